What follows belongs to an exercise in optimizing a design on an open flow for small area; a production flow would make more cautious choices. Only simulation tests tie the RTL to the original design; equivalence was not proved. The runs stand in the order in which they began. Some may have run side by side, so a run need not build on the results above it, and the first need not be the original design. The series may have gaps, and a smaller design here may also do less where the tests do not look. No activity file was given, so power comes from the tool's default toggle rates. No driver is modelled on the clock port, so clocking that relies on it looks cheaper here than on a real chip.

$ cat flow/run.sh
#!/bin/bash
# synth_recipe.tcl (not shown) runs the flow's synth.tcl, then flattens the netlist and writes it again
# the make line also repeats each setting of config.mk as NAME=value (left out here)
make -C /OpenROAD-flow-scripts/flow DESIGN_CONFIG=/design/flow/config.mk WORK_HOME=/design/flow/orfs CLKGATE_MAP_FILE= SYNTH_SCRIPT=/design/flow/synth_recipe.tcl finish
$ cat flow/config.mk
export PLATFORM = sky130hd
export DESIGN_NAME = axil_regfile_slave
export DESIGN_NICKNAME = axil_regfile_slave
export VERILOG_FILES = /design/flow/design.v
export SDC_FILE = /design/flow/constraint.sdc
export NUM_CORES = 4
export LEC_CHECK = 0
export CAP_MARGIN = 20
export CORE_MARGIN = 2
export CORE_UTILIZATION = 40
export SLEW_MARGIN = 20
$ cat flow/constraint.sdc
create_clock -name core_clock -period 10.0 [get_ports {ACLK}]
set_input_delay 2.0000 -clock core_clock [delete_from_list [all_inputs] [get_ports {ACLK}]]
set_output_delay 2.0000 -clock core_clock [all_outputs]
set_load 0.01 [all_outputs]
$ cat flow/design.v
module axil_regfile_slave #(
  parameter int unsigned DATA_WIDTH = 32,
  parameter int unsigned ADDR_WIDTH = 32,
  parameter int unsigned NUM_REGS   = 32
) (
  input  logic                    ACLK,
  input  logic                    ARESETN,
  input  logic [ADDR_WIDTH-1:0]   AWADDR,
  input  logic                    AWVALID,
  output logic                    AWREADY,
  input  logic [DATA_WIDTH-1:0]   WDATA,
  input  logic [DATA_WIDTH/8-1:0] WSTRB,
  input  logic                    WVALID,
  output logic                    WREADY,
  output logic [1:0]              BRESP,
  output logic                    BVALID,
  input  logic                    BREADY,
  input  logic [ADDR_WIDTH-1:0]   ARADDR,
  input  logic                    ARVALID,
  output logic                    ARREADY,
  output logic [DATA_WIDTH-1:0]   RDATA,
  output logic [1:0]              RRESP,
  output logic                    RVALID,
  input  logic                    RREADY
);
  localparam int unsigned STRB_W = DATA_WIDTH / 8;
  localparam int unsigned LSB    = $clog2(STRB_W);
  localparam int unsigned IDX_W  = $clog2(NUM_REGS);
  localparam int unsigned HI     = LSB + IDX_W;
  localparam logic [1:0] RESP_OKAY   = 2'b00;
  localparam logic [1:0] RESP_SLVERR = 2'b10;
  logic [DATA_WIDTH-1:0] regs_q [NUM_REGS];
  logic                  aw_held_q, w_held_q;
  logic [ADDR_WIDTH-1:0] awaddr_q;
  logic [DATA_WIDTH-1:0] wdata_q;
  logic [STRB_W-1:0]     wstrb_q;
  logic                  bvalid_q, rvalid_q;
  logic [1:0]            bresp_q, rresp_q;
  logic [DATA_WIDTH-1:0] rdata_q;
  logic                  aw_hs, w_hs, ar_hs, commit;
  logic [ADDR_WIDTH-1:0] wr_addr;
  logic [DATA_WIDTH-1:0] wr_data;
  logic [STRB_W-1:0]     wr_strb;
  logic [IDX_W-1:0]      wr_idx, rd_idx;
  logic                  wr_ok, rd_ok;
  assign AWREADY = ARESETN && !aw_held_q && !bvalid_q;
  assign WREADY  = ARESETN && !w_held_q && !bvalid_q;
  assign ARREADY = ARESETN && !rvalid_q;
  assign BVALID  = bvalid_q;
  assign BRESP   = bresp_q;
  assign RVALID  = rvalid_q;
  assign RRESP   = rresp_q;
  assign RDATA   = rdata_q;
  always_comb begin
    aw_hs   = AWVALID && AWREADY;
    w_hs    = WVALID && WREADY;
    ar_hs   = ARVALID && ARREADY;
    commit  = (aw_held_q || aw_hs) && (w_held_q || w_hs);
    wr_addr = aw_held_q ? awaddr_q : AWADDR;
    wr_data = w_held_q ? wdata_q : WDATA;
    wr_strb = w_held_q ? wstrb_q : WSTRB;
    wr_idx  = wr_addr[LSB +: IDX_W];
    rd_idx  = ARADDR[LSB +: IDX_W];
    wr_ok   = (wr_addr >> HI) == '0;
    rd_ok   = (ARADDR >> HI) == '0;
  end
  logic unused_lsbs;
  assign unused_lsbs = ^{wr_addr[LSB-1:0], ARADDR[LSB-1:0]};
  always_ff @(posedge ACLK or negedge ARESETN) begin
    if (!ARESETN) begin
      aw_held_q <= 1'b0;
      w_held_q  <= 1'b0;
      awaddr_q  <= '0;
      wdata_q   <= '0;
      wstrb_q   <= '0;
      bvalid_q  <= 1'b0;
      bresp_q   <= RESP_OKAY;
    end else begin
      if (commit) begin
        aw_held_q <= 1'b0;
        w_held_q  <= 1'b0;
        bvalid_q  <= 1'b1;
        bresp_q   <= wr_ok ? RESP_OKAY : RESP_SLVERR;
      end else begin
        if (aw_hs) begin
          aw_held_q <= 1'b1;
          awaddr_q  <= AWADDR;
        end
        if (w_hs) begin
          w_held_q <= 1'b1;
          wdata_q  <= WDATA;
          wstrb_q  <= WSTRB;
        end
        if (bvalid_q && BREADY) bvalid_q <= 1'b0;
      end
    end
  end
  always_ff @(posedge ACLK or negedge ARESETN) begin
    if (!ARESETN) begin
      for (int i = 0; i < NUM_REGS; i++) regs_q[i] <= '0;
    end else if (commit && wr_ok) begin
      for (int b = 0; b < STRB_W; b++) begin
        if (wr_strb[b]) regs_q[wr_idx][8*b +: 8] <= wr_data[8*b +: 8];
      end
    end
  end
  always_ff @(posedge ACLK or negedge ARESETN) begin
    if (!ARESETN) begin
      rvalid_q <= 1'b0;
      rresp_q  <= RESP_OKAY;
      rdata_q  <= '0;
    end else if (ar_hs) begin
      rvalid_q <= 1'b1;
      rresp_q  <= rd_ok ? RESP_OKAY : RESP_SLVERR;
      rdata_q  <= rd_ok ? regs_q[rd_idx] : '0;
    end else if (rvalid_q && RREADY) begin
      rvalid_q <= 1'b0;
    end
  end
endmodule
==> notes.md, run 1 <==
maxcap violations=0; sequential fraction of the synthesis area=53.37%; minimum setup slack in the final design=3976 ps; outcome=complete, no violations; starting density of the core=40.29%; worst-case vdd ir drop=0.1775 mV; number of buffers created by CTS=120; horizontal die dimension=367.6 µm; final worst clock skew=35.45 ps; gr ovfl total=0; standby leakage power=24.14 nW; Hold Slack=472.1 ps; fraction of synthesis flops using an asynchronous set or reset pin=100.0%; detail-routed net length per standard cell=26.30 µm; element type at the critical path end=primary output; setup slack of the worst register-to-register path=5180 ps; endpoint of the most critical register-to-register path=regs_q[27][3]$_DFFE_PN0P_; origin of the critical flop-to-flop path=aw_held_q$_DFFE_PN0P_; slew at the pin closest to its max-slew limit=1255 ps; number of pins with negative max-slew slack in the final report=0; Period Utilization, post-route=60.24%; total track usage=26.42%; half-perimeter wire length of the detailed placement result=114800 µm; remaining number of nets flagged by the antenna check after routing=0; latest clock arrival within the worst-skew pair=760 ps; first-pass detailed-route iteration total=6; Synth top area share=53.37%; Setup Buffers After CTS=0; CTS-repair resized insts=0; number of antenna violations at the first check in global routing=6; boundary pin count=148; Max clock buf depth=3; hold buffer count at cts=0; post-detailed-placement cell area=55380 µm²; Power Density=186.5 nW/µm²; number of nets in the layout=5070; placed cell count=6594; crit path kind=primary input to primary output; clock tree from TritonCTS=built; Yosys warning total=2; required time reported for the critical path endpoint=8000 ps; H-Tree Level Count=3; cell types with the largest area share after synthesis=dfrtp_1 53%, nand2_1 8.2%, o21ai_1 6.0%, o2111ai_4 5.6%, a22oi_1 4.2%; data arrival time of the worst path=4020 ps; number of enable flip-flop cells after synthesis=0; Syn Inst Count=5003; Floorplan Core Area=131300 µm²; register bit total from synthesis=1128; count of input and output buffers=141; top flip-flop cell by instance count after synthesis=dfrtp_1; sinks on the clock net=1128; worst min-delay path class=register to register; worst-path fanout max=129; depth of the worst register-to-register path=8; number of different library cells in the post-synthesis netlist=74; routed wire length=179400 µm; die area=135200 µm²; remaining design rule violation count=0; height of the die=367.6 µm; Finished Layout Cells=6821; number of cells on the worst hold path=2; final standard cell area without fillers=59560 µm²; area taken by multi-input logic gates=22460 µm²; end of the worst hold path=regs_q[0][25]$_DFFE_PN0P_; number of endpoints failing setup at the final stage=0; fmax=0.1660 GHz; routed vias/inst=5.831; global-route wire length before repair=264800 µm; pin count of the biggest net entering global routing=171; final weighted congestion in routability-driven placement=0.9501; kind of launch point of the worst setup path=primary input; via count=39770; min-delay src=regs_q[0][25]$_DFFE_PN0P_; Syn-to-layout area delta=12.60%; cell accounting for the most synthesized area=dfrtp_1; number of failing hold endpoints at the final stage=0; initial DRC count=4103; setup repair after global routing missed its margin=no; worst setup timing slack at the placement stage=3925 ps; vias in the first global route=38520; Max transition margin=14.17%; fraction of final layout cells sized beyond drive strength 1=17.26%; Core Rows=133; setup_tns=0 ps; CTS clock-pin slew for the worst setup and hold paths=60 ps; average footprint of a synthesized cell=10.57 µm²; register area=28230 µm²; root buffer selected by CTS=clkbuf_16; fill cell instance count of the final layout=12390; combined area of all synthesized cells=52890 µm²; Tmin final=6024 ps
-- per-stage QoR --
stage	util (%)	power, mW
6_report	45.36	11.11
5_1_grt	45.36	11.46
4_1_cts	45.31	11.15
3_5_place_dp	42.18	6.534
3_3_place_gp	42.13	6.489
2_1_floorplan	-	5.769
-- placed cells by master (no fill, tap or decap), drive strengths merged, types with 28 or more instances in the layout --
master / count
nand4: 66
dfrtp: 1128
nand2: 1149
buf: 134
a22o: 60
mux2i: 104
clkinv: 28
clkdlybuf4s50: 135
o21ai: 1106
a22oi: 296
a21oi: 35
clkbuf: 173
o2111ai: 132
mux2: 97
nor2: 110
-- registers in the layout, indices dropped and copies added, names as in the netlist --
register,cells
w_held_q,1
bvalid_q,1
wdata_q,32
bresp_q,1
rvalid_q,1
awaddr_q,30
regs_q,1024
rdata_q,32
wstrb_q,4
rresp_q,1
aw_held_q,1
-- layout make-up --
| type | instances | area share (%) |
|---|---|---|
| multi-input combinational | 3433 | 37.71 |
| inverter | 11 | 0.06933 |
| antenna | 3 | 0.01260 |
| clock inverter | 49 | 0.9159 |
| sequential | 1128 | 47.40 |
| clock buffer | 173 | 5.989 |
| timing repair buffer | 269 | 4.220 |
| tap | 1755 | 3.687 |
-- layer usage --
metal  GRT usage (%)  wire (µm)  vias up
li1                -          -    18050
met1           36.29      76600    19750
met2           40.04      79210     1568
met3           5.490      14470      393
met4           12.20       9035        6
met5               0         44        -
-- worst max path at each step --
stage	from	endpoint	slack, ps	cells after the start
floorplan	ARESETN	ARREADY	5770	1
global placement	ARADDR[4]	rdata_q[26]$_DFFE_PN0P_	3930	9
detailed placement	ARADDR[4]	rdata_q[25]$_DFFE_PN0P_	3930	9
CTS	ARESETN	AWREADY	3930	5
global route	ARESETN	AWREADY	3800	5
finish	ARESETN	AWREADY	3980	5
-- synth_stat cells, types with 32 or more instances --
cell          n
a21oi_1      34
a22o_1       60
a22oi_1     296
buf_2        81
buf_6       101
clkbuf_1    199
dfrtp_1    1128
mux2_2       96
mux2i_1     104
nand2_1    1149
nand4_1      66
nor2_1       78
nor2_2       32
o2111ai_4   112
o21ai_0     256
o21ai_1     639
o21ai_2     211
-- where the power goes --
part / total, mW / leakage [nW] / switching [mW] / internal [mW]
Clock: 4.63 / 2.02 / 1.90 / 2.72
Sequential: 4.84 / 15.6 / 0.130 / 4.71
Combinational: 1.64 / 6.49 / 1.22 / 0.423
Total: 11.1 / 24.1 / 3.25 / 7.85
-- cell families after synthesis --
| group | Yosys count | synth area share [%] |
|---|---|---|
| DFF | 1128 | 53.37 |
| AOI/OAI and AO/OA | 1771 | 25.75 |
| other | 1 | 0.007090 |
| and+or+nand+nor | 1459 | 11.53 |
| muxes | 201 | 4.040 |
| buffers and inverters | 443 | 5.311 |
-- worst max-delay path: stages --
cell,delay (ps)
buf_8,370
buf_12,550
nand2_1,200
nor2_1,170
clkdlybuf4s50_1,560
==> run 2: changes to the inputs <==
==> flow/design.v (replaced) <==
module axil_regfile_slave #(
  parameter int unsigned DATA_WIDTH = 32,
  parameter int unsigned ADDR_WIDTH = 32,
  parameter int unsigned NUM_REGS   = 32
) (
  input  logic                    ACLK,
  input  logic                    ARESETN,
  input  logic [ADDR_WIDTH-1:0]   AWADDR,
  input  logic                    AWVALID,
  output logic                    AWREADY,
  input  logic [DATA_WIDTH-1:0]   WDATA,
  input  logic [DATA_WIDTH/8-1:0] WSTRB,
  input  logic                    WVALID,
  output logic                    WREADY,
  output logic [1:0]              BRESP,
  output logic                    BVALID,
  input  logic                    BREADY,
  input  logic [ADDR_WIDTH-1:0]   ARADDR,
  input  logic                    ARVALID,
  output logic                    ARREADY,
  output logic [DATA_WIDTH-1:0]   RDATA,
  output logic [1:0]              RRESP,
  output logic                    RVALID,
  input  logic                    RREADY
);
  localparam int unsigned STRB_W = DATA_WIDTH / 8;
  localparam int unsigned LSB    = $clog2(STRB_W);
  localparam int unsigned IDX_W  = $clog2(NUM_REGS);
  localparam int unsigned HI     = LSB + IDX_W;
  localparam int unsigned RING_N = NUM_REGS / 2;
  localparam int unsigned PTR_W  = IDX_W - 1;
  logic [DATA_WIDTH-1:0] ring0_q [RING_N];
  logic [DATA_WIDTH-1:0] ring1_q [RING_N];
  logic [PTR_W-1:0]      ptr_q;
  logic                  sweep_q;
  logic                  bvalid_q, bslverr_q;
  logic                  rvalid_q, rslverr_q;
  logic [DATA_WIDTH-1:0] rdata_q;
  logic                  wr_ok, rd_ok, wr_at_head, rd_at_head, commit, ar_hs;
  logic [DATA_WIDTH-1:0] head0, head1, tail0, tail1, rd_word;
  assign head0 = sweep_q ? '0 : ring0_q[0];
  assign head1 = sweep_q ? '0 : ring1_q[0];
  assign wr_ok      = (AWADDR >> HI) == '0;
  assign rd_ok      = (ARADDR >> HI) == '0;
  assign wr_at_head = AWADDR[LSB +: PTR_W] == ptr_q;
  assign rd_at_head = ARADDR[LSB +: PTR_W] == ptr_q;
  assign commit  = ARESETN && AWVALID && WVALID && !bvalid_q && (!wr_ok || wr_at_head);
  assign AWREADY = commit;
  assign WREADY  = commit;
  assign ARREADY = ARESETN && !rvalid_q && (!rd_ok || rd_at_head);
  assign ar_hs   = ARVALID && ARREADY;
  assign BVALID = bvalid_q;
  assign BRESP  = {bslverr_q, 1'b0};
  assign RVALID = rvalid_q;
  assign RRESP  = {rslverr_q, 1'b0};
  assign RDATA  = rdata_q;
  always_comb begin
    tail0 = head0;
    tail1 = head1;
    for (int b = 0; b < STRB_W; b++) begin
      if (commit && wr_ok && WSTRB[b]) begin
        if (AWADDR[HI-1]) tail1[8*b +: 8] = WDATA[8*b +: 8];
        else              tail0[8*b +: 8] = WDATA[8*b +: 8];
      end
    end
    rd_word = ARADDR[HI-1] ? head1 : head0;
  end
  logic unused_lsbs;
  assign unused_lsbs = ^{AWADDR[LSB-1:0], ARADDR[LSB-1:0]};
  always_ff @(posedge ACLK) begin
    for (int i = 0; i < RING_N - 1; i++) begin
      ring0_q[i] <= ring0_q[i+1];
      ring1_q[i] <= ring1_q[i+1];
    end
    ring0_q[RING_N-1] <= tail0;
    ring1_q[RING_N-1] <= tail1;
  end
  always_ff @(posedge ACLK or negedge ARESETN) begin
    if (!ARESETN) begin
      ptr_q   <= '0;
      sweep_q <= 1'b1;
    end else begin
      ptr_q <= ptr_q + 1'b1;
      if (&ptr_q) sweep_q <= 1'b0;
    end
  end
  always_ff @(posedge ACLK or negedge ARESETN) begin
    if (!ARESETN) begin
      bvalid_q <= 1'b0;
      rvalid_q <= 1'b0;
    end else begin
      if (commit) bvalid_q <= 1'b1;
      else if (BREADY) bvalid_q <= 1'b0;
      if (ar_hs) rvalid_q <= 1'b1;
      else if (RREADY) rvalid_q <= 1'b0;
    end
  end
  always_ff @(posedge ACLK) begin
    if (commit) bslverr_q <= !wr_ok;
    if (ar_hs) begin
      rslverr_q <= !rd_ok;
      rdata_q   <= rd_ok ? rd_word : '0;
    end
  end
endmodule
==> run 2 against run 1 <==
Still clean on timing, DRC and antenna. Area after synthesis decreased by 55%. Sequential cell count decreased by 63. Routed wire length decreased by 81%. Power decreased by 29%. Largest power group unchanged. Highest routed layer is now met4.
==> notes.md, run 2 <==
outcome=complete, no violations (unchanged); Setup Buffers After CTS=0 (unchanged); detail-routed net length per standard cell=13.94 µm (was 26.30 µm); Finished Layout Cells=2418 (was 6821); number of nets in the layout=1674 (was 5070); sequential share of power=54.4% (was 43.5%); vias in the first global route=9801 (was 38520); first-pass detailed-route iteration total=4 (was 6); number of endpoints failing setup at the final stage=0 (unchanged); required time reported for the critical path endpoint=8000 ps (about the same); biggest regs=ring0_q: 512 flops, ring1_q: 512 flops, rdata_q: 32 flops (was regs_q: 1024 flops, rdata_q: 32 flops, wdata_q: 32 flops); remaining number of nets flagged by the antenna check after routing=0 (unchanged); switching share of power=19.31% (was 29.28%); fill cell instance count of the final layout=4858 (was 12390); Power Density=268.2 nW/µm² (was 186.5 nW/µm²); minimum setup slack in the final design=3601 ps (was 3976 ps); post-detailed-placement cell area=26170 µm² (was 55380 µm²); worst setup timing slack at the placement stage=3563 ps (was 3925 ps); combined area of all synthesized cells=23870 µm² (was 52890 µm²); most frequent cell on the critical path=clkdlybuf4s50_1; die area=61650 µm² (was 135200 µm²); clock tree from TritonCTS=built (unchanged); data arrival time of the worst path=4400 ps (was 4020 ps); final worst clock skew=11.35 ps (was 35.45 ps); number of antenna violations at the first check in global routing=2 (was 6); number of enable flip-flop cells after synthesis=34 (was 0); cell types with the largest area share after synthesis=dfxtp_1 86%, edfxtp_1 4.3%, mux2_2 3.0%, nor2b_1 1.7%, mux2i_1 1.3% (was dfrtp_1 53%, nand2_1 8.2%, o21ai_1 6.0%, o2111ai_4 5.6%, a22oi_1 4.2%); element type at the critical path end=primary output (unchanged); clock network power share=44.5% (was 41.7%); Tmin final=6399 ps (was 6024 ps); Period Utilization, post-route=63.99% (was 60.24%); gr ovfl total=0 (unchanged); Floorplan Core Area=59020 µm² (was 131300 µm²); min-delay src=ring1_q[9][9]$_DFF_P_ (was regs_q[0][25]$_DFFE_PN0P_); H-Tree Level Count=3 (unchanged); worst-path fanout max=9 (was 129); routed wire length=33700 µm (was 179400 µm); maxcap violations=0 (unchanged); initial DRC count=297 (was 4103); fraction of final layout cells sized beyond drive strength 1=13.94% (was 17.26%); placed cell count=2242 (was 6594); Max transition margin=32.05% (was 14.17%); Worst setup startpoint=AWADDR[5] (was ARESETN); Yosys warning total=3 (was 2); sw power=1.517 mW (was 3.252 mW); number of failing hold endpoints at the final stage=0 (unchanged); cell accounting for the most synthesized area=dfxtp_1 (was dfrtp_1); area taken by multi-input logic gates=2063 µm² (was 22460 µm²); fmax=0.1563 GHz (was 0.1660 GHz); cell with the most instances after synthesis=dfxtp_1 (was nand2_1); height of the die=248.3 µm (was 367.6 µm); number of pins with negative max-slew slack in the final report=0 (unchanged); latest clock arrival within the worst-skew pair=620 ps (was 760 ps); Synth top area share=85.87% (was 53.37%); register bit total from synthesis=1065 (was 1128); number of different library cells in the post-synthesis netlist=37 (was 74); sequential fraction of the synthesis area=90.89% (was 53.37%); delay of the slowest cell on the worst path=730 ps (was 560 ps); CTS clock-pin slew for the worst setup and hold paths=60 ps (about the same); final standard cell area without fillers=29290 µm² (was 59560 µm²); final weighted congestion in routability-driven placement=0.7041 (was 0.9501); setup slack of the worst register-to-register path=7440 ps (was 5180 ps); Syn-to-layout area delta=22.68% (was 12.60%); most frequent standard cell in the layout excluding fill and tap cells=dfxtp_1 (was nand2_1); count of input and output buffers=141 (unchanged); Max clock buf depth=3 (unchanged); top flip-flop cell by instance count after synthesis=dfxtp_1 (was dfrtp_1); global-route wire length before repair=52810 µm (was 264800 µm); slowest cell on the critical path=nor4_4 (was clkdlybuf4s50_1); cells along the critical path=clkdlybuf4s50_1, xor2_1, nor4_4, nand3b_1, and2_1, clkdlybuf4s50_1 (was buf_8, buf_12, nand2_1, nor2_1, clkdlybuf4s50_1); sinks on the clock net=1065 (was 1128); register area=21700 µm² (was 28230 µm²); fraction of synthesis flops using an asynchronous set or reset pin=0.6573% (was 100.0%); worst-case vdd ir drop=0.1807 mV (was 0.1775 mV); kind of launch point of the worst setup path=primary input (unchanged); Syn Inst Count=1347 (was 5003); final core utilization=49.62% (was 45.36%); routed vias/inst=3.942 (was 5.831); setup repair after global routing missed its margin=no (unchanged); worst min-delay path class=register to register (unchanged); number of buffers created by CTS=95 (was 120); average footprint of a synthesized cell=17.72 µm² (was 10.57 µm²); slew at the pin closest to its max-slew limit=1019 ps (was 1255 ps); highest-count cells in the layout ignoring fill and taps=1024 x dfxtp_1, 140 x clkdlybuf4s50_1, 99 x clkbuf_16 (was 1148 x nand2_1, 1127 x dfrtp_1, 639 x o21ai_1); pin count of the biggest net entering global routing=66 (was 171); relative contribution of combinational cells to total power=1.1% (was 14.8%); boundary pin count=148 (unchanged); starting density of the core=40.45% (was 40.29%); internal power=6.338 mW (was 7.853 mW); crit path kind=primary input to primary output (unchanged); half-perimeter wire length of the detailed placement result=18950 µm (was 114800 µm); root buffer selected by CTS=clkbuf_16 (unchanged); via count=9532 (was 39770); CTS-repair resized insts=0 (unchanged); standby leakage power=11.79 nW (was 24.14 nW); hold buffer count at cts=0 (unchanged); horizontal die dimension=248.3 µm (was 367.6 µm); total track usage=11.23% (was 26.42%); Core Rows=89 (was 133); top cells by instance count after synthesis=1024 x dfxtp_1, 64 x mux2_2, 64 x nor2b_1 (was 1149 x nand2_1, 1128 x dfrtp_1, 639 x o21ai_1); setup_tns=0 ps (unchanged); remaining design rule violation count=0 (unchanged); origin of the critical flop-to-flop path=ptr_q[2]$_DFF_PN0_ (was aw_held_q$_DFFE_PN0P_)
run 2: cell count changes after synthesis, sizes merged, moves of 72 or more:
| cell | previous run | this run |
|---|---|---|
| nand2 | 1149 | 1 |
| dfrtp | 1128 | 6 |
| o21ai | 1106 | 0 |
| dfxtp | 0 | 1024 |
| a22oi | 296 | 0 |
| buf | 233 | 8 |
| clkbuf | 199 | 15 |
| o2111ai | 132 | 0 |
| nor2 | 110 | 35 |
| mux2i | 104 | 32 |
run 2: power groups by stage:
stage / sequential (mW) / combinational (mW) / clock (mW)
after floorplan: 4.37 / 0.0157 / 0
after global placement: 4.37 / 0.0850 / 0
after detailed placement: 4.37 / 0.0864 / 0
after CTS: 4.27 / 0.0867 / 3.61
after global routing: 4.27 / 0.0906 / 3.78
final: 4.27 / 0.0850 / 3.50
run 2: area by class of cell:
| class | instances | area share [%] |
|---|---|---|
| Tap cell | 773 | 3.303 |
| Multi-Input combinational cell | 256 | 7.045 |
| Sequential cell | 1065 | 74.09 |
| Antenna cell | 2 | 0.01709 |
| Clock inverter | 28 | 0.8374 |
| Timing Repair Buffer | 144 | 4.879 |
| Inverter | 4 | 0.05127 |
| Clock buffer | 146 | 9.780 |
run 2: worst paths after layout:
kind                                            to  depth (start not counted)
max                                         WREADY                          6
min                          ring1_q[8][9]$_DFF_P_                          0
max reg2reg                ring0_q[15][30]$_DFF_P_                          4
min reg2reg                  ring1_q[8][9]$_DFF_P_                          0
max in group asynchronous      sweep_q$_DFFE_PN1P_                          1
min in group asynchronous       ptr_q[3]$_DFF_PN0_                          1
run 2: kinds of logic (layout without fill, tap and decap cells):
family                   Yosys count  after routing  synth area share (%)
AO/OA/AOI/OAI                      3              3               0.08914
XOR/XNOR                          10             10                0.3669
adder cells (fa/ha/maj)            1              1               0.05241
buffers and inverters             27            322                0.5189
flip-flops                      1065           1065                 90.89
multiplexers                      96             96                 4.361
other                              1              4               0.01571
AND/OR/NAND/NOR                  144            144                 3.706
run 2: stage by stage:
step,power [mW],hold WS [ps]
floorplan,4.387,309.6
global placement,4.454,309.9
detailed placement,4.455,312.1
CTS,7.968,316.2
global route,8.142,320.5
finish,7.855,318.9
run 2: critical path: cells and delay by family:
| family | cells | cell delay (ps) |
|---|---|---|
| xor gates and xnor gates | 1 | 190 |
| buffers and inverters | 2 | 990 |
| and+or+nand+nor | 3 | 1200 |
run 2: layer usage:
metal  vias up  wire length [µm]  GRT usage [%]
li1       4761                 -              -
met1      4522             16260          14.92
met2       184             14700          16.99
met3        65              1889          3.135
met4         0               854          5.322
met5         -                 0              0
==> run 3: changes to the inputs <==
==> flow/flow/run.sh (new file) <==
#!/bin/bash
# Standard ORFS layout, with smaller port buffers and a clock tree without dummy loads.
set -euo pipefail
export BUFFER_PORTS_ARGS="-buffer_cell sky130_fd_sc_hd__buf_1"
export CTS_ARGS="-sink_clustering_enable -repair_clock_nets -sink_clustering_size 30 -sink_clustering_max_diameter 80 -buf_list sky130_fd_sc_hd__clkbuf_16 -dont_use_dummy_load"
bash standard.sh finish > standard.log 2>&1
==> flow/standard.sh (new file) <==
#!/bin/bash
# synth_recipe.tcl (not shown) runs the flow's synth.tcl, then flattens the netlist and writes it again
# the make line also repeats each setting of config.mk as NAME=value (left out here)
make -C /OpenROAD-flow-scripts/flow DESIGN_CONFIG=/design/flow/config.mk WORK_HOME=/design/flow/orfs CLKGATE_MAP_FILE= SYNTH_SCRIPT=/design/flow/synth_recipe.tcl "${@:-finish}"
--- a/flow/config.mk
+++ b/flow/config.mk
@@ -7,5 +7,8 @@
 export LEC_CHECK = 0
 export CAP_MARGIN = 20
 export CORE_MARGIN = 2
-export CORE_UTILIZATION = 40
+export CORE_UTILIZATION = 60
+export CTS_BUF_LIST = sky130_fd_sc_hd__clkbuf_8
+export CTS_CLUSTER_DIAMETER = 80
+export CTS_CLUSTER_SIZE = 40
 export SLEW_MARGIN = 20
removed: flow/run.sh
==> run 3 against run 2 <==
Area after synthesis did not move. Critical path depth did not move. Fmax rose by 14%. Setup slack improved by 800 ps. Register-to-register slack improved by 50 ps. Cell count fell by 16%. Core utilization rose by 16 points. Sequential cell count did not move. Non-clock buffer count did not move. Sequential share of layout area rose by 9.3 points. Clock power fell by 47%. Critical path type unchanged.
==> notes.md, run 3 <==
Top Layer Used=met5 (was met4); slew at the pin closest to its max-slew limit=974.0 ps (was 1019 ps); initial DRC count=399 (was 297); count of input and output buffers=141 (unchanged); origin of the critical flop-to-flop path=ptr_q[2]$_DFF_PN0_ (unchanged); final total power=6.185 mW (was 7.855 mW); minimum setup slack in the final design=4405 ps (was 3601 ps); Finished Layout Cells=2036 (was 2418); delay of the slowest cell on the worst path=730 ps (about the same); first-pass detailed-route iteration total=4 (unchanged); Setup Buffers After CTS=0 (unchanged); Max transition margin=35.07% (was 32.05%); most frequent standard cell in the layout excluding fill and tap cells=dfxtp_1 (unchanged); number of failing hold endpoints at the final stage=0 (unchanged); top cells by instance count after synthesis=1024 x dfxtp_1, 64 x mux2_2, 64 x nor2b_1 (unchanged); half-perimeter wire length of the detailed placement result=17610 µm (was 18950 µm); kind of launch point of the worst setup path=primary input (unchanged); Max clock buf depth=3 (unchanged); final worst clock skew=50.53 ps (was 11.35 ps); fraction of final layout cells sized beyond drive strength 1=8.079% (was 13.94%); final standard cell area without fillers=26010 µm² (was 29290 µm²); via count=9016 (was 9532); remaining design rule violation count=0 (unchanged); CTS clock-pin slew for the worst setup and hold paths=100 ps (was 60 ps); worst-case vdd ir drop=0.1858 mV (was 0.1807 mV); min-delay src=ring0_q[2][3]$_DFF_P_ (was ring1_q[9][9]$_DFF_P_); total routed wire length on the met1 layer=15720 µm (was 16260 µm); post-detailed-placement cell area=24990 µm² (was 26170 µm²); global-route wire length before repair=48080 µm (was 52810 µm); fmax=0.1787 GHz (was 0.1563 GHz); WL met3=1211 µm (was 1889 µm); starting density of the core=60.50% (was 40.45%); height of the die=203.5 µm (was 248.3 µm); vias in the first global route=8933 (was 9801); Worst setup startpoint=AWADDR[5] (unchanged); worst min-delay path class=register to register (unchanged); Syn Inst Count=1347 (unchanged); element type at the critical path end=primary output (unchanged); setup repair after global routing missed its margin=no (unchanged); number of cells on the worst hold path=0 (unchanged); worst setup timing slack at the placement stage=4412 ps (was 3563 ps); Period Utilization, post-route=55.95% (was 63.99%); clock tree from TritonCTS=built (unchanged); cells along the critical path=buf_1, xor2_1, nor4_4, nand3b_1, and2_1, buf_1 (was clkdlybuf4s50_1, xor2_1, nor4_4, nand3b_1, and2_1, clkdlybuf4s50_1); Yosys warning total=3 (unchanged); sinks on the clock net=1065 (unchanged); Syn-to-layout area delta=8.973% (was 22.68%); Power Density=237.8 nW/µm² (was 268.2 nW/µm²); number of endpoints failing setup at the final stage=0 (unchanged); cell accounting for the most synthesized area=dfxtp_1 (unchanged); final core utilization=65.93% (was 49.62%); H-Tree Level Count=2 (was 3); Tmin final=5595 ps (was 6399 ps); pin count of the biggest net entering global routing=66 (unchanged); Core Rows=73 (was 89); boundary pin count=148 (unchanged); top flip-flop cell by instance count after synthesis=dfxtp_1 (unchanged); depth of the worst register-to-register path=4 (unchanged); sequential fraction of the synthesis area=90.89% (unchanged); number of enable flip-flop cells after synthesis=34 (unchanged); horizontal die dimension=203.5 µm (was 248.3 µm); detail-routed net length per standard cell=14.99 µm (was 13.94 µm); final weighted congestion in routability-driven placement=0.7857 (was 0.7041); maxcap violations=0 (unchanged); placed cell count=1994 (was 2242); number of different library cells in the post-synthesis netlist=37 (unchanged); setup slack of the worst register-to-register path=7490 ps (was 7440 ps); hold buffer count at cts=0 (unchanged); average footprint of a synthesized cell=17.72 µm² (unchanged); CTS-repair resized insts=0 (unchanged); fraction of synthesis flops using an asynchronous set or reset pin=0.6573% (unchanged); register bit total from synthesis=1065 (unchanged); standby leakage power=10.37 nW (was 11.79 nW); worst-path fanout max=9 (unchanged); Floorplan Core Area=39460 µm² (was 59020 µm²); setup_tns=0 ps (unchanged); die area=41400 µm² (was 61650 µm²); biggest regs=ring0_q: 512 flops, ring1_q: 512 flops, rdata_q: 32 flops (unchanged); number of nets in the layout=1620 (was 1674); slowest cell on the critical path=nor4_4 (unchanged); met2 wire length=12800 µm (was 14700 µm); data arrival time of the worst path=3590 ps (was 4400 ps); number of pins with negative max-slew slack in the final report=0 (unchanged); latest clock arrival within the worst-skew pair=580 ps (was 620 ps); required time reported for the critical path endpoint=8000 ps (about the same); Hold Slack=296.6 ps (was 318.9 ps); cell with the most instances after synthesis=dfxtp_1 (unchanged); crit path kind=primary input to primary output (unchanged); routed vias/inst=4.428 (was 3.942); highest-count cells in the layout ignoring fill and taps=1024 x dfxtp_1, 140 x buf_1, 64 x nor2b_1, 64 x mux2_2, 41 x clkbuf_16 (was 1024 x dfxtp_1, 140 x clkdlybuf4s50_1, 99 x clkbuf_16); endpoint of the most critical register-to-register path=ring1_q[15][27]$_DFF_P_ (was ring0_q[15][30]$_DFF_P_); combined area of all synthesized cells=23870 µm² (unchanged); outcome=complete, no violations (unchanged); routed wire length=30520 µm (was 33700 µm); end of the worst hold path=ring0_q[1][3]$_DFF_P_ (was ring1_q[8][9]$_DFF_P_); number of antenna violations at the first check in global routing=3 (was 2); most frequent cell on the critical path=buf_1 (was clkdlybuf4s50_1); total track usage=15.20% (was 11.23%); Synth top area share=85.87% (unchanged); cell types with the largest area share after synthesis=dfxtp_1 86%, edfxtp_1 4.3%, mux2_2 3.0%, nor2b_1 1.7%, mux2i_1 1.3% (unchanged); remaining number of nets flagged by the antenna check after routing=0 (unchanged); root buffer selected by CTS=clkbuf_16 (unchanged); gr ovfl total=0 (unchanged); number of buffers created by CTS=41 (was 95)
-- run 3: cell count changes in the layout (fill, tap and decap cells not counted), sizes merged, moves of 2 or more --
| cell | before | now |
|---|---|---|
| inv | 10 | 4 |
| clkbuf | 146 | 42 |
| clkdlybuf4s50 | 140 | 0 |
| buf | 4 | 143 |
| clkinv | 19 | 0 |
| clkinvlp | 2 | 0 |
-- run 3: how the worst max path moves through the flow --
| stage | cells past startpoint | slack [ps] | end |
|---|---|---|---|
| final | 6 | 4410 | WREADY |
| after global routing | 6 | 4320 | WREADY |
| after global placement | 6 | 4420 | WREADY |
| after detailed placement | 6 | 4410 | AWREADY |
| after floorplan | 5 | 4720 | WREADY |
| after CTS | 6 | 4410 | AWREADY |
-- run 3: metal layers --
metal	vias up	global-route usage (%)
met3	56	3.324
li1	4574	-
met4	4	5.553
met1	4278	22.35
met5	-	0
met2	104	22.32
-- run 3: cells by family (layout without fill, tap and decap cells) --
family	Yosys count	after routing	synth area share [%]
xor+xnor	10	10	0.3669
compound gates	3	3	0.08914
buf+inv	27	189	0.5189
fa+ha+maj	1	1	0.05241
flops	1065	1065	90.89
other cells	1	3	0.01571
mux	96	96	4.361
simple gates	144	144	3.706
-- run 3: cell type report --
class / count / area (µm²)
Fill cell: 2860 / 13440
Sequential cell: 1065 / 21700
Clock buffer: 41 / 1026
Multi-Input combinational cell: 256 / 2063
Antenna cell: 1 / 2.502
Inverter: 4 / 15.01
Tap cell: 525 / 656.9
Timing Repair Buffer: 144 / 553.0
-- run 3: critical path, delay by kind of cell --
kind,cells,cell delay [ps]
xor+xnor,1,180
buf+inv,2,270
simple gates,3,1150
-- run 3: report_power, final --
group	total [mW]	internal (mW)	leakage, nW	switching, mW
combinational	0.0486	0.0187	1.24	0.0299
sequential	4.27	4.27	8.63	0.00301
clock	1.87	0.743	0.505	1.12
==> run 4: changes to the inputs <==
==> flow/flow/run.sh (replaced) <==
#!/bin/bash
# Standard ORFS layout, with smaller port buffers and a clock tree without dummy loads.
set -euo pipefail
export BUFFER_PORTS_ARGS="-buffer_cell sky130_fd_sc_hd__buf_1"
export CTS_ARGS="-sink_clustering_enable -repair_clock_nets -sink_clustering_size 20 -sink_clustering_max_diameter 60 -buf_list sky130_fd_sc_hd__clkbuf_8 -dont_use_dummy_load"
bash standard.sh finish > standard.log 2>&1
==> run 4 against run 3 <==
Clock-buffer cell count increased by 19. Still clean. Synthesized cell count unchanged. Global-route usage is essentially flat.
==> notes.md, run 4 <==
outcome=complete, no violations (unchanged); total track usage=15.22% (was 15.20%); global-route wire length before repair=48140 µm (was 48080 µm); worst min-delay path class=register to register (unchanged); combined area of all synthesized cells=23870 µm² (unchanged); vias in the first global route=9014 (was 8933); final weighted congestion in routability-driven placement=0.7857 (unchanged); Max clock buf depth=3 (unchanged); relative contribution of combinational cells to total power=0.8% (about the same); setup_tns=0 ps (unchanged); required time reported for the critical path endpoint=8000 ps (about the same); crit path kind=primary input to primary output (unchanged); detail-routed net length per standard cell=14.93 µm (was 14.99 µm); cell with the most instances after synthesis=dfxtp_1 (unchanged); clock tree from TritonCTS=built (unchanged); standby leakage power=10.30 nW (was 10.37 nW); Syn Inst Count=1347 (unchanged); via count=9118 (was 9016); top cells by instance count after synthesis=1024 x dfxtp_1, 64 x mux2_2, 64 x nor2b_1 (unchanged); fill cell instance count of the final layout=2903 (was 2860); sw power=1.146 mW (was 1.157 mW); starting density of the core=60.50% (unchanged); element type at the critical path end=primary output (unchanged); Floorplan Core Area=39460 µm² (unchanged); hold buffer count at cts=0 (unchanged); top flip-flop cell by instance count after synthesis=dfxtp_1 (unchanged); gr ovfl total=0 (unchanged); Power Density=231.3 nW/µm² (was 237.8 nW/µm²); H-Tree Level Count=2 (unchanged); height of the die=203.5 µm (unchanged); cell types with the largest area share after synthesis=dfxtp_1 86%, edfxtp_1 4.3%, mux2_2 3.0%, nor2b_1 1.7%, mux2i_1 1.3% (unchanged); count of input and output buffers=141 (unchanged); number of buffers created by CTS=60 (was 41); worst-case vdd ir drop=0.1676 mV (was 0.1858 mV); Yosys warning total=3 (unchanged); switching share of power=19.18% (was 18.70%); worst-path fanout max=9 (unchanged); Synth top area share=85.87% (unchanged); number of enable flip-flop cells after synthesis=34 (unchanged); horizontal die dimension=203.5 µm (unchanged); initial DRC count=374 (was 399); fraction of final layout cells sized beyond drive strength 1=9.222% (was 8.079%); register bit total from synthesis=1065 (unchanged); final total power=5.972 mW (was 6.185 mW); number of failing hold endpoints at the final stage=0 (unchanged); slew at the pin closest to its max-slew limit=994.9 ps (was 974.0 ps); clock network power share=27.7% (was 30.2%); CTS-repair resized insts=0 (unchanged); Tmin final=5592 ps (was 5595 ps); internal power=4.826 mW (was 5.028 mW); number of different library cells in the post-synthesis netlist=37 (unchanged); first-pass detailed-route iteration total=4 (unchanged); Syn-to-layout area delta=8.145% (was 8.973%); number of antenna violations at the first check in global routing=4 (was 3); placed cell count=1994 (unchanged); die area=41400 µm² (unchanged); final worst clock skew=80.70 ps (was 50.53 ps); number of endpoints failing setup at the final stage=0 (unchanged); routed vias/inst=4.435 (was 4.428); most frequent standard cell in the layout excluding fill and tap cells=dfxtp_1 (unchanged); half-perimeter wire length of the detailed placement result=17610 µm (unchanged); setup repair after global routing missed its margin=no (unchanged); remaining design rule violation count=0 (unchanged); biggest regs=ring0_q: 512 flops, ring1_q: 512 flops, rdata_q: 32 flops (unchanged); number of pins with negative max-slew slack in the final report=0 (unchanged); boundary pin count=148 (unchanged); sinks on the clock net=1065 (unchanged); Period Utilization, post-route=55.92% (was 55.95%); fmax=0.1788 GHz (was 0.1787 GHz); remaining number of nets flagged by the antenna check after routing=0 (unchanged); root buffer selected by CTS=clkbuf_8 (was clkbuf_16); cell accounting for the most synthesized area=dfxtp_1 (unchanged); kind of launch point of the worst setup path=primary input (unchanged); Max transition margin=33.67% (was 35.07%); maxcap violations=0 (unchanged); sequential fraction of the synthesis area=90.89% (unchanged); data arrival time of the worst path=3590 ps (about the same); Finished Layout Cells=2056 (was 2036); CTS clock-pin slew for the worst setup and hold paths=100 ps (about the same); Hold Slack=261.4 ps (was 296.6 ps); latest clock arrival within the worst-skew pair=670 ps (was 580 ps); fraction of synthesis flops using an asynchronous set or reset pin=0.6573% (unchanged); routed wire length=30690 µm (was 30520 µm); number of nets in the layout=1639 (was 1620); sequential share of power=71.5% (was 69.0%); highest-count cells in the layout ignoring fill and taps=1024 x dfxtp_1, 140 x buf_1, 64 x nor2b_1, 64 x mux2_2, 60 x clkbuf_8 (was 1024 x dfxtp_1, 140 x buf_1, 64 x nor2b_1, 64 x mux2_2, 41 x clkbuf_16); average footprint of a synthesized cell=17.72 µm² (unchanged); Core Rows=73 (unchanged); pin count of the biggest net entering global routing=66 (unchanged); Setup Buffers After CTS=0 (unchanged)
==> run 4: stage by stage <==
stage	worst slack, ps	util [%]	cell area [µm²]
global route	4318	65.41	25810
CTS	4408	65.41	25810
global placement	4417	63.32	24990
floorplan	4716	-	23880
detailed placement	4412	63.32	24990
finish	4408	65.43	25820
==> run 4: final cells by class <==
cell class,instances,area (µm²),share of cell area (%)
sequential,1065,21700,84.05
inverter,4,15.01,0.05816
timing repair buffer,144,553.0,2.142
tap,525,656.9,2.544
antenna,2,5.005,0.01939
multi-input combinational,256,2063,7.992
clock buffer,60,825.8,3.199
==> run 4: critical path: stages <==
cell and delay (ps):
buf_1 90, xor2_1 180, nor4_4 720, nand3b_1 210, and2_1 210, buf_1 170
==> run 4: layer usage <==
metal / vias to the layer above / track usage (%) / share of wire, %
met5: - / 0 / 0.075
met4: 4 / 5.892 / 2.6
met3: 66 / 3.771 / 4.9
met2: 139 / 22.25 / 42
met1: 4306 / 22.04 / 51
li1: 4603 / - / -
==> run 4: final timing paths <==
check	from	to	slack, ps	cells past startpoint
worst min register to register	ring0_q[14][4]$_DFF_P_	ring0_q[13][4]$_DFF_P_	260	0
max in group asynchronous	ARESETN	ptr_q[3]$_DFF_PN0_	8290	1
worst max register to register	ptr_q[2]$_DFF_PN0_	ring1_q[15][27]$_DFF_P_	7520	4
min in group asynchronous	ARESETN	rvalid_q$_DFFE_PN0P_	1280	1
worst min-delay path	ring0_q[14][4]$_DFF_P_	ring0_q[13][4]$_DFF_P_	260	0
worst max-delay path	AWADDR[5]	WREADY	4410	6
==> run 4: kinds of logic (layout without fill, tap and decap cells) <==
kind of cell,Yosys count,after routing,synth area share [%]
flops,1065,1065,90.89
compound gates,3,3,0.08914
buf+inv,27,208,0.5189
simple gates,144,144,3.706
mux,96,96,4.361
other cells,1,4,0.01571
fa+ha+maj,1,1,0.05241
xor+xnor,10,10,0.3669
==> run 4: power by group through the flow <==
stage / clock [mW] / combinational, mW / sequential [mW]
floorplan: 0 / 0.0157 / 4.37
finish: 1.65 / 0.0486 / 4.27
global placement: 0 / 0.0484 / 4.37
detailed placement: 0 / 0.0494 / 4.37
CTS: 1.73 / 0.0495 / 4.27
global route: 1.87 / 0.0532 / 4.27
==> run 5: changes to the inputs <==
--- a/flow/design.v
+++ b/flow/design.v
@@ -37,9 +37,9 @@
   logic                  rvalid_q, rslverr_q;
   logic [DATA_WIDTH-1:0] rdata_q;
   logic                  wr_ok, rd_ok, wr_at_head, rd_at_head, commit, ar_hs;
-  logic [DATA_WIDTH-1:0] head0, head1, tail0, tail1, rd_word;
-  assign head0 = sweep_q ? '0 : ring0_q[0];
-  assign head1 = sweep_q ? '0 : ring1_q[0];
+  logic [DATA_WIDTH-1:0] tail0, tail1;
+  logic [STRB_W-1:0]     wen0, wen1, keep0, keep1;
+  logic                  rd0, rd1;
   assign wr_ok      = (AWADDR >> HI) == '0;
   assign rd_ok      = (ARADDR >> HI) == '0;
   assign wr_at_head = AWADDR[LSB +: PTR_W] == ptr_q;
@@ -55,15 +55,14 @@
   assign RRESP  = {rslverr_q, 1'b0};
   assign RDATA  = rdata_q;
   always_comb begin
-    tail0 = head0;
-    tail1 = head1;
     for (int b = 0; b < STRB_W; b++) begin
-      if (commit && wr_ok && WSTRB[b]) begin
-        if (AWADDR[HI-1]) tail1[8*b +: 8] = WDATA[8*b +: 8];
-        else              tail0[8*b +: 8] = WDATA[8*b +: 8];
-      end
+      wen0[b]  = commit && wr_ok && WSTRB[b] && !AWADDR[HI-1];
+      wen1[b]  = commit && wr_ok && WSTRB[b] && AWADDR[HI-1];
+      keep0[b] = !wen0[b] && !sweep_q;
+      keep1[b] = !wen1[b] && !sweep_q;
+      tail0[8*b +: 8] = (WDATA[8*b +: 8] & {8{wen0[b]}}) | (ring0_q[0][8*b +: 8] & {8{keep0[b]}});
+      tail1[8*b +: 8] = (WDATA[8*b +: 8] & {8{wen1[b]}}) | (ring1_q[0][8*b +: 8] & {8{keep1[b]}});
     end
-    rd_word = ARADDR[HI-1] ? head1 : head0;
   end
   logic unused_lsbs;
   assign unused_lsbs = ^{AWADDR[LSB-1:0], ARADDR[LSB-1:0]};
@@ -95,11 +94,12 @@
       else if (RREADY) rvalid_q <= 1'b0;
     end
   end
+  assign rd0 = ar_hs && rd_ok && !sweep_q && !ARADDR[HI-1];
+  assign rd1 = ar_hs && rd_ok && !sweep_q && ARADDR[HI-1];
   always_ff @(posedge ACLK) begin
     if (commit) bslverr_q <= !wr_ok;
-    if (ar_hs) begin
-      rslverr_q <= !rd_ok;
-      rdata_q   <= rd_ok ? rd_word : '0;
-    end
+    if (ar_hs) rslverr_q <= !rd_ok;
+    rdata_q <= (ring0_q[0] & {DATA_WIDTH{rd0}}) | (ring1_q[0] & {DATA_WIDTH{rd1}})
+             | (rdata_q & {DATA_WIDTH{!ar_hs}});
   end
 endmodule
==> flow/config.mk (replaced) <==
export PLATFORM = sky130hd
export DESIGN_NAME = axil_regfile_slave
export DESIGN_NICKNAME = axil_regfile_slave
export VERILOG_FILES = /design/flow/design.v
export SDC_FILE = /design/flow/constraint.sdc
export NUM_CORES = 4
export LEC_CHECK = 0
export ABC_AREA = 1
export CAP_MARGIN = 20
export CORE_MARGIN = 2
export CORE_UTILIZATION = 60
export SLEW_MARGIN = 20
==> run 5 against run 4 <==
Via count rose by 12%. Core utilization is 0.46 points lower. Cell area shrank 0.70%. Setup slack improved by 170 ps. Sequential share of layout area decreased by 0.66 points. Register-to-register slack got worse by 160 ps. Critical path type unchanged. Critical path depth is 1 higher. Synthesized cell count up 15%. Largest power group unchanged. Routed wire length is 9.9% higher. Non-clock buffer count grew 4. Cell count is 8.9% higher.
==> notes.md, run 5 <==
outcome=complete, no violations (unchanged); total routed wire length on the met1 layer=16680 µm (was 15520 µm); sinks on the clock net=1065 (unchanged); worst-case vdd ir drop=0.1578 mV (was 0.1676 mV); most frequent standard cell in the layout excluding fill and tap cells=dfxtp_1 (unchanged); met2 wire length=14430 µm (was 12860 µm); crit path kind=primary input to primary output (unchanged); first-pass detailed-route iteration total=4 (unchanged); number of failing hold endpoints at the final stage=0 (unchanged); min-delay src=ring0_q[2][7]$_DFF_P_ (was ring0_q[14][4]$_DFF_P_); height of the die=203.5 µm (about the same); setup repair after global routing missed its margin=no (unchanged); number of different library cells in the post-synthesis netlist=34 (was 37); detail-routed net length per standard cell=15.05 µm (was 14.93 µm); number of buffer and inverter instances along the worst setup path=3 (was 2); delay-heaviest family, CP=buffers and inverters (was simple AND/OR/NAND/NOR gates); Worst setup startpoint=AWADDR[4] (was AWADDR[5]); data arrival time of the worst path=3420 ps (was 3590 ps); cell types with the largest area share after synthesis=dfxtp_1 89%, nand3_1 4.7%, nand2_1 1.9%, dfrtp_1 0.63%, nor2_1 0.46% (was dfxtp_1 86%, edfxtp_1 4.3%, mux2_2 3.0%, nor2b_1 1.7%, mux2i_1 1.3%); number of pins with negative max-slew slack in the final report=0 (unchanged); depth of the worst register-to-register path=8 (was 4); Hold Slack=282.3 ps (was 261.4 ps); final worst clock skew=70.25 ps (was 80.70 ps); hold buffer count at cts=0 (unchanged); cells along the critical path=buf_1, xnor2_4, nand3_2, nor2_2, o21ai_0, inv_1, buf_1 (was buf_1, xor2_1, nor4_4, nand3b_1, and2_1, buf_1); Syn-to-layout area delta=7.379% (was 8.145%); number of nets in the layout=1824 (was 1639); die area=41400 µm² (about the same); post-detailed-placement cell area=24820 µm² (was 24990 µm²); area taken by multi-input logic gates=2110 µm² (was 2063 µm²); origin of the critical flop-to-flop path=ptr_q[2]$_DFF_PN0_ (unchanged); final core utilization=64.97% (was 65.43%); via count=10240 (was 9118); root buffer selected by CTS=clkbuf_8 (unchanged); pin count of the biggest net entering global routing=43 (was 66); count of input and output buffers=141 (unchanged); Tmin final=5420 ps (was 5592 ps); Setup Buffers After CTS=0 (unchanged); cell with the most instances after synthesis=dfxtp_1 (unchanged); global-route wire length before repair=52170 µm (was 48140 µm); WL met3=1749 µm (was 1494 µm); H-Tree Level Count=2 (unchanged); setup slack of the worst register-to-register path=7360 ps (was 7520 ps); most frequent cell on the critical path=buf_1 (unchanged); CTS clock-pin slew for the worst setup and hold paths=110 ps (was 100 ps); initial DRC count=323 (was 374); biggest regs=ring0_q: 512 flops, ring1_q: 512 flops, rdata_q: 32 flops (unchanged); highest-count cells in the layout ignoring fill and taps=1056 x dfxtp_1, 226 x nand3_1, 139 x buf_1 (was 1024 x dfxtp_1, 140 x buf_1, 64 x nor2b_1, 64 x mux2_2, 60 x clkbuf_8); Synth top area share=88.55% (was 85.87%); standby leakage power=10.44 nW (was 10.30 nW); clock tree from TritonCTS=built (unchanged); register area=21380 µm² (was 21700 µm²); required time reported for the critical path endpoint=8000 ps (about the same); total track usage=16.65% (was 15.22%); worst-path fanout max=3 (was 9); starting density of the core=60.51% (was 60.50%); gr ovfl total=0 (unchanged); cell accounting for the most synthesized area=dfxtp_1 (unchanged); top flip-flop cell by instance count after synthesis=dfxtp_1 (unchanged); half-perimeter wire length of the detailed placement result=20780 µm (was 17610 µm); worst min-delay path class=register to register (unchanged); number of antenna violations at the first check in global routing=3 (was 4); horizontal die dimension=203.5 µm (about the same); fraction of synthesis flops using an asynchronous set or reset pin=0.6573% (unchanged); delay of the slowest cell on the worst path=350 ps (was 720 ps); Top Layer Used=met5 (unchanged); number of enable flip-flop cells after synthesis=2 (was 34); Max transition margin=29.86% (was 33.67%); Core Rows=73 (unchanged); element type at the critical path end=primary output (unchanged); final weighted congestion in routability-driven placement=0.7137 (was 0.7857); vias in the first global route=9898 (was 9014); number of endpoints failing setup at the final stage=0 (unchanged); final standard cell area without fillers=25640 µm² (was 25820 µm²); top cells by instance count after synthesis=1056 x dfxtp_1, 226 x nand3_1, 123 x nand2_1 (was 1024 x dfxtp_1, 64 x mux2_2, 64 x nor2b_1); Critical path destination=AWREADY (was WREADY); fmax=0.1845 GHz (was 0.1788 GHz); slew at the pin closest to its max-slew limit=1051 ps (was 994.9 ps); Power Density=231.6 nW/µm² (was 231.3 nW/µm²); Max clock buf depth=3 (unchanged); register bit total from synthesis=1065 (unchanged); setup_tns=0 ps (unchanged); fraction of final layout cells sized beyond drive strength 1=5.426% (was 9.222%); routed vias/inst=4.570 (was 4.435); remaining design rule violation count=0 (unchanged); number of buffers created by CTS=59 (was 60); average footprint of a synthesized cell=15.45 µm² (was 17.72 µm²); combined area of all synthesized cells=23870 µm² (about the same); Floorplan Core Area=39460 µm² (unchanged); Syn Inst Count=1545 (was 1347); Period Utilization, post-route=54.20% (was 55.92%); remaining number of nets flagged by the antenna check after routing=0 (unchanged); fill cell instance count of the final layout=2920 (was 2903); latest clock arrival within the worst-skew pair=680 ps (was 670 ps); maxcap violations=0 (unchanged); CTS-repair resized insts=0 (unchanged); endpoint of the most critical register-to-register path=rdata_q[13]$_DFF_P_ (was ring1_q[15][27]$_DFF_P_); routed wire length=33720 µm (was 30690 µm); sequential fraction of the synthesis area=89.54% (was 90.89%); critical path depth in cells=7 (was 6); slowest cell on the critical path=nor2_2 (was nor4_4); boundary pin count=148 (unchanged); kind of launch point of the worst setup path=primary input (unchanged); Yosys warning total=3 (unchanged)
run 5: cells by family (layout without fill, tap and decap cells):
| family | after synthesis | after routing | share of synthesized area (%) |
|---|---|---|---|
| flip-flops | 1065 | 1065 | 89.54 |
| adder cells (fa/ha/maj) | 1 | 1 | 0.05240 |
| XOR/XNOR | 7 | 7 | 0.3669 |
| buffers and inverters | 64 | 232 | 1.640 |
| AO/OA/AOI/OAI | 4 | 4 | 0.08386 |
| AND/OR/NAND/NOR | 403 | 403 | 8.301 |
| other | 1 | 3 | 0.01571 |
run 5: stage by stage:
stage,total power [mW],setup slack (ps),std cells
after floorplan,4.364,4990,1546
after global placement,4.393,4547,2180
after detailed placement,4.394,4543,2180
after CTS,6.020,4537,2239
after global routing,6.169,4506,2240
final,5.937,4580,2240
run 5: report_power, final:
part / switching (mW) / internal [mW]
registers: 0.000576 / 4.24
clock network: 1.11 / 0.531
logic: 0.0378 / 0.0156
run 5: area by class of cell:
class	instances	share of cell area (%)
Antenna cell	1	0.009761
Clock buffer	59	3.168
Inverter	25	0.3661
Multi-Input combinational cell	417	8.229
Sequential cell	1065	83.39
Tap cell	525	2.562
Timing Repair Buffer	148	2.279
run 5: how the worst min path moves through the flow:
stage | to | slack (ps) | depth (start not counted)
6_report | ring0_q[1][7]$_DFF_P_ | 280 | 0
5_1_grt | ring0_q[1][7]$_DFF_P_ | 310 | 0
4_1_cts | ring0_q[1][7]$_DFF_P_ | 280 | 0
3_5_place_dp | ring1_q[0][16]$_DFF_P_ | 310 | 0
3_3_place_gp | ring1_q[6][26]$_DFF_P_ | 310 | 0
2_1_floorplan | ring0_q[0][0]$_DFF_P_ | 310 | 0
run 5: per-layer routing:
metal	track usage, %	vias up
li1	-	5170
met1	23.14	4803
met2	25.43	194
met3	4.410	67
met4	5.918	2
met5	0	-
==> run 6: changes to the inputs <==
--- a/flow/config.mk
+++ b/flow/config.mk
@@ -5,8 +5,10 @@
 export SDC_FILE = /design/flow/constraint.sdc
 export NUM_CORES = 4
 export LEC_CHECK = 0
-export ABC_AREA = 1
 export CAP_MARGIN = 20
 export CORE_MARGIN = 2
 export CORE_UTILIZATION = 60
+export CTS_BUF_LIST = sky130_fd_sc_hd__clkbuf_8
+export CTS_CLUSTER_DIAMETER = 80
+export CTS_CLUSTER_SIZE = 40
 export SLEW_MARGIN = 20
==> run 6 against run 5 <==
Worst hold slack improved by 16 ps. Routed wire length decreased by 10%. Global-route usage decreased by 1.4 points. Sequential share of layout area about the same. Core utilization increased by 1.1 points. Area after synthesis decreased by 0.55%. Critical path depth decreased by 1. Clock power about the same. Highest routed layer is now met4. Synthesized cell count decreased by 12%.
==> notes.md, run 6 <==
clock tree from TritonCTS=built (unchanged); starting density of the core=61.15% (was 60.51%); outcome=complete, no violations (unchanged); average footprint of a synthesized cell=17.56 µm² (was 15.45 µm²); required time reported for the critical path endpoint=8000 ps (about the same); boundary pin count=148 (unchanged); number of failing hold endpoints at the final stage=0 (unchanged); Max clock buf depth=3 (unchanged); biggest regs=ring0_q: 512 flops, ring1_q: 512 flops, rdata_q: 32 flops (unchanged); number of enable flip-flop cells after synthesis=2 (unchanged); cell with the most instances after synthesis=dfxtp_1 (unchanged); data arrival time of the worst path=3690 ps (was 3420 ps); detail-routed net length per standard cell=14.78 µm (was 15.05 µm); element type at the critical path end=primary output (unchanged); Core Rows=72 (was 73); top cells by instance count after synthesis=1056 x dfxtp_1, 64 x mux2_2, 64 x nor2b_1 (was 1056 x dfxtp_1, 226 x nand3_1, 123 x nand2_1); Syn Inst Count=1352 (was 1545); die area=41180 µm² (was 41400 µm²); worst setup timing slack at the placement stage=4277 ps (was 4543 ps); H-Tree Level Count=2 (unchanged); final worst clock skew=66.61 ps (was 70.25 ps); number of nets in the layout=1641 (was 1824); sequential fraction of the synthesis area=90.03% (was 89.54%); maxcap violations=0 (unchanged); top flip-flop cell by instance count after synthesis=dfxtp_1 (unchanged); most frequent cell on the critical path=buf_1 (unchanged); cells along the critical path=buf_1, xor2_1, nor4_4, nand3b_1, and2_1, buf_1 (was buf_1, xnor2_4, nand3_2, nor2_2, o21ai_0, inv_1, buf_1); Floorplan Core Area=38830 µm² (was 39460 µm²); horizontal die dimension=202.9 µm (was 203.5 µm); worst min-delay path class=register to register (unchanged); Setup Buffers After CTS=0 (unchanged); Tmin final=5692 ps (was 5420 ps); kind of launch point of the worst setup path=primary input (unchanged); highest-count cells in the layout ignoring fill and taps=1056 x dfxtp_1, 140 x buf_1, 64 x nor2b_1, 64 x mux2_2, 59 x clkbuf_8 (was 1056 x dfxtp_1, 226 x nand3_1, 139 x buf_1); CTS clock-pin slew for the worst setup and hold paths=110 ps (about the same); number of pins with negative max-slew slack in the final report=0 (unchanged); height of the die=202.9 µm (was 203.5 µm); Syn-to-layout area delta=8.031% (was 7.379%); minimum setup slack in the final design=4308 ps (was 4580 ps); Yosys warning total=3 (unchanged); setup_tns=0 ps (unchanged); gr ovfl total=0 (unchanged); number of antenna violations at the first check in global routing=1 (was 3); combined area of all synthesized cells=23740 µm² (was 23870 µm²); register bit total from synthesis=1065 (unchanged); standby leakage power=10.31 nW (was 10.44 nW); remaining design rule violation count=0 (unchanged); root buffer selected by CTS=clkbuf_8 (unchanged); vias in the first global route=9024 (was 9898); Max transition margin=46.73% (was 29.86%); first-pass detailed-route iteration total=4 (unchanged); delay of the slowest cell on the worst path=740 ps (was 350 ps); Period Utilization, post-route=56.92% (was 54.20%); initial DRC count=279 (was 323); count of input and output buffers=141 (unchanged); total track usage=15.21% (was 16.65%); pin count of the biggest net entering global routing=48 (was 43); routed wire length=30310 µm (was 33720 µm); worst-path fanout max=9 (was 3); worst-case vdd ir drop=0.1897 mV (was 0.1578 mV); number of buffers created by CTS=59 (unchanged); half-perimeter wire length of the detailed placement result=17980 µm (was 20780 µm); Synth top area share=89.03% (was 88.55%); setup repair after global routing missed its margin=no (unchanged); fraction of final layout cells sized beyond drive strength 1=9.079% (was 5.426%); slew at the pin closest to its max-slew limit=793.1 ps (was 1051 ps); slowest cell on the critical path=nor4_4 (was nor2_2); fmax=0.1757 GHz (was 0.1845 GHz); Power Density=230.8 nW/µm² (was 231.6 nW/µm²); CTS-repair resized insts=0 (unchanged); global-route wire length before repair=47970 µm (was 52170 µm); crit path kind=primary input to primary output (unchanged); latest clock arrival within the worst-skew pair=670 ps (was 680 ps); cell types with the largest area share after synthesis=dfxtp_1 89%, mux2_2 3.0%, nor2b_1 1.7%, mux2i_1 1.3%, o2bb2ai_1 1.2% (was dfxtp_1 89%, nand3_1 4.7%, nand2_1 1.9%, dfrtp_1 0.63%, nor2_1 0.46%); most frequent standard cell in the layout excluding fill and tap cells=dfxtp_1 (unchanged); via count=9172 (was 10240); remaining number of nets flagged by the antenna check after routing=0 (unchanged); hold buffer count at cts=0 (unchanged); fraction of synthesis flops using an asynchronous set or reset pin=0.6573% (unchanged); number of different library cells in the post-synthesis netlist=37 (was 34); final weighted congestion in routability-driven placement=0.6891 (was 0.7137); number of endpoints failing setup at the final stage=0 (unchanged); final total power=5.920 mW (was 5.937 mW); sinks on the clock net=1065 (unchanged); cell accounting for the most synthesized area=dfxtp_1 (unchanged); routed vias/inst=4.474 (was 4.570)
## run 6: worst max-delay path: cells and delay by family
kind | cells | cell delay (ps)
buffers and inverters | 2 | 250
xor gates and xnor gates | 1 | 160
and+or+nand+nor | 3 | 1270
## run 6: cell families after synthesis
logic type	Yosys count	share of synthesized area, %
flip-flops	1065	90.03
AND/OR/NAND/NOR	111	3.220
multiplexers	96	4.384
AO/OA/AOI/OAI	37	1.344
buffers and inverters	31	0.5849
XOR/XNOR	10	0.3689
adder cells (fa/ha/maj)	1	0.05269
other	1	0.01579
## run 6: power breakdown
part / switching, mW / internal (mW) / leakage [nW]
clock: 1.11 / 0.532 / 0.424
combinational: 0.0239 / 0.0169 / 1.28
sequential: 0.000836 / 4.24 / 8.61
## run 6: cell type report
| type | count | area [µm²] |
|---|---|---|
| multi-input combinational | 257 | 2232 |
| clock buffer | 59 | 812.0 |
| sequential | 1065 | 21380 |
| inverter | 5 | 18.77 |
| fill | 2759 | 13180 |
| antenna | 1 | 2.502 |
| timing repair buffer | 145 | 560.5 |
| tap | 518 | 648.1 |
## run 6: final timing paths
check	from	endpoint	slack, ps	cells after the start
hold reg to reg	ring0_q[15][31]$_DFF_P_	ring0_q[14][31]$_DFF_P_	300	0
hold / removal	ring0_q[15][31]$_DFF_P_	ring0_q[14][31]$_DFF_P_	300	0
min in group asynchronous	ARESETN	ptr_q[0]$_DFF_PN0_	1290	1
setup reg to reg	ptr_q[0]$_DFF_PN0_	ring1_q[15][13]$_DFF_P_	7440	4
setup / recovery	AWADDR[5]	WREADY	4310	6
max in group asynchronous	ARESETN	bvalid_q$_DFFE_PN0P_	8250	1
## run 6: layer usage
metal | wire length [µm] | track usage, % | up-vias
li1 | - | - | 4646
met2 | 12530 | 22.09 | 134
met4 | 787 | 5.448 | 0
met1 | 15770 | 22.42 | 4334
met3 | 1213 | 3.596 | 58
met5 | 0 | 0 | -
## run 6: through the flow
stage / instances / instance area (µm²) / utilization (%) / hold WS [ps]
after detailed placement: 1990 / 24840 / 63.97 / 312.1
after floorplan: 1353 / 23750 / - / 309.6
after CTS: 2049 / 25650 / 66.06 / 294.8
after global routing: 2050 / 25650 / 66.06 / 297.8
final: 2050 / 25650 / 66.06 / 298.7
after global placement: 1990 / 24840 / 63.97 / 309.7
==> run 7: changes to the inputs <==
==> flow/flow/run.sh (replaced) <==
#!/bin/bash
# Standard ORFS layout, with the smallest port buffers and a clock tree without dummy loads.
set -euo pipefail
export BUFFER_PORTS_ARGS="-buffer_cell sky130_fd_sc_hd__buf_1"
export CTS_ARGS="-sink_clustering_enable -repair_clock_nets -sink_clustering_size 36 -sink_clustering_max_diameter 80 -buf_list sky130_fd_sc_hd__clkbuf_16 -dont_use_dummy_load"
bash standard.sh finish > standard.log 2>&1
--- a/flow/config.mk
+++ b/flow/config.mk
@@ -8,7 +8,4 @@
 export CAP_MARGIN = 20
 export CORE_MARGIN = 2
 export CORE_UTILIZATION = 60
-export CTS_BUF_LIST = sky130_fd_sc_hd__clkbuf_8
-export CTS_CLUSTER_DIAMETER = 80
-export CTS_CLUSTER_SIZE = 40
 export SLEW_MARGIN = 20
==> run 7 against run 6 <==
First-iteration DRC count up 33%. Highest routed layer unchanged. Sequential cell count unchanged. Die area unchanged. Routed wire length down 0.52%. Fmax up 0.36%. Non-clock buffer count unchanged. Worst hold slack worse by 6.4 ps. Global-route usage down 0.33 points. Core utilization up 0.24 points. Still clean on timing, DRC and antenna. Area after synthesis unchanged. Power up 2.1%.
==> notes.md, run 7 <==
outcome=complete, no violations (unchanged); final worst clock skew=45.07 ps (was 66.61 ps); Period Utilization, post-route=56.71% (was 56.92%); number of different library cells in the post-synthesis netlist=37 (unchanged); sequential fraction of the synthesis area=90.03% (unchanged); clock network power share=29.1% (was 27.7%); Synth top area share=89.03% (unchanged); kind of launch point of the worst setup path=primary input (unchanged); cells along the critical path=buf_1, xor2_1, nor4_4, nand3b_1, and2_1, buf_1 (unchanged); worst-path fanout max=9 (unchanged); CTS-repair resized insts=0 (unchanged); data arrival time of the worst path=3670 ps (was 3690 ps); count of input and output buffers=141 (unchanged); first-pass detailed-route iteration total=4 (unchanged); number of antenna violations at the first check in global routing=0 (was 1); cell types with the largest area share after synthesis=dfxtp_1 89%, mux2_2 3.0%, nor2b_1 1.7%, mux2i_1 1.3%, o2bb2ai_1 1.2% (unchanged); highest-count cells in the layout ignoring fill and taps=1056 x dfxtp_1, 140 x buf_1, 64 x nor2b_1, 64 x mux2_2, 36 x clkbuf_16 (was 1056 x dfxtp_1, 140 x buf_1, 64 x nor2b_1, 64 x mux2_2, 59 x clkbuf_8); H-Tree Level Count=2 (unchanged); number of enable flip-flop cells after synthesis=2 (unchanged); Worst setup startpoint=AWADDR[5] (unchanged); depth of the worst register-to-register path=4 (unchanged); final weighted congestion in routability-driven placement=0.6891 (unchanged); switching share of power=18.64% (was 19.09%); remaining design rule violation count=0 (unchanged); required time reported for the critical path endpoint=8000 ps (about the same); standby leakage power=10.33 nW (was 10.31 nW); horizontal die dimension=202.9 µm (unchanged); initial DRC count=371 (was 279); slew at the pin closest to its max-slew limit=794.8 ps (was 793.1 ps); root buffer selected by CTS=clkbuf_16 (was clkbuf_8); CTS clock-pin slew for the worst setup and hold paths=120 ps (was 110 ps); number of pins with negative max-slew slack in the final report=0 (unchanged); Yosys warning total=3 (unchanged); number of failing hold endpoints at the final stage=0 (unchanged); final core utilization=66.31% (was 66.06%); maxcap violations=0 (unchanged); pin count of the biggest net entering global routing=48 (unchanged); slowest cell on the critical path=nor4_4 (unchanged); remaining number of nets flagged by the antenna check after routing=0 (unchanged); relative contribution of combinational cells to total power=0.7% (about the same); end of the worst hold path=ring0_q[4][2]$_DFF_P_ (was ring0_q[14][31]$_DFF_P_); global-route wire length before repair=47190 µm (was 47970 µm); number of endpoints failing setup at the final stage=0 (unchanged); routed vias/inst=4.468 (was 4.474); number of cells on the worst hold path=0 (unchanged); routed wire length=30150 µm (was 30310 µm); min-delay src=ring0_q[5][2]$_DFF_P_ (was ring0_q[15][31]$_DFF_P_); height of the die=202.9 µm (unchanged); worst setup timing slack at the placement stage=4277 ps (unchanged); register bit total from synthesis=1065 (unchanged); crit path kind=primary input to primary output (unchanged); number of buffers created by CTS=36 (was 59); delay of the slowest cell on the worst path=740 ps (about the same); Core Rows=72 (unchanged); via count=9065 (was 9172); cell with the most instances after synthesis=dfxtp_1 (unchanged); top flip-flop cell by instance count after synthesis=dfxtp_1 (unchanged); worst-case vdd ir drop=0.1946 mV (was 0.1897 mV); fraction of final layout cells sized beyond drive strength 1=7.692% (was 9.079%); die area=41180 µm² (unchanged); internal power=4.918 mW (was 4.790 mW); Max clock buf depth=3 (unchanged); average footprint of a synthesized cell=17.56 µm² (unchanged); critical path depth in cells=6 (unchanged); sinks on the clock net=1065 (unchanged); cell accounting for the most synthesized area=dfxtp_1 (unchanged); biggest regs=ring0_q: 512 flops, ring1_q: 512 flops, rdata_q: 32 flops (unchanged); Syn Inst Count=1352 (unchanged); worst min-delay path class=register to register (unchanged); Max transition margin=46.61% (was 46.73%); gr ovfl total=0 (unchanged); most frequent standard cell in the layout excluding fill and tap cells=dfxtp_1 (unchanged); number of buffer and inverter instances along the worst setup path=2 (unchanged); number of nets in the layout=1618 (was 1641); origin of the critical flop-to-flop path=ptr_q[3]$_DFF_PN0_ (was ptr_q[0]$_DFF_PN0_); fraction of synthesis flops using an asynchronous set or reset pin=0.6573% (unchanged); Setup Buffers After CTS=0 (unchanged); detail-routed net length per standard cell=14.86 µm (was 14.78 µm); vias in the first global route=8824 (was 9024); Syn-to-layout area delta=8.426% (was 8.031%); setup repair after global routing missed its margin=no (unchanged); boundary pin count=148 (unchanged); delay-heaviest family, CP=simple AND/OR/NAND/NOR gates (unchanged); minimum setup slack in the final design=4329 ps (was 4308 ps); setup slack of the worst register-to-register path=7400 ps (was 7440 ps); element type at the critical path end=primary output (unchanged); starting density of the core=61.15% (unchanged); hold buffer count at cts=0 (unchanged); setup_tns=0 ps (unchanged); Floorplan Core Area=38830 µm² (unchanged); fmax=0.1763 GHz (was 0.1757 GHz); Power Density=234.8 nW/µm² (was 230.8 nW/µm²); most frequent cell on the critical path=buf_1 (unchanged); sw power=1.127 mW (was 1.130 mW); clock tree from TritonCTS=built (unchanged); latest clock arrival within the worst-skew pair=570 ps (was 670 ps); combined area of all synthesized cells=23740 µm² (unchanged); top cells by instance count after synthesis=1056 x dfxtp_1, 64 x mux2_2, 64 x nor2b_1 (unchanged); Tmin final=5671 ps (was 5692 ps); endpoint of the most critical register-to-register path=ring0_q[15][13]$_DFF_P_ (was ring1_q[15][13]$_DFF_P_); half-perimeter wire length of the detailed placement result=17980 µm (unchanged); total track usage=14.88% (was 15.21%); sequential share of power=70.2% (was 71.7%)
## run 7: cell counts after synthesis
Identical to the previous run, type by type.
## run 7: kinds of logic after synthesis
family	share of synthesized area, %
xor gates and xnor gates	0.3689
muxes	4.384
adders and majority gates	0.05269
AOI/OAI and AO/OA	1.344
DFF	90.03
buffers and inverters	0.5849
and+or+nand+nor	3.220
other	0.01579
## run 7: cell type report
class | instances | area [µm²]
Multi-Input combinational cell | 257 | 2232
Antenna cell | 3 | 7.507
Timing Repair Buffer | 145 | 560.5
Clock buffer | 36 | 900.9
Inverter | 5 | 18.77
Fill cell | 2733 | 13080
Tap cell | 518 | 648.1
Sequential cell | 1065 | 21380
## run 7: routing by layer
metal	vias up	GRT usage, %	wire length (µm)
met2	115	22.15	12470
met5	-	0	0
met3	43	2.616	1119
met1	4297	22.30	15870
met4	0	4.771	690
li1	4610	-	-
## run 7: how the worst max path moves through the flow
stage | slack, ps | endpoint
after detailed placement | 4280 | WREADY
after global routing | 4210 | AWREADY
after CTS | 4270 | WREADY
after global placement | 4300 | AWREADY
final | 4330 | WREADY
after floorplan | 4730 | WREADY
## run 7: metrics by stage
stage	area (µm²)	instances	hold WS, ps	power, mW
floorplan	23750	1353	309.6	4.356
global placement	24840	1990	309.7	4.380
detailed placement	24840	1990	312.1	4.381
CTS	25740	2026	294.9	6.112
global route	25740	2026	294.7	6.258
finish	25740	2029	292.2	6.044
## run 7: power by group through the flow
stage	combinational, mW	clock (mW)	sequential (mW)
floorplan	0.0166	0	4.34
global placement	0.0402	0	4.34
detailed placement	0.0411	0	4.34
CTS	0.0414	1.83	4.24
global route	0.0446	1.97	4.25
finish	0.0406	1.76	4.24
==> run 8: changes to the inputs <==
==> flow/flow/run.sh (replaced) <==
#!/bin/bash
# Standard ORFS layout, with the smallest port buffers and a clock tree without dummy loads.
set -euo pipefail
export BUFFER_PORTS_ARGS="-buffer_cell sky130_fd_sc_hd__buf_1"
export CTS_ARGS="-sink_clustering_enable -repair_clock_nets -sink_clustering_size 10 -sink_clustering_max_diameter 40 -buf_list sky130_fd_sc_hd__clkbuf_4 -dont_use_dummy_load"
bash standard.sh finish > standard.log 2>&1
==> run 8 against run 7 <==
Non-clock buffer count is the same. Routed wire length up 2.5%. Fmax down 0.52%. Worst hold slack got worse by 11 ps. Clock-buffer cell count grew 84. Critical endpoint unchanged. Largest power group unchanged. Highest routed layer unchanged.
==> notes.md, run 8 <==
cell accounting for the most synthesized area=dfxtp_1 (unchanged); fraction of the mapped netlist area in simple logic gates=3.220% (unchanged); area taken by multi-input logic gates=2232 µm² (unchanged); number of different library cells in the post-synthesis netlist=37 (unchanged); first-pass detailed-route iteration total=4 (unchanged); pin count of the biggest net entering global routing=48 (unchanged); routed vias/inst=4.516 (was 4.468); fill cell instance count of the final layout=2773 (was 2733); gr ovfl total=0 (unchanged); hold buffer count at cts=0 (unchanged); register bit total from synthesis=1065 (unchanged); final worst clock skew=90.05 ps (was 45.07 ps); height of the die=202.9 µm (unchanged); die area=41180 µm² (unchanged); fraction of synthesis flops using an asynchronous set or reset pin=0.6573% (unchanged); number of nets in the layout=1702 (was 1618); Core Rows=72 (unchanged); top flip-flop cell by instance count after synthesis=dfxtp_1 (unchanged); boundary pin count=148 (unchanged); biggest regs=ring0_q: 512 flops, ring1_q: 512 flops, rdata_q: 32 flops (unchanged); final weighted congestion in routability-driven placement=0.6891 (unchanged); starting density of the core=61.15% (unchanged); worst min-delay path class=register to register (unchanged); arithmetic-cell share of the synthesized area counting full adders, half adders and majority gates=0.05270% (unchanged); Syn Inst Count=1352 (unchanged); Power Density=232.1 nW/µm² (was 234.8 nW/µm²); global-route wire length before repair=49420 µm (was 47190 µm); CTS-repair resized insts=0 (unchanged); Finished Layout Cells=2115 (was 2029); fraction of final layout cells sized beyond drive strength 1=12.56% (was 7.692%); Max clock buf depth=3 (unchanged); H-Tree Level Count=3 (was 2); CTS clock-pin slew for the worst setup and hold paths=100 ps (was 120 ps); kind of launch point of the worst setup path=primary input (unchanged); root buffer selected by CTS=clkbuf_4 (was clkbuf_16); top cells by instance count after synthesis=1056 x dfxtp_1, 64 x mux2_2, 64 x nor2b_1 (unchanged); maxcap violations=0 (unchanged); Setup Buffers After CTS=0 (unchanged); sinks on the clock net=1065 (unchanged); mux cell area share after synthesis=4.384% (unchanged); Syn-to-layout area delta=8.447% (was 8.426%); remaining number of nets flagged by the antenna check after routing=0 (unchanged); average footprint of a synthesized cell=17.56 µm² (unchanged); routed wire length=30890 µm (was 30150 µm); number of enable flip-flop cells after synthesis=2 (unchanged); final core utilization=66.32% (was 66.31%); most frequent standard cell in the layout excluding fill and tap cells=dfxtp_1 (unchanged); complex-gate fraction of the synthesized area=1.344% (unchanged); element type at the critical path end=primary output (unchanged); cell types with the largest area share after synthesis=dfxtp_1 89%, mux2_2 3.0%, nor2b_1 1.7%, mux2i_1 1.3%, o2bb2ai_1 1.2% (unchanged); XOR/XNOR Fraction of Synth Area=0.3689% (unchanged); Tmin final=5701 ps (was 5671 ps); required time reported for the critical path endpoint=8000 ps (about the same); Period Utilization, post-route=57.01% (was 56.71%); standby leakage power=10.44 nW (was 10.33 nW); detail-routed net length per standard cell=14.60 µm (was 14.86 µm); number of antenna violations at the first check in global routing=1 (was 0); via count=9552 (was 9065); highest-count cells in the layout ignoring fill and taps=1056 x dfxtp_1, 140 x buf_1, 120 x clkbuf_4 (was 1056 x dfxtp_1, 140 x buf_1, 64 x nor2b_1, 64 x mux2_2, 36 x clkbuf_16); remaining design rule violation count=0 (unchanged); initial DRC count=254 (was 371); clock tree from TritonCTS=built (unchanged); post-detailed-placement cell area=24840 µm² (unchanged); setup_tns=0 ps (unchanged); combinational family with the most area after synthesis=multiplexers (unchanged); sequential fraction of the synthesis area=90.03% (unchanged); worst setup timing slack at the placement stage=4277 ps (unchanged); worst-case vdd ir drop=0.1310 mV (was 0.1946 mV); outcome=complete, no violations (unchanged); final standard cell area without fillers=25750 µm² (was 25740 µm²); half-perimeter wire length of the detailed placement result=17980 µm (unchanged); setup repair after global routing missed its margin=no (unchanged); fmax=0.1754 GHz (was 0.1763 GHz); slew at the pin closest to its max-slew limit=813.0 ps (was 794.8 ps); vias in the first global route=9624 (was 8824); latest clock arrival within the worst-skew pair=840 ps (was 570 ps); Floorplan Core Area=38830 µm² (unchanged); horizontal die dimension=202.9 µm (unchanged); number of pins with negative max-slew slack in the final report=0 (unchanged); crit path kind=primary input to primary output (unchanged); number of endpoints failing setup at the final stage=0 (unchanged); number of failing hold endpoints at the final stage=0 (unchanged); combined area of all synthesized cells=23740 µm² (unchanged); register area=21380 µm² (unchanged); Yosys warning total=3 (unchanged); minimum setup slack in the final design=4299 ps (was 4329 ps); worst-path fanout max=9 (unchanged); data arrival time of the worst path=3700 ps (was 3670 ps); total track usage=15.69% (was 14.88%); placed cell count=1990 (unchanged); number of buffers created by CTS=120 (was 36); Max transition margin=45.39% (was 46.61%); count of input and output buffers=141 (unchanged); Synth top area share=89.03% (unchanged); cell with the most instances after synthesis=dfxtp_1 (unchanged)
==> run 8: critical path, cell delays in order <==
cell	delay [ps]
buf_1	80
xor2_1	160
nor4_4	760
nand3b_1	260
and2_1	260
buf_1	170
==> run 8: kinds of logic after synthesis <==
family                   Yosys count
AO/OA/AOI/OAI                     37
multiplexers                      96
adder cells (fa/ha/maj)            1
flip-flops                      1065
XOR/XNOR                          10
buffers and inverters             31
other                              1
AND/OR/NAND/NOR                  111
==> run 8: final cells by class <==
class                      instances  area share, %
inverter                           5        0.07289
multi-input combinational        257          8.669
clock buffer                     120          3.499
sequential                      1065          83.02
tap                              518          2.517
antenna                            5        0.04859
timing repair buffer             145          2.177
==> run 8: power breakdown <==
part	internal (mW)	total (mW)	switching (mW)	leakage [nW]
Clock	0.550	1.70	1.15	0.552
Sequential	4.24	4.24	0.000826	8.61
Combinational	0.0169	0.0408	0.0238	1.28
Total	4.81	5.98	1.17	10.4
==> run 8: worst paths after layout <==
path,from,end,slack (ps),depth (start not counted)
max,AWADDR[5],WREADY,4300,6
min,ring0_q[8][27]$_DFF_P_,ring0_q[7][27]$_DFF_P_,280,0
max reg2reg,ptr_q[0]$_DFF_PN0_,ring1_q[15][2]$_DFF_P_,7410,4
min reg2reg,ring0_q[8][27]$_DFF_P_,ring0_q[7][27]$_DFF_P_,280,0
max in group asynchronous,ARESETN,bvalid_q$_DFFE_PN0P_,8390,1
min in group asynchronous,ARESETN,ptr_q[0]$_DFF_PN0_,1120,1
==> run 8: layer usage <==
layer	part of all wire, %	wire length, µm	track usage, %	vias up
li1	-	-	-	4817
met5	0	0	0	-
met1	51	15820	22.24	4504
met2	42	12930	22.71	180
met3	5.0	1556	4.880	51
met4	1.9	583	5.996	0
==> run 8: per-stage QoR <==
step	power [mW]	hold WS [ps]
after detailed placement	4.381	312.1
after global placement	4.380	309.7
final	5.977	281.4
after CTS	6.065	281.8
after global routing	6.255	274.5
after floorplan	4.356	309.6
==> run 9: changes to the inputs <==
==> flow/flow/run.sh (replaced) <==
#!/bin/bash
# Standard ORFS layout, with the smallest port buffers and a clock tree without dummy loads.
set -euo pipefail
export BUFFER_PORTS_ARGS="-buffer_cell sky130_fd_sc_hd__buf_1"
export CTS_ARGS="-sink_clustering_enable -repair_clock_nets -sink_clustering_size 21 -sink_clustering_max_diameter 60 -buf_list sky130_fd_sc_hd__clkbuf_8 -dont_use_dummy_load"
bash standard.sh finish > standard.log 2>&1
==> run 9 against run 8 <==
Sequential cell count stayed put. Still clean on timing, DRC and antenna. Critical path depth unchanged. First-iteration DRC count grew 7.1%. Clock-buffer cell count is 63 lower. Register-to-register slack got worse by 20 ps. Cell count decreased by 3.2%. Fmax about the same. Worst hold slack better by 28 ps. Clock skew down 56 ps. Power down 1.3%. Die area unchanged.
==> notes.md, run 9 <==
outcome=complete, no violations (unchanged); number of endpoints failing setup at the final stage=0 (unchanged); Top Layer Used=met4 (unchanged); slew at the pin closest to its max-slew limit=810.7 ps (was 813.0 ps); boundary pin count=148 (unchanged); gr ovfl total=0 (unchanged); Syn-to-layout area delta=7.904% (was 8.447%); final weighted congestion in routability-driven placement=0.6891 (unchanged); fraction of synthesis flops using an asynchronous set or reset pin=0.6573% (unchanged); number of enable flip-flop cells after synthesis=2 (unchanged); latest clock arrival within the worst-skew pair=680 ps (was 840 ps); remaining design rule violation count=0 (unchanged); Period Utilization, post-route=56.98% (was 57.01%); first-pass detailed-route iteration total=4 (unchanged); setup repair after global routing missed its margin=no (unchanged); number of nets in the layout=1639 (was 1702); top flip-flop cell by instance count after synthesis=dfxtp_1 (unchanged); crit path kind=primary input to primary output (unchanged); number of different library cells in the post-synthesis netlist=37 (unchanged); worst-case vdd ir drop=0.1696 mV (was 0.1310 mV); via count=9195 (was 9552); standby leakage power=10.30 nW (was 10.44 nW); Synth top area share=89.03% (unchanged); H-Tree Level Count=2 (was 3); hold buffer count at cts=0 (unchanged); number of failing hold endpoints at the final stage=0 (unchanged); setup_tns=0 ps (unchanged); post-detailed-placement cell area=24840 µm² (unchanged); Tmin final=5698 ps (was 5701 ps); clock tree from TritonCTS=built (unchanged); antenna diode count=0 (was 5); Setup Buffers After CTS=0 (unchanged); final core utilization=65.99% (was 66.32%); worst setup timing slack at the placement stage=4277 ps (unchanged); Syn Inst Count=1352 (unchanged); cell with the most instances after synthesis=dfxtp_1 (unchanged); detail-routed net length per standard cell=14.77 µm (was 14.60 µm); number of antenna violations at the first check in global routing=0 (was 1); cell types with the largest area share after synthesis=dfxtp_1 89%, mux2_2 3.0%, nor2b_1 1.7%, mux2i_1 1.3%, o2bb2ai_1 1.2% (unchanged); WL met3=1231 µm (was 1556 µm); height of the die=202.9 µm (unchanged); register bit total from synthesis=1065 (unchanged); final standard cell area without fillers=25620 µm² (was 25750 µm²); cell accounting for the most synthesized area=dfxtp_1 (unchanged); Yosys warning total=3 (unchanged); maxcap violations=0 (unchanged); fraction of final layout cells sized beyond drive strength 1=8.960% (was 12.56%); horizontal die dimension=202.9 µm (unchanged); count of input and output buffers=141 (unchanged); data arrival time of the worst path=3700 ps (about the same); vias in the first global route=9008 (was 9624); Power Density=230.2 nW/µm² (was 232.1 nW/µm²); combined area of all synthesized cells=23740 µm² (unchanged); total routed wire length on the met1 layer=15710 µm (was 15820 µm); routed wire length=30240 µm (was 30890 µm); minimum setup slack in the final design=4302 ps (was 4299 ps); Max clock buf depth=3 (unchanged); CTS clock-pin slew for the worst setup and hold paths=110 ps (was 100 ps); worst-path fanout max=9 (unchanged); CTS-repair resized insts=0 (unchanged); pin count of the biggest net entering global routing=48 (unchanged); most frequent standard cell in the layout excluding fill and tap cells=dfxtp_1 (unchanged); die area=41180 µm² (unchanged); sinks on the clock net=1065 (unchanged); biggest regs=ring0_q: 512 flops, ring1_q: 512 flops, rdata_q: 32 flops (unchanged); average footprint of a synthesized cell=17.56 µm² (unchanged); global-route wire length before repair=47840 µm (was 49420 µm); final total power=5.897 mW (was 5.977 mW); highest-count cells in the layout ignoring fill and taps=1056 x dfxtp_1, 140 x buf_1, 64 x nor2b_1, 64 x mux2_2, 57 x clkbuf_8 (was 1056 x dfxtp_1, 140 x buf_1, 120 x clkbuf_4); remaining number of nets flagged by the antenna check after routing=0 (unchanged); routed vias/inst=4.492 (was 4.516); Max transition margin=45.55% (was 45.39%); initial DRC count=272 (was 254); top cells by instance count after synthesis=1056 x dfxtp_1, 64 x mux2_2, 64 x nor2b_1 (unchanged); number of pins with negative max-slew slack in the final report=0 (unchanged); kind of launch point of the worst setup path=primary input (unchanged); worst min-delay path class=register to register (unchanged); number of buffers created by CTS=57 (was 120); element type at the critical path end=primary output (unchanged); Core Rows=72 (unchanged); met2 wire length=12470 µm (was 12930 µm); half-perimeter wire length of the detailed placement result=17980 µm (unchanged); starting density of the core=61.15% (unchanged); fmax=0.1755 GHz (was 0.1754 GHz); root buffer selected by CTS=clkbuf_8 (was clkbuf_4); total track usage=15.15% (was 15.69%); final worst clock skew=34.17 ps (was 90.05 ps); Floorplan Core Area=38830 µm² (unchanged); required time reported for the critical path endpoint=8000 ps (about the same); sequential fraction of the synthesis area=90.03% (unchanged)
run 9: cell counts after synthesis:
No cell type changed its count.
run 9: logic make-up after synthesis:
| kind of cell | after synthesis | synth area share [%] |
|---|---|---|
| buffers and inverters | 31 | 0.5849 |
| adders and majority gates | 1 | 0.05269 |
| DFF | 1065 | 90.03 |
| xor gates and xnor gates | 10 | 0.3689 |
| and+or+nand+nor | 111 | 3.220 |
| other | 1 | 0.01579 |
| AOI/OAI and AO/OA | 37 | 1.344 |
| muxes | 96 | 4.384 |
run 9: final timing paths:
kind / startpoint / endpoint / slack [ps] / depth (start not counted)
max: AWADDR[5] / WREADY / 4300 / 6
min: ring0_q[8][27]$_DFF_P_ / ring0_q[7][27]$_DFF_P_ / 310 / 0
max reg2reg: ptr_q[3]$_DFF_PN0_ / ring1_q[15][2]$_DFF_P_ / 7390 / 4
min reg2reg: ring0_q[8][27]$_DFF_P_ / ring0_q[7][27]$_DFF_P_ / 310 / 0
max in group asynchronous: ARESETN / bvalid_q$_DFFE_PN0P_ / 8300 / 1
min in group asynchronous: ARESETN / ptr_q[0]$_DFF_PN0_ / 1300 / 1
run 9: layout make-up:
cell class                      count  area [µm²]
Inverter                            5       18.77
Timing Repair Buffer              145       560.5
Tap cell                          518       648.1
Fill cell                        2757       13210
Clock buffer                       57       784.5
Sequential cell                  1065       21380
Multi-Input combinational cell    257        2232
run 9: where the power goes:
part,switching (mW),total [mW],internal (mW)
Sequential,0.000825,4.24,4.24
Combinational,0.0238,0.0407,0.0169
Clock,1.10,1.61,0.515
Total,1.12,5.90,4.77
run 9: worst max-delay path, cell delays in order:
cell      delay [ps]
buf_1             80
xor2_1           160
nor4_4           750
nand3b_1         260
and2_1           260
buf_1            170
run 9: metal layers:
layer / up-vias / global-route usage (%)
li1: 4637 / -
met2: 132 / 22.02
met5: - / 0
met1: 4362 / 22.32
met3: 64 / 3.612
met4: 0 / 5.370
run 9: stage by stage:
stage	cells	hold slack, ps
after floorplan	1353	309.6
after global placement	1990	309.7
after detailed placement	1990	312.1
after CTS	2047	317.6
after global routing	2047	311.4
final	2047	309.4
==> run 10: changes to the inputs <==
==> flow/flow/run.sh (replaced) <==
#!/bin/bash
# Standard ORFS layout with three changes:
#  - after the standard synthesis, flow/rewrite.py remaps two mux patterns of the netlist to
#    smaller AND-OR cells (flip-flops untouched); Yosys proves the result equivalent, and the
#    standard netlist is kept if the proof fails;
#  - the ports get the smallest buffer (buf_1);
#  - the clock tree uses clkbuf_8 clusters of 20 sinks and no dummy loads.
set -euo pipefail
export BUFFER_PORTS_ARGS="-buffer_cell sky130_fd_sc_hd__buf_1"
export CTS_ARGS="-sink_clustering_enable -repair_clock_nets -sink_clustering_size 20 -sink_clustering_max_diameter 60 -buf_list sky130_fd_sc_hd__clkbuf_8 -dont_use_dummy_load"
R=orfs/results/${FLOW_PLATFORM}/axil_regfile_slave/base
LIB=${FLOW_HOME}/platforms/${FLOW_PLATFORM}/lib/sky130_fd_sc_hd__tt_025C_1v80.lib

bash standard.sh synth > synth.log 2>&1

mkdir -p rw
cp $R/1_2_yosys.v rw/std.v
python3 flow/rewrite.py rw/std.v rw/rw.v > rewrite.log 2>&1
yosys -q -p "read_liberty -ignore_miss_func $LIB; write_verilog -noattr rw/cells_all.v" > cells.log 2>&1
python3 flow/cellmodels.py rw/cells_all.v rw/comb.v rw/seq.v >> cells.log 2>&1
if yosys -p "read_verilog rw/comb.v; read_verilog -lib rw/seq.v; \
    read_verilog rw/std.v; rename $FLOW_TOP gold; read_verilog rw/rw.v; rename $FLOW_TOP gate; \
    hierarchy -check; flatten gold gate; techmap; opt_clean; equiv_make gold gate equiv; \
    hierarchy -top equiv; equiv_simple -seq 0; equiv_status -assert" > equiv.log 2>&1; then
  echo "rewrite proven equivalent; using it" >> rewrite.log
  cp rw/rw.v $R/1_2_yosys.v
  rm -f $R/1_synth.odb $R/1_synth.sdc
  bash standard.sh synth > synth2.log 2>&1
else
  echo "rewrite not proven; keeping the standard netlist" >> rewrite.log
fi

bash standard.sh finish > standard.log 2>&1
==> flow/flow/cellmodels.py (new file) <==
#!/usr/bin/env python3
"""Split Yosys's write_verilog of the liberty (read_liberty) into combinational cell models
(comb.v) and port-only blackboxes of the sequential cells (seq.v), for the equivalence check.
usage: cellmodels.py CELLS_ALL.v COMB.v SEQ.v"""
import re, sys
mods = re.findall(r'(module .*?endmodule)', open(sys.argv[1]).read(), re.S)
is_seq = lambda m: 'always' in m or ' reg ' in m
open(sys.argv[2], 'w').write('\n'.join(m for m in mods if not is_seq(m)) + '\n')
bb = []
for m in mods:
    if is_seq(m):
        keep = [l for l in m.split('\n') if l.startswith(('module', 'endmodule'))
                or l.strip().startswith(('input', 'output', 'inout'))]
        bb.append('\n'.join(keep))
open(sys.argv[3], 'w').write('\n'.join(bb) + '\n')
==> flow/flow/rewrite.py (new file) <==
#!/usr/bin/env python3
"""Area rewrite of a Yosys-mapped sky130hd netlist (flip-flops untouched).

R1: mux2 whose one data input is nor2b(A=a, B_N=h) (= h & !a, used only there) and whose
    other data input is w becomes a22o(w, sel, h, keep), with the select and keep terms shared:
      A1 side:  X = S ? h&!a : w  ->  (w & !S) | (h & (S & !a))
      A0 side:  X = S ? w : h&!a  ->  (w & S)  | (h & (!S & !a))
R2: o2bb2ai(A1_N=q, A2_N=x, B1=y, B2=mux2i(h0, h1, s)) (= q&x | !y&(s?h1:h0)) becomes
    inv(a222oi(q, x, h0, !s&!y, h1, s&!y)), the two enable terms shared.
usage: rewrite.py IN.v OUT.v
"""
import re, sys

P = 'sky130_fd_sc_hd__'
OUTS = {'X', 'Y', 'Q', 'Q_N', 'HI', 'LO', 'COUT', 'SUM'}

txt = open(sys.argv[1]).read()
cells = []
for m in re.finditer(r'\n\s*(sky130_fd_sc_hd__\w+)\s+(\\\S+ |\S+)\s*\((.*?)\);', txt, re.S):
    pins = {p: n.strip() for p, n in re.findall(r'\.(\w+)\(([^()]*?)\)', m.group(3))}
    cells.append({'type': m.group(1), 'name': m.group(2).strip(), 'pins': pins,
                  'span': (m.start(), m.end())})
drv, loads = {}, {}
for c in cells:
    for p, n in c['pins'].items():
        if p in OUTS:
            drv[n] = c
        else:
            loads.setdefault(n, []).append(c)
ports = set()
for m in re.finditer(r'^\s*(output|input)\s+(\[[^\]]*\]\s*)?(\S+);', txt, re.M):
    ports.add(m.group(3))

def base(c):
    return re.sub(r'_\d+$', '', c['type'][len(P):])

def only_use(net, c):
    return len(loads.get(net, [])) == 1 and loads[net][0] is c and net.split('[')[0] not in ports

dead = set()
new = []
wires = []
shared = {}
uid = [0]

def fresh():
    uid[0] += 1
    return f'_rw{uid[0]}_'

def cell(typ, pins):
    n = fresh()
    new.append((P + typ, n, pins))
    return n

def net_of(key, typ, pins, out='Y'):
    if key not in shared:
        w = fresh()
        wires.append(w)
        cell(typ, {**pins, out: w})
        shared[key] = w
    return shared[key]

n1 = n2 = 0
for c in cells:
    if id(c) in dead:
        continue
    b = base(c)
    if b == 'mux2':
        S, A0, A1, X = (c['pins'][k] for k in ('S', 'A0', 'A1', 'X'))
        for side, dn, w in (('A1', A1, A0), ('A0', A0, A1)):
            d = drv.get(dn)
            if d is None or id(d) in dead or base(d) != 'nor2b' or not only_use(dn, c):
                continue
            a, h = d['pins']['A'], d['pins']['B_N']
            if side == 'A1':
                sel = net_of(('inv', S), 'inv_1', {'A': S})
                keep = net_of(('k1', S, a), 'nor2b_1', {'A': a, 'B_N': S})
            else:
                sel = S
                keep = net_of(('k0', S, a), 'nor2_1', {'A': S, 'B': a})
            cell('a22o_1', {'A1': w, 'A2': sel, 'B1': h, 'B2': keep, 'X': X})
            dead.add(id(c)); dead.add(id(d))
            n1 += 1
            break
    elif b == 'o2bb2ai':
        q, x, y, mb, Y = (c['pins'][k] for k in ('A1_N', 'A2_N', 'B1', 'B2', 'Y'))
        d = drv.get(mb)
        if d is None or id(d) in dead or base(d) != 'mux2i' or not only_use(mb, c):
            continue
        h0, h1, s = d['pins']['A0'], d['pins']['A1'], d['pins']['S']
        e0 = net_of(('e0', s, y), 'nor2_1', {'A': s, 'B': y})
        e1 = net_of(('e1', s, y), 'nor2b_1', {'A': y, 'B_N': s})
        yn = fresh(); wires.append(yn)
        cell('a222oi_1', {'A1': q, 'A2': x, 'B1': h0, 'B2': e0, 'C1': h1, 'C2': e1, 'Y': yn})
        cell('inv_1', {'A': yn, 'Y': Y})
        dead.add(id(c)); dead.add(id(d))
        n2 += 1

# Splice: drop dead cells, add the new ones and their wires before endmodule.
out, pos = [], 0
for c in cells:
    if id(c) in dead:
        out.append(txt[pos:c['span'][0]])
        pos = c['span'][1]
out.append(txt[pos:])
body = ''.join(out)
add = ''.join(f'  wire {w};\n' for w in wires)
for typ, n, pins in new:
    add += f'  {typ} {n} (\n' + ',\n'.join(f'    .{p}({v}{" " if v.startswith(chr(92)) else ""})' for p, v in pins.items()) + '\n  );\n'
i = body.rindex('endmodule')
body = body[:i] + add + body[i:]
open(sys.argv[2], 'w').write(body)
print(f'rewrite: {n1} mux2+nor2b -> a22o, {n2} o2bb2ai+mux2i -> a222oi+inv', file=sys.stderr)
==> run 10 against run 9 <==
Sequential power barely moved. Core utilization fell by 0.64 points. Cell count fell by 1.1%. Critical path depth did not move. Sequential share of layout area rose by 1.6 points. Register-to-register slack got worse by 660 ps. Clock power rose by 2%. Still clean on timing, DRC and antenna. Fmax rose by 1.7%. Synthesized cell count fell by 1.7%.
==> notes.md, run 10 <==
outcome=complete, no violations (unchanged); number of failing hold endpoints at the final stage=0 (unchanged); required time reported for the critical path endpoint=8000 ps (about the same); Period Utilization, post-route=56.04% (was 56.98%); element type at the critical path end=primary output (unchanged); via count=9300 (was 9195); Syn-to-layout area delta=8.133% (was 7.904%); remaining number of nets flagged by the antenna check after routing=0 (unchanged); horizontal die dimension=200.8 µm (was 202.9 µm); combined area of all synthesized cells=23250 µm² (was 23740 µm²); pin count of the biggest net entering global routing=22 (was 48); slowest cell on the critical path=and4_1 (was nor4_4); gr ovfl total=0 (unchanged); initial DRC count=369 (was 272); half-perimeter wire length of the detailed placement result=19850 µm (was 17980 µm); worst-case vdd ir drop=0.1533 mV (was 0.1696 mV); number of antenna violations at the first check in global routing=4 (was 0); Tmin final=5604 ps (was 5698 ps); Max clock buf depth=3 (unchanged); number of buffer and inverter instances along the worst setup path=2 (unchanged); Core Rows=72 (unchanged); clock tree from TritonCTS=built (unchanged); height of the die=200.8 µm (was 202.9 µm); standby leakage power=10.17 nW (was 10.30 nW); slew at the pin closest to its max-slew limit=986.7 ps (was 810.7 ps); routed vias/inst=4.593 (was 4.492); worst min-delay path class=register to register (unchanged); setup_tns=0 ps (unchanged); CTS clock-pin slew for the worst setup and hold paths=100 ps (was 110 ps); detail-routed net length per standard cell=15.59 µm (was 14.77 µm); delay-heaviest family, CP=simple AND/OR/NAND/NOR gates (unchanged); global-route wire length before repair=49090 µm (was 47840 µm); total track usage=15.91% (was 15.15%); number of pins with negative max-slew slack in the final report=0 (unchanged); number of nets in the layout=1616 (was 1639); boundary pin count=148 (unchanged); first-pass detailed-route iteration total=7 (was 4); kind of launch point of the worst setup path=primary input (unchanged); root buffer selected by CTS=clkbuf_8 (unchanged); H-Tree Level Count=2 (unchanged); setup repair after global routing missed its margin=no (unchanged); Worst setup startpoint=AWADDR[10] (was AWADDR[5]); fill cell instance count of the final layout=2803 (was 2757); register area=21380 µm² (unchanged); area taken by multi-input logic gates=1589 µm² (was 2232 µm²); remaining design rule violation count=0 (unchanged); Syn Inst Count=1329 (was 1352); origin of the critical flop-to-flop path=ptr_q[3]$_DFF_PN0_ (unchanged); highest-count cells in the layout ignoring fill and taps=1056 x dfxtp_1, 141 x buf_1, 65 x a22o_1 (was 1056 x dfxtp_1, 140 x buf_1, 64 x nor2b_1, 64 x mux2_2, 57 x clkbuf_8); fmax=0.1784 GHz (was 0.1755 GHz); hold buffer count at cts=0 (unchanged); sinks on the clock net=1065 (unchanged); average footprint of a synthesized cell=17.49 µm² (was 17.56 µm²); crit path kind=primary input to primary output (unchanged); routed wire length=31570 µm (was 30240 µm); data arrival time of the worst path=3600 ps (was 3700 ps); Floorplan Core Area=38470 µm² (was 38830 µm²); Hold Slack=263.1 ps (was 309.4 ps); worst-path fanout max=10 (was 9); CTS-repair resized insts=0 (unchanged); Max transition margin=34.08% (was 45.55%); number of buffers created by CTS=59 (was 57); most frequent standard cell in the layout excluding fill and tap cells=dfxtp_1 (unchanged); starting density of the core=60.43% (was 61.15%); cells along the critical path=buf_1, nor4_1, and4_1, nand3b_1, and2_1, buf_1 (was buf_1, xor2_1, nor4_4, nand3b_1, and2_1, buf_1); maxcap violations=0 (unchanged); latest clock arrival within the worst-skew pair=670 ps (was 680 ps); count of input and output buffers=141 (unchanged); delay of the slowest cell on the worst path=680 ps (was 750 ps); vias in the first global route=9081 (was 9008); fraction of final layout cells sized beyond drive strength 1=4.781% (was 8.960%); Yosys warning total=3 (unchanged); final weighted congestion in routability-driven placement=0.7050 (was 0.6891); number of endpoints failing setup at the final stage=0 (unchanged); min-delay src=ring0_q[11][24]$_DFF_P_ (was ring0_q[8][27]$_DFF_P_); final worst clock skew=55.71 ps (was 34.17 ps); most frequent cell on the critical path=buf_1 (unchanged); biggest regs=ring0_q: 512 flops, ring1_q: 512 flops, rdata_q: 32 flops (unchanged); Setup Buffers After CTS=0 (unchanged); Power Density=235.7 nW/µm² (was 230.2 nW/µm²); die area=40340 µm² (was 41180 µm²)
[run 10: final timing paths]
kind / endpoint / slack, ps / depth (start not counted)
min in group asynchronous: ptr_q[3]$_DFF_PN0_ / 1400 / 1
max reg2reg: rdata_q[9]$_DFF_P_ / 6730 / 6
max in group asynchronous: bvalid_q$_DFFE_PN0P_ / 8070 / 1
min: ring0_q[10][24]$_DFF_P_ / 260 / 0
min reg2reg: ring0_q[10][24]$_DFF_P_ / 260 / 0
max: AWREADY / 4400 / 6
[run 10: final cells by class]
type	count	share of cell area [%]
Multi-Input combinational cell	195	6.321
Antenna cell	1	0.009955
Sequential cell	1065	85.04
Inverter	44	0.6570
Clock buffer	59	3.230
Tap cell	518	2.578
Timing Repair Buffer	143	2.165
[run 10: where the power goes]
part	switching (mW)	total (mW)	internal (mW)
registers	0.000685	4.24	4.24
logic	0.0225	0.0371	0.0146
clock network	1.11	1.65	0.531
[run 10: worst register-to-register path, stage by stage (launching register included)]
cell      delay, ps
dfrtp_1         460
xnor2_1         200
and4_1          390
nand4_1         810
nor2_1         1040
a222oi_1        220
inv_1            80
[run 10: stage by stage]
step                cell area [µm²]  util, %  total power, mW  setup slack (ps)  std cells
floorplan                     23250        -            4.352              4730       1330
global placement              24320    63.23            4.376              4355       1965
detailed placement            24320    63.23            4.377              4400       1965
CTS                           25140    65.34            5.994              4402       2024
global route                  25140    65.34            6.154              4288       2024
finish                        25140    65.35            5.925              4396       2025
[run 10: routing by layer]
metal	track usage, %	share of wire (%)	up-vias
met2	23.03	41	161
met5	0	0.13	-
met1	22.65	50	4442
met3	4.984	6.0	70
met4	5.926	2.9	6
li1	-	-	4621
==> run 11: changes to the inputs <==
--- a/flow/config.mk
+++ b/flow/config.mk
@@ -7,5 +7,5 @@
 export LEC_CHECK = 0
 export CAP_MARGIN = 20
 export CORE_MARGIN = 2
-export CORE_UTILIZATION = 60
+export CORE_UTILIZATION = 75
 export SLEW_MARGIN = 20
==> run 11 against run 10 <==
Routed wire length rose by 4.6%. Critical path depth did not move. Die area fell by 20%. Setup slack got worse by 130 ps. Critical path type unchanged. Largest cell class unchanged. Highest routed layer unchanged.
==> notes.md, run 11 <==
combined area of all synthesized cells=23250 µm² (unchanged); worst setup timing slack at the placement stage=4287 ps (was 4400 ps); latest clock arrival within the worst-skew pair=630 ps (was 670 ps); worst-case vdd ir drop=0.1742 mV (was 0.1533 mV); global-route wire length before repair=51090 µm (was 49090 µm); total track usage=20.49% (was 15.91%); Power Density=236.6 nW/µm² (was 235.7 nW/µm²); height of the die=180.1 µm (was 200.8 µm); vias in the first global route=9653 (was 9081); sinks on the clock net=1065 (unchanged); setup repair after global routing missed its margin=no (unchanged); final core utilization=81.69% (was 65.35%); CTS clock-pin slew for the worst setup and hold paths=110 ps (was 100 ps); first-pass detailed-route iteration total=5 (was 7); slew at the pin closest to its max-slew limit=957.5 ps (was 986.7 ps); Max transition margin=36.17% (was 34.08%); number of buffers created by CTS=59 (unchanged); average footprint of a synthesized cell=17.49 µm² (unchanged); pin count of the biggest net entering global routing=35 (was 22); outcome=complete, no violations (unchanged); number of failing hold endpoints at the final stage=0 (unchanged); element type at the critical path end=primary output (unchanged); biggest regs=ring0_q: 512 flops, ring1_q: 512 flops, rdata_q: 32 flops (unchanged); placed cell count=1842 (was 1965); Syn Inst Count=1329 (unchanged); count of input and output buffers=141 (unchanged); maxcap violations=0 (unchanged); die area=32420 µm² (was 40340 µm²); worst-path fanout max=9 (was 10); gr ovfl total=0 (unchanged); final worst clock skew=57.94 ps (was 55.71 ps); clock tree from TritonCTS=built (unchanged); detail-routed net length per standard cell=17.33 µm (was 15.59 µm); fill cell instance count of the final layout=1608 (was 2803); starting density of the core=76.00% (was 60.43%); fraction of final layout cells sized beyond drive strength 1=4.718% (was 4.781%); number of endpoints failing setup at the final stage=0 (unchanged); Max clock buf depth=3 (unchanged); data arrival time of the worst path=3730 ps (was 3600 ps); initial DRC count=504 (was 369); Floorplan Core Area=30590 µm² (was 38470 µm²); highest-count cells in the layout ignoring fill and taps=1056 x dfxtp_1, 141 x buf_1, 65 x a22o_1 (unchanged); routed wire length=33030 µm (was 31570 µm); worst min-delay path class=register to register (unchanged); remaining design rule violation count=0 (unchanged); setup_tns=0 ps (unchanged); minimum setup slack in the final design=4268 ps (was 4396 ps); root buffer selected by CTS=clkbuf_8 (unchanged); Period Utilization, post-route=57.32% (was 56.04%); hold buffer count at cts=0 (unchanged); register area=21380 µm² (unchanged); remaining number of nets flagged by the antenna check after routing=0 (unchanged); half-perimeter wire length of the detailed placement result=21140 µm (was 19850 µm); via count=9383 (was 9300); fmax=0.1745 GHz (was 0.1784 GHz); kind of launch point of the worst setup path=primary input (unchanged); CTS-repair resized insts=0 (unchanged); H-Tree Level Count=2 (unchanged); crit path kind=primary input to primary output (unchanged); Tmin final=5732 ps (was 5604 ps); Setup Buffers After CTS=0 (unchanged); final weighted congestion in routability-driven placement=0.7673 (was 0.7050); standby leakage power=10.17 nW (about the same); number of antenna violations at the first check in global routing=7 (was 4); Yosys warning total=3 (unchanged); Core Rows=64 (was 72); horizontal die dimension=180.1 µm (was 200.8 µm); boundary pin count=148 (unchanged); area taken by multi-input logic gates=1589 µm² (unchanged); most frequent standard cell in the layout excluding fill and tap cells=dfxtp_1 (unchanged); number of pins with negative max-slew slack in the final report=0 (unchanged); required time reported for the critical path endpoint=8000 ps (about the same); Finished Layout Cells=1906 (was 2025); routed vias/inst=4.923 (was 4.593); number of nets in the layout=1615 (was 1616); Syn-to-layout area delta=7.486% (was 8.133%)
[run 11: cell type report]
class	count	share of cell area, %
inverters	44	0.6610
flip-flops and latches	1065	85.55
repair buffers	142	2.148
well taps	396	1.983
multi-input cells	195	6.359
diodes	5	0.05007
clock buffers	59	3.250
[run 11: metrics by stage]
stage	hold WS [ps]	area, µm²	total power [mW]
floorplan	309.6	23250	4.352
global placement	309.8	24160	4.374
detailed placement	312.1	24160	4.376
CTS	274.9	24980	5.952
global route	269.4	24990	6.097
finish	268.8	24990	5.913
[run 11: power breakdown]
part / switching [mW] / internal [mW] / total [mW]
sequential: 0.000924 / 4.24 / 4.24
clock: 1.10 / 0.532 / 1.63
combinational: 0.0222 / 0.0144 / 0.0366
[run 11: final timing paths]
path | endpoint | cells past startpoint | from | slack (ps)
worst min-delay path | ring0_q[12][25]$_DFF_P_ | 0 | ring0_q[13][25]$_DFF_P_ | 270
worst max register to register | rdata_q[12]$_DFF_P_ | 6 | ptr_q[2]$_DFF_PN0_ | 6820
max in group asynchronous | sweep_q$_DFFE_PN1P_ | 2 | ARESETN | 8470
min in group asynchronous | ptr_q[1]$_DFF_PN0_ | 2 | ARESETN | 1280
worst min register to register | ring0_q[12][25]$_DFF_P_ | 0 | ring0_q[13][25]$_DFF_P_ | 270
worst max-delay path | AWREADY | 6 | AWADDR[2] | 4270
[run 11: worst max-delay path: stages]
cell      delay [ps]
buf_1            100
xor2_1           190
nor4_4           740
nand3b_1         210
and2_1           290
buf_1            190
[run 11: routing by layer]
layer / GRT usage [%] / routed length [µm]
met1: 28.92 / 15530
met2: 31.57 / 14880
met3: 4.810 / 1736
met4: 7.677 / 869
met5: 0 / 21
==> run 12: changes to the inputs <==
--- a/flow/flow/rewrite.py
+++ b/flow/flow/rewrite.py
@@ -33,6 +33,14 @@
 
 def base(c):
     return re.sub(r'_\d+$', '', c['type'][len(P):])
+
+def root(net):
+    """The net before any chain of plain buffers (the layout flow removes those anyway)."""
+    seen = 0
+    while net in drv and base(drv[net]) in ('buf', 'clkbuf') and seen < 16:
+        net = drv[net]['pins']['A']
+        seen += 1
+    return net
 
 def only_use(net, c):
     return len(loads.get(net, [])) == 1 and loads[net][0] is c and net.split('[')[0] not in ports
@@ -71,7 +79,7 @@
             d = drv.get(dn)
             if d is None or id(d) in dead or base(d) != 'nor2b' or not only_use(dn, c):
                 continue
-            a, h = d['pins']['A'], d['pins']['B_N']
+            a, h, S = root(d['pins']['A']), d['pins']['B_N'], root(S)
             if side == 'A1':
                 sel = net_of(('inv', S), 'inv_1', {'A': S})
                 keep = net_of(('k1', S, a), 'nor2b_1', {'A': a, 'B_N': S})
@@ -87,7 +95,8 @@
         d = drv.get(mb)
         if d is None or id(d) in dead or base(d) != 'mux2i' or not only_use(mb, c):
             continue
-        h0, h1, s = d['pins']['A0'], d['pins']['A1'], d['pins']['S']
+        h0, h1, s = d['pins']['A0'], d['pins']['A1'], root(d['pins']['S'])
+        y = root(y)
         e0 = net_of(('e0', s, y), 'nor2_1', {'A': s, 'B': y})
         e1 = net_of(('e1', s, y), 'nor2b_1', {'A': y, 'B_N': s})
         yn = fresh(); wires.append(yn)
--- a/flow/config.mk
+++ b/flow/config.mk
@@ -7,5 +7,5 @@
 export LEC_CHECK = 0
 export CAP_MARGIN = 20
 export CORE_MARGIN = 2
-export CORE_UTILIZATION = 75
+export CORE_UTILIZATION = 60
 export SLEW_MARGIN = 20
==> run 12 against run 11 <==
Critical path depth stayed put. Die area is 24% higher. Area after synthesis is 0.72% lower. Largest power group unchanged. Sequential share of layout area is 0.12 points lower.
==> notes.md, run 12 <==
outcome=complete, no violations (unchanged); setup repair after global routing missed its margin=no (unchanged); Power Density=236.5 nW/µm² (was 236.6 nW/µm²); H-Tree Level Count=2 (unchanged); root buffer selected by CTS=clkbuf_8 (unchanged); routed wire length=31080 µm (was 33030 µm); number of pins with negative max-slew slack in the final report=0 (unchanged); Core Rows=71 (was 64); highest-count cells in the layout ignoring fill and taps=1056 x dfxtp_1, 141 x buf_1, 65 x a22o_1 (unchanged); final weighted congestion in routability-driven placement=0.7043 (was 0.7673); first-pass detailed-route iteration total=6 (was 5); average footprint of a synthesized cell=17.81 µm² (was 17.49 µm²); Syn Inst Count=1296 (was 1329); count of input and output buffers=141 (unchanged); CTS-repair resized insts=0 (unchanged); number of endpoints failing setup at the final stage=0 (unchanged); Floorplan Core Area=37760 µm² (was 30590 µm²); number of failing hold endpoints at the final stage=0 (unchanged); combined area of all synthesized cells=23080 µm² (was 23250 µm²); element type at the critical path end=primary output (unchanged); kind of launch point of the worst setup path=primary input (unchanged); Yosys warning total=3 (unchanged); boundary pin count=148 (unchanged); worst min-delay path class=register to register (unchanged); horizontal die dimension=200.1 µm (was 180.1 µm); Max transition margin=27.62% (was 36.17%); CTS clock-pin slew for the worst setup and hold paths=110 ps (about the same); standby leakage power=10.14 nW (was 10.17 nW); fmax=0.1746 GHz (was 0.1745 GHz); maxcap violations=0 (unchanged); vias in the first global route=8935 (was 9653); crit path kind=primary input to primary output (unchanged); final total power=5.917 mW (was 5.913 mW); starting density of the core=61.13% (was 76.00%); most frequent standard cell in the layout excluding fill and tap cells=dfxtp_1 (unchanged); routed vias/inst=4.612 (was 4.923); required time reported for the critical path endpoint=8000 ps (about the same); Syn-to-layout area delta=8.413% (was 7.486%); Tmin final=5728 ps (was 5732 ps); worst-case vdd ir drop=0.1691 mV (was 0.1742 mV); latest clock arrival within the worst-skew pair=650 ps (was 630 ps); fraction of final layout cells sized beyond drive strength 1=5.054% (was 4.718%); clock tree from TritonCTS=built (unchanged); gr ovfl total=0 (unchanged); worst-path fanout max=9 (unchanged); height of the die=200.1 µm (was 180.1 µm); number of nets in the layout=1594 (was 1615); Hold Slack=292.3 ps (was 268.8 ps); Setup Buffers After CTS=0 (unchanged); Period Utilization, post-route=57.28% (was 57.32%); total track usage=15.79% (was 20.49%); final core utilization=66.28% (was 81.69%); Max clock buf depth=3 (unchanged); hold buffer count at cts=0 (unchanged); via count=9205 (was 9383); number of antenna violations at the first check in global routing=2 (was 7); number of buffers created by CTS=59 (unchanged); pin count of the biggest net entering global routing=35 (unchanged); detail-routed net length per standard cell=15.57 µm (was 17.33 µm); half-perimeter wire length of the detailed placement result=18800 µm (was 21140 µm); sinks on the clock net=1065 (unchanged); die area=40050 µm² (was 32420 µm²); slew at the pin closest to its max-slew limit=1086 ps (was 957.5 ps); setup_tns=0 ps (unchanged); final worst clock skew=31.77 ps (was 57.94 ps); remaining design rule violation count=0 (unchanged); data arrival time of the worst path=3730 ps (about the same); global-route wire length before repair=48850 µm (was 51090 µm); biggest regs=ring0_q: 512 flops, ring1_q: 512 flops, rdata_q: 32 flops (unchanged); remaining number of nets flagged by the antenna check after routing=0 (unchanged); initial DRC count=510 (was 504)
## run 12: final timing paths
kind	startpoint	endpoint	depth (start not counted)	slack [ps]
worst min register to register	ring1_q[5][24]$_DFF_P_	ring1_q[4][24]$_DFF_P_	0	290
worst max-delay path	AWADDR[5]	WREADY	6	4270
min in group asynchronous	ARESETN	ptr_q[1]$_DFF_PN0_	2	1240
worst min-delay path	ring1_q[5][24]$_DFF_P_	ring1_q[4][24]$_DFF_P_	0	290
max in group asynchronous	ARESETN	sweep_q$_DFFE_PN1P_	2	8520
worst max register to register	ptr_q[3]$_DFF_PN0_	ring1_q[15][18]$_DFF_P_	5	7510
## run 12: layout make-up
cell class                      count  area [µm²]
Sequential cell                  1065       21380
Fill cell                        2750       12730
Multi-Input combinational cell    172        1475
Clock buffer                       59       812.0
Tap cell                          511       639.4
Timing Repair Buffer              144       551.8
Inverter                           44       165.2
Antenna cell                        1       2.502
## run 12: critical path, stage by stage
cell and delay, ps:
buf_1 80, xor2_1 160, nor4_4 810, nand3b_1 250
and2_1 250, buf_1 170
## run 12: per-layer routing
| layer | up-vias | GRT usage [%] | wire [µm] |
|---|---|---|---|
| li1 | 4546 | - | - |
| met1 | 4430 | 23.20 | 15830 |
| met2 | 163 | 22.77 | 12800 |
| met3 | 64 | 3.547 | 1523 |
| met4 | 2 | 6.583 | 912 |
| met5 | - | 0 | 10 |
## run 12: where the power goes
part | total (mW) | switching [mW] | internal (mW) | leakage (nW)
clock | 1.64 | 1.11 | 0.532 | 0.424
sequential | 4.24 | 0.000777 | 4.24 | 8.61
combinational | 0.0353 | 0.0212 | 0.0142 | 1.11
total | 5.92 | 1.13 | 4.79 | 10.1
## run 12: through the flow
step / setup WS (ps) / cell area (µm²) / cells
finish: 4272 / 25020 / 1996
global route: 4195 / 25020 / 1996
CTS: 4247 / 25020 / 1995
detailed placement: 4247 / 24210 / 1936
global placement: 4263 / 24210 / 1936
floorplan: 4730 / 23080 / 1297
==> run 13: changes to the inputs <==
--- a/flow/flow/run.sh
+++ b/flow/flow/run.sh
@@ -4,10 +4,10 @@
 #    smaller AND-OR cells (flip-flops untouched); Yosys proves the result equivalent, and the
 #    standard netlist is kept if the proof fails;
 #  - the ports get the smallest buffer (buf_1);
-#  - the clock tree uses clkbuf_8 clusters of 20 sinks and no dummy loads.
+#  - the clock tree uses clkbuf_8 clusters of 21 sinks and no dummy loads.
 set -euo pipefail
 export BUFFER_PORTS_ARGS="-buffer_cell sky130_fd_sc_hd__buf_1"
-export CTS_ARGS="-sink_clustering_enable -repair_clock_nets -sink_clustering_size 20 -sink_clustering_max_diameter 60 -buf_list sky130_fd_sc_hd__clkbuf_8 -dont_use_dummy_load"
+export CTS_ARGS="-sink_clustering_enable -repair_clock_nets -sink_clustering_size 21 -sink_clustering_max_diameter 60 -buf_list sky130_fd_sc_hd__clkbuf_8 -dont_use_dummy_load"
 R=orfs/results/${FLOW_PLATFORM}/axil_regfile_slave/base
 LIB=${FLOW_HOME}/platforms/${FLOW_PLATFORM}/lib/sky130_fd_sc_hd__tt_025C_1v80.lib
 
--- a/flow/flow/rewrite.py
+++ b/flow/flow/rewrite.py
@@ -91,9 +91,12 @@
             n1 += 1
             break
     elif b == 'o2bb2ai':
-        q, x, y, mb, Y = (c['pins'][k] for k in ('A1_N', 'A2_N', 'B1', 'B2', 'Y'))
-        d = drv.get(mb)
-        if d is None or id(d) in dead or base(d) != 'mux2i' or not only_use(mb, c):
+        q, x, Y = (c['pins'][k] for k in ('A1_N', 'A2_N', 'Y'))
+        for y, mb in ((c['pins']['B1'], c['pins']['B2']), (c['pins']['B2'], c['pins']['B1'])):
+            d = drv.get(mb)
+            if d is not None and id(d) not in dead and base(d) == 'mux2i' and only_use(mb, c):
+                break
+        else:
             continue
         h0, h1, s = d['pins']['A0'], d['pins']['A1'], root(d['pins']['S'])
         y = root(y)
==> run 13 against run 12 <==
First-iteration DRC count fell by 17%. Routed wire length fell by 0.77%. Fmax rose by 5.8%. Worst hold slack got worse by 5.7 ps. Power fell by 0.37%. Still clean on timing, DRC and antenna. Critical path depth did not move. Cell area fell by 0.11%. Sequential cell count did not move. Area after synthesis barely moved. Largest power group unchanged. Clock skew rose by 29 ps. Via count fell by 0.47%. Critical path type unchanged. Sequential power barely moved.
==> notes.md, run 13 <==
remaining number of nets flagged by the antenna check after routing=0 (unchanged); sinks on the clock net=1065 (unchanged); element type at the critical path end=primary output (unchanged); number of nets in the layout=1593 (was 1594); maxcap violations=0 (unchanged); Max clock buf depth=3 (unchanged); clock network power share=27.4% (was 27.7%); number of endpoints failing setup at the final stage=0 (unchanged); initial DRC count=422 (was 510); H-Tree Level Count=2 (unchanged); highest-count cells in the layout ignoring fill and taps=1056 x dfxtp_1, 141 x buf_1, 65 x a22o_1 (unchanged); number of failing hold endpoints at the final stage=0 (unchanged); antenna diode count=0 (was 1); number of buffers created by CTS=57 (was 59); number of antenna violations at the first check in global routing=0 (was 2); pin count of the biggest net entering global routing=33 (was 35); Power Density=235.9 nW/µm² (was 236.5 nW/µm²); setup_tns=0 ps (unchanged); CTS-repair resized insts=0 (unchanged); slew at the pin closest to its max-slew limit=858.3 ps (was 1086 ps); Syn-to-layout area delta=8.353% (was 8.413%); count of input and output buffers=141 (unchanged); final standard cell area without fillers=25000 µm² (was 25020 µm²); CTS clock-pin slew for the worst setup and hold paths=110 ps (about the same); biggest regs=ring0_q: 512 flops, ring1_q: 512 flops, rdata_q: 32 flops (unchanged); relative contribution of combinational cells to total power=0.6% (about the same); worst min-delay path class=register to register (unchanged); fmax=0.1848 GHz (was 0.1746 GHz); Setup Buffers After CTS=0 (unchanged); remaining design rule violation count=0 (unchanged); combined area of all synthesized cells=23070 µm² (was 23080 µm²); sw power=1.124 mW (was 1.130 mW); starting density of the core=61.10% (was 61.13%); gr ovfl total=0 (unchanged); required time reported for the critical path endpoint=8000 ps (about the same); height of the die=200.1 µm (about the same); global-route wire length before repair=46860 µm (was 48850 µm); Period Utilization, post-route=54.12% (was 57.28%); final weighted congestion in routability-driven placement=0.7316 (was 0.7043); most frequent standard cell in the layout excluding fill and tap cells=dfxtp_1 (unchanged); vias in the first global route=8649 (was 8935); average footprint of a synthesized cell=17.83 µm² (was 17.81 µm²); fill cell instance count of the final layout=2702 (was 2750); worst-case vdd ir drop=0.1684 mV (was 0.1691 mV); data arrival time of the worst path=3410 ps (was 3730 ps); post-detailed-placement cell area=24210 µm² (about the same); clock tree from TritonCTS=built (unchanged); first-pass detailed-route iteration total=6 (unchanged); final worst clock skew=60.30 ps (was 31.77 ps); crit path kind=primary input to primary output (unchanged); fraction of final layout cells sized beyond drive strength 1=4.990% (was 5.054%); routed vias/inst=4.595 (was 4.612); total track usage=15.65% (was 15.79%); half-perimeter wire length of the detailed placement result=18520 µm (was 18800 µm); Yosys warning total=3 (unchanged); outcome=complete, no violations (unchanged); worst-path fanout max=9 (unchanged); Tmin final=5412 ps (was 5728 ps); latest clock arrival within the worst-skew pair=670 ps (was 650 ps); detail-routed net length per standard cell=15.47 µm (was 15.57 µm); sequential share of power=72.0% (was 71.7%); Core Rows=71 (unchanged); standby leakage power=10.14 nW (about the same); setup repair after global routing missed its margin=no (unchanged); Floorplan Core Area=37760 µm² (unchanged); Syn Inst Count=1294 (was 1296); root buffer selected by CTS=clkbuf_8 (unchanged); die area=40030 µm² (was 40050 µm²); number of pins with negative max-slew slack in the final report=0 (unchanged); switching share of power=19.07% (was 19.10%); via count=9162 (was 9205); routed wire length=30840 µm (was 31080 µm); Max transition margin=42.66% (was 27.62%); internal power=4.771 mW (was 4.787 mW); boundary pin count=148 (unchanged); hold buffer count at cts=0 (unchanged); horizontal die dimension=200.1 µm (about the same); kind of launch point of the worst setup path=primary input (unchanged)
==> run 13: through the flow <==
| step | std cells | setup slack, ps | util [%] | hold WS, ps | total power [mW] |
|---|---|---|---|---|---|
| 5_1_grt | 1994 | 4379 | 66.20 | 294.2 | 6.120 |
| 6_report | 1994 | 4588 | 66.20 | 286.7 | 5.895 |
| 2_1_floorplan | 1295 | 4730 | - | 309.6 | 4.351 |
| 3_3_place_gp | 1937 | 4571 | 64.13 | 309.7 | 4.374 |
| 4_1_cts | 1994 | 4547 | 66.20 | 289.7 | 5.970 |
| 3_5_place_dp | 1937 | 4561 | 64.13 | 312.1 | 4.376 |
==> run 13: power by group through the flow <==
stage | Sequential [mW] | Combinational, mW | Clock, mW
after global placement | 4.34 | 0.0351 | 0
after global routing | 4.25 | 0.0402 | 1.83
after CTS | 4.24 | 0.0365 | 1.69
after detailed placement | 4.34 | 0.0363 | 0
final | 4.24 | 0.0363 | 1.62
after floorplan | 4.34 | 0.0110 | 0
==> run 13: path summary, 6_finish.rpt <==
path / to / slack (ps) / startpoint / cells after the start
hold reg to reg: ring0_q[11][2]$_DFF_P_ / 290 / ring0_q[12][2]$_DFF_P_ / 0
hold / removal: ring0_q[11][2]$_DFF_P_ / 290 / ring0_q[12][2]$_DFF_P_ / 0
min in group asynchronous: ptr_q[2]$_DFF_PN0_ / 1270 / ARESETN / 2
max in group asynchronous: sweep_q$_DFFE_PN1P_ / 8490 / ARESETN / 2
setup / recovery: WREADY / 4590 / AWADDR[5] / 6
setup reg to reg: ring0_q[15][18]$_DFF_P_ / 7530 / ptr_q[3]$_DFF_PN0_ / 5
==> run 13: layout make-up <==
cell class                      count  area (µm²)  share of cell area [%]
Tap cell                          511       639.4                   2.558
Clock buffer                       57       784.5                   3.139
Timing Repair Buffer              145       559.3                   2.238
Multi-Input combinational cell    171        1466                   5.867
Inverter                           45       168.9                  0.6758
Sequential cell                  1065       21380                   85.52
==> run 13: worst max-delay path: stages <==
cell and delay (ps):
buf_1 80, xor2_1 160, nor4_4 630, nand3b_1 210, and2_1 180, buf_1 160
==> run 13: routing by layer <==
metal	track usage [%]	wire length [µm]	share of wire, %
met4	5.405	718	2.3
met2	21.68	11980	39
met1	23.85	16260	53
met3	4.099	1882	6.1
met5	0	0	0
==> run 14: changes to the inputs <==
--- a/flow/flow/rewrite.py
+++ b/flow/flow/rewrite.py
@@ -68,6 +68,42 @@
         shared[key] = w
     return shared[key]
 
+def leaf_loads(net, bufs):
+    """(cell, net) for every load of net, looking through plain buffers (collected in bufs)."""
+    out = []
+    for l in loads.get(net, []):
+        if base(l) in ('buf', 'clkbuf'):
+            bufs.append(l)
+            out += leaf_loads(l['pins']['X'], bufs)
+        else:
+            out.append((l, net))
+    return out
+
+def r1_match(c):
+    """For a mux2 that R1 rewrites: (side, nor2b cell, other data net), else None."""
+    for side, dn, w in (('A1', c['pins']['A1'], c['pins']['A0']), ('A0', c['pins']['A0'], c['pins']['A1'])):
+        d = drv.get(dn)
+        if d is not None and base(d) == 'nor2b' and only_use(dn, c):
+            return side, d, w
+    return None
+
+# R1 on the A1 side needs the select's complement. When the select is a nand4 that feeds only
+# such muxes, an and4 of the same inputs gives it directly and the nand4 goes.
+r1 = {id(c): r1_match(c) for c in cells if base(c) == 'mux2'}
+pos_sel = {}
+for c in cells:
+    m = r1.get(id(c))
+    if not m or m[0] != 'A1':
+        continue
+    S = root(c['pins']['S'])
+    if S in pos_sel or S not in drv or base(drv[S]) != 'nand4' or S.split('[')[0] in ports:
+        continue
+    bufs = []
+    ll = leaf_loads(S, bufs)
+    if all(base(l) == 'mux2' and r1.get(id(l)) and r1[id(l)][0] == 'A1' and l['pins']['S'] == n
+           for l, n in ll):
+        pos_sel[S] = (drv[S], bufs)
+
 n1 = n2 = 0
 for c in cells:
     if id(c) in dead:
@@ -80,7 +116,14 @@
             if d is None or id(d) in dead or base(d) != 'nor2b' or not only_use(dn, c):
                 continue
             a, h, S = root(d['pins']['A']), d['pins']['B_N'], root(S)
-            if side == 'A1':
+            if side == 'A1' and S in pos_sel:
+                nd, bufs = pos_sel[S]
+                sel = net_of(('and', S), 'and4_1', {k: nd['pins'][k] for k in 'ABCD'}, out='X')
+                keep = net_of(('k0p', sel, a), 'nor2_1', {'A': sel, 'B': a})
+                dead.add(id(nd))
+                for bf in bufs:
+                    dead.add(id(bf))
+            elif side == 'A1':
                 sel = net_of(('inv', S), 'inv_1', {'A': S})
                 keep = net_of(('k1', S, a), 'nor2b_1', {'A': a, 'B_N': S})
             else:
==> run 14 against run 13 <==
Routed wire length down 0.55%. Worst hold slack got worse by 21 ps. First-iteration DRC count is 16% higher. Sequential cell count unchanged. Die area decreased by 0.34%. Global-route usage increased by 0.099 points. Cell count down 0.30%. Sequential share of layout area grew 0.24 points. Highest routed layer unchanged.
==> notes.md, run 14 <==
outcome=complete, no violations (unchanged); horizontal die dimension=199.7 µm (was 200.1 µm); boundary pin count=148 (unchanged); remaining design rule violation count=0 (unchanged); min-delay src=ring1_q[15][26]$_DFF_P_ (was ring0_q[12][2]$_DFF_P_); detail-routed net length per standard cell=15.43 µm (was 15.47 µm); total routed wire length on the met1 layer=15200 µm (was 16260 µm); fill cell instance count of the final layout=2719 (was 2702); Yosys warning total=3 (unchanged); switching share of power=18.95% (was 19.07%); number of buffer and inverter instances along the worst setup path=2 (unchanged); starting density of the core=61.03% (was 61.10%); count of input and output buffers=141 (unchanged); global-route wire length before repair=46770 µm (was 46860 µm); maxcap violations=0 (unchanged); cells along the critical path=buf_1, xor2_1, nor4_4, nand3b_1, and2_1, buf_1 (unchanged); Power Density=236.2 nW/µm² (was 235.9 nW/µm²); sw power=1.115 mW (was 1.124 mW); highest-count cells in the layout ignoring fill and taps=1056 x dfxtp_1, 141 x buf_1, 65 x a22o_1 (unchanged); combined area of all synthesized cells=22990 µm² (was 23070 µm²); standby leakage power=10.00 nW (was 10.14 nW); setup repair after global routing missed its margin=no (unchanged); Syn-to-layout area delta=8.426% (was 8.353%); fraction of final layout cells sized beyond drive strength 1=4.539% (was 4.990%); end of the worst hold path=ring1_q[14][26]$_DFF_P_ (was ring0_q[11][2]$_DFF_P_); number of pins with negative max-slew slack in the final report=0 (unchanged); internal power=4.771 mW (about the same); data arrival time of the worst path=3450 ps (was 3410 ps); WL met3=1779 µm (was 1882 µm); initial DRC count=491 (was 422); Tmin final=5451 ps (was 5412 ps); pin count of the biggest net entering global routing=33 (unchanged); total track usage=15.75% (was 15.65%); crit path kind=primary input to primary output (unchanged); hold buffer count at cts=0 (unchanged); clock network power share=27.3% (was 27.4%); Setup Buffers After CTS=0 (unchanged); relative contribution of combinational cells to total power=0.6% (about the same); routed wire length=30670 µm (was 30840 µm); clock tree from TritonCTS=built (unchanged); first-pass detailed-route iteration total=5 (was 6); latest clock arrival within the worst-skew pair=660 ps (was 670 ps); most frequent cell on the critical path=buf_1 (unchanged); number of endpoints failing setup at the final stage=0 (unchanged); vias in the first global route=8842 (was 8649); gr ovfl total=0 (unchanged); CTS clock-pin slew for the worst setup and hold paths=110 ps (about the same); final weighted congestion in routability-driven placement=0.6994 (was 0.7316); Max transition margin=43.98% (was 42.66%); number of cells on the worst hold path=0 (unchanged); most frequent standard cell in the layout excluding fill and tap cells=dfxtp_1 (unchanged); worst-path fanout max=9 (unchanged); sequential share of power=72.1% (was 72.0%); die area=39900 µm² (was 40030 µm²); origin of the critical flop-to-flop path=ptr_q[3]$_DFF_PN0_ (unchanged); worst setup timing slack at the placement stage=4533 ps (was 4561 ps); Top Layer Used=met4 (unchanged); final standard cell area without fillers=24930 µm² (was 25000 µm²); depth of the worst register-to-register path=5 (unchanged); Syn Inst Count=1286 (was 1294); via count=9125 (was 9162); number of buffers created by CTS=57 (unchanged); Core Rows=71 (unchanged); element type at the critical path end=primary output (unchanged); endpoint of the most critical register-to-register path=ring1_q[15][12]$_DFF_P_ (was ring0_q[15][18]$_DFF_P_); root buffer selected by CTS=clkbuf_8 (unchanged); slowest cell on the critical path=nor4_4 (unchanged); average footprint of a synthesized cell=17.88 µm² (was 17.83 µm²); remaining number of nets flagged by the antenna check after routing=0 (unchanged); half-perimeter wire length of the detailed placement result=18710 µm (was 18520 µm); worst-case vdd ir drop=0.1496 mV (was 0.1684 mV); required time reported for the critical path endpoint=8000 ps (about the same); final worst clock skew=59.37 ps (was 60.30 ps); Floorplan Core Area=37670 µm² (was 37760 µm²); slew at the pin closest to its max-slew limit=837.1 ps (was 858.3 ps); setup_tns=0 ps (unchanged); Period Utilization, post-route=54.51% (was 54.12%); sinks on the clock net=1065 (unchanged); biggest regs=ring0_q: 512 flops, ring1_q: 512 flops, rdata_q: 32 flops (unchanged); delay-heaviest family, CP=simple AND/OR/NAND/NOR gates (unchanged); worst min-delay path class=register to register (unchanged); height of the die=199.7 µm (was 200.1 µm); number of nets in the layout=1586 (was 1593); met2 wire length=13090 µm (was 11980 µm); post-detailed-placement cell area=24140 µm² (was 24210 µm²); minimum setup slack in the final design=4549 ps (was 4588 ps); Max clock buf depth=3 (unchanged); delay of the slowest cell on the worst path=640 ps (was 630 ps); H-Tree Level Count=2 (unchanged); routed vias/inst=4.590 (was 4.595); kind of launch point of the worst setup path=primary input (unchanged); number of failing hold endpoints at the final stage=0 (unchanged); number of antenna violations at the first check in global routing=2 (was 0); setup slack of the worst register-to-register path=7080 ps (was 7530 ps); fmax=0.1835 GHz (was 0.1848 GHz); CTS-repair resized insts=0 (unchanged)
==> run 14: final cells by class <==
type                    count  area [µm²]  area share, %
repair buffers            146       566.8          2.274
well taps                 511       639.4          2.565
flip-flops and latches   1065       21380          85.76
diodes                      1       2.502        0.01004
multi-input cells         171        1416          5.682
clock buffers              57       784.5          3.147
inverters                  37       138.9         0.5572
==> run 14: metrics by stage <==
step	utilization (%)	hold slack, ps	power, mW	instances
after global placement	64.08	309.5	4.373	1930
after floorplan	-	309.6	4.350	1287
after global routing	66.17	254.1	6.119	1988
after detailed placement	64.08	312.1	4.374	1930
after CTS	66.17	265.8	5.962	1987
final	66.17	265.3	5.886	1988
==> run 14: metal layers <==
layer  track usage, %  up-vias
met1            22.40     4338
met3            4.150       54
met2            23.86      192
met5                0        -
li1                 -     4541
met4            4.938        0
==> run 14: power by group through the flow <==
| stage | clock network [mW] | logic, mW | registers [mW] |
|---|---|---|---|
| floorplan | 0 | 0.0107 | 4.34 |
| global placement | 0 | 0.0336 | 4.34 |
| detailed placement | 0 | 0.0344 | 4.34 |
| CTS | 1.68 | 0.0344 | 4.24 |
| global route | 1.84 | 0.0377 | 4.25 |
| finish | 1.61 | 0.0343 | 4.24 |
==> run 14: how the worst max path moves through the flow <==
stage | start | to | slack, ps | cells after the start
global placement | AWADDR[5] | AWREADY | 4550 | 6
finish | AWADDR[5] | AWREADY | 4550 | 6
floorplan | AWADDR[5] | WREADY | 4970 | 5
global route | AWADDR[5] | AWREADY | 4470 | 6
detailed placement | AWADDR[5] | AWREADY | 4530 | 6
CTS | AWADDR[5] | AWREADY | 4530 | 6
==> run 15: changes to the inputs <==
--- a/flow/flow/run.sh
+++ b/flow/flow/run.sh
@@ -7,7 +7,7 @@
 #  - the clock tree uses clkbuf_8 clusters of 21 sinks and no dummy loads.
 set -euo pipefail
 export BUFFER_PORTS_ARGS="-buffer_cell sky130_fd_sc_hd__buf_1"
-export CTS_ARGS="-sink_clustering_enable -repair_clock_nets -sink_clustering_size 21 -sink_clustering_max_diameter 60 -buf_list sky130_fd_sc_hd__clkbuf_8 -dont_use_dummy_load"
+export CTS_ARGS="-sink_clustering_enable -repair_clock_nets -sink_clustering_size 24 -sink_clustering_max_diameter 35 -buf_list sky130_fd_sc_hd__clkbuf_8 -dont_use_dummy_load"
 R=orfs/results/${FLOW_PLATFORM}/axil_regfile_slave/base
 LIB=${FLOW_HOME}/platforms/${FLOW_PLATFORM}/lib/sky130_fd_sc_hd__tt_025C_1v80.lib
 
==> run 15 against run 14 <==
Worst hold slack better by 3.1 ps. Sequential cell count stayed put. Routed wire length is 2.4% higher. Via count is 3.2% higher.
==> notes.md, run 15 <==
horizontal die dimension=199.7 µm (unchanged); sequential share of power=65.9% (was 72.1%); root buffer selected by CTS=clkbuf_8 (unchanged); fill cell instance count of the final layout=2671 (was 2719); clock network power share=33.5% (was 27.3%); delay-heaviest family, CP=simple AND/OR/NAND/NOR gates (unchanged); final core utilization=68.07% (was 66.17%); crit path kind=primary input to primary output (unchanged); Core Rows=71 (unchanged); origin of the critical flop-to-flop path=ptr_q[3]$_DFF_PN0_ (unchanged); die area=39900 µm² (unchanged); Syn Inst Count=1286 (unchanged); required time reported for the critical path endpoint=8000 ps (about the same); standby leakage power=10.38 nW (was 10.00 nW); pin count of the biggest net entering global routing=33 (unchanged); setup repair after global routing missed its margin=no (unchanged); worst-path fanout max=9 (unchanged); critical path depth in cells=6 (unchanged); Period Utilization, post-route=54.48% (was 54.51%); CTS-repair resized insts=0 (unchanged); number of pins with negative max-slew slack in the final report=0 (unchanged); vias in the first global route=9449 (was 8842); switching share of power=18.89% (was 18.95%); combined area of all synthesized cells=22990 µm² (unchanged); clock tree from TritonCTS=built (unchanged); Floorplan Core Area=37670 µm² (unchanged); depth of the worst register-to-register path=5 (unchanged); relative contribution of combinational cells to total power=0.5% (was 0.6%); latest clock arrival within the worst-skew pair=680 ps (was 660 ps); slowest cell on the critical path=nor4_4 (unchanged); Hold Slack=268.4 ps (was 265.3 ps); number of buffer and inverter instances along the worst setup path=2 (unchanged); most frequent cell on the critical path=buf_1 (unchanged); sinks on the clock net=1065 (unchanged); via count=9414 (was 9125); half-perimeter wire length of the detailed placement result=18710 µm (unchanged); fraction of final layout cells sized beyond drive strength 1=7.788% (was 4.539%); number of buffers created by CTS=109 (was 57); fmax=0.1836 GHz (was 0.1835 GHz); Tmin final=5448 ps (was 5451 ps); slew at the pin closest to its max-slew limit=884.9 ps (was 837.1 ps); Max transition margin=40.79% (was 43.98%); CTS clock-pin slew for the worst setup and hold paths=120 ps (was 110 ps); Syn-to-layout area delta=11.54% (was 8.426%); height of the die=199.7 µm (unchanged); highest-count cells in the layout ignoring fill and taps=1056 x dfxtp_1, 141 x buf_1, 109 x clkbuf_8 (was 1056 x dfxtp_1, 141 x buf_1, 65 x a22o_1); maxcap violations=0 (unchanged); number of failing hold endpoints at the final stage=0 (unchanged); boundary pin count=148 (unchanged); final worst clock skew=93.58 ps (was 59.37 ps); cells along the critical path=buf_1, xor2_1, nor4_4, nand3b_1, and2_1, buf_1 (unchanged); remaining design rule violation count=0 (unchanged); total track usage=16.24% (was 15.75%); Critical path destination=AWREADY (unchanged); Yosys warning total=3 (unchanged); routed wire length=31400 µm (was 30670 µm); internal power=5.221 mW (was 4.771 mW); data arrival time of the worst path=3450 ps (about the same); hold buffer count at cts=0 (unchanged); setup_tns=0 ps (unchanged); element type at the critical path end=primary output (unchanged); Max clock buf depth=3 (unchanged); routed vias/inst=4.615 (was 4.590); count of input and output buffers=141 (unchanged); number of endpoints failing setup at the final stage=0 (unchanged); global-route wire length before repair=48250 µm (was 46770 µm); kind of launch point of the worst setup path=primary input (unchanged); most frequent standard cell in the layout excluding fill and tap cells=dfxtp_1 (unchanged); starting density of the core=61.03% (unchanged); worst-case vdd ir drop=0.1354 mV (was 0.1496 mV); number of antenna violations at the first check in global routing=2 (unchanged); average footprint of a synthesized cell=17.88 µm² (unchanged); final weighted congestion in routability-driven placement=0.6994 (unchanged); endpoint of the most critical register-to-register path=ring1_q[15][9]$_DFF_P_ (was ring1_q[15][12]$_DFF_P_); H-Tree Level Count=3 (was 2); sw power=1.216 mW (was 1.115 mW); number of nets in the layout=1638 (was 1586); worst min-delay path class=register to register (unchanged); setup slack of the worst register-to-register path=7160 ps (was 7080 ps); outcome=complete, no violations (unchanged); Power Density=251.1 nW/µm² (was 236.2 nW/µm²); final total power=6.438 mW (was 5.886 mW); delay of the slowest cell on the worst path=640 ps (about the same); biggest regs=ring0_q: 512 flops, ring1_q: 512 flops, rdata_q: 32 flops (unchanged); initial DRC count=464 (was 491); remaining number of nets flagged by the antenna check after routing=0 (unchanged); detail-routed net length per standard cell=15.39 µm (was 15.43 µm); gr ovfl total=0 (unchanged); Worst setup startpoint=AWADDR[5] (unchanged); first-pass detailed-route iteration total=7 (was 5); Setup Buffers After CTS=0 (unchanged)
## run 15: worst min path at each step
stage | start | slack, ps | endpoint | depth (start not counted)
after floorplan | ring0_q[1][0]$_DFF_P_ | 310 | ring0_q[0][0]$_DFF_P_ | 0
after global routing | ring0_q[12][12]$_DFF_P_ | 260 | ring0_q[11][12]$_DFF_P_ | 0
after CTS | ring1_q[1][1]$_DFF_P_ | 270 | ring1_q[0][1]$_DFF_P_ | 0
after detailed placement | ring0_q[1][30]$_DFF_P_ | 310 | ring0_q[0][30]$_DFF_P_ | 0
after global placement | ring1_q[11][6]$_DFF_P_ | 310 | ring1_q[10][6]$_DFF_P_ | 0
final | ring0_q[12][12]$_DFF_P_ | 270 | ring0_q[11][12]$_DFF_P_ | 0
## run 15: through the flow
stage	instances	worst slack (ps)	cell area [µm²]
global placement	1930	4552	24140
CTS	2039	4531	25640
floorplan	1287	4967	22990
finish	2040	4552	25640
global route	2040	4468	25640
detailed placement	1930	4533	24140
## run 15: final cells by class
type | instances | area (µm²) | share of cell area [%]
sequential | 1065 | 21380 | 83.37
clock buffer | 109 | 1500 | 5.851
multi-input combinational | 171 | 1416 | 5.524
tap | 511 | 639.4 | 2.494
timing repair buffer | 146 | 566.8 | 2.211
inverter | 37 | 138.9 | 0.5416
antenna | 1 | 2.502 | 0.009759
## run 15: power groups by stage
stage | logic (mW) | clock network, mW | registers [mW]
floorplan | 0.0107 | 0 | 4.34
global placement | 0.0336 | 0 | 4.34
detailed placement | 0.0344 | 0 | 4.34
CTS | 0.0344 | 2.25 | 4.24
global route | 0.0376 | 2.41 | 4.24
finish | 0.0342 | 2.16 | 4.24
## run 15: layer usage
| layer | GRT usage, % | vias up | wire length (µm) |
|---|---|---|---|
| met5 | 0 | - | 0 |
| met4 | 6.941 | 0 | 605 |
| met3 | 4.519 | 58 | 1499 |
| met2 | 24.29 | 201 | 13680 |
| met1 | 22.44 | 4516 | 15610 |
| li1 | - | 4639 | - |
==> run 16: changes to the inputs <==
--- a/flow/flow/run.sh
+++ b/flow/flow/run.sh
@@ -4,10 +4,10 @@
 #    smaller AND-OR cells (flip-flops untouched); Yosys proves the result equivalent, and the
 #    standard netlist is kept if the proof fails;
 #  - the ports get the smallest buffer (buf_1);
-#  - the clock tree uses clkbuf_8 clusters of 21 sinks and no dummy loads.
+#  - the clock tree uses clkbuf_8 clusters of 22 sinks and no dummy loads.
 set -euo pipefail
 export BUFFER_PORTS_ARGS="-buffer_cell sky130_fd_sc_hd__buf_1"
-export CTS_ARGS="-sink_clustering_enable -repair_clock_nets -sink_clustering_size 24 -sink_clustering_max_diameter 35 -buf_list sky130_fd_sc_hd__clkbuf_8 -dont_use_dummy_load"
+export CTS_ARGS="-sink_clustering_enable -repair_clock_nets -sink_clustering_size 22 -sink_clustering_max_diameter 80 -buf_list sky130_fd_sc_hd__clkbuf_8 -dont_use_dummy_load"
 R=orfs/results/${FLOW_PLATFORM}/axil_regfile_slave/base
 LIB=${FLOW_HOME}/platforms/${FLOW_PLATFORM}/lib/sky130_fd_sc_hd__tt_025C_1v80.lib
 
==> run 16 against run 15 <==
Sequential cell count unchanged. Register-to-register slack worse by 30 ps. First-iteration DRC count up 11%. Clock power down 27%. Synthesized cell count unchanged. Worst hold slack better by 1.4 ps.
==> notes.md, run 16 <==
CTS clock-pin slew for the worst setup and hold paths=120 ps (about the same); setup_tns=0 ps (unchanged); Core Rows=71 (unchanged); worst min-delay path class=register to register (unchanged); fmax=0.1837 GHz (was 0.1836 GHz); pin count of the biggest net entering global routing=33 (unchanged); Syn Inst Count=1286 (unchanged); data arrival time of the worst path=3440 ps (was 3450 ps); starting density of the core=61.03% (unchanged); remaining design rule violation count=0 (unchanged); kind of launch point of the worst setup path=primary input (unchanged); Syn-to-layout area delta=8.246% (was 11.54%); number of pins with negative max-slew slack in the final report=0 (unchanged); vias in the first global route=8875 (was 9449); fill cell instance count of the final layout=2717 (was 2671); horizontal die dimension=199.7 µm (unchanged); delay of the slowest cell on the worst path=640 ps (about the same); number of nets in the layout=1583 (was 1638); Hold Slack=269.8 ps (was 268.4 ps); routed vias/inst=4.594 (was 4.615); final total power=5.857 mW (was 6.438 mW); half-perimeter wire length of the detailed placement result=18710 µm (unchanged); Power Density=235.4 nW/µm² (was 251.1 nW/µm²); Finished Layout Cells=1985 (was 2040); first-pass detailed-route iteration total=6 (was 7); number of buffer and inverter instances along the worst setup path=2 (unchanged); Floorplan Core Area=37670 µm² (unchanged); Yosys warning total=3 (unchanged); Setup Buffers After CTS=0 (unchanged); outcome=complete, no violations (unchanged); Tmin final=5444 ps (was 5448 ps); highest-count cells in the layout ignoring fill and taps=1056 x dfxtp_1, 141 x buf_1, 65 x a22o_1 (was 1056 x dfxtp_1, 141 x buf_1, 109 x clkbuf_8); latest clock arrival within the worst-skew pair=670 ps (was 680 ps); biggest regs=ring0_q: 512 flops, ring1_q: 512 flops, rdata_q: 32 flops (unchanged); via count=9120 (was 9414); final weighted congestion in routability-driven placement=0.6994 (unchanged); delay-heaviest family, CP=simple AND/OR/NAND/NOR gates (unchanged); Max transition margin=41.88% (was 40.79%); number of buffers created by CTS=54 (was 109); number of failing hold endpoints at the final stage=0 (unchanged); Period Utilization, post-route=54.44% (was 54.48%); initial DRC count=516 (was 464); worst-case vdd ir drop=0.1622 mV (was 0.1354 mV); detail-routed net length per standard cell=15.43 µm (was 15.39 µm); slew at the pin closest to its max-slew limit=868.5 ps (was 884.9 ps); total track usage=15.73% (was 16.24%); H-Tree Level Count=2 (was 3); sinks on the clock net=1065 (unchanged); CTS-repair resized insts=0 (unchanged); average footprint of a synthesized cell=17.88 µm² (unchanged); standby leakage power=9.982 nW (was 10.38 nW); crit path kind=primary input to primary output (unchanged); required time reported for the critical path endpoint=8000 ps (about the same); cells along the critical path=buf_1, xor2_1, nor4_4, nand3b_1, and2_1, buf_1 (unchanged); element type at the critical path end=primary output (unchanged); slowest cell on the critical path=nor4_4 (unchanged); root buffer selected by CTS=clkbuf_8 (unchanged); number of antenna violations at the first check in global routing=2 (unchanged); final worst clock skew=61.92 ps (was 93.58 ps); most frequent cell on the critical path=buf_1 (unchanged); count of input and output buffers=141 (unchanged); combined area of all synthesized cells=22990 µm² (unchanged); setup repair after global routing missed its margin=no (unchanged); most frequent standard cell in the layout excluding fill and tap cells=dfxtp_1 (unchanged); die area=39900 µm² (unchanged); remaining number of nets flagged by the antenna check after routing=0 (unchanged); global-route wire length before repair=46790 µm (was 48250 µm); height of the die=199.7 µm (unchanged); maxcap violations=0 (unchanged); worst-path fanout max=9 (unchanged); placed cell count=1930 (unchanged); boundary pin count=148 (unchanged); hold buffer count at cts=0 (unchanged); Max clock buf depth=3 (unchanged); routed wire length=30620 µm (was 31400 µm); gr ovfl total=0 (unchanged); number of endpoints failing setup at the final stage=0 (unchanged); fraction of final layout cells sized beyond drive strength 1=4.345% (was 7.788%); clock tree from TritonCTS=built (unchanged)
## run 16: report_power, final
group	switching, mW	total (mW)	internal, mW
clock network	1.09	1.58	0.490
registers	0.000824	4.24	4.24
logic	0.0199	0.0343	0.0144
total	1.11	5.86	4.75
## run 16: cell type report
cell class                      instances  area [µm²]  share of cell area [%]
Timing Repair Buffer                  146       566.8                   2.278
Clock buffer                           54       743.2                   2.987
Inverter                               37       138.9                  0.5581
Sequential cell                      1065       21380                   85.91
Antenna cell                            1       2.502                 0.01006
Multi-Input combinational cell        171        1416                   5.692
Tap cell                              511       639.4                   2.569
## run 16: path summary, 6_finish.rpt
check | startpoint | end | slack [ps] | cells after the start
max in group asynchronous | ARESETN | sweep_q$_DFFE_PN1P_ | 8520 | 2
worst max-delay path | AWADDR[5] | AWREADY | 4560 | 6
min in group asynchronous | ARESETN | ptr_q[0]$_DFF_PN0_ | 1230 | 2
worst min-delay path | ring1_q[7][24]$_DFF_P_ | ring1_q[6][24]$_DFF_P_ | 270 | 0
worst min register to register | ring1_q[7][24]$_DFF_P_ | ring1_q[6][24]$_DFF_P_ | 270 | 0
worst max register to register | ptr_q[0]$_DFF_PN0_ | ring1_q[15][12]$_DFF_P_ | 7130 | 5
## run 16: per-stage QoR
stage          setup slack [ps]  utilization (%)  cell area (µm²)
4_1_cts                    4531            66.06            24880
2_1_floorplan              4967                -            22990
3_5_place_dp               4533            64.08            24140
3_3_place_gp               4552            64.08            24140
5_1_grt                    4468            66.06            24880
6_report                   4556            66.06            24880
## run 16: layer usage
layer	global-route usage (%)	up-vias	part of all wire (%)
li1	-	4531	-
met3	4.150	46	5.1
met1	22.49	4348	50
met2	23.75	195	43
met5	0	-	0
met4	4.774	0	1.8
==> run 17: changes to the inputs <==
--- a/flow/flow/run.sh
+++ b/flow/flow/run.sh
@@ -7,7 +7,7 @@
 #  - the clock tree uses clkbuf_8 clusters of 22 sinks and no dummy loads.
 set -euo pipefail
 export BUFFER_PORTS_ARGS="-buffer_cell sky130_fd_sc_hd__buf_1"
-export CTS_ARGS="-sink_clustering_enable -repair_clock_nets -sink_clustering_size 22 -sink_clustering_max_diameter 80 -buf_list sky130_fd_sc_hd__clkbuf_8 -dont_use_dummy_load"
+export CTS_ARGS="-sink_clustering_enable -repair_clock_nets -sink_clustering_size 22 -sink_clustering_max_diameter 60 -buf_list sky130_fd_sc_hd__clkbuf_8 -dont_use_dummy_load"
 R=orfs/results/${FLOW_PLATFORM}/axil_regfile_slave/base
 LIB=${FLOW_HOME}/platforms/${FLOW_PLATFORM}/lib/sky130_fd_sc_hd__tt_025C_1v80.lib
 
==> run 17 against run 16 <==
Highest routed layer unchanged. Critical path depth unchanged. Largest cell class unchanged. Setup slack improved by 11 ps. Area after synthesis did not move.
==> notes.md, run 17 <==
end of the worst hold path=ring0_q[7][29]$_DFF_P_ (was ring1_q[6][24]$_DFF_P_); Core Rows=71 (unchanged); min-delay src=ring0_q[8][29]$_DFF_P_ (was ring1_q[7][24]$_DFF_P_); number of pins with negative max-slew slack in the final report=0 (unchanged); die area=39900 µm² (unchanged); Power Density=235.6 nW/µm² (was 235.4 nW/µm²); half-perimeter wire length of the detailed placement result=18710 µm (unchanged); H-Tree Level Count=2 (unchanged); Period Utilization, post-route=54.33% (was 54.44%); global-route wire length before repair=46880 µm (was 46790 µm); required time reported for the critical path endpoint=8000 ps (about the same); CTS clock-pin slew for the worst setup and hold paths=120 ps (about the same); outcome=complete, no violations (unchanged); combined area of all synthesized cells=22990 µm² (unchanged); standby leakage power=9.982 nW (unchanged); setup repair after global routing missed its margin=no (unchanged); vias in the first global route=8838 (was 8875); internal power=4.746 mW (was 4.747 mW); via count=9126 (was 9120); fmax=0.1841 GHz (was 0.1837 GHz); horizontal die dimension=199.7 µm (unchanged); Max clock buf depth=3 (unchanged); initial DRC count=501 (was 516); data arrival time of the worst path=3430 ps (was 3440 ps); routed wire length=30730 µm (was 30620 µm); Syn Inst Count=1286 (unchanged); kind of launch point of the worst setup path=primary input (unchanged); CTS-repair resized insts=0 (unchanged); starting density of the core=61.03% (unchanged); hold buffer count at cts=0 (unchanged); final worst clock skew=37.88 ps (was 61.92 ps); number of failing hold endpoints at the final stage=0 (unchanged); number of endpoints failing setup at the final stage=0 (unchanged); most frequent standard cell in the layout excluding fill and tap cells=dfxtp_1 (unchanged); average footprint of a synthesized cell=17.88 µm² (unchanged); sw power=1.117 mW (was 1.110 mW); Max transition margin=42.07% (was 41.88%); origin of the critical flop-to-flop path=ptr_q[3]$_DFF_PN0_ (was ptr_q[0]$_DFF_PN0_); sequential share of power=72.4% (was 72.5%); element type at the critical path end=primary output (unchanged); final core utilization=66.06% (unchanged); endpoint of the most critical register-to-register path=ring1_q[15][11]$_DFF_P_ (was ring1_q[15][12]$_DFF_P_); setup slack of the worst register-to-register path=7170 ps (was 7130 ps); Yosys warning total=3 (unchanged); slew at the pin closest to its max-slew limit=865.8 ps (was 868.5 ps); Tmin final=5433 ps (was 5444 ps); number of buffers created by CTS=54 (unchanged); relative contribution of combinational cells to total power=0.6% (about the same); biggest regs=ring0_q: 512 flops, ring1_q: 512 flops, rdata_q: 32 flops (unchanged); highest-count cells in the layout ignoring fill and taps=1056 x dfxtp_1, 141 x buf_1, 65 x a22o_1 (unchanged); remaining number of nets flagged by the antenna check after routing=0 (unchanged); latest clock arrival within the worst-skew pair=670 ps (about the same); count of input and output buffers=141 (unchanged); height of the die=199.7 µm (unchanged); depth of the worst register-to-register path=5 (unchanged); pin count of the biggest net entering global routing=33 (unchanged); Setup Buffers After CTS=0 (unchanged); worst min-delay path class=register to register (unchanged); root buffer selected by CTS=clkbuf_8 (unchanged); remaining design rule violation count=0 (unchanged); gr ovfl total=0 (unchanged); routed vias/inst=4.597 (was 4.594); sinks on the clock net=1065 (unchanged); number of antenna violations at the first check in global routing=2 (unchanged); first-pass detailed-route iteration total=5 (was 6); total track usage=15.78% (was 15.73%); number of cells on the worst hold path=0 (unchanged); Floorplan Core Area=37670 µm² (unchanged); clock tree from TritonCTS=built (unchanged); detail-routed net length per standard cell=15.48 µm (was 15.43 µm); number of nets in the layout=1583 (unchanged); clock network power share=27.1% (was 27.0%); final weighted congestion in routability-driven placement=0.6994 (unchanged); worst-case vdd ir drop=0.1643 mV (was 0.1622 mV); switching share of power=19.05% (was 18.95%); worst-path fanout max=9 (unchanged); crit path kind=primary input to primary output (unchanged); setup_tns=0 ps (unchanged); fraction of final layout cells sized beyond drive strength 1=4.345% (unchanged); Syn-to-layout area delta=8.246% (unchanged); maxcap violations=0 (unchanged); boundary pin count=148 (unchanged)
run 17: cell counts in the layout (fill, tap and decap cells not counted):
No cell type changed its count.
run 17: routing by layer:
metal / track usage [%] / wire length [µm]
met1: 22.68 / 15440
met2: 23.65 / 13030
met3: 3.931 / 1575
met4: 5.240 / 689
met5: 0 / 0
run 17: how the worst max path moves through the flow:
stage                   start  endpoint  slack [ps]  depth (start not counted)
floorplan           AWADDR[5]    WREADY        4970                          5
global placement    AWADDR[5]   AWREADY        4550                          6
CTS                 AWADDR[5]   AWREADY        4530                          6
finish              AWADDR[5]   AWREADY        4570                          6
global route        AWADDR[5]   AWREADY        4470                          6
detailed placement  AWADDR[5]   AWREADY        4530                          6
run 17: power groups by stage:
stage	clock network [mW]	registers, mW	logic, mW
6_report	1.59	4.24	0.0341
5_1_grt	1.81	4.25	0.0376
4_1_cts	1.65	4.24	0.0344
3_5_place_dp	0	4.34	0.0344
3_3_place_gp	0	4.34	0.0336
2_1_floorplan	0	4.34	0.0107
run 17: per-stage QoR:
stage / cells / hold slack (ps) / setup WS [ps] / area [µm²] / power (mW)
floorplan: 1287 / 309.6 / 4967 / 22990 / 4.350
global placement: 1930 / 309.5 / 4552 / 24140 / 4.373
detailed placement: 1930 / 312.1 / 4533 / 24140 / 4.374
CTS: 1984 / 308.8 / 4531 / 24880 / 5.931
global route: 1985 / 315.1 / 4468 / 24880 / 6.092
finish: 1985 / 302.6 / 4567 / 24880 / 5.863
run 17: worst max-delay path, cell delays in order:
cell and delay (ps):
buf_1 80, xor2_1 160, nor4_4 630, nand3b_1 210, and2_1 190, buf_1 160
run 17: cell type report:
class | count | area, µm²
inverters | 37 | 138.9
repair buffers | 146 | 566.8
multi-input cells | 171 | 1416
fillers | 2722 | 12780
flip-flops and latches | 1065 | 21380
well taps | 511 | 639.4
diodes | 1 | 2.502
clock buffers | 54 | 743.2
==> run 18: changes to the inputs <==
--- a/flow/config.mk
+++ b/flow/config.mk
@@ -5,7 +5,7 @@
 export SDC_FILE = /design/flow/constraint.sdc
 export NUM_CORES = 4
 export LEC_CHECK = 0
-export CAP_MARGIN = 20
+export CAP_MARGIN = 0
 export CORE_MARGIN = 2
 export CORE_UTILIZATION = 60
-export SLEW_MARGIN = 20
+export SLEW_MARGIN = 0
==> run 18 against run 17 <==
Routed wire length is the same. Cell count is the same. Via count is the same. Clock-buffer cell count is the same. Non-clock buffer count is the same. Register-to-register slack is essentially flat. Setup slack is the same. Cell area is the same. Worst hold slack is the same. Critical path type unchanged. Sequential share of layout area is the same. Fmax is the same. Largest cell class unchanged. Clock skew is the same.
==> notes.md, run 18 <==
slew at the pin closest to its max-slew limit=865.8 ps (unchanged); boundary pin count=148 (unchanged); fraction of final layout cells sized beyond drive strength 1=4.345% (unchanged); final worst clock skew=37.88 ps (unchanged); total track usage=15.78% (unchanged); setup_tns=0 ps (unchanged); horizontal die dimension=199.7 µm (unchanged); starting density of the core=61.03% (unchanged); latest clock arrival within the worst-skew pair=670 ps (about the same); worst-case vdd ir drop=0.1643 mV (unchanged); clock network power share=27.1% (about the same); end of the worst hold path=ring0_q[7][29]$_DFF_P_ (unchanged); gr ovfl total=0 (unchanged); sw power=1.117 mW (unchanged); count of input and output buffers=141 (unchanged); Finished Layout Cells=1985 (unchanged); maxcap violations=0 (unchanged); routed vias/inst=4.597 (unchanged); number of cells on the worst hold path=0 (unchanged); Tmin final=5433 ps (unchanged); initial DRC count=501 (unchanged); number of nets in the layout=1583 (unchanged); hold buffer count at cts=0 (unchanged); final standard cell area without fillers=24880 µm² (unchanged); area taken by multi-input logic gates=1416 µm² (unchanged); number of antenna violations at the first check in global routing=2 (unchanged); root buffer selected by CTS=clkbuf_8 (unchanged); setup slack of the worst register-to-register path=7170 ps (about the same); final total power=5.863 mW (unchanged); Core Rows=71 (unchanged); remaining number of nets flagged by the antenna check after routing=0 (unchanged); routed wire length=30730 µm (unchanged); CTS-repair resized insts=0 (unchanged); crit path kind=primary input to primary output (unchanged); kind of launch point of the worst setup path=primary input (unchanged); detail-routed net length per standard cell=15.48 µm (unchanged); most frequent standard cell in the layout excluding fill and tap cells=dfxtp_1 (unchanged); relative contribution of combinational cells to total power=0.6% (about the same); Syn Inst Count=1286 (unchanged); number of endpoints failing setup at the final stage=0 (unchanged); element type at the critical path end=primary output (unchanged); CTS clock-pin slew for the worst setup and hold paths=120 ps (about the same); worst-path fanout max=9 (unchanged); minimum setup slack in the final design=4567 ps (unchanged); number of pins with negative max-slew slack in the final report=0 (unchanged); vias in the first global route=8838 (unchanged); worst setup timing slack at the placement stage=4533 ps (unchanged); sinks on the clock net=1065 (unchanged); die area=39900 µm² (unchanged); placed cell count=1930 (unchanged); via count=9126 (unchanged); standby leakage power=9.982 nW (unchanged); number of failing hold endpoints at the final stage=0 (unchanged); Max transition margin=42.07% (unchanged); internal power=4.746 mW (unchanged); Floorplan Core Area=37670 µm² (unchanged); pin count of the biggest net entering global routing=33 (unchanged); sequential share of power=72.4% (about the same); highest-count cells in the layout ignoring fill and taps=1056 x dfxtp_1, 141 x buf_1, 65 x a22o_1 (unchanged); final weighted congestion in routability-driven placement=0.6994 (unchanged); fmax=0.1841 GHz (unchanged); final core utilization=66.06% (unchanged); average footprint of a synthesized cell=17.88 µm² (unchanged); Max clock buf depth=3 (unchanged); number of buffers created by CTS=54 (unchanged); clock tree from TritonCTS=built (unchanged); Period Utilization, post-route=54.33% (unchanged); Yosys warning total=3 (unchanged); H-Tree Level Count=2 (unchanged); Power Density=235.6 nW/µm² (unchanged); setup repair after global routing missed its margin=no (unchanged); height of the die=199.7 µm (unchanged); global-route wire length before repair=46880 µm (unchanged); outcome=complete, no violations (unchanged); min-delay src=ring0_q[8][29]$_DFF_P_ (unchanged); endpoint of the most critical register-to-register path=ring1_q[15][11]$_DFF_P_ (unchanged); data arrival time of the worst path=3430 ps (about the same); register area=21380 µm² (unchanged); combined area of all synthesized cells=22990 µm² (unchanged); biggest regs=ring0_q: 512 flops, ring1_q: 512 flops, rdata_q: 32 flops (unchanged); post-detailed-placement cell area=24140 µm² (unchanged); Setup Buffers After CTS=0 (unchanged); first-pass detailed-route iteration total=5 (unchanged); origin of the critical flop-to-flop path=ptr_q[3]$_DFF_PN0_ (unchanged); worst min-delay path class=register to register (unchanged); required time reported for the critical path endpoint=8000 ps (about the same); half-perimeter wire length of the detailed placement result=18710 µm (unchanged); fill cell instance count of the final layout=2722 (unchanged); Syn-to-layout area delta=8.246% (unchanged); depth of the worst register-to-register path=5 (unchanged); switching share of power=19.05% (unchanged); remaining design rule violation count=0 (unchanged); Hold Slack=302.6 ps (unchanged)
==> run 18: power groups by stage <==
stage	clock network, mW	registers, mW	logic [mW]
6_report	1.59	4.24	0.0341
5_1_grt	1.81	4.25	0.0376
4_1_cts	1.65	4.24	0.0344
3_5_place_dp	0	4.34	0.0344
3_3_place_gp	0	4.34	0.0336
2_1_floorplan	0	4.34	0.0107
==> run 18: how the worst max path moves through the flow <==
stage                   end  depth (start not counted)      start
finish              AWREADY                          6  AWADDR[5]
global route        AWREADY                          6  AWADDR[5]
CTS                 AWREADY                          6  AWADDR[5]
detailed placement  AWREADY                          6  AWADDR[5]
global placement    AWREADY                          6  AWADDR[5]
floorplan            WREADY                          5  AWADDR[5]
==> run 18: area by class of cell <==
class	count	area share, %
multi-input combinational	171	5.692
sequential	1065	85.91
clock buffer	54	2.987
tap	511	2.569
timing repair buffer	146	2.278
inverter	37	0.5581
antenna	1	0.01006
==> run 18: worst max-delay path: stages <==
cell and delay (ps):
buf_1 80, xor2_1 160, nor4_4 630, nand3b_1 210, and2_1 190, buf_1 160
==> run 18: metal layers <==
metal	global-route usage, %	wire [µm]	up-vias
met2	23.65	13030	190
met3	3.931	1575	54
met5	0	0	-
met1	22.68	15440	4348
li1	-	-	4534
met4	5.240	689	0

==> re-timing with driven ports <==
In the flow no input, the clock included, has a driving cell. The finished layouts below were timed again as built, in two steps. Step 1, drivers: a clkbuf_16 drives ACLK and a buf_2 each remaining input, both assumed. Step 2 adds t to the input delays and takes it off the output delays; t is the mean of the earliest and latest rising clock arrival at the registers after step 1. Input paths then give back, and output paths get back, about the clock's delay inside the block. a / b / c = no drivers / after step 1 / after step 2; a / b = the first two.
run	t (ns)	setup slack, ns	latest minus earliest clock arrival (ns)	worst register clock-pin slew, ns
run 1	0.807	3.976 / 3.924 / 3.582	0.039 / 0.039	0.07 / 0.07
run 2	0.669	3.601 / 3.578 / 3.578	0.014 / 0.013	0.06 / 0.06
run 3	0.613	4.405 / 4.386 / 4.386	0.054 / 0.053	0.10 / 0.10
run 4	0.680	4.408 / 4.389 / 4.389	0.086 / 0.087	0.11 / 0.11
run 5	0.703	4.580 / 4.553 / 4.553	0.075 / 0.076	0.11 / 0.11
run 6	0.691	4.308 / 4.289 / 4.289	0.067 / 0.067	0.11 / 0.11
run 7	0.607	4.329 / 4.309 / 4.309	0.047 / 0.047	0.12 / 0.12
run 8	0.845	4.299 / 4.279 / 4.279	0.090 / 0.090	0.11 / 0.11
run 9	0.702	4.302 / 4.282 / 4.282	0.050 / 0.050	0.12 / 0.12
run 10	0.700	4.396 / 4.375 / 4.375	0.069 / 0.069	0.11 / 0.11
run 11	0.652	4.268 / 4.247 / 4.247	0.063 / 0.064	0.12 / 0.12
run 12	0.689	4.272 / 4.252 / 4.252	0.045 / 0.045	0.11 / 0.11
run 13	0.690	4.588 / 4.565 / 4.565	0.062 / 0.062	0.12 / 0.12
run 14	0.681	4.549 / 4.528 / 4.528	0.063 / 0.063	0.12 / 0.12
run 15	0.686	4.552 / 4.531 / 4.531	0.094 / 0.094	0.12 / 0.12
run 16	0.688	4.556 / 4.535 / 4.535	0.064 / 0.064	0.12 / 0.12
run 17	0.699	4.567 / 4.546 / 4.546	0.041 / 0.040	0.12 / 0.12
run 18	0.699	4.567 / 4.546 / 4.546	0.041 / 0.040	0.12 / 0.12
After both steps every run listed still meets setup and hold. For run 1, which loses most, drivers alone change the setup slack by -0.052 ns; drivers and shift together by -0.394 ns.
